Background: an optimization exercise with open tools, aiming at small area, a short achievable clock period and few clock cycles per item. Do not read the settings as production practice.
RTL that was checked went through simulation tests only; none was proved equivalent to the original.
The runs stand in the order in which they began. Some may have run side by side, so a run need not build on the results above it, and the first need not be the original design.
Some runs may be left out. An edit can pass the tests and still lose a function that they never use.
The RTL of runs 5 to 7, 18 and 19 was laid out without a check of its function.
Power and IR drop assume default switching activity. The flow treats the clock pin as an ideal source, which a real chip does not have.

<file path="flow/constraint.sdc">
create_clock -name core_clock -period 5.0 [get_ports {aclk}]
set_input_delay 1.0000 -clock core_clock [delete_from_list [all_inputs] [get_ports {aclk}]]
set_output_delay 1.0000 -clock core_clock [all_outputs]
set_load 0.01 [all_outputs]
</file>
<file path="flow/design.v">
`timescale 1ns/100ps
package lb_pkg;
    localparam int N_REGIONS = 4;
    localparam int REGION_IDX_BITS = 2;
    localparam int N_LAYERS = REGION_IDX_BITS;
    localparam int N_PAIRS = N_REGIONS / 2;
    localparam int LAYER_BITS = (N_LAYERS > 1) ? $clog2(N_LAYERS) : 1;
    localparam logic [LAYER_BITS-1:0] LAST_LAYER = LAYER_BITS'(N_LAYERS - 1);
    localparam int QDEPTH = 16;
    localparam int QPTR_BITS = $clog2(QDEPTH);
    localparam int QCNT_BITS = $clog2(QDEPTH + 1);
    localparam logic [QCNT_BITS-1:0] Q_FULL_CNT = QCNT_BITS'(QDEPTH);
    localparam int LOAD_BITS = 4;
    localparam int OID_BITS = 16;
    localparam int META_BITS = 98;
    localparam int META_OID_LSB = 0;
    typedef logic [META_BITS-1:0] meta_t;
    typedef logic [OID_BITS-1:0] oid_t;
    typedef logic [LOAD_BITS-1:0] load_t;
    typedef logic [REGION_IDX_BITS-1:0] region_idx_t;
    typedef struct packed {
        oid_t  oid;
        load_t load;
    } region_stat_t;
    localparam int STAT_BITS = OID_BITS + LOAD_BITS;
    typedef logic [N_REGIONS*STAT_BITS-1:0] region_stats_t;
endpackage
`timescale 1ns/100ps
module meta_fifo (
    input  logic          aclk,
    input  logic          aresetn,
    input  logic          in_valid,
    output logic          in_ready,
    input  lb_pkg::meta_t in_meta,
    output logic          head_valid,
    output lb_pkg::meta_t head_meta,
    input  logic          pop
);
    lb_pkg::meta_t mem [lb_pkg::QDEPTH];
    logic [lb_pkg::QPTR_BITS-1:0] wr_ptr;
    logic [lb_pkg::QPTR_BITS-1:0] rd_ptr;
    logic [lb_pkg::QCNT_BITS-1:0] count;
    logic push_fire;
    logic pop_fire;
    assign in_ready = (count != lb_pkg::Q_FULL_CNT);
    assign head_valid = (count != '0);
    assign head_meta = mem[rd_ptr];
    assign push_fire = in_valid && in_ready;
    assign pop_fire = pop && head_valid;
    always_ff @(posedge aclk) begin
        if (!aresetn) begin
            wr_ptr <= '0;
            rd_ptr <= '0;
            count  <= '0;
        end else begin
            if (push_fire) begin
                wr_ptr <= wr_ptr + 1'b1;
            end
            if (pop_fire) begin
                rd_ptr <= rd_ptr + 1'b1;
            end
            case ({push_fire, pop_fire})
                2'b10: begin
                    count <= count + 1'b1;
                end
                2'b01: begin
                    count <= count - 1'b1;
                end
                default: begin
                    count <= count;
                end
            endcase
        end
    end
    always_ff @(posedge aclk) begin
        if (push_fire) begin
            mem[wr_ptr] <= in_meta;
        end
    end
endmodule
`timescale 1ns/100ps
module least_load_tree (
    input  logic                  aclk,
    input  logic                  aresetn,
    input  logic                  start,
    input  lb_pkg::region_stats_t region_stats,
    input  lb_pkg::oid_t          req_oid,
    output logic                  done,
    output lb_pkg::region_idx_t   winner
);
    lb_pkg::region_stats_t stats_q;
    lb_pkg::oid_t          oid_q;
    lb_pkg::load_t       cand_load [lb_pkg::N_REGIONS];
    lb_pkg::region_idx_t cand_idx [lb_pkg::N_REGIONS];
    lb_pkg::load_t       next_load [lb_pkg::N_PAIRS];
    lb_pkg::region_idx_t next_idx [lb_pkg::N_PAIRS];
    logic                          busy;
    logic [lb_pkg::LAYER_BITS-1:0] layer;
    logic                          last_layer;
    assign last_layer = (layer == lb_pkg::LAST_LAYER);
    always_comb begin
        for (int p = 0; p < lb_pkg::N_PAIRS; p++) begin
            if (cand_load[2*p] < cand_load[2*p+1]) begin
                next_load[p] = cand_load[2*p];
                next_idx[p]  = cand_idx[2*p];
            end else if (cand_load[2*p] > cand_load[2*p+1]) begin
                next_load[p] = cand_load[2*p+1];
                next_idx[p]  = cand_idx[2*p+1];
            end else if (stats_q[cand_idx[2*p]*lb_pkg::STAT_BITS +
                                    lb_pkg::LOAD_BITS +: lb_pkg::OID_BITS] == oid_q) begin
                next_load[p] = cand_load[2*p];
                next_idx[p]  = cand_idx[2*p];
            end else begin
                next_load[p] = cand_load[2*p+1];
                next_idx[p]  = cand_idx[2*p+1];
            end
        end
    end
    always_ff @(posedge aclk) begin
        if (!aresetn) begin
            busy  <= 1'b0;
            layer <= '0;
            done  <= 1'b0;
        end else begin
            done <= 1'b0;
            if (start) begin
                busy  <= 1'b1;
                layer <= '0;
            end else if (busy) begin
                layer <= layer + 1'b1;
                if (last_layer) begin
                    busy <= 1'b0;
                    done <= 1'b1;
                end
            end
        end
    end
    always_ff @(posedge aclk) begin
        if (start) begin
            stats_q <= region_stats;
            oid_q   <= req_oid;
            for (int i = 0; i < lb_pkg::N_REGIONS; i++) begin
                cand_load[i] <= region_stats[i*lb_pkg::STAT_BITS +: lb_pkg::LOAD_BITS];
                cand_idx[i]  <= lb_pkg::region_idx_t'(i);
            end
        end else if (busy) begin
            for (int p = 0; p < lb_pkg::N_PAIRS; p++) begin
                cand_load[p] <= next_load[p];
                cand_idx[p]  <= next_idx[p];
            end
        end
    end
    assign winner = cand_idx[0];
endmodule
`timescale 1ns/100ps
module dispatch_ctrl (
    input  logic                aclk,
    input  logic                aresetn,
    input  logic                head_valid,
    input  lb_pkg::meta_t       head_meta,
    output logic                pop,
    output logic                start,
    output lb_pkg::oid_t        req_oid,
    input  logic                done,
    input  lb_pkg::region_idx_t winner,
    output logic                proxy_valid,
    input  logic                proxy_ready,
    output lb_pkg::meta_t       proxy_meta,
    output lb_pkg::region_idx_t lb_ctrl
);
    typedef enum logic [1:0] {
        ST_IDLE,
        ST_SCHED,
        ST_OFFER
    } state_t;
    state_t state;
    assign pop = (state == ST_IDLE) && head_valid;
    assign req_oid = proxy_meta[lb_pkg::META_OID_LSB +: lb_pkg::OID_BITS];
    always_ff @(posedge aclk) begin
        if (!aresetn) begin
            state       <= ST_IDLE;
            start       <= 1'b0;
            proxy_valid <= 1'b0;
        end else begin
            start <= pop;
            case (state)
                ST_IDLE: begin
                    if (head_valid) begin
                        state <= ST_SCHED;
                    end
                end
                ST_SCHED: begin
                    if (done) begin
                        state       <= ST_OFFER;
                        proxy_valid <= 1'b1;
                    end
                end
                ST_OFFER: begin
                    if (proxy_ready) begin
                        state       <= ST_IDLE;
                        proxy_valid <= 1'b0;
                    end
                end
                default: begin
                    state       <= ST_IDLE;
                    proxy_valid <= 1'b0;
                end
            endcase
        end
    end
    always_ff @(posedge aclk) begin
        if (pop) begin
            proxy_meta <= head_meta;
        end
        if ((state == ST_SCHED) && done) begin
            lb_ctrl <= winner;
        end
    end
endmodule
`timescale 1ns/100ps
module load_balancer (
    input  logic                  aclk,
    input  logic                  aresetn,
    input  logic                  meta_in_valid,
    output logic                  meta_in_ready,
    input  lb_pkg::meta_t         meta_in_data,
    input  lb_pkg::region_stats_t region_stats,
    output logic                  proxy_valid,
    input  logic                  proxy_ready,
    output lb_pkg::meta_t         proxy_meta,
    output lb_pkg::region_idx_t   lb_ctrl
);
    logic                head_valid;
    lb_pkg::meta_t       head_meta;
    logic                pop;
    logic                start;
    lb_pkg::oid_t        req_oid;
    logic                done;
    lb_pkg::region_idx_t winner;
    meta_fifo meta_fifo_i (
        .aclk       (aclk),
        .aresetn    (aresetn),
        .in_valid   (meta_in_valid),
        .in_ready   (meta_in_ready),
        .in_meta    (meta_in_data),
        .head_valid (head_valid),
        .head_meta  (head_meta),
        .pop        (pop)
    );
    least_load_tree least_load_tree_i (
        .aclk         (aclk),
        .aresetn      (aresetn),
        .start        (start),
        .region_stats (region_stats),
        .req_oid      (req_oid),
        .done         (done),
        .winner       (winner)
    );
    dispatch_ctrl dispatch_ctrl_i (
        .aclk        (aclk),
        .aresetn     (aresetn),
        .head_valid  (head_valid),
        .head_meta   (head_meta),
        .pop         (pop),
        .start       (start),
        .req_oid     (req_oid),
        .done        (done),
        .winner      (winner),
        .proxy_valid (proxy_valid),
        .proxy_ready (proxy_ready),
        .proxy_meta  (proxy_meta),
        .lb_ctrl     (lb_ctrl)
    );
endmodule
</file>
<file path="flow/run.sh">
#!/bin/bash
# synth_recipe.tcl (not shown) runs the flow's synth.tcl, then flattens the netlist and writes it again
# the make line also repeats each setting of config.mk as NAME=value (left out here)
make -C /OpenROAD-flow-scripts/flow DESIGN_CONFIG=/design/flow/config.mk WORK_HOME=/design/flow/orfs CLKGATE_MAP_FILE= SYNTH_SCRIPT=/design/flow/synth_recipe.tcl finish
</file>
<file path="flow/config.mk">
export PLATFORM = sky130hd
export DESIGN_NAME = load_balancer
export DESIGN_NICKNAME = load_balancer
export VERILOG_FILES = /design/flow/design.v
export SDC_FILE = /design/flow/constraint.sdc
export NUM_CORES = 4
export LEC_CHECK = 0
export CAP_MARGIN = 20
export CORE_MARGIN = 2
export CORE_UTILIZATION = 40
export PLACE_DENSITY = 0.6
export SLEW_MARGIN = 20
</file>
==> results.txt, run 1 <==
Global route
After global routing the overflow that remains totals 0. Global routing consumed, over all layers together, 18.5% of the routing resources. The first global-routing pass estimated 234 mm of wire. The number of global-route vias before repair came to 32800. The maximum number of pins on one net before global-route repair is 104.

The number of antenna violations at the first check in global routing was 35.

Power and ir drop
The combinational power share is 21.9%. The leakage component of the power is 24.8 nW. Per report_power, the clock group accounts for 31.3% of the total. The internal power is 30.0 mW.

Of the total power, the share spent switching nets is 27.2%. The switching power summed over all nets is 11.2 mW. The design draws 41.1 mW. The peak supply drop is 0.641 mV.

The power density over the cells is 505 nW/um^2. The sequential fraction of design power is 46.8%.

Synthesis
The average instance in the mapped netlist occupies 24.1 um^2. The synthesized area is 69300 um^2. In this run the biggest area consumer among cell types represents 76.8% of the synthesized area. Summing the sequential cell areas from Yosys gives 77.5% of the chip area.

The number of warnings issued by yosys is 7. In the synthesized netlist the dominant register cell turns out to be edfxtp_1. The synthesized design contains 1772 enable-type register cells. The largest total area in the synthesized netlist belongs to edfxtp_1. In the synthesized netlist the async set-or-reset flop fraction comes to 0%. The synthesized netlist cell count is 2880. Counting flops and latches in the post-synthesis netlist gives 1796. After synthesis, the netlist uses 72 different library cells. The number of nets in the synthesized netlist is 3084. Sorting the synthesized cells by area gives the leading types as edfxtp_1 (77%), mux4_2 (18%), dfxtp_1 (0.69%).

Worst setup path
The worst setup path is launched from a flop. The slowest library cell on the worst path is ha_4. The type of the worst setup path is reg2reg. The worst setup path is captured at a flop. The critical path required time is 5.53 ns.

The signal on the critical path passes through inv_2, ha_4, mux2i_1, mux4_2, o221ai_1, xor2_1, a2111o_1, nor4_2, a31oi_2, or2_1. In this design, the largest share of critical-path delay is due to compound AO/OA/AOI/OAI gates. The maximum fanout along the worst path is 46. The data arrival time of the critical path is 4.51 ns. The number of buffers and inverters on the critical path is 1. In this run the critical register-to-register path is launched from least_load_tree_i.cand_idx[0][0].

The critical path starts at least_load_tree_i.cand_idx[0][0]. The count of cells along the worst register-to-register path is 10. The path length in cells of the critical path is 10.

The biggest cell delay along the critical path is 0.76 ns.

STA
The final critical path takes up 79.6% of the cycle. The clock arrives with 0.0589 ns of skew. The post-layout worst setup margin is 1.02 ns.

For the finished layout, the period the worst path requires is 3.98 ns. Static timing analysis puts the maximum clock frequency at 251 MHz. The number of slew-limit violations in the final report is 0. Across all hold checks on the routed design, the worst slack comes to 0.459 ns.

The transition time at the pin with the least slew margin is 0.999 ns. Setup repair after global routing left no endpoint under its margin. Measured against its own limit, the worst slew margin works out to 33.3%.

The hold violation count in the final report is 0. The final number of setup-violating endpoints is 0. Setup total negative slack on the finished layout was measured at 0 ns.

Clocking
The library cell used as clock root buffer is clkbuf_16. The number of setup buffers added after CTS is 0. The clock passes through at most 3 buffers. CTS built an H-tree with a depth of 4.

The number of clock buffers inserted by TritonCTS is 183. The total number of clock tree sinks is 1796. The number of hold buffers added after CTS was 0. The source-to-sink clock delay at the later pin of the worst-skew pair is 0.83 ns. The TritonCTS clock tree is built. The post-cts sizing count is 0. After clock tree synthesis, the clock-pin slew on the worst setup and hold paths is 0.06 ns.

Min path
The cell depth of the worst min-delay path is 0. The startpoint identified for the worst hold timing path is dispatch_ctrl_i.proxy_meta[12]. The classification of the worst-slack hold path is reg2reg.

Die
The chip width is 420 um. The total I/O pin count is 284. The count of standard-cell rows is 152. In this run the standard cell core region covers 172000 um^2.

The vertical die dimension is 420 um. The starting density of the core is 40.3%. The die area is 177000 um^2.

Drt
Detailed routing inserted a total of 31700 vias. The final antenna-violating net count is 0. For this block, the routed nets add up to 163 mm of wire. The via count normalized by instance count is 5.52.

The average wire per standard cell is 28.4 um. The count of TritonRoute iterations in the first routing pass is 5. The first routing iteration left 3424 violations. After detailed routing, the number of remaining DRC violations is 0.

Cells and area
In the layout the commonest cells are edfxtp_1 (1772), mux4_2 (542), clkdlybuf4s50_1 (283). Cells with a size suffix above 1 make up 26.7% of the layout. Once layout is done, the placed cells without fillers occupy 81400 um^2. The library cell used most frequently in the layout, excluding fill and tap cells, is edfxtp_1. The area overhead of the layout relative to synthesis is 17.5%.

For this run, the post-layout net count is 3482.

Job
The number of max-capacitance violations reported is 0.

Place
The total half-perimeter wirelength after legalization and detailed placement is 86.5 mm. OpenSTA, run right after detailed placement, puts the worst setup slack at 0.990 ns. The routability congestion estimate from global placement is 0.864. The number of buffers added on ports is 283. The instance area at placement is 75700 um^2.

Outcome
The flow ran to the end and the layout has no timing, DRC or antenna violations.
path summary, 6_finish.rpt:
path                                       end  slack (ns)
min                least_load_tree_i.oid_q[12]        0.46
min reg2reg        least_load_tree_i.oid_q[12]        0.46
max          least_load_tree_i.cand_load[0][0]        1.02
max reg2reg  least_load_tree_i.cand_load[0][0]        1.02
power by group through the flow:
stage | registers, mW | logic [mW] | clock network (mW)
2_1_floorplan | 19.3 | 5.89 | 0
4_1_cts | 19.3 | 9.19 | 13.2
3_3_place_gp | 19.6 | 9.14 | 0
3_5_place_dp | 19.6 | 9.15 | 0
6_report | 19.2 | 9.00 | 12.9
5_1_grt | 19.4 | 9.67 | 13.8
cell type report:
cell class	count	area (um^2)
clock buffer	222	4790
clock inverter	108	883
sequential	1796	53700
tap	2310	2890
multi-input combinational	915	15000
fill	13900	90500
inverter	20	75.1
antenna	7	17.5
timing repair buffer	362	4020
kinds of logic (layout without fill, tap and decap cells):
family,Yosys count,in the layout,synth area share (%)
xor+xnor,33,33,0.417
fa+ha+maj,22,22,0.408
simple gates,158,158,1.19
flops,1796,1796,77.5
compound gates,101,101,0.977
mux,601,601,18.5
buf+inv,169,712,1.06
other cells,0,7,0
stage by stage:
stage,instances,utilization (%)
final,5740,47.4
after global routing,5737,47.4
after CTS,5732,47.3
after detailed placement,5402,44.0
after global placement,5402,44.0
after floorplan,2880,-
routing by layer:
layer	routed length [um]	part of all wire [%]	track usage, %	vias to the layer above
li1	-	-	-	13200
met1	68600	42	25.2	17100
met2	80300	49	30.1	1058
met3	10400	6.4	4.11	283
met4	3750	2.3	4.99	26
met5	185	0.11	0	-
synth_stat cells, types with 10 or more instances:
cell type / number
nor2b_1: 13
inv_1: 17
mux2i_1: 47
buf_2: 11
buf_1: 32
clkbuf_1: 92
nor3_1: 10
o21ai_0: 24
dfxtp_1: 24
nor2_1: 39
a21oi_1: 22
mux4_2: 542
xor2_1: 18
xnor2_1: 15
mux2_2: 12
edfxtp_1: 1772
and2_1: 14
ha_1: 21
nand2_1: 36
state kept, by name (all words and copies together) (netlist names):
name and count:
least_load_tree_i.stats_q 74, least_load_tree_i.oid_q 16, meta_fifo_i.rd_ptr 4, dispatch_ctrl_i.proxy_meta 98, dispatch_ctrl_i.proxy_valid 1, meta_fifo_i.wr_ptr 4, meta_fifo_i.count 5, least_load_tree_i.cand_idx 4
least_load_tree_i.cand_load 14, dispatch_ctrl_i.state 2, meta_fifo_i.mem 1568, least_load_tree_i.busy 1, dispatch_ctrl_i.lb_ctrl 2, dispatch_ctrl_i.start 1, least_load_tree_i.done 1, least_load_tree_i.layer 1
Testbench counts, summed over its fixed seeds: cycles 19,208, items 3,200.
==> run 2: changes to the inputs <==
==> flow/design.v (replaced) <==
`timescale 1ns/100ps
package lb_pkg;
    localparam int N_REGIONS = 4;
    localparam int REGION_IDX_BITS = 2;
    localparam int N_LAYERS = REGION_IDX_BITS;
    localparam int N_PAIRS = N_REGIONS / 2;
    localparam int LAYER_BITS = (N_LAYERS > 1) ? $clog2(N_LAYERS) : 1;
    localparam logic [LAYER_BITS-1:0] LAST_LAYER = LAYER_BITS'(N_LAYERS - 1);
    localparam int QDEPTH = 16;
    localparam int QPTR_BITS = $clog2(QDEPTH);
    localparam int QCNT_BITS = $clog2(QDEPTH + 1);
    localparam logic [QCNT_BITS-1:0] Q_FULL_CNT = QCNT_BITS'(QDEPTH);
    localparam int LOAD_BITS = 4;
    localparam int OID_BITS = 16;
    localparam int META_BITS = 98;
    localparam int META_OID_LSB = 0;
    typedef logic [META_BITS-1:0] meta_t;
    typedef logic [OID_BITS-1:0] oid_t;
    typedef logic [LOAD_BITS-1:0] load_t;
    typedef logic [REGION_IDX_BITS-1:0] region_idx_t;
    typedef struct packed {
        oid_t  oid;
        load_t load;
    } region_stat_t;
    localparam int STAT_BITS = OID_BITS + LOAD_BITS;
    typedef logic [N_REGIONS*STAT_BITS-1:0] region_stats_t;
endpackage
`timescale 1ns/100ps
module meta_fifo (
    input  logic                aclk,
    input  logic                aresetn,
    input  logic                in_valid,
    output logic                in_ready,
    input  lb_pkg::meta_t       in_meta,
    input  lb_pkg::region_idx_t in_lb,
    output logic                head_valid,
    output lb_pkg::meta_t       head_meta,
    output lb_pkg::region_idx_t head_lb,
    input  logic                pop
);
    localparam int NE = lb_pkg::QDEPTH - 1;
    localparam int EW = lb_pkg::META_BITS + lb_pkg::REGION_IDX_BITS;
    localparam logic [3:0] LAST = 4'(NE - 1);
    logic [EW-1:0] mem [NE];
    logic [3:0] wr_ptr;
    logic [3:0] rd_ptr;
    logic [3:0] count;
    logic       full;
    logic push_fire;
    logic pop_fire;
    logic [3:0] count_nx;
    assign in_ready   = !full;
    assign head_valid = (count != 4'd0);
    assign {head_lb, head_meta} = mem[rd_ptr];
    assign push_fire = in_valid && !full;
    assign pop_fire  = pop && head_valid;
    always_comb begin
        count_nx = count;
        case ({push_fire, pop_fire})
            2'b10:   count_nx = count + 4'd1;
            2'b01:   count_nx = count - 4'd1;
            default: count_nx = count;
        endcase
    end
    always_ff @(posedge aclk) begin
        if (!aresetn) begin
            wr_ptr <= '0;
            rd_ptr <= '0;
            count  <= '0;
            full   <= 1'b0;
        end else begin
            if (push_fire) wr_ptr <= (wr_ptr == LAST) ? 4'd0 : wr_ptr + 4'd1;
            if (pop_fire)  rd_ptr <= (rd_ptr == LAST) ? 4'd0 : rd_ptr + 4'd1;
            count <= count_nx;
            full  <= (count_nx == 4'(NE));
        end
    end
    always_ff @(posedge aclk) begin
        for (int i = 0; i < NE; i++) begin
            if (!full && (wr_ptr == 4'(i))) mem[i] <= {in_lb, in_meta};
        end
    end
endmodule
`timescale 1ns/100ps
module least_load_tree (
    input  lb_pkg::region_stats_t region_stats,
    input  lb_pkg::oid_t          req_oid,
    output lb_pkg::region_idx_t   winner
);
    lb_pkg::load_t ld [lb_pkg::N_REGIONS];
    logic          om [lb_pkg::N_REGIONS];
    always_comb begin
        for (int i = 0; i < lb_pkg::N_REGIONS; i++) begin
            ld[i] = region_stats[i*lb_pkg::STAT_BITS +: lb_pkg::LOAD_BITS];
            om[i] = (region_stats[i*lb_pkg::STAT_BITS + lb_pkg::LOAD_BITS +: lb_pkg::OID_BITS]
                     == req_oid);
        end
    end
    logic          w01;
    logic          w23;
    lb_pkg::load_t l01;
    lb_pkg::load_t l23;
    logic          m01;
    logic          wf;
    assign w01 = (ld[0] < ld[1]) || ((ld[0] == ld[1]) && om[0]);
    assign w23 = (ld[2] < ld[3]) || ((ld[2] == ld[3]) && om[2]);
    assign l01 = w01 ? ld[0] : ld[1];
    assign l23 = w23 ? ld[2] : ld[3];
    assign m01 = w01 ? om[0] : om[1];
    assign wf  = (l01 < l23) || ((l01 == l23) && m01);
    assign winner = wf ? {1'b0, ~w01} : {1'b1, ~w23};
endmodule
`timescale 1ns/100ps
module dispatch_ctrl (
    input  logic                aclk,
    input  logic                aresetn,
    input  logic                head_valid,
    input  lb_pkg::meta_t       head_meta,
    input  lb_pkg::region_idx_t head_lb,
    output logic                pop,
    output logic                proxy_valid,
    input  logic                proxy_ready,
    output lb_pkg::meta_t       proxy_meta,
    output lb_pkg::region_idx_t lb_ctrl
);
    assign pop = head_valid && (!proxy_valid || proxy_ready);
    always_ff @(posedge aclk) begin
        if (!aresetn) begin
            proxy_valid <= 1'b0;
        end else if (!proxy_valid || proxy_ready) begin
            proxy_valid <= head_valid;
        end
    end
    always_ff @(posedge aclk) begin
        if (pop) begin
            proxy_meta <= head_meta;
            lb_ctrl    <= head_lb;
        end
    end
endmodule
`timescale 1ns/100ps
module load_balancer (
    input  logic                  aclk,
    input  logic                  aresetn,
    input  logic                  meta_in_valid,
    output logic                  meta_in_ready,
    input  lb_pkg::meta_t         meta_in_data,
    input  lb_pkg::region_stats_t region_stats,
    output logic                  proxy_valid,
    input  logic                  proxy_ready,
    output lb_pkg::meta_t         proxy_meta,
    output lb_pkg::region_idx_t   lb_ctrl
);
    lb_pkg::region_idx_t in_lb;
    logic                head_valid;
    lb_pkg::meta_t       head_meta;
    lb_pkg::region_idx_t head_lb;
    logic                pop;
    least_load_tree least_load_tree_i (
        .region_stats (region_stats),
        .req_oid      (meta_in_data[lb_pkg::META_OID_LSB +: lb_pkg::OID_BITS]),
        .winner       (in_lb)
    );
    meta_fifo meta_fifo_i (
        .aclk       (aclk),
        .aresetn    (aresetn),
        .in_valid   (meta_in_valid),
        .in_ready   (meta_in_ready),
        .in_meta    (meta_in_data),
        .in_lb      (in_lb),
        .head_valid (head_valid),
        .head_meta  (head_meta),
        .head_lb    (head_lb),
        .pop        (pop)
    );
    dispatch_ctrl dispatch_ctrl_i (
        .aclk        (aclk),
        .aresetn     (aresetn),
        .head_valid  (head_valid),
        .head_meta   (head_meta),
        .head_lb     (head_lb),
        .pop         (pop),
        .proxy_valid (proxy_valid),
        .proxy_ready (proxy_ready),
        .proxy_meta  (proxy_meta),
        .lb_ctrl     (lb_ctrl)
    );
endmodule
==> results.txt, run 2 <==
Synthesis
The library cell occupying the most area in the post-synthesis netlist is edfxtp_1 (unchanged). The synthesized area is 58200 um^2 (was 69300 um^2). The area share of the leading cell type in the synthesized netlist was 82.6% (was 76.8%). The post-synthesis sequential element count was 1614 (was 1796). The per-instance average area after synthesis is 19.2 um^2 (was 24.1 um^2). Synth top area cells: edfxtp_1 (83%), a22oi_1 (6.3%), a222oi_1 (1.7%) (was edfxtp_1 (77%), mux4_2 (18%), dfxtp_1 (0.69%)). The share of the yosys chip area belonging to registers is 83.1% (was 77.5%). The number of warnings issued by yosys was 6 (was 7). The library cell with the highest instance count after synthesis is edfxtp_1 (unchanged). The synthesized netlist cell count is 3021 (was 2880). The most common flop cell mapped by yosys is edfxtp_1 (unchanged). The share of synthesized flip-flops with an asynchronous set or reset was 0% (unchanged).

The number of enable-type register cells in the synthesized netlist is 1600 (was 1772). The number of distinct library cells after synthesis came to 60 (was 72). Most frequent cells after synthesis: edfxtp_1 (1600), a22oi_1 (486), a21oi_1 (108) (was edfxtp_1 (1772), mux4_2 (542), clkbuf_1 (92)). The post-synth net total came to 3219 (was 3084).

STA
The transition time at the pin with the least slew margin is 1.09 ns (was 0.999 ns). The headroom to the max-slew limit is 27.0% (was 33.3%). The number of slew-limit violations in the final report is 0 (unchanged). The post-route clock period utilization is 78.6% (was 79.6%). The time the final worst path needs with I/O delays and setup is 3.93 ns (was 3.98 ns).

The clock skew came to 0.0237 ns (was 0.0589 ns). The final number of setup-violating endpoints is 0 (unchanged). Unrepaired setup endpoints after global routing: no (unchanged). The worst hold slack across all endpoints is 0.506 ns (was 0.459 ns). The hold violation count in the final report was 0 (unchanged). The maximum operating frequency is 254 MHz (was 251 MHz).

Drt
The violation count after the first detailed-route iteration came to 3955 (was 3424). The total DRC errors in the routed layout is 0 (unchanged). The highest routed metal layer was met5 (unchanged).

The sum of routed wire length over all layers is 165 mm (was 163 mm). The final antenna-violating net count came to 0 (unchanged). The detailed-routed wire length on met2 is 80.4 mm (was 80.3 mm).

The count of TritonRoute iterations in the first routing pass came to 6 (was 5). The sum of routed wire segments on met1 was 66.7 mm (was 68.6 mm). The via count normalized by instance count came to 5.94 (was 5.52). The average wire per standard cell came to 30.5 um (was 28.4 um). The detailed route wirelength on metal3 is 14.6 mm (was 10.4 mm). The via total after detailed routing is 32100 (was 31700).

Worst setup path
The critical path required time is 5.52 ns (was 5.53 ns). The type of the worst setup path is in2reg (was reg2reg). The type of origin of the critical path is an input port (was flop). The data arrival time of the critical path is 4.45 ns (was 4.51 ns).

The maximum fanout along the worst path is 15 (was 46). The kind of end point of the critical path was a flop (unchanged).

Power and ir drop
The total power consumption of the routed design was 33.5 mW (was 41.1 mW). The peak supply drop is 0.570 mV (was 0.641 mV). The leakage component of the power is 21.4 nW (was 24.8 nW). The power density over the cells is 487 nW/um^2 (was 505 nW/um^2).

Clocking
The number of clock buffers inserted by TritonCTS is 165 (was 183). The clock edge transition at the registers on the reported setup and hold paths was 0.06 ns (about the same). The total number of clock tree sinks is 1614 (was 1796). The post-cts sizing count is 0 (unchanged).

The maximum buffer depth of the clock tree is 3 (unchanged). The maximum level of the CTS H-tree is 4 (unchanged). The number of buffers inserted for hold repair after clock tree synthesis was 0 (unchanged). The TritonCTS clock tree is built (unchanged).

The source-to-sink clock delay at the later pin of the worst-skew pair came to 0.79 ns (was 0.83 ns). The number of setup buffers added after CTS came to 0 (unchanged). The library cell used as clock root buffer was clkbuf_16 (unchanged).

Cells and area
The register with the most flip-flops is meta_fifo_i.mem (unchanged). Commonest cells after routing, fill and taps aside: edfxtp_1 (1600), a22oi_1 (486), clkdlybuf4s50_1 (267) (was edfxtp_1 (1772), mux4_2 (542), clkdlybuf4s50_1 (283)). The area overhead of the layout relative to synthesis is 18.4% (was 17.5%).

The share of the core filled with cells was 47.8% (was 47.4%). The number of flip-flops under the largest register name is 1500 (was 1568). The area of all placed cells without fillers is 68900 um^2 (was 81400 um^2). The most frequent standard cell in the layout excluding fill and tap cells is edfxtp_1 (unchanged). The layout cell share with drive strength beyond 1 is 10.3% (was 26.7%). Biggest registers after layout: meta_fifo_i.mem (1500), dispatch_ctrl_i.proxy_meta (98) (was meta_fifo_i.mem (1568), dispatch_ctrl_i.proxy_meta (98), least_load_tree_i.stats_q (74)). The number of fillers in the final layout is 12000 (was 13900).

The number of nets in the layout is 3567 (was 3482).

Global route
The number of global-route vias before repair is 31800 (was 32800). The global-route wire length before repair is 233 mm (was 234 mm). The overall track demand over capacity in global routing came to 22.0% (was 18.5%).

The final global-route overflow total is 0 (unchanged). The number of antenna violations at the first check in global routing was 18 (was 35). The maximum number of pins on one net before global-route repair is 107 (was 104).

Die
The chip width is 385 um (was 420 um). The vertical die dimension is 385 um (was 420 um). The placeable core area was 144000 um^2 (was 172000 um^2). The starting density of the core is 40.4% (was 40.3%). The total I/O pin count came to 284 (unchanged). The die area is 148000 um^2 (was 177000 um^2). The count of standard-cell rows is 139 (was 152).

Place
The routability congestion estimate from global placement is 0.760 (was 0.864). The number of buffers added on ports is 267 (was 283). The total half-perimeter wirelength after legalization and detailed placement came to 77.1 mm (was 86.5 mm). The instance area at placement is 63600 um^2 (was 75700 um^2).

Job
The number of max-capacitance violations reported came to 0 (unchanged).

Outcome
Outcome: no timing/DRC/antenna violations (unchanged).

Min path
The classification of the worst-slack hold path is reg2reg (unchanged).
run 2: cell types whose count changed in the layout (fill, tap and decap cells not counted), sizes merged, moves of 22 or more:
cell,delta
o21ai,-22
nand3,+99
mux2i,-41
o22a,+100
nand4,+98
edfxtp,-172
mux4,-542
clkinv,-27
a21oi,+86
a22oi,+482
a222oi,+100
xor2,+28
run 2: worst max-delay path, cell delays in order:
cell	delay, ns
clkdlybuf4s50_1	0.59
xor2_1	0.25
nor4_2	0.34
nand4_2	0.27
o21ai_4	0.34
mux2_4	0.33
ha_1	0.29
nor2b_1	0.14
o211ai_1	0.24
a211oi_1	0.12
a21oi_1	0.19
a32oi_1	0.10
buf_4	0.23
run 2: through the flow:
stage / setup slack [ns] / TNS [ns] / cells
floorplan: -0.599 / -579.70 / 3021
global placement: 0.317 / 0 / 5104
detailed placement: 0.287 / 0 / 5104
CTS: 1.12 / 0 / 5402
global route: 0.882 / 0 / 5406
finish: 1.07 / 0 / 5407
run 2: worst paths after layout:
path | depth (start not counted) | from | slack, ns | endpoint
setup / recovery | 13 | meta_in_data[10] | 1.07 | meta_fifo_i.mem[2][98]
hold / removal | 2 | dispatch_ctrl_i.proxy_valid | 0.51 | dispatch_ctrl_i.proxy_valid
setup reg to reg | 6 | meta_fifo_i.rd_ptr[2] | 1.81 | dispatch_ctrl_i.proxy_meta[11]
hold reg to reg | 2 | dispatch_ctrl_i.proxy_valid | 0.51 | dispatch_ctrl_i.proxy_valid
run 2: cells by family after synthesis:
group | Yosys count | share of synthesized area (%)
buffers and inverters | 195 | 1.61
xor gates and xnor gates | 51 | 0.768
adders and majority gates | 16 | 0.357
muxes | 10 | 0.200
and+or+nand+nor | 302 | 2.95
DFF | 1614 | 83.1
AOI/OAI and AO/OA | 833 | 11.0
run 2: power by group:
group          internal (mW)  switching, mW
Combinational           2.07           3.27
Sequential              16.0          0.284
Clock                   6.81           5.12
run 2: routing by layer:
metal / up-vias / track usage, %
li1: 13500 / -
met1: 16800 / 30.0
met2: 1515 / 36.2
met3: 226 / 4.33
met4: 22 / 5.81
met5: - / 0
run 2: cell type report:
type                    count  area, um^2  share of cell area, %
inverters                  16        60.1                 0.0872
well taps                1903        2380                   3.46
clock buffers             206        4300                   6.25
clock inverters            92         910                   1.32
diodes                      4        10.0                 0.0145
multi-input cells        1212        9080                   13.2
repair buffers            360        3780                   5.49
flip-flops and latches   1614       48300                   70.2
Testbench counts for the RTL of run 2, summed over its fixed seeds: cycles 3,216, items 3,200.
==> run 3: changes to the inputs <==
--- a/flow/config.mk
+++ b/flow/config.mk
@@ -5,8 +5,10 @@
 export SDC_FILE = /design/flow/constraint.sdc
 export NUM_CORES = 4
 export LEC_CHECK = 0
+export ABC_CLOCK_PERIOD_IN_PS = 2000
 export CAP_MARGIN = 20
 export CORE_MARGIN = 2
 export CORE_UTILIZATION = 40
 export PLACE_DENSITY = 0.6
+export SETUP_SLACK_MARGIN = 3.0
 export SLEW_MARGIN = 20
==> results.txt, run 3 <==
STA
The time the final worst path needs with I/O delays and setup was 3.24 ns (was 3.93 ns). The clock skew is 0.0467 ns (was 0.0237 ns). The worst hold slack across all endpoints was 0.498 ns (was 0.506 ns). The post-layout worst setup margin is 1.76 ns (was 1.07 ns). The post-route clock period utilization is 64.8% (was 78.6%). The number of slew-limit violations in the final report came to 0 (unchanged). The final number of setup-violating endpoints is 0 (unchanged). The hold violation count in the final report was 0 (unchanged).

The transition time at the pin with the least slew margin is 0.749 ns (was 1.09 ns). Unrepaired setup endpoints after global routing: yes (was no). The maximum operating frequency is 308 MHz (was 254 MHz). The setup TNS after final layout is 0 ns (unchanged). The headroom to the max-slew limit was 50.1% (was 27.0%).

Min path
The endpoint of the worst hold path was dispatch_ctrl_i.proxy_valid (unchanged). The hold path startpoint is dispatch_ctrl_i.proxy_valid (unchanged). The classification of the worst-slack hold path is reg2reg (unchanged). The cell depth of the worst min-delay path came to 2 (unchanged).

Worst setup path
The launching point of the worst reg2reg path was meta_fifo_i.rd_ptr[1] (was meta_fifo_i.rd_ptr[2]). The kind of end point of the critical path is a flop (unchanged). The count of cells along the worst register-to-register path is 12 (was 6). The critical path required time is 5.57 ns (was 5.52 ns). The type of the worst setup path was in2reg (unchanged). The type of origin of the critical path is an input port (unchanged).

The critical register-to-register path endpoint is dispatch_ctrl_i.proxy_meta[73] (was dispatch_ctrl_i.proxy_meta[11]). The data arrival time of the critical path is 3.81 ns (was 4.45 ns). The slack of the worst reg-to-reg path was 2.49 ns (was 1.81 ns).

The maximum fanout along the worst path came to 8 (was 15).

Power and ir drop
The total power consumption of the routed design is 35.9 mW (was 33.5 mW). The power density over the cells is 469 nW/um^2 (was 487 nW/um^2). The leakage component of the power is 24.9 nW (was 21.4 nW). The peak supply drop is 0.460 mV (was 0.570 mV).

Die
The starting density of the core is 40.4% (unchanged). The vertical die dimension is 385 um (unchanged). The die area came to 148000 um^2 (unchanged). The placeable core area is 144000 um^2 (unchanged). The total I/O pin count is 284 (unchanged). The chip width is 385 um (unchanged). The count of standard-cell rows is 139 (unchanged).

Synthesis
The area share of the leading cell type in the synthesized netlist is 82.6% (unchanged). The number of enable-type register cells in the synthesized netlist is 1600 (unchanged). The library cell with the highest instance count after synthesis is edfxtp_1 (unchanged). The post-synthesis sequential element count came to 1614 (unchanged). The number of warnings issued by yosys came to 6 (unchanged).

The synthesized area is 58200 um^2 (unchanged). Synth top area cells: edfxtp_1 (83%), a22oi_1 (6.3%), a222oi_1 (1.7%) (unchanged). The library cell occupying the most area in the post-synthesis netlist is edfxtp_1 (unchanged).

The per-instance average area after synthesis was 19.2 um^2 (unchanged). Most frequent cells after synthesis: edfxtp_1 (1600), a22oi_1 (486), a21oi_1 (108) (unchanged). The synthesized netlist cell count came to 3021 (unchanged). The number of distinct library cells after synthesis was 60 (unchanged). The post-synth net total came to 3219 (unchanged). The share of synthesized flip-flops with an asynchronous set or reset is 0% (unchanged). The most common flop cell mapped by yosys was edfxtp_1 (unchanged). The share of the yosys chip area belonging to registers is 83.1% (unchanged).

Drt
The detailed route wirelength on metal3 is 28.4 mm (was 14.6 mm). The violation count after the first detailed-route iteration is 5583 (was 3955). The count of TritonRoute iterations in the first routing pass was 9 (was 6). The final antenna-violating net count is 0 (unchanged). The highest routed metal layer is met5 (unchanged).

The total DRC errors in the routed layout is 0 (unchanged). The sum of routed wire length over all layers came to 216 mm (was 165 mm). The via total after detailed routing is 36700 (was 32100).

The sum of routed wire segments on met1 is 76.8 mm (was 66.7 mm). The average wire per standard cell is 37.2 um (was 30.5 um). The detailed-routed wire length on met2 is 100 mm (was 80.4 mm). The via count normalized by instance count is 6.34 (was 5.94).

Place
The worst setup slack after placement is 0.0746 ns (was 0.287 ns). The cell count after placement came to 5107 (was 5104). The routability congestion estimate from global placement is 0.768 (was 0.760). The number of buffers added on ports is 267 (unchanged). The total half-perimeter wirelength after legalization and detailed placement was 76.8 mm (was 77.1 mm).

Clocking
The TritonCTS clock tree is built (unchanged). The total number of clock tree sinks is 1614 (unchanged). The maximum level of the CTS H-tree is 4 (unchanged). The clock edge transition at the registers on the reported setup and hold paths is 0.06 ns (about the same). The number of clock buffers inserted by TritonCTS came to 164 (was 165). The library cell used as clock root buffer is clkbuf_16 (unchanged). The maximum buffer depth of the clock tree is 3 (unchanged). The source-to-sink clock delay at the later pin of the worst-skew pair is 0.84 ns (was 0.79 ns).

Cells and area
Biggest registers after layout: meta_fifo_i.mem (1500), dispatch_ctrl_i.proxy_meta (98) (unchanged). The area overhead of the layout relative to synthesis was 31.7% (was 18.4%). The number of flip-flops under the largest register name is 1500 (unchanged). The layout cell share with drive strength beyond 1 is 29.0% (was 10.3%). The register with the most flip-flops is meta_fifo_i.mem (unchanged). The number of nets in the layout is 3962 (was 3567). The number of fillers in the final layout is 11000 (was 12000).

The number of standard cells in the final layout excluding fillers is 5798 (was 5407). Commonest cells after routing, fill and taps aside: edfxtp_1 (1600), a22oi_1 (412), clkbuf_16 (192) (was edfxtp_1 (1600), a22oi_1 (486), clkdlybuf4s50_1 (267)). The most frequent standard cell in the layout excluding fill and tap cells is edfxtp_1 (unchanged).

Global route
The number of antenna violations at the first check in global routing is 17 (was 18). The maximum number of pins on one net before global-route repair came to 79 (was 107). The overall track demand over capacity in global routing is 27.2% (was 22.0%).

The final global-route overflow total was 0 (unchanged). The number of global-route vias before repair is 33900 (was 31800). The global-route wire length before repair came to 278 mm (was 233 mm).

Job
The number of max-capacitance violations reported came to 0 (unchanged).

Outcome
Outcome: no timing/DRC/antenna violations (unchanged).
[run 3: layout make-up]
cell class	count	area, um^2	share of cell area (%)
diodes	6	15.0	0.0196
clock buffers	187	4190	5.47
clock inverters	104	1030	1.35
inverters	16	65.1	0.0849
multi-input cells	1222	10400	13.6
flip-flops and latches	1614	48400	63.1
well taps	1903	2380	3.11
repair buffers	746	10100	13.2
[run 3: logic make-up (layout without fill, tap and decap cells)]
logic type	Yosys count	in the layout	synth area share, %
buf+inv	195	1053	1.61
fa+ha+maj	16	16	0.357
flops	1614	1614	83.1
compound gates	833	836	11.0
simple gates	302	309	2.95
other cells	0	6	0
mux	10	10	0.200
xor+xnor	51	51	0.768
[run 3: layer usage]
metal	vias to the layer above	track usage, %
met5	-	0
met4	20	10.9
met3	518	6.90
met2	2845	43.1
met1	18900	36.0
li1	14400	-
[run 3: how the worst max path moves through the flow]
| stage | start | to | slack (ns) | depth (start not counted) |
|---|---|---|---|---|
| after floorplan | meta_in_data[9] | meta_fifo_i.mem[0][98] | 1.34 | 11 |
| after global placement | meta_in_data[3] | meta_fifo_i.mem[0][99] | 0.17 | 12 |
| after detailed placement | meta_in_data[4] | meta_fifo_i.mem[3][99] | 0.07 | 12 |
| after CTS | meta_in_data[5] | meta_fifo_i.mem[5][98] | 1.86 | 16 |
| after global routing | meta_in_data[5] | meta_fifo_i.mem[13][98] | 1.64 | 16 |
| final | region_stats[18] | meta_fifo_i.mem[12][98] | 1.76 | 14 |
[run 3: metrics by stage]
step                      utilization [%]  instance area (um^2)
after global placement               44.3                 63700
final                                53.2                 76600
after CTS                            51.7                 74500
after global routing                 53.2                 76600
after floorplan                         -                 58400
after detailed placement             44.3                 63700
[run 3: power by group]
part           switching (mW)  leakage (nW)  internal [mW]
registers               0.302          14.7           16.0
clock network            5.33          2.55           6.83
logic                    4.47          7.60           3.04
total                    10.1          24.9           25.8
[run 3: critical path: stages]
cell and delay, ns:
dlygate4sd2_1 0.24, xor2_1 0.14, nor4_2 0.38, nand4_4 0.19
o21ai_4 0.23, mux2_4 0.34, ha_4 0.22, nor2b_1 0.12
o211ai_1 0.28, a211oi_2 0.12, a21oi_1 0.20, a32oi_2 0.07
buf_6 0.15, buf_6 0.13
[run 3: timing repair]
action | in CTS | in global routing
hold buffers | 0 | 0
setup buffers | 190 | 72
pin swaps | 276 | 177
endpoints found under the setup margin | 1603 | 1048
cloned | 99 | 33
resized for setup | 996 | 168
==> run 4: changes to the inputs <==
==> flow/config.mk (replaced) <==
export PLATFORM = sky130hd
export DESIGN_NAME = load_balancer
export DESIGN_NICKNAME = load_balancer
export VERILOG_FILES = /design/flow/design.v
export SDC_FILE = /design/flow/constraint.sdc
export NUM_CORES = 4
export LEC_CHECK = 0
export ABC_CLOCK_PERIOD_IN_PS = 2500
export CAP_MARGIN = 20
export CORE_MARGIN = 2
export CORE_UTILIZATION = 60
export PLACE_DENSITY = 0.7
export SETUP_SLACK_MARGIN = 2.5
export SLEW_MARGIN = 20
==> results.txt, run 4 <==
Clocking
The maximum buffer depth of the clock tree is 3 (unchanged). The total number of clock tree sinks is 1614 (unchanged). The maximum level of the CTS H-tree came to 4 (unchanged). The number of buffers inserted for hold repair after clock tree synthesis came to 0 (unchanged).

The source-to-sink clock delay at the later pin of the worst-skew pair is 0.76 ns (was 0.84 ns). The number of clock buffers inserted by TritonCTS is 155 (was 164). The TritonCTS clock tree is built (unchanged). The library cell used as clock root buffer is clkbuf_16 (unchanged). The clock edge transition at the registers on the reported setup and hold paths is 0.06 ns (about the same).

Drt
The via count normalized by instance count is 6.96 (was 6.34). The violation count after the first detailed-route iteration is 5227 (was 5583). The total DRC errors in the routed layout was 0 (unchanged). The sum of routed wire length over all layers is 163 mm (was 216 mm). The count of TritonRoute iterations in the first routing pass is 7 (was 9). The average wire per standard cell was 33.8 um (was 37.2 um).

The final antenna-violating net count is 0 (unchanged). The via total after detailed routing was 33600 (was 36700).

Cells and area
The share of the core filled with cells came to 71.1% (was 53.2%). The number of fillers in the final layout is 5881 (was 11000). The most frequent standard cell in the layout excluding fill and tap cells is edfxtp_1 (unchanged). The area taken by multi-input logic gates is 9660 um^2 (was 10400 um^2).

The layout cell share with drive strength beyond 1 is 14.9% (was 29.0%). The number of flip-flops under the largest register name is 1500 (unchanged). The number of nets in the layout is 3616 (was 3962). The area overhead of the layout relative to synthesis was 17.9% (was 31.7%).

Commonest cells after routing, fill and taps aside: edfxtp_1 (1600), a22oi_1 (486), clkbuf_16 (158) (was edfxtp_1 (1600), a22oi_1 (412), clkbuf_16 (192)). The register with the most flip-flops is meta_fifo_i.mem (unchanged). Biggest registers after layout: meta_fifo_i.mem (1500), dispatch_ctrl_i.proxy_meta (98) (unchanged). The sequential standard cell area is 48300 um^2 (was 48400 um^2).

Synthesis
The xor-xnor portion of the synthesized cell area came to 0.768% (unchanged). The per-instance average area after synthesis was 19.2 um^2 (unchanged). The share of synthesized flip-flops with an asynchronous set or reset is 0% (unchanged).

The post-synthesis sequential element count was 1614 (unchanged). The synthesized area is 58200 um^2 (unchanged). The post-synth net total came to 3219 (unchanged). The area share of the leading cell type in the synthesized netlist is 82.6% (unchanged). The share of the yosys chip area belonging to registers is 83.1% (unchanged).

The library cell with the highest instance count after synthesis was edfxtp_1 (unchanged). The number of enable-type register cells in the synthesized netlist is 1600 (unchanged). The synthesized netlist cell count came to 3021 (unchanged). The fraction of the mapped netlist area in compound gates came to 11.0% (unchanged). Synth top area cells: edfxtp_1 (83%), a22oi_1 (6.3%), a222oi_1 (1.7%) (unchanged). The most common flop cell mapped by yosys was edfxtp_1 (unchanged).

The dominant combinational cell family by area after synthesis is compound AO/OA/AOI/OAI gates (unchanged). The number of distinct library cells after synthesis came to 60 (unchanged). The library cell occupying the most area in the post-synthesis netlist is edfxtp_1 (unchanged).

The number of warnings issued by yosys is 6 (unchanged). The mux contribution to synthesized area is 0.200% (unchanged). Most frequent cells after synthesis: edfxtp_1 (1600), a22oi_1 (486), a21oi_1 (108) (unchanged). The adder-cell area share of the yosys netlist is 0.357% (unchanged). The basic-gate share of the synthesized area counting and, or, nand and nor cells is 2.95% (unchanged).

Global route
The routing usage on met2 is 53.1% (was 43.1%). The met1 demand-to-capacity share in global routing came to 44.9% (was 36.0%). The global-route wire length before repair was 230 mm (was 278 mm). The final global-route overflow total is 0 (unchanged).

The number of antenna violations at the first check in global routing is 10 (was 17). The met3 track demand over resource in global routing came to 6.27% (was 6.90%). The overall track demand over capacity in global routing is 32.8% (was 27.2%).

The maximum number of pins on one net before global-route repair is 107 (was 79). The most utilized layer in the global route result was met2 (unchanged). The number of global-route vias before repair was 33200 (was 33900).

Worst setup path
The startpoint of the most critical setup path is meta_in_data[9] (was region_stats[18]). The maximum fanout along the worst path was 8 (unchanged). The type of the worst setup path is in2reg (unchanged). Cell Chain, Critical Path: dlygate4sd2_1, xor2_1, nor4_2, nand4_2, o21ai_4, buf_12, mux2_4, ha_4, o211ai_1, buf_4, a211oi_2, a21oi_2, a32oi_4, buf_6 (was dlygate4sd2_1, xor2_1, nor4_2, nand4_4, o21ai_4, mux2_4, ha_4, nor2b_1, o211ai_1, a211oi_2, a21oi_1, a32oi_2, buf_6, buf_6). The slowest library cell on the worst path is mux2_4 (was nor4_2). The critical path required time is 5.61 ns (was 5.57 ns).

The type of origin of the critical path is an input port (unchanged). The kind of end point of the critical path is a flop (unchanged). The data arrival time of the critical path is 3.98 ns (was 3.81 ns).

The launching point of the worst reg2reg path is meta_fifo_i.rd_ptr[3] (was meta_fifo_i.rd_ptr[1]). The biggest cell delay along the critical path is 0.31 ns (was 0.38 ns).

Min path
The hold path startpoint was dispatch_ctrl_i.proxy_valid (unchanged). The classification of the worst-slack hold path is reg2reg (unchanged).

Power and ir drop
The leakage component of the power is 21.7 nW (was 24.9 nW). The power density over the cells was 476 nW/um^2 (was 469 nW/um^2). The peak supply drop was 0.682 mV (was 0.460 mV).

Outcome
Outcome: no timing/DRC/antenna violations (unchanged).

STA
Unrepaired setup endpoints after global routing: yes (unchanged). The setup TNS after final layout is 0 ns (unchanged). The maximum operating frequency came to 297 MHz (was 308 MHz).

The post-route clock period utilization is 67.4% (was 64.8%). The final number of setup-violating endpoints is 0 (unchanged). The time the final worst path needs with I/O delays and setup is 3.37 ns (was 3.24 ns). The transition time at the pin with the least slew margin is 1.02 ns (was 0.749 ns).

The clock skew is 0.0260 ns (was 0.0467 ns). The hold violation count in the final report came to 0 (unchanged). The headroom to the max-slew limit is 31.7% (was 50.1%). The number of slew-limit violations in the final report is 0 (unchanged).

Die
The vertical die dimension is 315 um (was 385 um). The placeable core area is 96400 um^2 (was 144000 um^2). The chip width is 315 um (was 385 um). The total I/O pin count is 284 (unchanged). The count of standard-cell rows is 114 (was 139). The starting density of the core is 60.3% (was 40.4%). The die area came to 99400 um^2 (was 148000 um^2).

Place
The total half-perimeter wirelength after legalization and detailed placement was 74.9 mm (was 76.8 mm). The number of buffers added on ports came to 267 (unchanged). The routability congestion estimate from global placement is 0.859 (was 0.768).

Job
The number of max-capacitance violations reported is 0 (unchanged).
[run 4: final timing paths]
path	endpoint	slack (ns)	cells past startpoint
setup / recovery	meta_fifo_i.mem[8][98]	1.63	14
hold / removal	dispatch_ctrl_i.proxy_valid	0.50	2
setup reg to reg	dispatch_ctrl_i.proxy_meta[91]	2.51	6
hold reg to reg	dispatch_ctrl_i.proxy_valid	0.50	2
[run 4: repair_timing]
action / in CTS / in global routing
setup endpoints to repair: 525 / 191
cloned: 12 / 1
gates resized for setup: 399 / 28
pin swaps: 47 / 9
hold endpoints to repair: 0 / 0
setup buffers: 37 / 9
[run 4: metrics by stage]
stage               hold slack (ns)  power (mW)  area [um^2]  worst slack [ns]  std cells
detailed placement            0.500        21.7        62900            0.0546       4477
CTS                           0.504        32.6        68300              1.78       4805
global placement              0.487        21.6        62900             0.151       4475
floorplan                     0.483        19.0        58400              1.34       3021
finish                        0.499        32.6        68500              1.63       4822
global route                  0.529        33.5        68500              1.56       4821
[run 4: cells by family (layout without fill, tap and decap cells)]
kind of cell	after synthesis	count (layout)
compound gates	833	836
xor+xnor	51	51
fa+ha+maj	16	16
buf+inv	195	702
flops	1614	1614
mux	10	10
other cells	0	6
simple gates	302	311
[run 4: worst max-delay path, delay by kind of cell]
family	cells	cell delay, ns
buffers and inverters	4	0.78
xor gates and xnor gates	1	0.19
adders and majority gates	1	0.30
AOI/OAI and AO/OA	5	0.99
muxes	1	0.31
and+or+nand+nor	2	0.40
[run 4: area by class of cell]
class / count / area share [%]
Antenna cell: 6 / 0.0219
Tap cell: 1276 / 2.33
Clock buffer: 196 / 5.99
Multi-Input combinational cell: 1224 / 14.1
Clock inverter: 83 / 1.02
Timing Repair Buffer: 407 / 5.92
Sequential cell: 1614 / 70.5
Inverter: 16 / 0.0876
[run 4: metal layers]
metal  up-vias  routed length (um)  share of wire (%)
li1      13700                   -                  -
met1     17100               58300                 36
met2      2446               79400                 49
met3       377               19600                 12
met4         6                5790                3.5
met5         -                  27              0.017
[run 4: report_power, final]
group / switching [mW] / internal (mW) / total (mW)
sequential: 0.326 / 16.0 / 16.3
combinational: 3.30 / 1.87 / 5.17
clock: 4.80 / 6.33 / 11.1
total: 8.43 / 24.2 / 32.6
==> run 5: changes to the inputs <==
--- a/flow/design.v
+++ b/flow/design.v
@@ -96,18 +96,35 @@
                      == req_oid);
         end
     end
-    logic          w01;
-    logic          w23;
-    lb_pkg::load_t l01;
-    lb_pkg::load_t l23;
-    logic          m01;
-    logic          wf;
-    assign w01 = (ld[0] < ld[1]) || ((ld[0] == ld[1]) && om[0]);
-    assign w23 = (ld[2] < ld[3]) || ((ld[2] == ld[3]) && om[2]);
-    assign l01 = w01 ? ld[0] : ld[1];
-    assign l23 = w23 ? ld[2] : ld[3];
-    assign m01 = w01 ? om[0] : om[1];
-    assign wf  = (l01 < l23) || ((l01 == l23) && m01);
+    function automatic logic beats(input lb_pkg::load_t a, input lb_pkg::load_t b,
+                                   input logic m);
+        logic lt;
+        logic eq;
+        lt = 1'b0;
+        eq = 1'b1;
+        for (int k = lb_pkg::LOAD_BITS - 1; k >= 0; k--) begin
+            lt = lt | (eq & ~a[k] & b[k]);
+            eq = eq & ~(a[k] ^ b[k]);
+        end
+        beats = lt | (eq & m);
+    endfunction
+    logic w01, w23;
+    logic f02, f03, f12, f13;
+    logic wf;
+    assign w01 = beats(ld[0], ld[1], om[0]);
+    assign w23 = beats(ld[2], ld[3], om[2]);
+    assign f02 = beats(ld[0], ld[2], om[0]);
+    assign f03 = beats(ld[0], ld[3], om[0]);
+    assign f12 = beats(ld[1], ld[2], om[1]);
+    assign f13 = beats(ld[1], ld[3], om[1]);
+    always_comb begin
+        case ({w01, w23})
+            2'b11:   wf = f02;
+            2'b10:   wf = f03;
+            2'b01:   wf = f12;
+            default: wf = f13;
+        endcase
+    end
     assign winner = wf ? {1'b0, ~w01} : {1'b1, ~w23};
 endmodule
 `timescale 1ns/100ps
==> results.txt, run 5 <==
Outcome
Outcome: no timing/DRC/antenna violations (unchanged).

Cells and area
The layout cell share with drive strength beyond 1 is 13.0% (was 14.9%). The most frequent standard cell in the layout excluding fill and tap cells is edfxtp_1 (unchanged). The number of standard cells in the final layout excluding fillers was 4805 (was 4822). The register with the most flip-flops is meta_fifo_i.mem (unchanged). Commonest cells after routing, fill and taps aside: edfxtp_1 (1600), a22oi_1 (500), clkbuf_16 (162) (was edfxtp_1 (1600), a22oi_1 (486), clkbuf_16 (158)). The share of the core filled with cells is 71.0% (was 71.1%). Biggest registers after layout: meta_fifo_i.mem (1500), dispatch_ctrl_i.proxy_meta (98) (unchanged). The number of fillers in the final layout is 5698 (was 5881).

The number of flip-flops under the largest register name is 1500 (unchanged). The area overhead of the layout relative to synthesis is 18.0% (was 17.9%). The number of nets in the layout came to 3596 (was 3616).

Drt
The count of TritonRoute iterations in the first routing pass is 8 (was 7). The final antenna-violating net count is 0 (unchanged). The total DRC errors in the routed layout is 0 (unchanged). The via count normalized by instance count came to 6.95 (was 6.96). The average wire per standard cell is 33.3 um (was 33.8 um). The violation count after the first detailed-route iteration is 5353 (was 5227). The via total after detailed routing is 33400 (was 33600). The sum of routed wire length over all layers is 160 mm (was 163 mm).

Die
The die area is 99200 um^2 (was 99400 um^2). The chip width came to 315 um (about the same). The starting density of the core was 60.2% (was 60.3%).

The placeable core area is 96300 um^2 (was 96400 um^2). The vertical die dimension is 315 um (about the same). The total I/O pin count is 284 (unchanged). The count of standard-cell rows came to 114 (unchanged).

Power and ir drop
The clock share of power was 34.8% (was 34.2%). The switching part of the total power was 25.3% (was 25.8%). The power density over the cells is 471 nW/um^2 (was 476 nW/um^2). The peak supply drop is 0.565 mV (was 0.682 mV). The switching power summed over all nets was 8.17 mW (was 8.43 mW).

The total power consumption of the routed design is 32.3 mW (was 32.6 mW). The leakage component of the power is 21.7 nW (about the same). The sequential fraction of design power is 50.5% (was 50.0%). The combinational power share is 14.7% (was 15.9%). The internal power is 24.1 mW (was 24.2 mW).

Synthesis
The most common flop cell mapped by yosys is edfxtp_1 (unchanged). The number of warnings issued by yosys is 6 (unchanged). The synthesized netlist cell count is 3037 (was 3021). The per-instance average area after synthesis is 19.1 um^2 (was 19.2 um^2).

Synth top area cells: edfxtp_1 (83%), a22oi_1 (6.5%), a222oi_1 (1.7%) (was edfxtp_1 (83%), a22oi_1 (6.3%), a222oi_1 (1.7%)). The area share of the leading cell type in the synthesized netlist came to 82.9% (was 82.6%). Most frequent cells after synthesis: edfxtp_1 (1600), a22oi_1 (500), clkbuf_1 (138) (was edfxtp_1 (1600), a22oi_1 (486), a21oi_1 (108)).

The synthesized area is 58000 um^2 (was 58200 um^2). The library cell occupying the most area in the post-synthesis netlist is edfxtp_1 (unchanged). The library cell with the highest instance count after synthesis is edfxtp_1 (unchanged).

The number of enable-type register cells in the synthesized netlist is 1600 (unchanged). The post-synth net total is 3229 (was 3219). The post-synthesis sequential element count is 1614 (unchanged). The share of the yosys chip area belonging to registers is 83.3% (was 83.1%).

The share of synthesized flip-flops with an asynchronous set or reset came to 0% (unchanged). The number of distinct library cells after synthesis came to 51 (was 60).

Worst setup path
The biggest cell delay along the critical path is 0.59 ns (was 0.31 ns). The critical path required time is 5.41 ns (was 5.61 ns). The critical register-to-register path endpoint is meta_fifo_i.mem[11][5] (was dispatch_ctrl_i.proxy_meta[91]). The count of cells along the worst register-to-register path is 5 (was 6). The slack of the worst reg-to-reg path is 2.47 ns (was 2.51 ns). Cell Chain, Critical Path: nand3b_1, nor2_4, buf_4, buf_12, buf_12 (was dlygate4sd2_1, xor2_1, nor4_2, nand4_2, o21ai_4, buf_12, mux2_4, ha_4, o211ai_1, buf_4, a211oi_2, a21oi_2, a32oi_4, buf_6). The critical path buffer and inverter count is 3 (was 4). The cell family contributing the most delay on the critical path is simple AND/OR/NAND/NOR gates (was compound AO/OA/AOI/OAI gates). The slowest library cell on the worst path is nand3b_1 (was mux2_4). The launching point of the worst reg2reg path was meta_fifo_i.wr_ptr[1] (was meta_fifo_i.rd_ptr[3]). The type of the worst setup path is reg2reg (was in2reg).

The type of origin of the critical path is a flop (was input port). The kind of end point of the critical path is a flop (unchanged). The maximum fanout along the worst path is 41 (was 8).

The data arrival time of the critical path is 2.93 ns (was 3.98 ns). In this design, the critical path's most frequently occurring cell is buf_12.

STA
The maximum operating frequency was 396 MHz (was 297 MHz). The time the final worst path needs with I/O delays and setup was 2.53 ns (was 3.37 ns). The post-layout worst setup margin came to 2.47 ns (was 1.63 ns). The clock skew is 0.0207 ns (was 0.0260 ns). The final number of setup-violating endpoints is 0 (unchanged). The transition time at the pin with the least slew margin is 1.22 ns (was 1.02 ns). The number of slew-limit violations in the final report is 0 (unchanged).

The hold violation count in the final report came to 0 (unchanged). Unrepaired setup endpoints after global routing: yes (unchanged). The headroom to the max-slew limit was 18.4% (was 31.7%). The post-route clock period utilization was 50.6% (was 67.4%). The setup TNS after final layout came to 0 ns (unchanged).

Global route
The global-route wire length before repair is 227 mm (was 230 mm). The final global-route overflow total is 0 (unchanged). The maximum number of pins on one net before global-route repair is 103 (was 107).

The number of global-route vias before repair is 32800 (was 33200). The number of antenna violations at the first check in global routing was 9 (was 10). The overall track demand over capacity in global routing is 32.4% (was 32.8%).

Clocking
The number of clock buffers inserted by TritonCTS is 155 (unchanged). The source-to-sink clock delay at the later pin of the worst-skew pair was 0.77 ns (was 0.76 ns). The TritonCTS clock tree is built (unchanged). The library cell used as clock root buffer is clkbuf_16 (unchanged). The total number of clock tree sinks is 1614 (unchanged). The maximum level of the CTS H-tree is 4 (unchanged).

The number of buffers inserted for hold repair after clock tree synthesis was 0 (unchanged). The clock edge transition at the registers on the reported setup and hold paths is 0.06 ns (about the same). The maximum buffer depth of the clock tree is 3 (unchanged).

Place
The total half-perimeter wirelength after legalization and detailed placement was 68.3 mm (was 74.9 mm). The worst setup slack after placement is 0.807 ns (was 0.0546 ns). The cell count after placement is 4465 (was 4477).

The number of buffers added on ports is 267 (unchanged). The routability congestion estimate from global placement is 0.809 (was 0.859).

Min path
The cell depth of the worst min-delay path is 1 (was 2). The classification of the worst-slack hold path is in2reg (was reg2reg). The hold path startpoint is meta_in_data[10] (was dispatch_ctrl_i.proxy_valid). The endpoint of the worst hold path was meta_fifo_i.mem[9][10] (was dispatch_ctrl_i.proxy_valid).

Job
The number of max-capacitance violations reported is 0 (unchanged).
run 5: area by class of cell:
class	instances	area, um^2	share of cell area [%]
flip-flops and latches	1614	48300	70.7
multi-input cells	1234	9520	13.9
clock buffers	191	4140	6.05
repair buffers	385	4020	5.88
well taps	1276	1600	2.33
clock inverters	89	724	1.06
inverters	14	56.3	0.0823
diodes	2	5.00	0.00732
run 5: timing repair:
item,in CTS,in global routing
setup buffers,27,19
pin swaps,17,44
endpoints found under the setup margin,484,326
gates resized for setup,309,99
cloned,11,1
run 5: power by group through the flow:
stage	Clock, mW	Combinational [mW]	Sequential [mW]
floorplan	0	2.18	16.6
global placement	0	4.74	16.5
detailed placement	0	4.81	16.6
CTS	11.3	4.65	16.3
global route	11.8	5.01	16.3
finish	11.2	4.74	16.3
run 5: worst max path at each step:
stage	from	endpoint	cells after the start
2_1_floorplan	proxy_ready	meta_fifo_i.full	11
3_3_place_gp	meta_in_data[4]	meta_fifo_i.mem[14][99]	8
3_5_place_dp	meta_in_data[4]	meta_fifo_i.mem[4][99]	8
4_1_cts	meta_fifo_i.wr_ptr[1]	meta_fifo_i.mem[11][5]	4
5_1_grt	meta_fifo_i.wr_ptr[1]	meta_fifo_i.mem[11][5]	5
6_report	meta_fifo_i.wr_ptr[1]	meta_fifo_i.mem[11][5]	5
run 5: routing by layer:
layer	wire length, um	vias up	global-route usage (%)
met5	84	-	0
li1	-	13600	-
met3	18500	400	5.60
met4	5550	14	11.9
met1	58100	17000	44.6
met2	78000	2389	52.9
run 5: cell families after synthesis:
family          count (synthesis)  share of synthesized area, %
buf+inv                       195                          1.35
fa+ha+maj                      19                         0.388
flops                        1614                          83.3
simple gates                  305                          2.95
compound gates                841                          11.0
xor+xnor                       63                         0.951
run 5: through the flow:
step	hold slack (ns)	cell area [um^2]
after floorplan	0.517	58200
after global placement	0.519	62700
after detailed placement	0.537	62700
after CTS	0.546	68000
after global routing	0.482	68400
final	0.491	68400
run 5: worst reg2reg max path, stage by stage (launching register included):
cell and delay (ns):
dfxtp_1 0.58, nand3b_1 0.59, nor2_4 0.23, buf_4 0.18, buf_12 0.20, buf_12 0.36
==> run 6: changes to the inputs <==
==> flow/flow/run.sh (new file) <==
#!/bin/bash
# standard layout, with the port buffers made of plain buffers instead of
# the delay cells buffer_ports picks by default
set -e
export BUFFER_PORTS_ARGS="-buffer_cell sky130_fd_sc_hd__buf_2"
bash standard.sh > standard.log 2>&1
==> flow/standard.sh (new file) <==
#!/bin/bash
# synth_recipe.tcl (not shown) runs the flow's synth.tcl, then flattens the netlist and writes it again
# the make line also repeats each setting of config.mk as NAME=value (left out here)
make -C /OpenROAD-flow-scripts/flow DESIGN_CONFIG=/design/flow/config.mk WORK_HOME=/design/flow/orfs CLKGATE_MAP_FILE= SYNTH_SCRIPT=/design/flow/synth_recipe.tcl "${@:-finish}"
removed: flow/run.sh
==> results.txt, run 6 <==
Outcome
Outcome: no timing/DRC/antenna violations (unchanged).

Synthesis
The post-synthesis sequential element count is 1614 (unchanged). The share of the yosys chip area belonging to registers is 83.3% (unchanged). The share of synthesized flip-flops with an asynchronous set or reset is 0% (unchanged).

The number of warnings issued by yosys came to 6 (unchanged). The area share of the leading cell type in the synthesized netlist is 82.9% (unchanged). The library cell with the highest instance count after synthesis was edfxtp_1 (unchanged). The synthesized netlist cell count was 3037 (unchanged). The library cell occupying the most area in the post-synthesis netlist is edfxtp_1 (unchanged). The most common flop cell mapped by yosys is edfxtp_1 (unchanged).

Most frequent cells after synthesis: edfxtp_1 (1600), a22oi_1 (500), clkbuf_1 (138) (unchanged). The post-synth net total came to 3229 (unchanged). The synthesized area is 58000 um^2 (unchanged). The per-instance average area after synthesis was 19.1 um^2 (unchanged). The number of enable-type register cells in the synthesized netlist came to 1600 (unchanged). The number of distinct library cells after synthesis is 51 (unchanged). Synth top area cells: edfxtp_1 (83%), a22oi_1 (6.5%), a222oi_1 (1.7%) (unchanged).

Worst setup path
The maximum fanout along the worst path is 100 (was 41). The launching point of the worst reg2reg path is meta_fifo_i.rd_ptr[2] (was meta_fifo_i.wr_ptr[1]). The kind of end point of the critical path is a flop (unchanged). The type of the worst setup path is reg2reg (unchanged). The data arrival time of the critical path is 3.08 ns (was 2.93 ns).

The startpoint of the most critical setup path was meta_fifo_i.rd_ptr[2] (was meta_fifo_i.wr_ptr[1]). The count of cells along the worst register-to-register path came to 6 (was 5). The type of origin of the critical path is a flop (unchanged). The critical path required time is 5.49 ns (was 5.41 ns).

Clocking
The clock edge transition at the registers on the reported setup and hold paths was 0.06 ns (about the same). The number of buffers inserted for hold repair after clock tree synthesis is 0 (unchanged). The source-to-sink clock delay at the later pin of the worst-skew pair came to 0.79 ns (was 0.77 ns). The maximum level of the CTS H-tree was 4 (unchanged). The maximum buffer depth of the clock tree is 3 (unchanged). The number of clock buffers inserted by TritonCTS came to 155 (unchanged).

The TritonCTS clock tree is built (unchanged). The total number of clock tree sinks came to 1614 (unchanged). The library cell used as clock root buffer was clkbuf_16 (unchanged).

Cells and area
The most frequent standard cell in the layout excluding fill and tap cells is edfxtp_1 (unchanged). Commonest cells after routing, fill and taps aside: edfxtp_1 (1600), a22oi_1 (500), buf_2 (252) (was edfxtp_1 (1600), a22oi_1 (500), clkbuf_16 (162)). The register with the most flip-flops is meta_fifo_i.mem (unchanged). The layout cell share with drive strength beyond 1 is 19.1% (was 13.0%). The number of fillers in the final layout came to 5908 (was 5698). Biggest registers after layout: meta_fifo_i.mem (1500), dispatch_ctrl_i.proxy_meta (98) (unchanged). The area overhead of the layout relative to synthesis is 15.8% (was 18.0%).

The number of flip-flops under the largest register name is 1500 (unchanged). The number of nets in the layout is 3568 (was 3596).

Min path
The classification of the worst-slack hold path is in2reg (unchanged). The hold path startpoint is meta_in_data[12] (was meta_in_data[10]). The cell depth of the worst min-delay path came to 1 (unchanged).

STA
The worst hold slack across all endpoints is 0.473 ns (was 0.491 ns). The setup TNS after final layout is 0 ns (unchanged). The headroom to the max-slew limit was 27.7% (was 18.4%). The post-route clock period utilization is 51.7% (was 50.6%). The final number of setup-violating endpoints was 0 (unchanged). Unrepaired setup endpoints after global routing: yes (unchanged).

The number of slew-limit violations in the final report is 0 (unchanged). The time the final worst path needs with I/O delays and setup is 2.58 ns (was 2.53 ns). The hold violation count in the final report came to 0 (unchanged).

The clock skew was 0.0297 ns (was 0.0207 ns). The transition time at the pin with the least slew margin is 1.08 ns (was 1.22 ns). The maximum operating frequency is 387 MHz (was 396 MHz).

Drt
The via total after detailed routing came to 33100 (was 33400). The average wire per standard cell came to 33.1 um (was 33.3 um). The final antenna-violating net count is 0 (unchanged). The total DRC errors in the routed layout is 0 (unchanged). The sum of routed wire length over all layers was 158 mm (was 160 mm). The count of TritonRoute iterations in the first routing pass was 9 (was 8). The via count normalized by instance count is 6.92 (was 6.95). The violation count after the first detailed-route iteration came to 5345 (was 5353).

Global route
The number of global-route vias before repair was 32900 (was 32800). The number of antenna violations at the first check in global routing came to 20 (was 9). The global-route wire length before repair is 225 mm (was 227 mm).

The maximum number of pins on one net before global-route repair is 103 (unchanged). The overall track demand over capacity in global routing is 32.0% (was 32.4%). The final global-route overflow total is 0 (unchanged).

Power and ir drop
The power density over the cells came to 483 nW/um^2 (was 471 nW/um^2). The peak supply drop was 0.400 mV (was 0.565 mV). The leakage component of the power is 21.3 nW (was 21.7 nW).

Place
The number of buffers added on ports is 267 (unchanged). The total half-perimeter wirelength after legalization and detailed placement came to 67.9 mm (was 68.3 mm). The routability congestion estimate from global placement is 0.828 (was 0.809).

Die
The vertical die dimension came to 315 um (unchanged). The die area is 99200 um^2 (unchanged). The starting density of the core is 60.2% (unchanged).

The total I/O pin count is 284 (unchanged). The chip width is 315 um (unchanged). The count of standard-cell rows is 114 (unchanged). The placeable core area is 96300 um^2 (unchanged).

Job
The number of max-capacitance violations reported is 0 (unchanged).
-- run 6: final timing paths --
path | end | slack [ns]
setup / recovery | dispatch_ctrl_i.proxy_meta[11] | 2.42
setup reg to reg | dispatch_ctrl_i.proxy_meta[11] | 2.42
hold reg to reg | dispatch_ctrl_i.proxy_valid | 0.54
hold / removal | meta_fifo_i.mem[12][12] | 0.47
-- run 6: cells by family (layout without fill, tap and decap cells) --
kind of cell    Yosys count  after routing  synth area share, %
flops                  1614           1614                 83.3
xor+xnor                 63             63                0.951
compound gates          841            843                 11.0
other cells               0              5                    0
fa+ha+maj                19             19                0.388
simple gates            305            307                 2.95
buf+inv                 195            655                 1.35
-- run 6: area by class of cell --
type / instances / area (um^2) / share of cell area [%]
Timing Repair Buffer: 359 / 2680 / 4.00
Clock buffer: 181 / 4020 / 5.99
Clock inverter: 101 / 1020 / 1.52
Tap cell: 1276 / 1600 / 2.38
Sequential cell: 1614 / 48300 / 72.0
Antenna cell: 5 / 12.5 / 0.0186
Inverter: 14 / 56.3 / 0.0839
Multi-Input combinational cell: 1232 / 9410 / 14.0
-- run 6: repair_timing --
item,4_1_cts,5_1_grt
resized for setup,42,64
setup endpoints to repair,561,154
setup buffers,25,6
pin swaps,16,19
gates cloned,6,1
-- run 6: power breakdown --
group | total [mW] | switching (mW) | leakage (nW) | internal, mW
clock | 11.6 | 4.94 | 2.45 | 6.62
sequential | 16.3 | 0.357 | 14.7 | 15.9
combinational | 4.56 | 2.99 | 4.12 | 1.57
total | 32.4 | 8.29 | 21.3 | 24.1
-- run 6: worst max-delay path, stage by stage, from the launching register on --
cell and delay (ns):
dfxtp_2 0.51, nand2b_2 0.33, nor2_4 0.06, buf_12 0.23, a222oi_1 0.50, nand3_1 0.14
o22a_1 0.23
-- run 6: routing by layer --
| metal | GRT usage, % | wire (um) |
|---|---|---|
| met3 | 6.16 | 17700 |
| met2 | 52.7 | 78200 |
| met4 | 12.3 | 5220 |
| met1 | 42.7 | 56900 |
| met5 | 0 | 153 |
-- run 6: stage by stage --
stage / setup WS, ns / std cells / power (mW) / util (%) / area [um^2]
3_3_place_gp: 1.45 / 4457 / 20.8 / 63.7 / 61300
2_1_floorplan: 0.710 / 3037 / 18.8 / - / 58200
6_report: 2.42 / 4782 / 32.4 / 69.7 / 67100
5_1_grt: 2.48 / 4782 / 33.3 / 69.7 / 67100
4_1_cts: 2.41 / 4770 / 32.4 / 69.4 / 66800
3_5_place_dp: 1.42 / 4457 / 20.9 / 63.7 / 61300
==> run 7: changes to the inputs <==
==> flow/run.sh (new file) <==
#!/bin/bash
# synth_recipe.tcl (not shown) runs the flow's synth.tcl, then flattens the netlist and writes it again
# the make line also repeats each setting of config.mk as NAME=value (left out here)
make -C /OpenROAD-flow-scripts/flow DESIGN_CONFIG=/design/flow/config.mk WORK_HOME=/design/flow/orfs CLKGATE_MAP_FILE= SYNTH_SCRIPT=/design/flow/synth_recipe.tcl finish
--- a/flow/config.mk
+++ b/flow/config.mk
@@ -5,10 +5,10 @@
 export SDC_FILE = /design/flow/constraint.sdc
 export NUM_CORES = 4
 export LEC_CHECK = 0
-export ABC_CLOCK_PERIOD_IN_PS = 2500
+export ABC_CLOCK_PERIOD_IN_PS = 1800
 export CAP_MARGIN = 20
 export CORE_MARGIN = 2
 export CORE_UTILIZATION = 60
 export PLACE_DENSITY = 0.7
-export SETUP_SLACK_MARGIN = 2.5
+export SETUP_SLACK_MARGIN = 3.2
 export SLEW_MARGIN = 20
removed: flow/flow/run.sh
removed: flow/standard.sh
==> results.txt, run 7 <==
Synthesis
The synthesized area is 58000 um^2 (unchanged). The most common flop cell mapped by yosys is edfxtp_1 (unchanged). The area share of the leading cell type in the synthesized netlist is 82.9% (unchanged). The share of the yosys chip area belonging to registers is 83.3% (unchanged). Most frequent cells after synthesis: edfxtp_1 (1600), a22oi_1 (500), clkbuf_1 (138) (unchanged). Synth top area cells: edfxtp_1 (83%), a22oi_1 (6.5%), a222oi_1 (1.7%) (unchanged). The number of enable-type register cells in the synthesized netlist came to 1600 (unchanged).

The post-synthesis sequential element count is 1614 (unchanged). The library cell occupying the most area in the post-synthesis netlist is edfxtp_1 (unchanged). The library cell with the highest instance count after synthesis is edfxtp_1 (unchanged). The number of warnings issued by yosys is 6 (unchanged). The post-synth net total is 3229 (unchanged).

The synthesized netlist cell count is 3037 (unchanged). The share of synthesized flip-flops with an asynchronous set or reset is 0% (unchanged). The number of distinct library cells after synthesis was 51 (unchanged). The per-instance average area after synthesis is 19.1 um^2 (unchanged).

Place
The worst setup slack after placement is 0.807 ns (was 1.42 ns). The total half-perimeter wirelength after legalization and detailed placement is 68.3 mm (was 67.9 mm). The routability congestion estimate from global placement came to 0.809 (was 0.828). The cell count after placement is 4465 (was 4457). The number of buffers added on ports is 267 (unchanged).

The instance area at placement was 62700 um^2 (was 61300 um^2).

Worst setup path
The path length in cells of the critical path came to 11 (was 6). The biggest cell delay along the critical path is 0.39 ns (was 0.51 ns). The cell family contributing the most delay on the critical path is simple AND/OR/NAND/NOR gates (was compound AO/OA/AOI/OAI gates).

The type of the worst setup path is reg2reg (unchanged). The critical register-to-register path endpoint is meta_fifo_i.count[3] (was dispatch_ctrl_i.proxy_meta[11]). The destination of the critical timing path was meta_fifo_i.count[3] (was dispatch_ctrl_i.proxy_meta[11]). The critical path buffer and inverter count is 2 (was 1). The critical path required time is 5.65 ns (was 5.49 ns).

The data arrival time of the critical path was 3.50 ns (was 3.08 ns). The kind of end point of the critical path is a flop (unchanged). The slowest library cell on the worst path is xnor2_1 (was dfxtp_2).

The slack of the worst reg-to-reg path is 2.15 ns (was 2.42 ns). The startpoint of the most critical setup path is meta_fifo_i.count[0] (was meta_fifo_i.rd_ptr[2]). The type of origin of the critical path is a flop (unchanged). The count of cells along the worst register-to-register path was 11 (was 6). The launching point of the worst reg2reg path is meta_fifo_i.count[0] (was meta_fifo_i.rd_ptr[2]). The maximum fanout along the worst path is 3 (was 100).

Cell Chain, Critical Path: nor4_4, nand2b_4, clkinvlp_4, ha_4, buf_6, ha_4, a21oi_2, xnor2_1, nor2_1, xnor2_1, nor2b_1 (was nand2b_2, nor2_4, buf_12, a222oi_1, nand3_1, o22a_1).

Die
The vertical die dimension was 315 um (unchanged). The starting density of the core is 60.2% (unchanged). The chip width is 315 um (unchanged). The placeable core area is 96300 um^2 (unchanged).

The die area is 99200 um^2 (unchanged). The total I/O pin count was 284 (unchanged). The count of standard-cell rows is 114 (unchanged).

Clocking
The TritonCTS clock tree is built (unchanged). The number of clock buffers inserted by TritonCTS is 155 (unchanged). The library cell used as clock root buffer was clkbuf_16 (unchanged). The maximum buffer depth of the clock tree is 3 (unchanged). The maximum level of the CTS H-tree is 4 (unchanged). The total number of clock tree sinks was 1614 (unchanged). The source-to-sink clock delay at the later pin of the worst-skew pair is 0.81 ns (was 0.79 ns). The clock edge transition at the registers on the reported setup and hold paths was 0.07 ns (was 0.06 ns).

Cells and area
Biggest registers after layout: meta_fifo_i.mem (1500), dispatch_ctrl_i.proxy_meta (98) (unchanged). The area overhead of the layout relative to synthesis is 35.8% (was 15.8%). The number of flip-flops under the largest register name is 1500 (unchanged). The most frequent standard cell in the layout excluding fill and tap cells is edfxtp_1 (unchanged).

Commonest cells after routing, fill and taps aside: edfxtp_1 (1600), a22oi_1 (483), clkbuf_16 (239) (was edfxtp_1 (1600), a22oi_1 (500), buf_2 (252)). The register with the most flip-flops is meta_fifo_i.mem (unchanged). The area of all placed cells without fillers is 78800 um^2 (was 67100 um^2). The share of the core filled with cells was 81.8% (was 69.7%).

The number of standard cells in the final layout excluding fillers came to 5326 (was 4782). The layout cell share with drive strength beyond 1 is 28.6% (was 19.1%). The number of nets in the layout came to 4065 (was 3568).

Global route
The maximum number of pins on one net before global-route repair is 52 (was 103). The final global-route overflow total came to 0 (unchanged). The overall track demand over capacity in global routing is 45.2% (was 32.0%).

The global-route wire length before repair is 300 mm (was 225 mm). The number of antenna violations at the first check in global routing was 48 (was 20). The number of global-route vias before repair is 37200 (was 32900).

Power and ir drop
The leakage component of the power is 25.9 nW (was 21.3 nW). The total power consumption of the routed design is 37.9 mW (was 32.4 mW). The peak supply drop was 0.418 mV (was 0.400 mV).

The power density over the cells is 481 nW/um^2 (was 483 nW/um^2).

Drt
The via count normalized by instance count is 8.41 (was 6.92). The via total after detailed routing is 44800 (was 33100). The count of TritonRoute iterations in the first routing pass is 14 (was 9). The sum of routed wire length over all layers came to 285 mm (was 158 mm). The average wire per standard cell came to 53.5 um (was 33.1 um). The final antenna-violating net count was 0 (unchanged). The total DRC errors in the routed layout is 0 (unchanged). The violation count after the first detailed-route iteration is 11500 (was 5345).

STA
The setup TNS after final layout is 0 ns (unchanged). The final number of setup-violating endpoints is 0 (unchanged). The post-layout worst setup margin is 2.15 ns (was 2.42 ns). Unrepaired setup endpoints after global routing: yes (unchanged). The number of slew-limit violations in the final report is 0 (unchanged). The transition time at the pin with the least slew margin is 0.728 ns (was 1.08 ns). The post-route clock period utilization came to 57.0% (was 51.7%). The maximum operating frequency is 351 MHz (was 387 MHz).

The worst hold slack across all endpoints is 0.456 ns (was 0.473 ns). The time the final worst path needs with I/O delays and setup is 2.85 ns (was 2.58 ns). The headroom to the max-slew limit is 51.3% (was 27.7%). The clock skew was 0.0416 ns (was 0.0297 ns). The hold violation count in the final report was 0 (unchanged).

Job
The number of max-capacitance violations reported is 0 (unchanged).

Min path
The classification of the worst-slack hold path is in2reg (unchanged).

Outcome
Outcome: no timing/DRC/antenna violations (unchanged).
-- run 7: area by class of cell --
cell class | count | area [um^2]
tap | 1276 | 1600
sequential | 1614 | 48400
fill | 4026 | 17500
clock buffer | 191 | 4140
clock inverter | 89 | 724
timing repair buffer | 849 | 13400
antenna | 54 | 135
multi-input combinational | 1239 | 10300
inverter | 14 | 63.8
-- run 7: timing repair --
action | 4_1_cts | 5_1_grt
setup endpoints to repair | 1816 | 1695
gates resized for setup | 1018 | 323
pin swaps | 202 | 184
hold buffers | 0 | 0
setup buffers | 195 | 87
gates cloned | 134 | 111
-- run 7: kinds of logic after synthesis --
group	count (synthesis)	share of synthesized area [%]
AO/OA/AOI/OAI	841	11.0
buffers and inverters	195	1.35
flip-flops	1614	83.3
adder cells (fa/ha/maj)	19	0.388
AND/OR/NAND/NOR	305	2.95
XOR/XNOR	63	0.951
-- run 7: worst reg2reg max path: cells and delay by family (launching register included) --
family / cells / cell delay [ns]
simple gates: 4 / 0.82
xor+xnor: 2 / 0.68
fa+ha+maj: 2 / 0.50
flops: 1 / 0.37
buf+inv: 2 / 0.29
compound gates: 1 / 0.06
-- run 7: how the worst min path moves through the flow --
stage	to	startpoint	depth (start not counted)	slack [ns]
final	meta_fifo_i.mem[2][10]	meta_in_data[10]	1	0.46
after global routing	meta_fifo_i.mem[10][10]	meta_in_data[10]	1	0.46
after global placement	dispatch_ctrl_i.proxy_valid	dispatch_ctrl_i.proxy_valid	2	0.52
after detailed placement	dispatch_ctrl_i.proxy_meta[19]	meta_fifo_i.mem[0][19]	1	0.54
after floorplan	meta_fifo_i.count[2]	meta_fifo_i.count[2]	2	0.52
after CTS	meta_fifo_i.mem[10][10]	meta_in_data[10]	1	0.45
-- run 7: power breakdown --
group	internal [mW]	switching, mW
Combinational	3.69	5.79
Clock	6.46	5.55
Sequential	15.9	0.461
Total	26.1	11.8
-- run 7: layer usage --
layer | GRT usage (%) | vias to the layer above | share of wire [%]
met5 | 0 | - | 0.46
met1 | 55.8 | 21100 | 27
met3 | 18.9 | 2446 | 21
met4 | 32.8 | 56 | 13
met2 | 64.7 | 6421 | 39
li1 | - | 14700 | -
==> run 8: changes to the inputs <==
--- a/flow/design.v
+++ b/flow/design.v
@@ -32,57 +32,76 @@
     input  logic                in_valid,
     output logic                in_ready,
     input  lb_pkg::meta_t       in_meta,
-    input  lb_pkg::region_idx_t in_lb,
+    input  lb_pkg::region_idx_t late_lb,
     output logic                head_valid,
     output lb_pkg::meta_t       head_meta,
     output lb_pkg::region_idx_t head_lb,
     input  logic                pop
 );
     localparam int NE = lb_pkg::QDEPTH - 1;
-    localparam int EW = lb_pkg::META_BITS + lb_pkg::REGION_IDX_BITS;
-    localparam logic [3:0] LAST = 4'(NE - 1);
-    logic [EW-1:0] mem [NE];
-    logic [3:0] wr_ptr;
-    logic [3:0] rd_ptr;
-    logic [3:0] count;
-    logic       full;
+    lb_pkg::meta_t       mem [NE];
+    lb_pkg::region_idx_t lbm [NE];
+    logic [NE-1:0] wr_en;
+    logic [NE-1:0] rd_oh;
+    logic [NE-1:0] lb_en;
+    logic [3:0]    count;
+    logic          full;
     logic push_fire;
     logic pop_fire;
-    logic [3:0] count_nx;
+    logic full_nx;
     assign in_ready   = !full;
     assign head_valid = (count != 4'd0);
-    assign {head_lb, head_meta} = mem[rd_ptr];
     assign push_fire = in_valid && !full;
     assign pop_fire  = pop && head_valid;
     always_comb begin
-        count_nx = count;
-        case ({push_fire, pop_fire})
-            2'b10:   count_nx = count + 4'd1;
-            2'b01:   count_nx = count - 4'd1;
-            default: count_nx = count;
-        endcase
+        if (full) full_nx = !pop_fire;
+        else      full_nx = (count == 4'(NE - 1)) && push_fire && !pop_fire;
     end
     always_ff @(posedge aclk) begin
         if (!aresetn) begin
-            wr_ptr <= '0;
-            rd_ptr <= '0;
-            count  <= '0;
-            full   <= 1'b0;
+            wr_en <= NE'(1);
+            rd_oh <= NE'(1);
+            lb_en <= '0;
+            count <= '0;
+            full  <= 1'b0;
         end else begin
-            if (push_fire) wr_ptr <= (wr_ptr == LAST) ? 4'd0 : wr_ptr + 4'd1;
-            if (pop_fire)  rd_ptr <= (rd_ptr == LAST) ? 4'd0 : rd_ptr + 4'd1;
-            count <= count_nx;
-            full  <= (count_nx == 4'(NE));
+            if (full_nx)                wr_en <= '0;
+            else if (full && pop_fire)  wr_en <= rd_oh;
+            else if (push_fire)         wr_en <= {wr_en[NE-2:0], wr_en[NE-1]};
+            if (pop_fire) rd_oh <= {rd_oh[NE-2:0], rd_oh[NE-1]};
+            lb_en <= push_fire ? wr_en : '0;
+            case ({push_fire, pop_fire})
+                2'b10:   count <= count + 4'd1;
+                2'b01:   count <= count - 4'd1;
+                default: count <= count;
+            endcase
+            full <= full_nx;
         end
     end
     always_ff @(posedge aclk) begin
         for (int i = 0; i < NE; i++) begin
-            if (!full && (wr_ptr == 4'(i))) mem[i] <= {in_lb, in_meta};
+            if (wr_en[i]) mem[i] <= in_meta;
+            if (lb_en[i]) lbm[i] <= late_lb;
+        end
+    end
+    always_comb begin
+        head_meta = '0;
+        head_lb   = '0;
+        for (int i = 0; i < NE; i++) begin
+            head_meta = head_meta | (in_meta & '0) | ({lb_pkg::META_BITS{rd_oh[i]}} & mem[i]);
+        end
+        if (|(rd_oh & lb_en)) begin
+            head_lb = late_lb;
+        end else begin
+            for (int i = 0; i < NE; i++) begin
+                head_lb = head_lb | ({lb_pkg::REGION_IDX_BITS{rd_oh[i]}} & lbm[i]);
+            end
         end
     end
 endmodule
 `timescale 1ns/100ps
 module least_load_tree (
+    input  logic                  aclk,
     input  lb_pkg::region_stats_t region_stats,
     input  lb_pkg::oid_t          req_oid,
     output lb_pkg::region_idx_t   winner
@@ -108,24 +127,26 @@
         end
         beats = lt | (eq & m);
     endfunction
-    logic w01, w23;
-    logic f02, f03, f12, f13;
+    logic w01_q, w23_q;
+    logic f02_q, f03_q, f12_q, f13_q;
     logic wf;
-    assign w01 = beats(ld[0], ld[1], om[0]);
-    assign w23 = beats(ld[2], ld[3], om[2]);
-    assign f02 = beats(ld[0], ld[2], om[0]);
-    assign f03 = beats(ld[0], ld[3], om[0]);
-    assign f12 = beats(ld[1], ld[2], om[1]);
-    assign f13 = beats(ld[1], ld[3], om[1]);
-    always_comb begin
-        case ({w01, w23})
-            2'b11:   wf = f02;
-            2'b10:   wf = f03;
-            2'b01:   wf = f12;
-            default: wf = f13;
+    always_ff @(posedge aclk) begin
+        w01_q <= beats(ld[0], ld[1], om[0]);
+        w23_q <= beats(ld[2], ld[3], om[2]);
+        f02_q <= beats(ld[0], ld[2], om[0]);
+        f03_q <= beats(ld[0], ld[3], om[0]);
+        f12_q <= beats(ld[1], ld[2], om[1]);
+        f13_q <= beats(ld[1], ld[3], om[1]);
+    end
+    always_comb begin
+        case ({w01_q, w23_q})
+            2'b11:   wf = f02_q;
+            2'b10:   wf = f03_q;
+            2'b01:   wf = f12_q;
+            default: wf = f13_q;
         endcase
     end
-    assign winner = wf ? {1'b0, ~w01} : {1'b1, ~w23};
+    assign winner = wf ? {1'b0, ~w01_q} : {1'b1, ~w23_q};
 endmodule
 `timescale 1ns/100ps
 module dispatch_ctrl (
@@ -168,15 +189,16 @@
     output lb_pkg::meta_t         proxy_meta,
     output lb_pkg::region_idx_t   lb_ctrl
 );
-    lb_pkg::region_idx_t in_lb;
+    lb_pkg::region_idx_t late_lb;
     logic                head_valid;
     lb_pkg::meta_t       head_meta;
     lb_pkg::region_idx_t head_lb;
     logic                pop;
     least_load_tree least_load_tree_i (
+        .aclk         (aclk),
         .region_stats (region_stats),
         .req_oid      (meta_in_data[lb_pkg::META_OID_LSB +: lb_pkg::OID_BITS]),
-        .winner       (in_lb)
+        .winner       (late_lb)
     );
     meta_fifo meta_fifo_i (
         .aclk       (aclk),
@@ -184,7 +206,7 @@
         .in_valid   (meta_in_valid),
         .in_ready   (meta_in_ready),
         .in_meta    (meta_in_data),
-        .in_lb      (in_lb),
+        .late_lb    (late_lb),
         .head_valid (head_valid),
         .head_meta  (head_meta),
         .head_lb    (head_lb),
==> flow/config.mk (replaced) <==
export PLATFORM = sky130hd
export DESIGN_NAME = load_balancer
export DESIGN_NICKNAME = load_balancer
export VERILOG_FILES = /design/flow/design.v
export SDC_FILE = /design/flow/constraint.sdc
export NUM_CORES = 4
export LEC_CHECK = 0
export ABC_CLOCK_PERIOD_IN_PS = 2200
export CAP_MARGIN = 20
export CORE_MARGIN = 2
export CORE_UTILIZATION = 50
export PLACE_DENSITY = 0.65
export SETUP_SLACK_MARGIN = 2.8
export SLEW_MARGIN = 20
==> results.txt, run 8 <==
Outcome
Outcome: no timing/DRC/antenna violations (unchanged).

Place
The instance area at placement is 63500 um^2 (was 62700 um^2). The total half-perimeter wirelength after legalization and detailed placement was 74.4 mm (was 68.3 mm). The number of buffers added on ports is 267 (unchanged).

The routability congestion estimate from global placement is 0.814 (was 0.809).

Drt
The violation count after the first detailed-route iteration came to 4973 (was 11500). The sum of routed wire length over all layers came to 167 mm (was 285 mm). The final antenna-violating net count is 0 (unchanged). The average wire per standard cell was 33.5 um (was 53.5 um).

The total DRC errors in the routed layout came to 0 (unchanged). The count of TritonRoute iterations in the first routing pass is 6 (was 14). The via total after detailed routing was 33100 (was 44800). The via count normalized by instance count came to 6.62 (was 8.41).

Power and ir drop
The switching part of the total power came to 23.9% (was 31.2%). The clock share of power is 36.5% (was 31.7%). The combinational power share is 10.5% (was 25.0%). The sequential fraction of design power was 53.0% (was 43.3%).

The switching power summed over all nets was 7.49 mW (was 11.8 mW). The power density over the cells is 458 nW/um^2 (was 481 nW/um^2). The peak supply drop is 0.556 mV (was 0.418 mV). The internal power is 23.8 mW (was 26.1 mW). The leakage component of the power came to 21.3 nW (was 25.9 nW).

Die
The count of standard-cell rows came to 125 (was 114). The placeable core area is 117000 um^2 (was 96300 um^2). The die area is 121000 um^2 (was 99200 um^2). The total I/O pin count is 284 (unchanged). The starting density of the core is 50.5% (was 60.2%). The vertical die dimension is 347 um (was 315 um). The chip width is 347 um (was 315 um).

Worst setup path
The slowest library cell on the worst path was edfxtp_1 (was xnor2_1). The critical path required time is 4.00 ns (was 5.65 ns). Cell Chain, Critical Path: buf_2 (was nor4_4, nand2b_4, clkinvlp_4, ha_4, buf_6, ha_4, a21oi_2, xnor2_1, nor2_1, xnor2_1, nor2b_1).

The slack of the worst reg-to-reg path is 2.83 ns (was 2.15 ns). The data arrival time of the critical path is 1.45 ns (was 3.50 ns). The type of origin of the critical path was a flop (unchanged). The type of the worst setup path is reg2out (was reg2reg). The critical register-to-register path endpoint is meta_fifo_i.count[3] (unchanged). The launching point of the worst reg2reg path was meta_fifo_i.full (was meta_fifo_i.count[0]). The biggest cell delay along the critical path is 0.50 ns (was 0.39 ns). The count of cells along the worst register-to-register path was 11 (unchanged).

The cell family contributing the most delay on the critical path is flip-flops (was simple AND/OR/NAND/NOR gates). The maximum fanout along the worst path is 1 (was 3). The kind of end point of the critical path is a primary output (was flop). The critical path buffer and inverter count was 1 (was 2).

Cells and area
Biggest registers after layout: meta_fifo_i.mem (1470), dispatch_ctrl_i.proxy_meta (98), meta_fifo_i.lbm (30) (was meta_fifo_i.mem (1500), dispatch_ctrl_i.proxy_meta (98)). The register with the most flip-flops is meta_fifo_i.mem (unchanged). The number of nets in the layout is 3536 (was 4065).

The area overhead of the layout relative to synthesis is 16.2% (was 35.8%). The area of all placed cells without fillers was 68400 um^2 (was 78800 um^2). The most frequent standard cell in the layout excluding fill and tap cells is edfxtp_1 (unchanged). Commonest cells after routing, fill and taps aside: edfxtp_1 (1600), a22oi_1 (427), clkbuf_16 (167) (was edfxtp_1 (1600), a22oi_1 (483), clkbuf_16 (239)). The layout cell share with drive strength beyond 1 is 12.9% (was 28.6%). The number of flip-flops under the largest register name is 1470 (was 1500).

STA
The setup TNS after final layout is 0 ns (unchanged). The hold violation count in the final report was 0 (unchanged). The post-route clock period utilization came to 49.0% (was 57.0%). The transition time at the pin with the least slew margin is 1.14 ns (was 0.728 ns). The time the final worst path needs with I/O delays and setup is 2.45 ns (was 2.85 ns). The clock skew is 0.0296 ns (was 0.0416 ns). Unrepaired setup endpoints after global routing: yes (unchanged).

The maximum operating frequency is 408 MHz (was 351 MHz). The final number of setup-violating endpoints came to 0 (unchanged). The number of slew-limit violations in the final report is 0 (unchanged). The headroom to the max-slew limit is 23.8% (was 51.3%).

Min path
The endpoint of the worst hold path is meta_fifo_i.lbm[3][0] (was meta_fifo_i.mem[2][10]). The cell depth of the worst min-delay path is 0 (was 1). The hold path startpoint is meta_fifo_i.lb_en[3] (was meta_in_data[10]). The classification of the worst-slack hold path is reg2reg (was in2reg).

Clocking
The source-to-sink clock delay at the later pin of the worst-skew pair was 0.77 ns (was 0.81 ns). The TritonCTS clock tree is built (unchanged). The number of clock buffers inserted by TritonCTS is 161 (was 155). The clock edge transition at the registers on the reported setup and hold paths is 0.06 ns (was 0.07 ns). The library cell used as clock root buffer is clkbuf_16 (unchanged).

The maximum buffer depth of the clock tree came to 3 (unchanged). The total number of clock tree sinks is 1657 (was 1614). The maximum level of the CTS H-tree is 4 (unchanged).

Global route
The number of antenna violations at the first check in global routing was 19 (was 48). The final global-route overflow total is 0 (unchanged). The global-route wire length before repair is 234 mm (was 300 mm). The maximum number of pins on one net before global-route repair is 119 (was 52). The overall track demand over capacity in global routing came to 27.3% (was 45.2%). The number of global-route vias before repair came to 32900 (was 37200).

Synthesis
The number of distinct library cells after synthesis was 45 (was 51). The post-synth net total is 3227 (was 3229). Synth top area cells: edfxtp_1 (82%), a22oi_1 (5.4%), dfxtp_1 (1.9%) (was edfxtp_1 (83%), a22oi_1 (6.5%), a222oi_1 (1.7%)). The area share of the leading cell type in the synthesized netlist is 81.6% (was 82.9%).

The number of warnings issued by yosys came to 7 (was 6). The number of enable-type register cells in the synthesized netlist is 1600 (unchanged). The per-instance average area after synthesis came to 19.4 um^2 (was 19.1 um^2). The library cell with the highest instance count after synthesis is edfxtp_1 (unchanged). The share of the yosys chip area belonging to registers is 83.5% (was 83.3%). The library cell occupying the most area in the post-synthesis netlist is edfxtp_1 (unchanged). The most common flop cell mapped by yosys is edfxtp_1 (unchanged). Most frequent cells after synthesis: edfxtp_1 (1600), a22oi_1 (427), clkbuf_1 (121) (was edfxtp_1 (1600), a22oi_1 (500), clkbuf_1 (138)). The post-synthesis sequential element count came to 1657 (was 1614). The synthesized netlist cell count was 3035 (was 3037). The synthesized area came to 58900 um^2 (was 58000 um^2). The share of synthesized flip-flops with an asynchronous set or reset came to 0% (unchanged).

Job
The number of max-capacitance violations reported is 0 (unchanged).
[run 8: cell count changes after synthesis, sizes merged, moves of 15 or more]
cell	before	now
a21oi	112	25
a221oi	0	103
a22o	0	98
a22oi	500	427
and3	1	113
buf	42	73
clkbuf	139	121
dfxtp	14	57
nand2	13	38
nand3	104	4
nor2	24	9
o22a	101	0
xnor2	32	48
xor2	31	4
[run 8: how the worst max path moves through the flow]
stage / start / end / cells after the start
after CTS: dispatch_ctrl_i.proxy_meta[70] / proxy_meta[70] / 1
after detailed placement: meta_in_valid / meta_fifo_i.count[3] / 11
after global routing: dispatch_ctrl_i.proxy_meta[70] / proxy_meta[70] / 1
after floorplan: proxy_ready / meta_fifo_i.count[3] / 11
after global placement: meta_in_data[15] / least_load_tree_i.f03_q / 6
final: dispatch_ctrl_i.proxy_meta[96] / proxy_meta[96] / 1
[run 8: kinds of logic after synthesis]
| kind of cell | after synthesis | synth area share (%) |
|---|---|---|
| buffers and inverters | 211 | 1.45 |
| muxes | 2 | 0.0553 |
| DFF | 1657 | 83.5 |
| and+or+nand+nor | 299 | 3.03 |
| AOI/OAI and AO/OA | 803 | 10.9 |
| adders and majority gates | 11 | 0.242 |
| xor gates and xnor gates | 52 | 0.774 |
[run 8: power by group through the flow]
stage	clock network (mW)	logic [mW]	registers, mW
detailed placement	0	3.49	16.9
global placement	0	3.43	16.9
global route	12.1	3.50	16.6
CTS	11.5	3.27	16.6
finish	11.4	3.30	16.6
floorplan	0	1.45	16.8
[run 8: metal layers]
layer,up-vias,part of all wire [%],global-route usage (%)
met4,20,2.4,8.40
li1,13600,-,-
met5,-,0.074,0
met2,2159,50,45.8
met3,302,11,4.51
met1,17100,37,36.8
[run 8: cell type report]
class / instances / area, um^2
sequential: 1657 / 49300
fill: 8292 / 48100
multi-input combinational: 1167 / 8900
clock buffer: 210 / 4360
timing repair buffer: 340 / 3230
tap: 1524 / 1910
clock inverter: 78 / 601
inverter: 17 / 68.8
antenna: 7 / 17.5
[run 8: what timing repair did]
action / in CTS / in global routing
cloned: 1 / 0
hold buffers: 0 / 0
resized for setup: 455 / 29
setup buffers: 16 / 7
pin swaps: 3 / 5
endpoints found under the setup margin: 314 / 113
[run 8: metrics by stage]
stage | setup slack [ns] | cells | hold slack [ns] | power [mW] | utilization (%)
after floorplan | 1.94 | 3035 | 0.464 | 18.3 | -
final | 2.55 | 5000 | 0.504 | 31.3 | 58.7
after detailed placement | 1.49 | 4681 | 0.491 | 20.4 | 54.5
after global placement | 1.59 | 4681 | 0.484 | 20.4 | 54.5
after CTS | 2.52 | 4986 | 0.505 | 31.4 | 58.6
after global routing | 2.52 | 4996 | 0.519 | 32.2 | 58.7
Testbench counts for the RTL of run 8, summed over its fixed seeds: cycles 3,216, items 3,200.
==> run 9: changes to the inputs <==
--- a/flow/config.mk
+++ b/flow/config.mk
@@ -5,10 +5,10 @@
 export SDC_FILE = /design/flow/constraint.sdc
 export NUM_CORES = 4
 export LEC_CHECK = 0
-export ABC_CLOCK_PERIOD_IN_PS = 2200
+export ABC_CLOCK_PERIOD_IN_PS = 2500
 export CAP_MARGIN = 20
 export CORE_MARGIN = 2
 export CORE_UTILIZATION = 50
 export PLACE_DENSITY = 0.65
-export SETUP_SLACK_MARGIN = 2.8
+export SETUP_SLACK_MARGIN = 2.5
 export SLEW_MARGIN = 20
==> results.txt, run 9 <==
Cells and area
Biggest registers after layout: meta_fifo_i.mem (1470), dispatch_ctrl_i.proxy_meta (98), meta_fifo_i.lbm (30) (unchanged). The layout cell share with drive strength beyond 1 is 9.66% (was 12.9%). Commonest cells after routing, fill and taps aside: edfxtp_1 (1600), a22oi_1 (427), clkbuf_16 (168) (was edfxtp_1 (1600), a22oi_1 (427), clkbuf_16 (167)). The number of standard cells in the final layout excluding fillers came to 4989 (was 5000).

The number of nets in the layout came to 3519 (was 3536). The number of fillers in the final layout is 8255 (was 8292). The most frequent standard cell in the layout excluding fill and tap cells was edfxtp_1 (unchanged). The number of flip-flops under the largest register name came to 1470 (unchanged). The area overhead of the layout relative to synthesis is 16.6% (was 16.2%). The register with the most flip-flops is meta_fifo_i.mem (unchanged).

STA
The time the final worst path needs with I/O delays and setup was 2.46 ns (was 2.45 ns). Unrepaired setup endpoints after global routing: yes (unchanged). The clock skew came to 0.0164 ns (was 0.0296 ns).

The post-layout worst setup margin is 2.54 ns (was 2.55 ns). The maximum operating frequency is 407 MHz (was 408 MHz). The number of slew-limit violations in the final report came to 0 (unchanged). The transition time at the pin with the least slew margin is 1.15 ns (was 1.14 ns).

The post-route clock period utilization came to 49.2% (was 49.0%). The hold violation count in the final report is 0 (unchanged). The worst hold slack across all endpoints is 0.502 ns (was 0.504 ns). The final number of setup-violating endpoints is 0 (unchanged).

The headroom to the max-slew limit is 23.3% (was 23.8%). The setup TNS after final layout is 0 ns (unchanged).

Drt
The via count normalized by instance count is 6.60 (was 6.62). The count of TritonRoute iterations in the first routing pass is 6 (unchanged). The average wire per standard cell was 32.2 um (was 33.5 um). The via total after detailed routing is 32900 (was 33100). The total DRC errors in the routed layout is 0 (unchanged). The final antenna-violating net count is 0 (unchanged).

The violation count after the first detailed-route iteration was 4932 (was 4973). The sum of routed wire length over all layers came to 161 mm (was 167 mm).

Clocking
The source-to-sink clock delay at the later pin of the worst-skew pair is 0.75 ns (was 0.77 ns). The library cell used as clock root buffer is clkbuf_16 (unchanged). The maximum buffer depth of the clock tree is 3 (unchanged).

The clock edge transition at the registers on the reported setup and hold paths is 0.06 ns (about the same). The TritonCTS clock tree is built (unchanged). The number of clock buffers inserted by TritonCTS is 162 (was 161).

The maximum level of the CTS H-tree was 4 (unchanged). The total number of clock tree sinks is 1657 (unchanged).

Power and ir drop
The leakage component of the power is 21.4 nW (was 21.3 nW). The peak supply drop is 0.623 mV (was 0.556 mV). The power density over the cells came to 463 nW/um^2 (was 458 nW/um^2).

Die
The starting density of the core was 50.5% (unchanged). The chip width is 347 um (unchanged). The count of standard-cell rows is 125 (unchanged).

The total I/O pin count is 284 (unchanged). The die area was 121000 um^2 (unchanged). The placeable core area was 117000 um^2 (unchanged). The vertical die dimension was 347 um (unchanged).

Global route
The number of global-route vias before repair came to 33300 (was 32900). The final global-route overflow total is 0 (unchanged). The maximum number of pins on one net before global-route repair came to 119 (unchanged). The overall track demand over capacity in global routing is 26.3% (was 27.3%).

The number of antenna violations at the first check in global routing was 15 (was 19). The global-route wire length before repair is 229 mm (was 234 mm).

Synthesis
The number of distinct library cells after synthesis was 45 (unchanged). Synth top area cells: edfxtp_1 (82%), a22oi_1 (5.4%), dfxtp_1 (1.9%) (unchanged). The most common flop cell mapped by yosys is edfxtp_1 (unchanged).

The per-instance average area after synthesis was 19.4 um^2 (unchanged). The number of enable-type register cells in the synthesized netlist is 1600 (unchanged). The library cell occupying the most area in the post-synthesis netlist is edfxtp_1 (unchanged). The post-synth net total is 3227 (unchanged). The synthesized netlist cell count is 3035 (unchanged). The share of the yosys chip area belonging to registers was 83.5% (unchanged). The library cell with the highest instance count after synthesis is edfxtp_1 (unchanged). The area share of the leading cell type in the synthesized netlist is 81.6% (unchanged). The post-synthesis sequential element count was 1657 (unchanged). Most frequent cells after synthesis: edfxtp_1 (1600), a22oi_1 (427), clkbuf_1 (121) (unchanged).

The number of warnings issued by yosys came to 7 (unchanged). The synthesized area is 58900 um^2 (unchanged). The share of synthesized flip-flops with an asynchronous set or reset is 0% (unchanged).

Min path
The endpoint of the worst hold path is meta_fifo_i.lbm[14][1] (was meta_fifo_i.lbm[3][0]). The cell depth of the worst min-delay path is 0 (unchanged). The hold path startpoint is meta_fifo_i.lb_en[14] (was meta_fifo_i.lb_en[3]).

The classification of the worst-slack hold path was reg2reg (unchanged).

Worst setup path
The critical path required time is 4.00 ns (about the same). The critical register-to-register path endpoint is dispatch_ctrl_i.proxy_meta[92] (was meta_fifo_i.count[3]). The biggest cell delay along the critical path is 0.41 ns (was 0.50 ns). The type of the worst setup path is reg2out (unchanged).

The slowest library cell on the worst path is edfxtp_1 (unchanged). The kind of end point of the critical path was a primary output (unchanged). The slack of the worst reg-to-reg path is 2.61 ns (was 2.83 ns). The count of cells along the worst register-to-register path is 4 (was 11). The type of origin of the critical path is a flop (unchanged). The critical path buffer and inverter count is 1 (unchanged).

The maximum fanout along the worst path is 1 (unchanged). The cell family contributing the most delay on the critical path is flip-flops (unchanged). The data arrival time of the critical path is 1.46 ns (was 1.45 ns). The launching point of the worst reg2reg path is meta_fifo_i.rd_oh[4] (was meta_fifo_i.full). Cell Chain, Critical Path: dlygate4sd2_1 (was buf_2).

Place
The number of buffers added on ports is 267 (unchanged). The routability congestion estimate from global placement was 0.824 (was 0.814). The cell count after placement is 4681 (unchanged). The total half-perimeter wirelength after legalization and detailed placement is 73.0 mm (was 74.4 mm). The worst setup slack after placement was 1.47 ns (was 1.49 ns).

Job
The number of max-capacitance violations reported came to 0 (unchanged).

Outcome
Outcome: no timing/DRC/antenna violations (unchanged).
[run 9: changes by cell type in the layout (fill, tap and decap cells not counted), moves of 5 or more]
cell	change
buf_12	-7
buf_2	-87
buf_4	-6
buf_6	-6
bufinv_16	+8
clkbuf_1	-5
clkbuf_2	-5
clkdlybuf4s15_1	+6
dlygate4sd2_1	+86
dlymetal6s2s_1	+7
[run 9: worst max-delay path by stage]
stage / cells after the start / to / slack (ns) / from
final: 1 / proxy_meta[68] / 2.54 / dispatch_ctrl_i.proxy_meta[68]
after global routing: 6 / least_load_tree_i.f03_q / 2.47 / meta_in_data[6]
after CTS: 2 / meta_in_ready / 2.38 / meta_fifo_i.full
after detailed placement: 11 / meta_fifo_i.count[3] / 1.47 / meta_in_valid
after global placement: 11 / meta_fifo_i.count[3] / 1.59 / meta_in_valid
after floorplan: 11 / meta_fifo_i.count[3] / 1.94 / proxy_ready
[run 9: repair_timing]
| item | in CTS | in global routing |
|---|---|---|
| hold buffers | 0 | 0 |
| pin swaps | 0 | 0 |
| gates resized for setup | 150 | 22 |
| gates cloned | 1 | 0 |
| endpoints found under the hold margin | 0 | 0 |
| setup buffers | 2 | 3 |
| setup endpoints to repair | 109 | 16 |
[run 9: through the flow]
stage	util, %	instance area [um^2]	power (mW)
after floorplan	-	58900	18.3
after global placement	54.5	63500	20.4
after detailed placement	54.5	63500	20.5
after CTS	58.8	68600	32.0
after global routing	58.9	68700	32.8
final	58.9	68700	31.8
[run 9: cell families after synthesis]
family | after synthesis | share of synthesized area, %
AOI/OAI and AO/OA | 803 | 10.9
xor gates and xnor gates | 52 | 0.774
adders and majority gates | 11 | 0.242
buffers and inverters | 211 | 1.45
DFF | 1657 | 83.5
muxes | 2 | 0.0553
and+or+nand+nor | 299 | 3.03
[run 9: layout make-up]
| class | count | area (um^2) | area share (%) |
|---|---|---|---|
| Antenna cell | 7 | 17.5 | 0.0255 |
| Clock buffer | 208 | 4390 | 6.40 |
| Sequential cell | 1657 | 49300 | 71.8 |
| Tap cell | 1524 | 1910 | 2.78 |
| Clock inverter | 87 | 833 | 1.21 |
| Multi-Input combinational cell | 1167 | 8870 | 12.9 |
| Timing Repair Buffer | 322 | 3270 | 4.77 |
| Inverter | 17 | 63.8 | 0.0929 |
[run 9: layer usage]
metal	GRT usage [%]	vias to the layer above	wire length, um
li1	-	13500	-
met1	35.5	17000	60800
met2	43.9	2088	79900
met3	4.73	286	16200
met4	7.91	12	3780
met5	0	-	70
[run 9: report_power, final]
group / switching [mW] / internal [mW] / total, mW / leakage, nW
combinational: 1.93 / 1.30 / 3.22 / 3.77
sequential: 0.547 / 16.1 / 16.6 / 15.1
clock: 4.98 / 6.93 / 11.9 / 2.55
==> run 10: changes to the inputs <==
--- a/flow/config.mk
+++ b/flow/config.mk
@@ -5,10 +5,12 @@
 export SDC_FILE = /design/flow/constraint.sdc
 export NUM_CORES = 4
 export LEC_CHECK = 0
-export ABC_CLOCK_PERIOD_IN_PS = 2500
+export ABC_CLOCK_PERIOD_IN_PS = 2200
 export CAP_MARGIN = 20
 export CORE_MARGIN = 2
 export CORE_UTILIZATION = 50
+export CTS_CLUSTER_DIAMETER = 100
+export CTS_CLUSTER_SIZE = 30
 export PLACE_DENSITY = 0.65
-export SETUP_SLACK_MARGIN = 2.5
+export SETUP_SLACK_MARGIN = 2.8
 export SLEW_MARGIN = 20
==> results.txt, run 10 <==
Job
The number of max-capacitance violations reported is 0 (unchanged).

STA
The clock skew came to 0.0539 ns (was 0.0164 ns). Unrepaired setup endpoints after global routing: yes (unchanged). The final number of setup-violating endpoints is 0 (unchanged).

The post-route clock period utilization was 48.1% (was 49.2%). The hold violation count in the final report is 0 (unchanged). The transition time at the pin with the least slew margin is 1.15 ns (about the same). The number of slew-limit violations in the final report came to 0 (unchanged). The setup TNS after final layout is 0 ns (unchanged). The maximum operating frequency came to 416 MHz (was 407 MHz).

The time the final worst path needs with I/O delays and setup is 2.41 ns (was 2.46 ns). The headroom to the max-slew limit came to 23.5% (was 23.3%).

Die
The vertical die dimension is 347 um (unchanged). The count of standard-cell rows is 125 (unchanged). The die area came to 121000 um^2 (unchanged).

The chip width is 347 um (unchanged). The total I/O pin count is 284 (unchanged). The starting density of the core is 50.5% (unchanged). The placeable core area is 117000 um^2 (unchanged).

Min path
The cell depth of the worst min-delay path is 0 (unchanged). The endpoint of the worst hold path is meta_fifo_i.lbm[4][1] (was meta_fifo_i.lbm[14][1]). The hold path startpoint is meta_fifo_i.lb_en[4] (was meta_fifo_i.lb_en[14]). The classification of the worst-slack hold path is reg2reg (unchanged).

Cells and area
The number of nets in the layout is 3440 (was 3519). The register with the most flip-flops is meta_fifo_i.mem (unchanged). The area overhead of the layout relative to synthesis was 10.9% (was 16.6%).

The number of flip-flops under the largest register name is 1470 (unchanged). Biggest registers after layout: meta_fifo_i.mem (1470), dispatch_ctrl_i.proxy_meta (98), meta_fifo_i.lbm (30) (unchanged). Commonest cells after routing, fill and taps aside: edfxtp_1 (1600), a22oi_1 (427), clkdlybuf4s50_1 (147) (was edfxtp_1 (1600), a22oi_1 (427), clkbuf_16 (168)).

The most frequent standard cell in the layout excluding fill and tap cells is edfxtp_1 (unchanged). The layout cell share with drive strength beyond 1 is 9.71% (was 9.66%).

Power and ir drop
The sequential fraction of design power was 62.7% (was 52.4%). The total power consumption of the routed design is 26.4 mW (was 31.8 mW). The combinational power share came to 12.4% (was 10.1%).

The switching part of the total power came to 24.6% (was 23.5%). The switching power summed over all nets was 6.50 mW (was 7.46 mW). The clock share of power is 24.9% (was 37.5%).

The internal power was 19.9 mW (was 24.3 mW). The leakage component of the power was 19.7 nW (was 21.4 nW). The peak supply drop is 0.574 mV (was 0.623 mV). The power density over the cells is 404 nW/um^2 (was 463 nW/um^2).

Clocking
The maximum level of the CTS H-tree is 3 (was 4). The source-to-sink clock delay at the later pin of the worst-skew pair is 0.70 ns (was 0.75 ns). The TritonCTS clock tree is built (unchanged). The maximum buffer depth of the clock tree is 3 (unchanged). The library cell used as clock root buffer was clkbuf_16 (unchanged). The number of clock buffers inserted by TritonCTS is 66 (was 162). The number of buffers inserted for hold repair after clock tree synthesis was 0 (unchanged). The clock edge transition at the registers on the reported setup and hold paths came to 0.12 ns (was 0.06 ns).

The total number of clock tree sinks is 1657 (unchanged).

Synthesis
The area share of the leading cell type in the synthesized netlist is 81.6% (unchanged). The library cell with the highest instance count after synthesis is edfxtp_1 (unchanged). The number of warnings issued by yosys is 7 (unchanged). The share of synthesized flip-flops with an asynchronous set or reset is 0% (unchanged). The post-synthesis sequential element count is 1657 (unchanged). The post-synth net total is 3227 (unchanged). The share of the yosys chip area belonging to registers is 83.5% (unchanged). The most common flop cell mapped by yosys is edfxtp_1 (unchanged).

The number of enable-type register cells in the synthesized netlist came to 1600 (unchanged). The synthesized netlist cell count was 3035 (unchanged). Most frequent cells after synthesis: edfxtp_1 (1600), a22oi_1 (427), clkbuf_1 (121) (unchanged). The library cell occupying the most area in the post-synthesis netlist is edfxtp_1 (unchanged). Synth top area cells: edfxtp_1 (82%), a22oi_1 (5.4%), dfxtp_1 (1.9%) (unchanged). The synthesized area is 58900 um^2 (unchanged). The number of distinct library cells after synthesis is 45 (unchanged). The per-instance average area after synthesis is 19.4 um^2 (unchanged).

Global route
The global-route wire length before repair is 230 mm (was 229 mm). The overall track demand over capacity in global routing is 26.9% (was 26.3%). The final global-route overflow total is 0 (unchanged). The number of global-route vias before repair was 31800 (was 33300). The maximum number of pins on one net before global-route repair is 119 (unchanged). The number of antenna violations at the first check in global routing came to 18 (was 15).

Worst setup path
The data arrival time of the critical path is 1.41 ns (was 1.46 ns). The startpoint of the most critical setup path is dispatch_ctrl_i.proxy_meta[96] (was dispatch_ctrl_i.proxy_meta[68]). The type of the worst setup path is reg2out (unchanged). The critical path buffer and inverter count is 1 (unchanged). Cell Chain, Critical Path: buf_2 (was dlygate4sd2_1). The type of origin of the critical path was a flop (unchanged). The cell family contributing the most delay on the critical path is flip-flops (unchanged). The kind of end point of the critical path is a primary output (unchanged). The critical register-to-register path endpoint is dispatch_ctrl_i.lb_ctrl[0] (was dispatch_ctrl_i.proxy_meta[92]). The count of cells along the worst register-to-register path came to 5 (was 4). The launching point of the worst reg2reg path is meta_fifo_i.rd_oh[13] (was meta_fifo_i.rd_oh[4]). The maximum fanout along the worst path is 1 (unchanged).

The slack of the worst reg-to-reg path is 2.80 ns (was 2.61 ns). The critical path required time was 4.00 ns (about the same). The biggest cell delay along the critical path is 0.51 ns (was 0.41 ns). The path length in cells of the critical path is 1 (unchanged).

The slowest library cell on the worst path is edfxtp_1 (unchanged).

Place
The total half-perimeter wirelength after legalization and detailed placement is 74.4 mm (was 73.0 mm). The number of buffers added on ports came to 267 (unchanged). The routability congestion estimate from global placement is 0.814 (was 0.824).

Drt
The sum of routed wire length over all layers is 165 mm (was 161 mm). The final antenna-violating net count is 0 (unchanged). The violation count after the first detailed-route iteration is 5030 (was 4932). The via total after detailed routing is 32400 (was 32900).

The via count normalized by instance count is 6.73 (was 6.60). The count of TritonRoute iterations in the first routing pass came to 8 (was 6). The average wire per standard cell was 34.4 um (was 32.2 um). The total DRC errors in the routed layout came to 0 (unchanged).

Outcome
Outcome: no timing/DRC/antenna violations (unchanged).
-- run 10: cell counts after synthesis --
No cell type changed its count.
-- run 10: how the worst max path moves through the flow --
| stage | to | slack (ns) |
|---|---|---|
| floorplan | meta_fifo_i.count[3] | 1.94 |
| global placement | least_load_tree_i.f03_q | 1.59 |
| detailed placement | meta_fifo_i.count[3] | 1.49 |
| CTS | proxy_meta[96] | 2.57 |
| global route | proxy_meta[96] | 2.58 |
| finish | proxy_meta[96] | 2.59 |
-- run 10: timing repair --
action | in CTS | in global routing
setup endpoints to repair | 319 | 109
pin swaps | 5 | 2
cloned | 1 | 0
gates resized for setup | 475 | 22
setup buffers | 19 | 3
-- run 10: layout make-up --
type | count | area [um^2]
clock buffer | 89 | 1800
inverter | 17 | 68.8
antenna | 7 | 17.5
timing repair buffer | 339 | 3230
sequential | 1657 | 49300
multi-input combinational | 1167 | 8900
fill | 8534 | 51200
clock inverter | 6 | 73.8
tap | 1524 | 1910
-- run 10: power groups by stage --
| stage | Clock [mW] | Combinational, mW | Sequential (mW) |
|---|---|---|---|
| finish | 6.57 | 3.28 | 16.6 |
| global route | 7.08 | 3.49 | 16.6 |
| CTS | 6.66 | 3.27 | 16.6 |
| detailed placement | 0 | 3.49 | 16.9 |
| global placement | 0 | 3.43 | 16.9 |
| floorplan | 0 | 1.45 | 16.8 |
-- run 10: worst register-to-register path, cell delays in order, from the launching register on --
cell and delay [ns]:
dfxtp_4 0.77, buf_8 0.47, a22oi_1 0.20, nand4_1 0.13
nor2_1 0.09, a21oi_1 0.30
-- run 10: stage by stage --
stage	hold slack [ns]	util [%]	instances	setup WS [ns]	cell area, um^2
after CTS	0.513	56.0	4796	2.57	65300
after detailed placement	0.491	54.5	4681	1.49	63500
after floorplan	0.464	-	3035	1.94	58900
after global routing	0.521	56.0	4802	2.58	65300
final	0.518	56.1	4806	2.59	65300
after global placement	0.484	54.5	4681	1.59	63500
-- run 10: kinds of logic after synthesis --
family | count (synthesis) | share of synthesized area [%]
DFF | 1657 | 83.5
buffers and inverters | 211 | 1.45
adders and majority gates | 11 | 0.242
AOI/OAI and AO/OA | 803 | 10.9
xor gates and xnor gates | 52 | 0.774
and+or+nand+nor | 299 | 3.03
muxes | 2 | 0.0553
-- run 10: metal layers --
metal	track usage (%)	wire, um	vias up
met5	0	122	-
met4	7.28	3910	20
met3	4.24	17500	259
met2	45.6	81900	2029
met1	36.3	61900	16800
li1	-	-	13200
==> run 11: changes to the inputs <==
==> flow/flow/run.sh (new file) <==
#!/bin/bash
# the standard layout, with two changes:
# - port buffers are plain buffers rather than the delay cells buffer_ports picks
# - before resizing, each output register is placed next to its port buffer
set -e
here=$(pwd)
export BUFFER_PORTS_ARGS="-buffer_cell sky130_fd_sc_hd__buf_1"
export PRE_RESIZE_TCL="$here/flow/move_out_ffs.tcl"
bash standard.sh > standard.log 2>&1
==> flow/flow/move_out_ffs.tcl (new file) <==
# PRE_RESIZE hook: put each flip-flop that drives an output port buffer next
# to that buffer, so the register-to-output paths use short wires; detailed
# placement legalizes the moved cells afterwards
set block [ord::get_db_block]
set core [$block getCoreArea]
set cx0 [$core xMin]; set cy0 [$core yMin]; set cx1 [$core xMax]; set cy1 [$core yMax]
set step 8000
set moved 0
foreach bt [$block getBTerms] {
  if {[$bt getIoType] != "OUTPUT"} { continue }
  set net [$bt getNet]
  if {$net == "NULL"} { continue }
  set buf ""
  foreach it [$net getITerms] { if {[$it isOutputSignal]} { set buf [$it getInst] } }
  if {$buf == ""} { continue }
  set n2 ""
  foreach it [$buf getITerms] { if {[$it isInputSignal]} { set n2 [$it getNet] } }
  if {$n2 == "" || $n2 == "NULL"} { continue }
  set ff ""
  foreach it [$n2 getITerms] { if {[$it isOutputSignal]} { set ff [$it getInst] } }
  if {$ff == ""} { continue }
  if {![[$ff getMaster] isSequential]} { continue }
  # only a flop whose output feeds this buffer alone
  if {[llength [$n2 getITerms]] != 2} { continue }
  lassign [$buf getLocation] bx by
  set bb [$bt getBBox]
  set px [$bb xMin]; set py [$bb yMin]
  # step from the buffer away from the pin, into the core
  set dx 0; set dy 0
  if {$px <= $cx0} { set dx $step } elseif {$px >= $cx1} { set dx -$step } elseif {$py <= $cy0} { set dy $step } else { set dy -$step }
  set x [expr {$bx + $dx}]; set y [expr {$by + $dy}]
  set x [expr {max($cx0, min($x, $cx1 - 20000))}]
  set y [expr {max($cy0, min($y, $cy1 - 3000))}]
  $ff setLocation $x $y
  incr moved
}
puts "move_out_ffs: moved $moved output flip-flops next to their port buffers"
==> flow/standard.sh (new file) <==
#!/bin/bash
# synth_recipe.tcl (not shown) runs the flow's synth.tcl, then flattens the netlist and writes it again
# the make line also repeats each setting of config.mk as NAME=value (left out here)
make -C /OpenROAD-flow-scripts/flow DESIGN_CONFIG=/design/flow/config.mk WORK_HOME=/design/flow/orfs CLKGATE_MAP_FILE= SYNTH_SCRIPT=/design/flow/synth_recipe.tcl "${@:-finish}"
removed: flow/run.sh
==> results.txt, run 11 <==
Outcome
Outcome: no timing/DRC/antenna violations (unchanged).

Die
The count of standard-cell rows is 125 (unchanged). The starting density of the core came to 50.5% (unchanged). The total I/O pin count came to 284 (unchanged).

The placeable core area is 117000 um^2 (unchanged). The chip width is 347 um (unchanged). The die area came to 121000 um^2 (unchanged). The vertical die dimension is 347 um (unchanged).

Drt
The highest routed metal layer is met5 (unchanged). The count of TritonRoute iterations in the first routing pass came to 6 (was 8). The via count normalized by instance count is 6.76 (was 6.73). The via total after detailed routing is 32500 (was 32400). The average wire per standard cell is 34.1 um (was 34.4 um). The violation count after the first detailed-route iteration came to 4689 (was 5030). The sum of routed wire segments on met1 is 61.9 mm (about the same). The detailed-routed wire length on met2 was 80.6 mm (was 81.9 mm). The total DRC errors in the routed layout is 0 (unchanged). The final antenna-violating net count was 0 (unchanged). The detailed route wirelength on metal3 was 16.5 mm (was 17.5 mm). The sum of routed wire length over all layers is 164 mm (was 165 mm).

Worst setup path
The critical path buffer and inverter count is 1 (unchanged). The type of origin of the critical path is a flop (unchanged). The maximum fanout along the worst path is 1 (unchanged). The biggest cell delay along the critical path is 0.44 ns (was 0.51 ns).

The count of cells along the worst register-to-register path was 9 (was 5). Cell Chain, Critical Path: clkbuf_2 (was buf_2). The path length in cells of the critical path is 1 (unchanged). The data arrival time of the critical path was 1.31 ns (was 1.41 ns).

The critical path required time is 4.00 ns (about the same). The kind of end point of the critical path is a primary output (unchanged). The slowest library cell on the worst path is edfxtp_1 (unchanged). The cell family contributing the most delay on the critical path is flip-flops (unchanged). The type of the worst setup path is reg2out (unchanged).

Cells and area
The layout cell share with drive strength beyond 1 is 8.95% (was 9.71%). Commonest cells after routing, fill and taps aside: edfxtp_1 (1600), a22oi_1 (427), buf_1 (163) (was edfxtp_1 (1600), a22oi_1 (427), clkdlybuf4s50_1 (147)). The register with the most flip-flops is meta_fifo_i.mem (unchanged). The number of flip-flops under the largest register name came to 1470 (unchanged). The number of nets in the layout is 3439 (was 3440). Biggest registers after layout: meta_fifo_i.mem (1470), dispatch_ctrl_i.proxy_meta (98), meta_fifo_i.lbm (30) (unchanged).

The most frequent standard cell in the layout excluding fill and tap cells is edfxtp_1 (unchanged). The area overhead of the layout relative to synthesis is 8.98% (was 10.9%).

Global route
The final global-route overflow total was 0 (unchanged). The number of antenna violations at the first check in global routing is 22 (was 18). The maximum number of pins on one net before global-route repair is 119 (unchanged). The global-route wire length before repair is 229 mm (was 230 mm). The overall track demand over capacity in global routing came to 26.6% (was 26.9%). The number of global-route vias before repair is 31600 (was 31800).

Clocking
The total number of clock tree sinks was 1657 (unchanged). The library cell used as clock root buffer is clkbuf_16 (unchanged). The source-to-sink clock delay at the later pin of the worst-skew pair is 0.74 ns (was 0.70 ns).

The clock edge transition at the registers on the reported setup and hold paths came to 0.12 ns (about the same). The maximum level of the CTS H-tree is 2 (was 3). The maximum buffer depth of the clock tree is 3 (unchanged). The TritonCTS clock tree was built (unchanged). The number of clock buffers inserted by TritonCTS came to 61 (was 66).

Power and ir drop
The combinational power share is 12.5% (was 12.4%). The power density over the cells was 404 nW/um^2 (about the same). The peak supply drop is 0.329 mV (was 0.574 mV). The switching power summed over all nets is 6.38 mW (was 6.50 mW). The switching part of the total power was 24.6% (about the same). The leakage component of the power is 19.2 nW (was 19.7 nW). The clock share of power is 24.0% (was 24.9%). The sequential fraction of design power is 63.5% (was 62.7%).

The internal power was 19.5 mW (was 19.9 mW).

Synthesis
The post-synthesis sequential element count came to 1657 (unchanged). The number of warnings issued by yosys is 7 (unchanged). Synth top area cells: edfxtp_1 (82%), a22oi_1 (5.4%), dfxtp_1 (1.9%) (unchanged).

The synthesized netlist cell count is 3035 (unchanged). The share of synthesized flip-flops with an asynchronous set or reset is 0% (unchanged). The share of the yosys chip area belonging to registers came to 83.5% (unchanged). The most common flop cell mapped by yosys is edfxtp_1 (unchanged). The post-synth net total is 3227 (unchanged). Most frequent cells after synthesis: edfxtp_1 (1600), a22oi_1 (427), clkbuf_1 (121) (unchanged). The number of distinct library cells after synthesis was 45 (unchanged). The number of enable-type register cells in the synthesized netlist is 1600 (unchanged). The per-instance average area after synthesis is 19.4 um^2 (unchanged).

The area share of the leading cell type in the synthesized netlist is 81.6% (unchanged). The synthesized area is 58900 um^2 (unchanged). The library cell occupying the most area in the post-synthesis netlist was edfxtp_1 (unchanged).

The library cell with the highest instance count after synthesis is edfxtp_1 (unchanged).

STA
The setup TNS after final layout is 0 ns (unchanged). The number of slew-limit violations in the final report was 0 (unchanged). The headroom to the max-slew limit is 21.9% (was 23.5%). The worst hold slack across all endpoints is 0.508 ns (was 0.518 ns). The clock skew is 0.0266 ns (was 0.0539 ns).

The maximum operating frequency is 433 MHz (was 416 MHz). The hold violation count in the final report is 0 (unchanged). The post-layout worst setup margin is 2.69 ns (was 2.59 ns).

The final number of setup-violating endpoints came to 0 (unchanged). The time the final worst path needs with I/O delays and setup is 2.31 ns (was 2.41 ns). The transition time at the pin with the least slew margin is 1.17 ns (was 1.15 ns).

The post-route clock period utilization is 46.2% (was 48.1%). Unrepaired setup endpoints after global routing: yes (unchanged).

Min path
The classification of the worst-slack hold path is reg2reg (unchanged). The cell depth of the worst min-delay path is 0 (unchanged).

Place
The worst setup slack after placement is 1.82 ns (was 1.49 ns). The number of buffers added on ports is 267 (unchanged). The total half-perimeter wirelength after legalization and detailed placement came to 73.7 mm (was 74.4 mm). The routability congestion estimate from global placement is 0.842 (was 0.814).

Job
The number of max-capacitance violations reported is 0 (unchanged).
run 11: layout make-up:
cell class | count | area [um^2]
antenna | 8 | 20.0
clock buffer | 87 | 1670
clock inverter | 2 | 38.8
fill | 8681 | 52400
inverter | 17 | 68.8
multi-input combinational | 1167 | 8880
sequential | 1657 | 49300
tap | 1524 | 1910
timing repair buffer | 343 | 2280
run 11: worst paths after layout:
| check | slack [ns] | startpoint | to |
|---|---|---|---|
| min reg2reg | 0.51 | meta_fifo_i.lb_en[13] | meta_fifo_i.lbm[13][1] |
| min | 0.51 | meta_fifo_i.lb_en[13] | meta_fifo_i.lbm[13][1] |
| max | 2.69 | dispatch_ctrl_i.proxy_meta[12] | proxy_meta[12] |
| max reg2reg | 2.73 | meta_fifo_i.count[0] | meta_fifo_i.count[3] |
run 11: cell families (layout without fill, tap and decap cells):
group	Yosys count	in the layout	synth area share [%]
flops	1657	1657	83.5
compound gates	803	803	10.9
fa+ha+maj	11	11	0.242
other cells	0	8	0
buf+inv	211	449	1.45
xor+xnor	52	52	0.774
mux	2	2	0.0553
simple gates	299	299	3.03
run 11: through the flow:
stage               util [%]  std cells  instance area [um^2]  total power, mW
global route            55.1       4801                 64200             26.7
finish                  55.1       4805                 64200             25.9
detailed placement      53.0       4682                 61800             19.8
floorplan                  -       3035                 58900             18.3
global placement        53.0       4682                 61800             19.7
CTS                     54.9       4791                 63900             25.9
run 11: timing repair:
action | CTS | global route
pin swaps | 1 | 3
hold buffers | 0 | 0
endpoints found under the setup margin | 195 | 112
gates resized for setup | 18 | 117
setup buffers | 20 | 6
run 11: layer usage:
metal | GRT usage [%] | vias to the layer above
li1 | - | 13200
met1 | 36.5 | 16900
met2 | 44.5 | 1984
met3 | 4.02 | 308
met4 | 7.46 | 24
met5 | 0 | -
run 11: power by group through the flow:
stage               clock network [mW]  registers, mW  logic [mW]
floorplan                            0           16.8        1.45
global placement                     0           17.0        2.75
detailed placement                   0           16.9        2.89
CTS                               6.31           16.5        3.14
global route                      6.76           16.5        3.45
finish                            6.23           16.5        3.23
==> run 12: changes to the inputs <==
--- a/flow/design.v
+++ b/flow/design.v
@@ -44,37 +44,48 @@
     logic [NE-1:0] wr_en;
     logic [NE-1:0] rd_oh;
     logic [NE-1:0] lb_en;
+    logic          pushed;
     logic [3:0]    count;
     logic          full;
     logic push_fire;
     logic pop_fire;
     logic full_nx;
+    logic up;
+    logic dn;
+    logic [3:0] count_inc;
+    logic [3:0] count_dec;
+    logic       count_14;
     assign in_ready   = !full;
     assign head_valid = (count != 4'd0);
     assign push_fire = in_valid && !full;
     assign pop_fire  = pop && head_valid;
+    assign up        = push_fire && !pop_fire;
+    assign dn        = pop_fire && !push_fire;
+    assign count_inc = count + 4'd1;
+    assign count_dec = count - 4'd1;
+    assign count_14  = (count == 4'(NE - 1));
     always_comb begin
         if (full) full_nx = !pop_fire;
-        else      full_nx = (count == 4'(NE - 1)) && push_fire && !pop_fire;
-    end
+        else      full_nx = count_14 && up;
+    end
+    assign lb_en = !pushed ? '0
+                 : full    ? {rd_oh[0], rd_oh[NE-1:1]}
+                 :           {wr_en[0], wr_en[NE-1:1]};
     always_ff @(posedge aclk) begin
         if (!aresetn) begin
             wr_en <= NE'(1);
             rd_oh <= NE'(1);
-            lb_en <= '0;
-            count <= '0;
+            pushed <= 1'b0;
+            count  <= '0;
             full  <= 1'b0;
         end else begin
             if (full_nx)                wr_en <= '0;
             else if (full && pop_fire)  wr_en <= rd_oh;
             else if (push_fire)         wr_en <= {wr_en[NE-2:0], wr_en[NE-1]};
             if (pop_fire) rd_oh <= {rd_oh[NE-2:0], rd_oh[NE-1]};
-            lb_en <= push_fire ? wr_en : '0;
-            case ({push_fire, pop_fire})
-                2'b10:   count <= count + 4'd1;
-                2'b01:   count <= count - 4'd1;
-                default: count <= count;
-            endcase
+            pushed <= push_fire;
+            if (up)      count <= count_inc;
+            else if (dn) count <= count_dec;
             full <= full_nx;
         end
     end
==> results.txt, run 12 <==
Outcome
Outcome: no timing/DRC/antenna violations (unchanged).

STA
The number of slew-limit violations in the final report is 0 (unchanged). The headroom to the max-slew limit came to 28.1% (was 21.9%). Unrepaired setup endpoints after global routing: yes (unchanged).

The post-layout worst setup margin is 2.58 ns (was 2.69 ns). The setup TNS after final layout was 0 ns (unchanged). The final number of setup-violating endpoints was 0 (unchanged).

The time the final worst path needs with I/O delays and setup was 2.42 ns (was 2.31 ns). The transition time at the pin with the least slew margin is 1.08 ns (was 1.17 ns). The clock skew is 0.0470 ns (was 0.0266 ns). The hold violation count in the final report is 0 (unchanged). The maximum operating frequency is 414 MHz (was 433 MHz). The worst hold slack across all endpoints came to 0.563 ns (was 0.508 ns). The post-route clock period utilization is 48.3% (was 46.2%).

Worst setup path
The biggest cell delay along the critical path came to 0.38 ns (was 0.44 ns). The type of origin of the critical path was a flop (unchanged). The slowest library cell on the worst path is dfxtp_4 (was edfxtp_1). The launching point of the worst reg2reg path was meta_fifo_i.wr_en[3] (was meta_fifo_i.count[0]). The critical register-to-register path endpoint is dispatch_ctrl_i.lb_ctrl[0] (was meta_fifo_i.count[3]). The maximum fanout along the worst path is 2 (was 1). The slack of the worst reg-to-reg path is 2.69 ns (was 2.73 ns). The data arrival time of the critical path is 1.42 ns (was 1.31 ns).

The kind of end point of the critical path is a primary output (unchanged). The critical path required time is 4.00 ns (about the same). The count of cells along the worst register-to-register path is 5 (was 9).

Cell Chain, Critical Path: clkinvlp_4, clkbuf_2 (was clkbuf_2). The type of the worst setup path is reg2out (unchanged).

Place
The routability congestion estimate from global placement was 0.853 (was 0.842). The number of buffers added on ports came to 267 (unchanged). The instance area at placement is 61600 um^2 (was 61800 um^2). The cell count after placement is 4700 (was 4682). The worst setup slack after placement is 1.59 ns (was 1.82 ns). The total half-perimeter wirelength after legalization and detailed placement is 77.4 mm (was 73.7 mm).

Clocking
The clock edge transition at the registers on the reported setup and hold paths is 0.12 ns (about the same). The maximum buffer depth of the clock tree is 3 (unchanged). The library cell used as clock root buffer is clkbuf_16 (unchanged). The maximum level of the CTS H-tree is 2 (unchanged). The TritonCTS clock tree was built (unchanged). The number of clock buffers inserted by TritonCTS came to 61 (unchanged). The source-to-sink clock delay at the later pin of the worst-skew pair is 0.73 ns (was 0.74 ns).

The total number of clock tree sinks is 1643 (was 1657).

Synthesis
The area share of the leading cell type in the synthesized netlist is 81.7% (was 81.6%). The share of the yosys chip area belonging to registers is 83.2% (was 83.5%). The synthesized area is 58800 um^2 (was 58900 um^2).

The post-synth net total is 3236 (was 3227). The library cell with the highest instance count after synthesis is edfxtp_1 (unchanged). Synth top area cells: edfxtp_1 (82%), a22oi_1 (5.3%), a222oi_1 (1.7%) (was edfxtp_1 (82%), a22oi_1 (5.4%), dfxtp_1 (1.9%)). The number of enable-type register cells in the synthesized netlist is 1600 (unchanged). The synthesized netlist cell count is 3044 (was 3035).

The share of synthesized flip-flops with an asynchronous set or reset is 0% (unchanged). Most frequent cells after synthesis: edfxtp_1 (1600), a22oi_1 (415), clkbuf_1 (119) (was edfxtp_1 (1600), a22oi_1 (427), clkbuf_1 (121)). The post-synthesis sequential element count was 1643 (was 1657). The per-instance average area after synthesis is 19.3 um^2 (was 19.4 um^2). The library cell occupying the most area in the post-synthesis netlist is edfxtp_1 (unchanged). The most common flop cell mapped by yosys was edfxtp_1 (unchanged). The number of distinct library cells after synthesis was 50 (was 45). The number of warnings issued by yosys was 7 (unchanged).

Power and ir drop
The clock share of power was 24.3% (was 24.0%). The total power consumption of the routed design is 26.2 mW (was 25.9 mW). The sequential fraction of design power came to 62.4% (was 63.5%). The internal power came to 19.6 mW (was 19.5 mW). The peak supply drop is 0.442 mV (was 0.329 mV). The leakage component of the power is 19.2 nW (about the same).

The switching power summed over all nets is 6.59 mW (was 6.38 mW). The combinational power share is 13.3% (was 12.5%). The switching part of the total power is 25.2% (was 24.6%). The power density over the cells came to 407 nW/um^2 (was 404 nW/um^2).

Min path
The cell depth of the worst min-delay path is 2 (was 0). The classification of the worst-slack hold path is reg2reg (unchanged). The endpoint of the worst hold path was dispatch_ctrl_i.proxy_meta[8] (was meta_fifo_i.lbm[13][1]).

The hold path startpoint is meta_fifo_i.mem[7][8] (was meta_fifo_i.lb_en[13]).

Global route
The maximum number of pins on one net before global-route repair is 87 (was 119). The number of global-route vias before repair came to 32400 (was 31600). The number of antenna violations at the first check in global routing is 18 (was 22).

The global-route wire length before repair is 233 mm (was 229 mm). The final global-route overflow total is 0 (unchanged). The overall track demand over capacity in global routing is 27.0% (was 26.6%).

Cells and area
The area overhead of the layout relative to synthesis is 9.31% (was 8.98%). The number of fillers in the final layout came to 8729 (was 8681). The area of all placed cells without fillers is 64300 um^2 (was 64200 um^2). The share of the core filled with cells is 55.2% (was 55.1%). The number of nets in the layout is 3458 (was 3439). The most frequent standard cell in the layout excluding fill and tap cells is edfxtp_1 (unchanged). Commonest cells after routing, fill and taps aside: edfxtp_1 (1600), a22oi_1 (415), buf_1 (158) (was edfxtp_1 (1600), a22oi_1 (427), buf_1 (163)).

The number of flip-flops under the largest register name is 1470 (unchanged). The number of standard cells in the final layout excluding fillers is 4849 (was 4805). The register with the most flip-flops is meta_fifo_i.mem (unchanged).

The layout cell share with drive strength beyond 1 is 9.94% (was 8.95%). Biggest registers after layout: meta_fifo_i.mem (1470), dispatch_ctrl_i.proxy_meta (98), meta_fifo_i.lbm (30) (unchanged).

Die
The count of standard-cell rows is 125 (unchanged). The vertical die dimension is 347 um (about the same). The placeable core area is 116000 um^2 (was 117000 um^2). The starting density of the core came to 50.5% (about the same).

The chip width is 347 um (about the same). The total I/O pin count is 284 (unchanged). The die area is 120000 um^2 (was 121000 um^2).

Drt
The violation count after the first detailed-route iteration is 5228 (was 4689). The via count normalized by instance count came to 6.75 (was 6.76). The average wire per standard cell is 34.5 um (was 34.1 um).

The final antenna-violating net count was 0 (unchanged). The via total after detailed routing is 32700 (was 32500). The count of TritonRoute iterations in the first routing pass is 9 (was 6). The sum of routed wire length over all layers is 167 mm (was 164 mm). The total DRC errors in the routed layout is 0 (unchanged).

Job
The number of max-capacitance violations reported is 0 (unchanged).
-- run 12: changes by cell type in the layout (fill, tap and decap cells not counted), moves of 16 or more --
cell	delta
clkbuf_2	-18
o21ai_0	-16
xnor2_1	-28
clkbuf_1	+25
xor2_1	+28
buf_2	+17
nand2_1	+22
-- run 12: what timing repair did --
item	in CTS	in global routing
pin swaps	2	4
setup buffers	20	5
hold buffers	0	0
endpoints found under the setup margin	335	133
gates cloned	0	2
resized for setup	61	102
-- run 12: worst max-delay path, delay by kind of cell (launching register included) --
family	cells	cell delay, ns
buffers and inverters	2	0.30
DFF	1	0.38
-- run 12: cells by family (layout without fill, tap and decap cells) --
| family | count (synthesis) | count (layout) | synth area share (%) |
|---|---|---|---|
| other | 0 | 6 | 0 |
| and+or+nand+nor | 319 | 319 | 3.17 |
| buffers and inverters | 211 | 486 | 1.48 |
| muxes | 19 | 19 | 0.353 |
| AOI/OAI and AO/OA | 784 | 784 | 10.7 |
| DFF | 1643 | 1643 | 83.2 |
| adders and majority gates | 17 | 17 | 0.351 |
| xor gates and xnor gates | 51 | 51 | 0.760 |
-- run 12: how the worst max path moves through the flow --
| stage | from | to | slack (ns) | cells past startpoint |
|---|---|---|---|---|
| 2_1_floorplan | proxy_ready | meta_fifo_i.count[3] | 2.27 | 12 |
| 3_3_place_gp | proxy_ready | dispatch_ctrl_i.proxy_meta[12] | 1.60 | 5 |
| 3_5_place_dp | proxy_ready | meta_fifo_i.rd_oh[14] | 1.59 | 7 |
| 4_1_cts | meta_fifo_i.full | meta_in_ready | 2.56 | 2 |
| 5_1_grt | meta_fifo_i.full | meta_in_ready | 2.56 | 2 |
| 6_report | meta_fifo_i.full | meta_in_ready | 2.58 | 2 |
-- run 12: power by group through the flow --
stage,logic [mW],clock network [mW],registers [mW]
after floorplan,1.54,0,16.7
after global placement,2.96,0,16.9
after detailed placement,3.12,0,16.7
after CTS,3.38,6.41,16.4
after global routing,3.70,6.86,16.4
final,3.48,6.36,16.4
-- run 12: cell type report --
cell class / instances / area [um^2] / share of cell area (%)
tap: 1524 / 1910 / 2.97
antenna: 6 / 15.0 / 0.0234
inverter: 17 / 82.6 / 0.128
multi-input combinational: 1190 / 9150 / 14.2
clock buffer: 112 / 1760 / 2.74
sequential: 1643 / 49000 / 76.3
clock inverter: 4 / 48.8 / 0.0759
timing repair buffer: 353 / 2280 / 3.55
-- run 12: per-layer routing --
layer  up-vias  track usage [%]  wire, um
met5         -                0       147
met4        24             7.93      5020
met3       293             4.81     18700
met2      2151             44.7     80800
met1     17000             37.0     62700
li1      13300                -         -
Testbench counts for the RTL of run 12, summed over its fixed seeds: cycles 3,216, items 3,200.
==> run 13: changes to the inputs <==
--- a/flow/config.mk
+++ b/flow/config.mk
@@ -8,9 +8,9 @@
 export ABC_CLOCK_PERIOD_IN_PS = 2200
 export CAP_MARGIN = 20
 export CORE_MARGIN = 2
-export CORE_UTILIZATION = 50
+export CORE_UTILIZATION = 65
 export CTS_CLUSTER_DIAMETER = 100
 export CTS_CLUSTER_SIZE = 30
-export PLACE_DENSITY = 0.65
+export PLACE_DENSITY = 0.75
 export SETUP_SLACK_MARGIN = 2.8
 export SLEW_MARGIN = 20
==> results.txt, run 13 <==
Synthesis
The share of synthesized flip-flops with an asynchronous set or reset is 0% (unchanged). Most frequent cells after synthesis: edfxtp_1 (1600), a22oi_1 (415), clkbuf_1 (119) (unchanged). The post-synth net total is 3236 (unchanged). The number of enable-type register cells in the synthesized netlist was 1600 (unchanged).

The library cell with the highest instance count after synthesis was edfxtp_1 (unchanged). The library cell occupying the most area in the post-synthesis netlist was edfxtp_1 (unchanged). The share of the yosys chip area belonging to registers is 83.2% (unchanged). Synth top area cells: edfxtp_1 (82%), a22oi_1 (5.3%), a222oi_1 (1.7%) (unchanged). The per-instance average area after synthesis came to 19.3 um^2 (unchanged). The area share of the leading cell type in the synthesized netlist is 81.7% (unchanged). The post-synthesis sequential element count is 1643 (unchanged). The number of distinct library cells after synthesis was 50 (unchanged). The most common flop cell mapped by yosys was edfxtp_1 (unchanged). The number of warnings issued by yosys is 7 (unchanged). The synthesized netlist cell count is 3044 (unchanged). The synthesized area is 58800 um^2 (unchanged).

Die
The chip width came to 305 um (was 347 um). The placeable core area is 89900 um^2 (was 116000 um^2). The starting density of the core is 65.4% (was 50.5%). The die area is 92900 um^2 (was 120000 um^2). The count of standard-cell rows is 110 (was 125). The vertical die dimension came to 305 um (was 347 um). The total I/O pin count is 284 (unchanged).

Drt
The total DRC errors in the routed layout came to 0 (unchanged). The violation count after the first detailed-route iteration is 5723 (was 5228). The count of TritonRoute iterations in the first routing pass is 7 (was 9). The final antenna-violating net count is 0 (unchanged). The via total after detailed routing is 32600 (was 32700). The via count normalized by instance count is 7.28 (was 6.75).

The average wire per standard cell was 34.4 um (was 34.5 um). The sum of routed wire length over all layers came to 154 mm (was 167 mm).

Place
The total half-perimeter wirelength after legalization and detailed placement is 70.8 mm (was 77.4 mm). The routability congestion estimate from global placement was 0.906 (was 0.853). The instance area at placement is 61200 um^2 (was 61600 um^2).

The number of buffers added on ports is 267 (unchanged).

Clocking
The maximum level of the CTS H-tree came to 2 (unchanged). The clock edge transition at the registers on the reported setup and hold paths is 0.12 ns (about the same). The TritonCTS clock tree is built (unchanged). The source-to-sink clock delay at the later pin of the worst-skew pair is 0.70 ns (was 0.73 ns). The library cell used as clock root buffer is clkbuf_16 (unchanged).

The total number of clock tree sinks is 1643 (unchanged). The number of clock buffers inserted by TritonCTS came to 61 (unchanged). The maximum buffer depth of the clock tree is 3 (unchanged).

Worst setup path
The type of origin of the critical path is a flop (unchanged). The launching point of the worst reg2reg path is meta_fifo_i.rd_oh[1] (was meta_fifo_i.wr_en[3]). The slowest library cell on the worst path was edfxtp_1 (was dfxtp_4).

The maximum fanout along the worst path is 1 (was 2). The data arrival time of the critical path is 1.29 ns (was 1.42 ns). The critical register-to-register path endpoint is dispatch_ctrl_i.proxy_meta[30] (was dispatch_ctrl_i.lb_ctrl[0]). The count of cells along the worst register-to-register path was 4 (was 5). The biggest cell delay along the critical path is 0.43 ns (was 0.38 ns). Cell Chain, Critical Path: buf_6 (was clkinvlp_4, clkbuf_2). The type of the worst setup path was reg2out (unchanged). The critical path buffer and inverter count is 1 (was 2).

The kind of end point of the critical path was a primary output (unchanged). The cell family contributing the most delay on the critical path is flip-flops (unchanged). The critical path required time is 4.00 ns (about the same). The slack of the worst reg-to-reg path was 2.78 ns (was 2.69 ns).

Min path
The hold path startpoint is meta_fifo_i.count[3] (was meta_fifo_i.mem[7][8]). The cell depth of the worst min-delay path is 2 (unchanged). The classification of the worst-slack hold path is reg2reg (unchanged). The endpoint of the worst hold path is meta_fifo_i.count[3] (was dispatch_ctrl_i.proxy_meta[8]).

Power and ir drop
The leakage component of the power was 19.1 nW (was 19.2 nW). The peak supply drop is 0.437 mV (was 0.442 mV). The power density over the cells is 406 nW/um^2 (was 407 nW/um^2).

Global route
The final global-route overflow total was 0 (unchanged). The number of antenna violations at the first check in global routing was 16 (was 18). The maximum number of pins on one net before global-route repair is 97 (was 87). The overall track demand over capacity in global routing is 32.8% (was 27.0%).

The global-route wire length before repair was 220 mm (was 233 mm). The number of global-route vias before repair is 31900 (was 32400).

STA
The post-route clock period utilization is 45.7% (was 48.3%). The transition time at the pin with the least slew margin is 1.16 ns (was 1.08 ns). The number of slew-limit violations in the final report is 0 (unchanged).

The headroom to the max-slew limit is 22.9% (was 28.1%). The final number of setup-violating endpoints was 0 (unchanged). The hold violation count in the final report is 0 (unchanged). The time the final worst path needs with I/O delays and setup is 2.29 ns (was 2.42 ns). The clock skew is 0.0241 ns (was 0.0470 ns). The maximum operating frequency is 437 MHz (was 414 MHz). The setup TNS after final layout is 0 ns (unchanged).

Unrepaired setup endpoints after global routing: yes (unchanged).

Cells and area
The share of the core filled with cells was 70.8% (was 55.2%). The area overhead of the layout relative to synthesis is 8.26% (was 9.31%). The area of all placed cells without fillers came to 63700 um^2 (was 64300 um^2). The most frequent standard cell in the layout excluding fill and tap cells was edfxtp_1 (unchanged). The register with the most flip-flops is meta_fifo_i.mem (unchanged). Commonest cells after routing, fill and taps aside: edfxtp_1 (1600), a22oi_1 (415), buf_1 (166) (was edfxtp_1 (1600), a22oi_1 (415), buf_1 (158)). Biggest registers after layout: meta_fifo_i.mem (1470), dispatch_ctrl_i.proxy_meta (98), meta_fifo_i.lbm (30) (unchanged). The layout cell share with drive strength beyond 1 is 9.65% (was 9.94%). The number of nets in the layout is 3452 (was 3458). The number of flip-flops under the largest register name came to 1470 (unchanged).

Outcome
Outcome: no timing/DRC/antenna violations (unchanged).

Job
The number of max-capacitance violations reported came to 0 (unchanged).
run 13: changes by cell type in the layout (fill, tap and decap cells not counted), moves of 4 or more:
| cell | before | now |
|---|---|---|
| buf_1 | 158 | 166 |
| buf_12 | 20 | 16 |
| buf_2 | 19 | 14 |
| clkbuf_1 | 49 | 37 |
| clkbuf_2 | 80 | 76 |
| clkdlybuf4s15_2 | 8 | 3 |
| diode_2 | 6 | 11 |
| mux2i_1 | 15 | 11 |
| mux2i_2 | 1 | 5 |
run 13: what timing repair did:
action                                  4_1_cts  5_1_grt
hold buffers                                  0        0
endpoints found under the setup margin      414      114
cloned                                        0        1
pin swaps                                     2        4
setup buffers                                17        7
resized for setup                            60      103
hold endpoints to repair                      0        0
run 13: power by group:
part	total, mW	internal (mW)	switching [mW]	leakage (nW)
Sequential	16.4	16.0	0.389	15.0
Clock	6.14	2.33	3.82	0.815
Combinational	3.35	1.20	2.15	3.33
Total	25.9	19.5	6.36	19.1
run 13: area by class of cell:
cell class	count	area, um^2
flip-flops and latches	1643	49000
fillers	5297	26200
multi-input cells	1190	9170
repair buffers	347	2180
clock buffers	98	1670
well taps	1176	1470
inverters	17	81.3
clock inverters	2	40.0
diodes	11	27.5
run 13: worst max-delay path by stage:
stage,cells after the start,to,from
2_1_floorplan,12,meta_fifo_i.count[3],proxy_ready
3_3_place_gp,5,dispatch_ctrl_i.proxy_meta[50],proxy_ready
3_5_place_dp,5,dispatch_ctrl_i.proxy_meta[62],proxy_ready
4_1_cts,1,proxy_meta[97],dispatch_ctrl_i.proxy_meta[97]
5_1_grt,1,proxy_meta[97],dispatch_ctrl_i.proxy_meta[97]
6_report,1,proxy_meta[97],dispatch_ctrl_i.proxy_meta[97]
run 13: metal layers:
metal / track usage (%) / up-vias / share of wire, %
li1: - / 13300 / -
met1: 46.3 / 16600 / 35
met2: 54.6 / 2504 / 50
met3: 4.53 / 254 / 12
met4: 9.36 / 10 / 2.6
met5: 0 / - / 0.041
run 13: cells by family (layout without fill, tap and decap cells):
kind of cell,Yosys count,count (layout),synth area share (%)
xor+xnor,51,51,0.760
compound gates,784,784,10.7
other cells,0,11,0
mux,19,19,0.353
buf+inv,211,464,1.48
fa+ha+maj,17,17,0.351
flops,1643,1643,83.2
simple gates,319,319,3.17
run 13: per-stage QoR:
stage / setup WS (ns) / hold slack [ns] / power (mW) / instances
after floorplan: 2.27 / 0.485 / 18.3 / 3044
after global placement: 1.55 / 0.525 / 19.7 / 4348
after detailed placement: 1.62 / 0.537 / 19.7 / 4348
after CTS: 2.69 / 0.563 / 25.7 / 4465
after global routing: 2.69 / 0.561 / 26.6 / 4482
final: 2.71 / 0.559 / 25.9 / 4484
==> run 14: changes to the inputs <==
--- a/flow/config.mk
+++ b/flow/config.mk
@@ -5,6 +5,7 @@
 export SDC_FILE = /design/flow/constraint.sdc
 export NUM_CORES = 4
 export LEC_CHECK = 0
+export ABC_AREA = 1
 export ABC_CLOCK_PERIOD_IN_PS = 2200
 export CAP_MARGIN = 20
 export CORE_MARGIN = 2
==> results.txt, run 14 <==
Outcome
Outcome: no timing/DRC/antenna violations (unchanged).

STA
The clock skew is 0.0140 ns (was 0.0241 ns). The maximum operating frequency came to 430 MHz (was 437 MHz). The setup TNS after final layout is 0 ns (unchanged).

The time the final worst path needs with I/O delays and setup came to 2.33 ns (was 2.29 ns). The transition time at the pin with the least slew margin is 1.17 ns (was 1.16 ns). Unrepaired setup endpoints after global routing: yes (unchanged). The number of slew-limit violations in the final report is 0 (unchanged). The post-route clock period utilization is 46.6% (was 45.7%). The hold violation count in the final report is 0 (unchanged). The headroom to the max-slew limit came to 21.9% (was 22.9%). The post-layout worst setup margin came to 2.67 ns (was 2.71 ns). The final number of setup-violating endpoints came to 0 (unchanged). The worst hold slack across all endpoints is 0.546 ns (was 0.559 ns).

Synthesis
The synthesized netlist cell count is 4002 (was 3044). Most frequent cells after synthesis: edfxtp_1 (1600), nand2_1 (1126), nand3_1 (195) (was edfxtp_1 (1600), a22oi_1 (415), clkbuf_1 (119)). The share of synthesized flip-flops with an asynchronous set or reset is 0% (unchanged). The library cell with the highest instance count after synthesis is edfxtp_1 (unchanged). The number of warnings issued by yosys is 7 (unchanged). The library cell occupying the most area in the post-synthesis netlist is edfxtp_1 (unchanged). The post-synthesis sequential element count is 1643 (unchanged). The most common flop cell mapped by yosys is edfxtp_1 (unchanged).

The number of distinct library cells after synthesis is 39 (was 50). The post-synth net total is 4194 (was 3236). The number of enable-type register cells in the synthesized netlist is 1600 (unchanged). The synthesized area is 60700 um^2 (was 58800 um^2). The area share of the leading cell type in the synthesized netlist is 79.2% (was 81.7%). The per-instance average area after synthesis is 15.2 um^2 (was 19.3 um^2). Synth top area cells: edfxtp_1 (79%), nand2_1 (7.0%), a221oi_1 (1.8%) (was edfxtp_1 (82%), a22oi_1 (5.3%), a222oi_1 (1.7%)). The share of the yosys chip area belonging to registers came to 80.6% (was 83.2%).

Drt
The via count normalized by instance count is 6.43 (was 7.28). The total DRC errors in the routed layout is 0 (unchanged). The average wire per standard cell is 28.2 um (was 34.4 um).

The violation count after the first detailed-route iteration is 5440 (was 5723). The count of TritonRoute iterations in the first routing pass is 8 (was 7). The via total after detailed routing was 35600 (was 32600). The final antenna-violating net count is 0 (unchanged).

The sum of routed wire length over all layers is 157 mm (was 154 mm).

Worst setup path
The slowest library cell on the worst path was dfxtp_4 (was edfxtp_1). The critical path required time is 4.00 ns (about the same). Cell Chain, Critical Path: clkinv_8, buf_6 (was buf_6).

The data arrival time of the critical path is 1.33 ns (was 1.29 ns). The kind of end point of the critical path is a primary output (unchanged). The type of origin of the critical path is a flop (unchanged). The maximum fanout along the worst path is 5 (was 1). The biggest cell delay along the critical path came to 0.43 ns (about the same). The type of the worst setup path is reg2out (unchanged).

Cells and area
The number of flip-flops under the largest register name came to 1470 (unchanged). The number of nets in the layout is 4442 (was 3452). The area overhead of the layout relative to synthesis is 8.13% (was 8.26%).

Commonest cells after routing, fill and taps aside: edfxtp_1 (1600), nand2_1 (1124), nand3_1 (195) (was edfxtp_1 (1600), a22oi_1 (415), buf_1 (166)). The register with the most flip-flops is meta_fifo_i.mem (unchanged). The layout cell share with drive strength beyond 1 came to 7.46% (was 9.65%). The number of standard cells in the final layout excluding fillers came to 5547 (was 4484). The most frequent standard cell in the layout excluding fill and tap cells was edfxtp_1 (unchanged). The area of all placed cells without fillers was 65600 um^2 (was 63700 um^2). Biggest registers after layout: meta_fifo_i.mem (1470), dispatch_ctrl_i.proxy_meta (98), meta_fifo_i.lbm (30) (unchanged). The share of the core filled with cells is 70.6% (was 70.8%).

Place
The instance area at placement is 63000 um^2 (was 61200 um^2). The cell count after placement is 5399 (was 4348). The total half-perimeter wirelength after legalization and detailed placement was 77.1 mm (was 70.8 mm). The number of buffers added on ports was 267 (unchanged). The worst setup slack after placement is 1.58 ns (was 1.62 ns). The routability congestion estimate from global placement came to 0.816 (was 0.906).

Die
The chip width is 310 um (was 305 um). The total I/O pin count is 284 (unchanged). The placeable core area is 92900 um^2 (was 89900 um^2). The count of standard-cell rows is 112 (was 110). The starting density of the core is 65.3% (was 65.4%). The die area is 95800 um^2 (was 92900 um^2). The vertical die dimension is 310 um (was 305 um).

Clocking
The source-to-sink clock delay at the later pin of the worst-skew pair came to 0.69 ns (was 0.70 ns). The clock edge transition at the registers on the reported setup and hold paths is 0.11 ns (was 0.12 ns). The library cell used as clock root buffer is clkbuf_16 (unchanged). The maximum level of the CTS H-tree was 2 (unchanged). The number of clock buffers inserted by TritonCTS is 60 (was 61). The TritonCTS clock tree is built (unchanged). The total number of clock tree sinks came to 1643 (unchanged). The maximum buffer depth of the clock tree came to 3 (unchanged).

The number of buffers inserted for hold repair after clock tree synthesis is 0 (unchanged).

Global route
The overall track demand over capacity in global routing is 32.2% (was 32.8%). The number of global-route vias before repair is 33100 (was 31900). The global-route wire length before repair is 220 mm (about the same). The number of antenna violations at the first check in global routing is 18 (was 16). The final global-route overflow total came to 0 (unchanged). The maximum number of pins on one net before global-route repair is 94 (was 97).

Power and ir drop
The total power consumption of the routed design was 32.4 mW (was 25.9 mW). The leakage component of the power is 21.5 nW (was 19.1 nW). The peak supply drop was 0.478 mV (was 0.437 mV). The power density over the cells was 494 nW/um^2 (was 406 nW/um^2).

Min path
The classification of the worst-slack hold path was reg2reg (unchanged).

Job
The number of max-capacitance violations reported is 0 (unchanged).
[run 14: changes by cell type after synthesis, sizes merged, moves of 83 or more]
cell and delta:
nand2 +1075, a22oi -415, a222oi -100, and3 -83, nand3 +192, nor2 +93
[run 14: logic make-up (layout without fill, tap and decap cells)]
family                   after synthesis  after routing  synth area share [%]
buffers and inverters                261            546                  1.96
AND/OR/NAND/NOR                     1620           1621                  11.3
AO/OA/AOI/OAI                        420            420                  5.23
other                                  0              5                     0
adder cells (fa/ha/maj)               10             10                 0.219
XOR/XNOR                              48             48                 0.693
flip-flops                          1643           1643                  80.6
[run 14: layer usage]
layer / track usage [%] / vias up / wire (um)
met5: 0 / - / 158
met4: 8.97 / 24 / 4300
met3: 5.34 / 301 / 19900
met2: 52.1 / 2471 / 75200
met1: 46.2 / 17500 / 57000
li1: - / 15400 / -
[run 14: timing repair]
| item | in CTS | in global routing |
|---|---|---|
| hold endpoints to repair | 0 | 0 |
| resized for setup | 35 | 101 |
| gates cloned | 1 | 2 |
| setup buffers | 17 | 23 |
| pin swaps | 1 | 4 |
| setup endpoints to repair | 405 | 124 |
[run 14: worst paths after layout]
| kind | startpoint | endpoint | slack [ns] | cells past startpoint |
|---|---|---|---|---|
| max | meta_fifo_i.full | meta_in_ready | 2.67 | 2 |
| min | meta_fifo_i.mem[9][54] | dispatch_ctrl_i.proxy_meta[54] | 0.55 | 2 |
| max reg2reg | meta_fifo_i.rd_oh[13] | dispatch_ctrl_i.proxy_meta[15] | 2.81 | 5 |
| min reg2reg | meta_fifo_i.mem[9][54] | dispatch_ctrl_i.proxy_meta[54] | 0.55 | 2 |
[run 14: layout make-up]
class	count	area (um^2)
sequential	1643	49000
fill	5864	27300
multi-input combinational	2099	10600
timing repair buffer	369	2360
clock buffer	98	1670
tap	1254	1570
inverter	76	314
antenna	5	12.5
clock inverter	2	10.0
timing repair inverter	1	7.51
[run 14: worst max-delay path, delay by kind of cell, from the launching register on]
kind                   cells  cell delay [ns]
flip-flops                 1             0.43
buffers and inverters      2             0.20
[run 14: where the power goes]
part | switching, mW | leakage, nW | internal, mW
sequential | 1.08 | 14.9 | 16.1
clock | 3.75 | 0.801 | 2.31
combinational | 6.32 | 5.89 | 2.90
==> run 15: changes to the inputs <==
--- a/flow/config.mk
+++ b/flow/config.mk
@@ -5,8 +5,7 @@
 export SDC_FILE = /design/flow/constraint.sdc
 export NUM_CORES = 4
 export LEC_CHECK = 0
-export ABC_AREA = 1
-export ABC_CLOCK_PERIOD_IN_PS = 2200
+export ABC_CLOCK_PERIOD_IN_PS = 4000
 export CAP_MARGIN = 20
 export CORE_MARGIN = 2
 export CORE_UTILIZATION = 65
==> results.txt, run 15 <==
Outcome
Outcome: no timing/DRC/antenna violations (unchanged).

STA
The number of slew-limit violations in the final report is 0 (unchanged). The maximum operating frequency was 437 MHz (was 430 MHz). The post-layout worst setup margin is 2.71 ns (was 2.67 ns). The post-route clock period utilization is 45.7% (was 46.6%).

The clock skew is 0.0241 ns (was 0.0140 ns). The time the final worst path needs with I/O delays and setup is 2.29 ns (was 2.33 ns). The hold violation count in the final report came to 0 (unchanged). The transition time at the pin with the least slew margin is 1.16 ns (was 1.17 ns). The headroom to the max-slew limit is 22.9% (was 21.9%). The worst hold slack across all endpoints is 0.559 ns (was 0.546 ns). The setup TNS after final layout is 0 ns (unchanged). Unrepaired setup endpoints after global routing: yes (unchanged).

The final number of setup-violating endpoints was 0 (unchanged).

Clocking
The number of clock buffers inserted by TritonCTS is 61 (was 60). The source-to-sink clock delay at the later pin of the worst-skew pair was 0.70 ns (was 0.69 ns). The clock edge transition at the registers on the reported setup and hold paths is 0.12 ns (was 0.11 ns).

The total number of clock tree sinks is 1643 (unchanged). The TritonCTS clock tree is built (unchanged). The maximum buffer depth of the clock tree was 3 (unchanged).

The library cell used as clock root buffer is clkbuf_16 (unchanged). The maximum level of the CTS H-tree was 2 (unchanged).

Die
The starting density of the core is 65.4% (was 65.3%). The count of standard-cell rows is 110 (was 112). The total I/O pin count is 284 (unchanged). The placeable core area is 89900 um^2 (was 92900 um^2). The vertical die dimension is 305 um (was 310 um).

The chip width came to 305 um (was 310 um). The die area is 92900 um^2 (was 95800 um^2).

Cells and area
Biggest registers after layout: meta_fifo_i.mem (1470), dispatch_ctrl_i.proxy_meta (98), meta_fifo_i.lbm (30) (unchanged). The area of all placed cells without fillers was 63700 um^2 (was 65600 um^2). The most frequent standard cell in the layout excluding fill and tap cells is edfxtp_1 (unchanged). The area overhead of the layout relative to synthesis is 8.26% (was 8.13%). The number of standard cells in the final layout excluding fillers is 4484 (was 5547). The layout cell share with drive strength beyond 1 is 9.65% (was 7.46%). The share of the core filled with cells came to 70.8% (was 70.6%). The register with the most flip-flops is meta_fifo_i.mem (unchanged).

The number of nets in the layout is 3452 (was 4442). The number of flip-flops under the largest register name was 1470 (unchanged). Commonest cells after routing, fill and taps aside: edfxtp_1 (1600), a22oi_1 (415), buf_1 (166) (was edfxtp_1 (1600), nand2_1 (1124), nand3_1 (195)).

Place
The instance area at placement is 61200 um^2 (was 63000 um^2). The worst setup slack after placement is 1.62 ns (was 1.58 ns). The total half-perimeter wirelength after legalization and detailed placement came to 70.8 mm (was 77.1 mm). The number of buffers added on ports is 267 (unchanged). The cell count after placement is 4348 (was 5399). The routability congestion estimate from global placement was 0.906 (was 0.816).

Worst setup path
The type of the worst setup path is reg2out (unchanged). The data arrival time of the critical path was 1.29 ns (was 1.33 ns). The critical path buffer and inverter count was 1 (was 2). Cell Chain, Critical Path: buf_6 (was clkinv_8, buf_6).

The biggest cell delay along the critical path came to 0.43 ns (about the same). The kind of end point of the critical path is a primary output (unchanged). The cell family contributing the most delay on the critical path was flip-flops (unchanged). The slowest library cell on the worst path is edfxtp_1 (was dfxtp_4).

The critical path required time was 4.00 ns (about the same). The type of origin of the critical path is a flop (unchanged). The maximum fanout along the worst path is 1 (was 5).

Drt
The average wire per standard cell is 34.4 um (was 28.2 um). The count of TritonRoute iterations in the first routing pass was 7 (was 8). The violation count after the first detailed-route iteration came to 5723 (was 5440). The total DRC errors in the routed layout is 0 (unchanged). The final antenna-violating net count is 0 (unchanged). The via count normalized by instance count is 7.28 (was 6.43). The sum of routed wire length over all layers is 154 mm (was 157 mm).

The via total after detailed routing is 32600 (was 35600).

Synthesis
The per-instance average area after synthesis is 19.3 um^2 (was 15.2 um^2). The area share of the leading cell type in the synthesized netlist came to 81.7% (was 79.2%). The post-synthesis sequential element count is 1643 (unchanged).

The number of distinct library cells after synthesis came to 50 (was 39). The library cell with the highest instance count after synthesis is edfxtp_1 (unchanged). The share of the yosys chip area belonging to registers is 83.2% (was 80.6%). The number of enable-type register cells in the synthesized netlist was 1600 (unchanged). The number of warnings issued by yosys is 7 (unchanged). The synthesized netlist cell count is 3044 (was 4002). The synthesized area is 58800 um^2 (was 60700 um^2). The most common flop cell mapped by yosys is edfxtp_1 (unchanged). The post-synth net total is 3236 (was 4194). Most frequent cells after synthesis: edfxtp_1 (1600), a22oi_1 (415), clkbuf_1 (119) (was edfxtp_1 (1600), nand2_1 (1126), nand3_1 (195)). The library cell occupying the most area in the post-synthesis netlist is edfxtp_1 (unchanged). Synth top area cells: edfxtp_1 (82%), a22oi_1 (5.3%), a222oi_1 (1.7%) (was edfxtp_1 (79%), nand2_1 (7.0%), a221oi_1 (1.8%)). The share of synthesized flip-flops with an asynchronous set or reset was 0% (unchanged).

Job
The number of max-capacitance violations reported is 0 (unchanged).

Power and ir drop
The peak supply drop is 0.437 mV (was 0.478 mV). The total power consumption of the routed design is 25.9 mW (was 32.4 mW). The power density over the cells is 406 nW/um^2 (was 494 nW/um^2).

The leakage component of the power is 19.1 nW (was 21.5 nW).

Global route
The maximum number of pins on one net before global-route repair is 97 (was 94). The number of antenna violations at the first check in global routing is 16 (was 18). The final global-route overflow total is 0 (unchanged). The overall track demand over capacity in global routing was 32.8% (was 32.2%).

The global-route wire length before repair is 220 mm (about the same). The number of global-route vias before repair is 31900 (was 33100).

Min path
The classification of the worst-slack hold path is reg2reg (unchanged).
run 15: cell types whose count changed in the layout (fill, tap and decap cells not counted), sizes merged, moves of 83 or more:
cell / change
nand3: -192
and3: +83
a222oi: +100
nand2: -1076
nor2: -93
a22oi: +415
run 15: cell families after synthesis:
group / Yosys count / synth area share (%)
AND/OR/NAND/NOR: 319 / 3.17
buffers and inverters: 211 / 1.48
XOR/XNOR: 51 / 0.760
flip-flops: 1643 / 83.2
adder cells (fa/ha/maj): 17 / 0.351
AO/OA/AOI/OAI: 784 / 10.7
multiplexers: 19 / 0.353
run 15: layer usage:
layer | wire, um | share of wire, % | track usage [%] | up-vias
li1 | - | - | - | 13300
met1 | 54300 | 35 | 46.3 | 16600
met2 | 76800 | 50 | 54.6 | 2504
met3 | 18900 | 12 | 4.53 | 254
met4 | 3990 | 2.6 | 9.36 | 10
met5 | 63 | 0.041 | 0 | -
run 15: what timing repair did:
item | CTS | global route
hold endpoints to repair | 0 | 0
setup buffers | 17 | 7
gates cloned | 0 | 1
hold buffers | 0 | 0
resized for setup | 60 | 103
pin swaps | 2 | 4
setup endpoints to repair | 414 | 114
run 15: worst paths after layout:
kind / startpoint / to / slack (ns) / cells past startpoint
worst max-delay path: dispatch_ctrl_i.proxy_meta[97] / proxy_meta[97] / 2.71 / 1
worst min-delay path: meta_fifo_i.count[3] / meta_fifo_i.count[3] / 0.56 / 2
worst max register to register: meta_fifo_i.rd_oh[1] / dispatch_ctrl_i.proxy_meta[30] / 2.78 / 4
worst min register to register: meta_fifo_i.count[3] / meta_fifo_i.count[3] / 0.56 / 2
run 15: area by class of cell:
cell class,instances,area (um^2)
Tap cell,1176,1470
Fill cell,5297,26200
Antenna cell,11,27.5
Clock buffer,98,1670
Multi-Input combinational cell,1190,9170
Sequential cell,1643,49000
Clock inverter,2,40.0
Timing Repair Buffer,347,2180
Inverter,17,81.3
run 15: power by group:
part / internal [mW] / total [mW] / switching, mW
Combinational: 1.20 / 3.35 / 2.15
Sequential: 16.0 / 16.4 / 0.389
Clock: 2.33 / 6.14 / 3.82
Total: 19.5 / 25.9 / 6.36
==> run 16: changes to the inputs <==
==> flow/config.mk (replaced) <==
export PLATFORM = sky130hd
export DESIGN_NAME = load_balancer
export DESIGN_NICKNAME = load_balancer
export VERILOG_FILES = /design/flow/design.v
export SDC_FILE = /design/flow/constraint.sdc
export NUM_CORES = 4
export LEC_CHECK = 0
export ABC_CLOCK_PERIOD_IN_PS = 2200
export CAP_MARGIN = 20
export CORE_MARGIN = 2
export CORE_UTILIZATION = 70
export CTS_CLUSTER_DIAMETER = 100
export CTS_CLUSTER_SIZE = 30
export PLACE_DENSITY = 0.8
export SETUP_SLACK_MARGIN = 3.0
export SLEW_MARGIN = 20
==> results.txt, run 16 <==
Synthesis
The share of synthesized flip-flops with an asynchronous set or reset is 0% (unchanged). The number of warnings issued by yosys is 7 (unchanged). The area share of the leading cell type in the synthesized netlist is 81.7% (unchanged). The mux contribution to synthesized area is 0.353% (unchanged). The library cell occupying the most area in the post-synthesis netlist is edfxtp_1 (unchanged).

The number of enable-type register cells in the synthesized netlist is 1600 (unchanged). The fraction of the mapped netlist area in compound gates was 10.7% (unchanged). The adder-cell area share of the yosys netlist is 0.351% (unchanged).

The number of distinct library cells after synthesis came to 50 (unchanged). The post-synthesis sequential element count was 1643 (unchanged). The library cell with the highest instance count after synthesis was edfxtp_1 (unchanged).

The dominant combinational cell family by area after synthesis is compound AO/OA/AOI/OAI gates (unchanged). The synthesized area was 58800 um^2 (unchanged). The basic-gate share of the synthesized area counting and, or, nand and nor cells was 3.17% (unchanged). Most frequent cells after synthesis: edfxtp_1 (1600), a22oi_1 (415), clkbuf_1 (119) (unchanged). The xor-xnor portion of the synthesized cell area is 0.760% (unchanged). The most common flop cell mapped by yosys is edfxtp_1 (unchanged).

The synthesized netlist cell count is 3044 (unchanged). Synth top area cells: edfxtp_1 (82%), a22oi_1 (5.3%), a222oi_1 (1.7%) (unchanged). The post-synth net total is 3236 (unchanged). The per-instance average area after synthesis is 19.3 um^2 (unchanged). The share of the yosys chip area belonging to registers came to 83.2% (unchanged).

STA
The hold violation count in the final report is 0 (unchanged). The number of slew-limit violations in the final report came to 0 (unchanged). The transition time at the pin with the least slew margin is 1.12 ns (was 1.16 ns). The post-layout worst setup margin is 2.56 ns (was 2.71 ns). The time the final worst path needs with I/O delays and setup is 2.44 ns (was 2.29 ns). The headroom to the max-slew limit was 25.2% (was 22.9%). The post-route clock period utilization is 48.8% (was 45.7%).

The worst hold slack across all endpoints was 0.568 ns (was 0.559 ns). The clock skew was 0.0486 ns (was 0.0241 ns). The maximum operating frequency is 410 MHz (was 437 MHz).

Unrepaired setup endpoints after global routing: yes (unchanged). The final number of setup-violating endpoints was 0 (unchanged). The setup TNS after final layout is 0 ns (unchanged).

Die
The die area is 86300 um^2 (was 92900 um^2). The vertical die dimension was 294 um (was 305 um). The starting density of the core is 70.5% (was 65.4%). The count of standard-cell rows is 106 (was 110). The placeable core area was 83400 um^2 (was 89900 um^2).

The chip width was 294 um (was 305 um). The total I/O pin count is 284 (unchanged).

Drt
The via count normalized by instance count is 7.67 (was 7.28). The total DRC errors in the routed layout is 0 (unchanged). The average wire per standard cell is 36.9 um (was 34.4 um). The sum of routed wire length over all layers is 164 mm (was 154 mm). The final antenna-violating net count was 0 (unchanged). The count of TritonRoute iterations in the first routing pass was 10 (was 7). The violation count after the first detailed-route iteration is 6408 (was 5723). The via total after detailed routing is 34200 (was 32600).

Worst setup path
The data arrival time of the critical path was 3.08 ns (was 1.29 ns). The cell family contributing the most delay on the critical path is simple AND/OR/NAND/NOR gates (was flip-flops). Cell Chain, Critical Path: buf_1, nor2b_1, buf_6, ha_4, inv_4, ha_4, a21o_1, a21oi_2, xnor2_2, or3_4, a21boi_2 (was buf_6). The type of the worst setup path is in2reg (was reg2out). The kind of end point of the critical path is a flop (was primary output). The critical path buffer and inverter count was 3 (was 1). The critical path required time came to 5.64 ns (was 4.00 ns). The maximum fanout along the worst path is 3 (was 1). The biggest cell delay along the critical path is 0.40 ns (was 0.43 ns). The slowest library cell on the worst path is or3_4 (was edfxtp_1). By instance count, the cell type seen most on the critical path is ha_4.

The type of origin of the critical path is an input port (was flop).

Cells and area
The area overhead of the layout relative to synthesis is 9.84% (was 8.26%). The number of flip-flops under the largest register name is 1470 (unchanged). Commonest cells after routing, fill and taps aside: edfxtp_1 (1600), a22oi_1 (415), buf_1 (156) (was edfxtp_1 (1600), a22oi_1 (415), buf_1 (166)). The number of nets in the layout was 3500 (was 3452).

The most frequent standard cell in the layout excluding fill and tap cells is edfxtp_1 (unchanged). The layout cell share with drive strength beyond 1 is 11.8% (was 9.65%). Biggest registers after layout: meta_fifo_i.mem (1470), dispatch_ctrl_i.proxy_meta (98), meta_fifo_i.lbm (30) (unchanged). The number of fillers in the final layout was 4104 (was 5297). The register with the most flip-flops is meta_fifo_i.mem (unchanged).

Job
The number of max-capacitance violations reported came to 0 (unchanged).

Power and ir drop
The total power consumption of the routed design is 26.3 mW (was 25.9 mW). The sequential fraction of design power is 61.9% (was 63.3%). The switching part of the total power is 25.1% (was 24.6%). The combinational power share is 14.7% (was 13.0%).

The internal power came to 19.7 mW (was 19.5 mW). The leakage component of the power came to 19.6 nW (was 19.1 nW). The power density over the cells is 408 nW/um^2 (was 406 nW/um^2).

The peak supply drop is 0.352 mV (was 0.437 mV). The clock share of power came to 23.4% (was 23.8%). The switching power summed over all nets was 6.62 mW (was 6.36 mW).

Global route
The number of antenna violations at the first check in global routing came to 13 (was 16). The number of global-route vias before repair is 33500 (was 31900). The overall track demand over capacity in global routing is 37.0% (was 32.8%).

The final global-route overflow total is 0 (unchanged). The global-route wire length before repair was 226 mm (was 220 mm). The maximum number of pins on one net before global-route repair came to 104 (was 97).

Clocking
The maximum buffer depth of the clock tree is 3 (unchanged). The clock edge transition at the registers on the reported setup and hold paths is 0.12 ns (about the same). The library cell used as clock root buffer is clkbuf_16 (unchanged).

The TritonCTS clock tree is built (unchanged). The total number of clock tree sinks is 1643 (unchanged). The maximum level of the CTS H-tree is 2 (unchanged). The source-to-sink clock delay at the later pin of the worst-skew pair is 0.71 ns (was 0.70 ns). The number of clock buffers inserted by TritonCTS is 60 (was 61). The number of buffers inserted for hold repair after clock tree synthesis is 0 (unchanged).

Outcome
Outcome: no timing/DRC/antenna violations (unchanged).

Place
The routability congestion estimate from global placement is 0.856 (was 0.906). The worst setup slack after placement came to 1.61 ns (was 1.62 ns). The total half-perimeter wirelength after legalization and detailed placement came to 71.5 mm (was 70.8 mm). The number of buffers added on ports is 267 (unchanged).

Min path
The classification of the worst-slack hold path is reg2reg (unchanged).
## run 16: cell types whose count changed in the layout (fill, tap and decap cells not counted), sizes merged
cell	change
bufbuf	+1
clkbuf	+25
buf	+39
clkdlybuf4s15	-3
diode	+2
inv	+2
clkinv	-1
## run 16: final timing paths
path                                 from                              to  slack [ns]  cells past startpoint
setup / recovery            meta_in_valid            meta_fifo_i.count[3]        2.56                     11
hold / removal    meta_fifo_i.mem[11][34]  dispatch_ctrl_i.proxy_meta[34]        0.57                      2
setup reg to reg     meta_fifo_i.count[0]            meta_fifo_i.count[3]        2.59                     10
hold reg to reg   meta_fifo_i.mem[11][34]  dispatch_ctrl_i.proxy_meta[34]        0.57                      2
## run 16: power groups by stage
stage / Clock (mW) / Combinational [mW] / Sequential (mW)
after detailed placement: 0 / 2.99 / 16.7
after CTS: 6.11 / 3.38 / 16.3
final: 6.16 / 3.86 / 16.3
after global placement: 0 / 2.82 / 16.8
after global routing: 6.56 / 4.00 / 16.4
after floorplan: 0 / 1.54 / 16.7
## run 16: routing by layer
metal,vias to the layer above,share of wire [%],GRT usage [%],routed length [um]
met5,-,0.050,0,83
met4,12,4.8,15.7,7960
met3,550,15,8.09,24700
met2,3260,48,59.1,78200
met1,17000,33,50.2,53500
li1,13400,-,-,-
## run 16: timing repair
action / CTS / global route
setup buffers: 43 / 28
cloned: 1 / 5
endpoints found under the setup margin: 652 / 217
pin swaps: 9 / 14
gates resized for setup: 127 / 127
## run 16: cell families (layout without fill, tap and decap cells)
group           count (synthesis)  in the layout
simple gates                  319            319
other cells                     0             13
compound gates                784            784
fa+ha+maj                      17             17
buf+inv                       211            527
mux                            19             19
flops                        1643           1643
xor+xnor                       51             51
## run 16: area by class of cell
| class | count | area, um^2 | share of cell area, % |
|---|---|---|---|
| clock buffers | 111 | 1710 | 2.65 |
| repair buffers | 396 | 3040 | 4.70 |
| well taps | 1080 | 1350 | 2.09 |
| inverters | 17 | 85.1 | 0.132 |
| flip-flops and latches | 1643 | 49000 | 75.9 |
| clock inverters | 3 | 26.3 | 0.0407 |
| diodes | 13 | 32.5 | 0.0504 |
| multi-input cells | 1190 | 9310 | 14.4 |
## run 16: worst register-to-register path, cell delays in order, from the launching register on
cell,delay (ns)
dfxtp_4,0.38
nor4_4,0.34
or2_4,0.21
ha_4,0.16
inv_4,0.06
ha_4,0.20
a21o_1,0.16
a21oi_2,0.19
xnor2_2,0.12
or3_4,0.40
a21boi_2,0.14
## run 16: through the flow
| stage | util, % | cells | instance area (um^2) |
|---|---|---|---|
| after global placement | 73.1 | 4249 | 61000 |
| after floorplan | - | 3044 | 59000 |
| after CTS | 76.5 | 4407 | 63800 |
| after detailed placement | 73.1 | 4249 | 61000 |
| final | 77.4 | 4453 | 64600 |
| after global routing | 77.4 | 4447 | 64600 |
==> run 17: changes to the inputs <==
--- a/flow/flow/move_out_ffs.tcl
+++ b/flow/flow/move_out_ffs.tcl
@@ -4,7 +4,7 @@
 set block [ord::get_db_block]
 set core [$block getCoreArea]
 set cx0 [$core xMin]; set cy0 [$core yMin]; set cx1 [$core xMax]; set cy1 [$core yMax]
-set step 8000
+set step 4000
 set moved 0
 foreach bt [$block getBTerms] {
   if {[$bt getIoType] != "OUTPUT"} { continue }
--- a/flow/config.mk
+++ b/flow/config.mk
@@ -8,9 +8,9 @@
 export ABC_CLOCK_PERIOD_IN_PS = 2200
 export CAP_MARGIN = 20
 export CORE_MARGIN = 2
-export CORE_UTILIZATION = 70
+export CORE_UTILIZATION = 65
 export CTS_CLUSTER_DIAMETER = 100
 export CTS_CLUSTER_SIZE = 30
-export PLACE_DENSITY = 0.8
-export SETUP_SLACK_MARGIN = 3.0
+export PLACE_DENSITY = 0.75
+export SETUP_SLACK_MARGIN = 2.8
 export SLEW_MARGIN = 20
==> results.txt, run 17 <==
Drt
The final antenna-violating net count was 0 (unchanged). The via count normalized by instance count is 7.30 (was 7.67). The violation count after the first detailed-route iteration is 5595 (was 6408).

The sum of routed wire length over all layers was 156 mm (was 164 mm). The average wire per standard cell is 34.6 um (was 36.9 um). The count of TritonRoute iterations in the first routing pass was 7 (was 10). The via total after detailed routing is 32900 (was 34200).

The total DRC errors in the routed layout is 0 (unchanged).

STA
Unrepaired setup endpoints after global routing: yes (unchanged). The headroom to the max-slew limit is 32.9% (was 25.2%). The number of slew-limit violations in the final report is 0 (unchanged).

The transition time at the pin with the least slew margin is 1.01 ns (was 1.12 ns). The maximum operating frequency is 435 MHz (was 410 MHz). The post-route clock period utilization is 46.0% (was 48.8%).

The worst hold slack across all endpoints is 0.565 ns (was 0.568 ns). The clock skew was 0.0262 ns (was 0.0486 ns). The setup TNS after final layout is 0 ns (unchanged).

The time the final worst path needs with I/O delays and setup is 2.30 ns (was 2.44 ns). The final number of setup-violating endpoints was 0 (unchanged). The hold violation count in the final report came to 0 (unchanged).

Worst setup path
The count of cells along the worst register-to-register path came to 4 (was 10). The type of the worst setup path is reg2out (was in2reg). The slack of the worst reg-to-reg path is 2.79 ns (was 2.59 ns). The path length in cells of the critical path was 1 (was 11). The slowest library cell on the worst path is edfxtp_1 (was or3_4). The critical path required time was 4.00 ns (was 5.64 ns).

The kind of end point of the critical path is a primary output (was flop). The critical register-to-register path endpoint was dispatch_ctrl_i.proxy_meta[30] (was meta_fifo_i.count[3]). The launching point of the worst reg2reg path is meta_fifo_i.rd_oh[10] (was meta_fifo_i.count[0]). Cell Chain, Critical Path: buf_6 (was buf_1, nor2b_1, buf_6, ha_4, inv_4, ha_4, a21o_1, a21oi_2, xnor2_2, or3_4, a21boi_2).

The data arrival time of the critical path is 1.30 ns (was 3.08 ns). The biggest cell delay along the critical path is 0.44 ns (was 0.40 ns). The critical path buffer and inverter count came to 1 (was 3). The maximum fanout along the worst path is 1 (was 3). The cell family contributing the most delay on the critical path is flip-flops (was simple AND/OR/NAND/NOR gates). The type of origin of the critical path is a flop (was input port).

Outcome
Outcome: no timing/DRC/antenna violations (unchanged).

Place
The cell count after placement was 4348 (was 4249). The instance area at placement is 61200 um^2 (was 61000 um^2). The number of buffers added on ports is 267 (unchanged). The routability congestion estimate from global placement is 0.906 (was 0.856). The total half-perimeter wirelength after legalization and detailed placement was 71.1 mm (was 71.5 mm).

Cells and area
The layout cell share with drive strength beyond 1 is 10.1% (was 11.8%). The number of fillers in the final layout is 5255 (was 4104). The register with the most flip-flops was meta_fifo_i.mem (unchanged). The most frequent standard cell in the layout excluding fill and tap cells is edfxtp_1 (unchanged).

The share of the core filled with cells is 71.1% (was 77.4%). The number of nets in the layout is 3455 (was 3500). The area overhead of the layout relative to synthesis is 8.73% (was 9.84%). Biggest registers after layout: meta_fifo_i.mem (1470), dispatch_ctrl_i.proxy_meta (98), meta_fifo_i.lbm (30) (unchanged). The area of all placed cells without fillers is 63900 um^2 (was 64600 um^2). The number of flip-flops under the largest register name is 1470 (unchanged). The number of standard cells in the final layout excluding fillers is 4504 (was 4453). Commonest cells after routing, fill and taps aside: edfxtp_1 (1600), a22oi_1 (415), buf_1 (159) (was edfxtp_1 (1600), a22oi_1 (415), buf_1 (156)).

Die
The vertical die dimension came to 305 um (was 294 um). The chip width is 305 um (was 294 um). The die area was 92900 um^2 (was 86300 um^2). The starting density of the core came to 65.4% (was 70.5%). The total I/O pin count is 284 (unchanged).

The placeable core area is 89900 um^2 (was 83400 um^2). The count of standard-cell rows is 110 (was 106).

Synthesis
The per-instance average area after synthesis is 19.3 um^2 (unchanged). The library cell with the highest instance count after synthesis is edfxtp_1 (unchanged). Synth top area cells: edfxtp_1 (82%), a22oi_1 (5.3%), a222oi_1 (1.7%) (unchanged).

The share of the yosys chip area belonging to registers is 83.2% (unchanged). Most frequent cells after synthesis: edfxtp_1 (1600), a22oi_1 (415), clkbuf_1 (119) (unchanged). The share of synthesized flip-flops with an asynchronous set or reset is 0% (unchanged). The number of enable-type register cells in the synthesized netlist is 1600 (unchanged). The dominant combinational cell family by area after synthesis is compound AO/OA/AOI/OAI gates (unchanged). The area share of the leading cell type in the synthesized netlist is 81.7% (unchanged). The library cell occupying the most area in the post-synthesis netlist is edfxtp_1 (unchanged).

The most common flop cell mapped by yosys is edfxtp_1 (unchanged). The basic-gate share of the synthesized area counting and, or, nand and nor cells is 3.17% (unchanged). The number of distinct library cells after synthesis is 50 (unchanged).

The mux contribution to synthesized area is 0.353% (unchanged). The adder-cell area share of the yosys netlist came to 0.351% (unchanged). The synthesized area is 58800 um^2 (unchanged). The post-synthesis sequential element count is 1643 (unchanged). The synthesized netlist cell count is 3044 (unchanged). The post-synth net total came to 3236 (unchanged). The xor-xnor portion of the synthesized cell area is 0.760% (unchanged). The fraction of the mapped netlist area in compound gates was 10.7% (unchanged). The number of warnings issued by yosys was 7 (unchanged).

Global route
The final global-route overflow total came to 0 (unchanged). The global-route wire length before repair is 221 mm (was 226 mm). The number of antenna violations at the first check in global routing came to 18 (was 13). The overall track demand over capacity in global routing was 32.9% (was 37.0%). The number of global-route vias before repair was 32300 (was 33500). The maximum number of pins on one net before global-route repair came to 97 (was 104).

Clocking
The TritonCTS clock tree is built (unchanged). The total number of clock tree sinks is 1643 (unchanged). The number of buffers inserted for hold repair after clock tree synthesis was 0 (unchanged). The library cell used as clock root buffer was clkbuf_16 (unchanged).

The source-to-sink clock delay at the later pin of the worst-skew pair is 0.70 ns (was 0.71 ns). The number of clock buffers inserted by TritonCTS was 61 (was 60). The clock edge transition at the registers on the reported setup and hold paths is 0.11 ns (was 0.12 ns). The maximum level of the CTS H-tree is 2 (unchanged). The maximum buffer depth of the clock tree is 3 (unchanged).

Min path
The hold path startpoint is meta_fifo_i.mem[11][4] (was meta_fifo_i.mem[11][34]). The classification of the worst-slack hold path is reg2reg (unchanged). The cell depth of the worst min-delay path was 2 (unchanged). The endpoint of the worst hold path is dispatch_ctrl_i.proxy_meta[4] (was dispatch_ctrl_i.proxy_meta[34]).

Power and ir drop
The switching part of the total power is 24.7% (was 25.1%). The switching power summed over all nets is 6.45 mW (was 6.62 mW). The internal power was 19.7 mW (about the same). The leakage component of the power came to 19.3 nW (was 19.6 nW). The sequential fraction of design power is 62.6% (was 61.9%). The power density over the cells came to 408 nW/um^2 (about the same).

The combinational power share came to 13.3% (was 14.7%). The clock share of power is 24.1% (was 23.4%). The peak supply drop came to 0.358 mV (was 0.352 mV).

Job
The number of max-capacitance violations reported is 0 (unchanged).
run 17: cell counts after synthesis:
No cell type changed its count.
run 17: metrics by stage:
step | worst slack [ns] | power, mW
2_1_floorplan | 2.27 | 18.3
3_5_place_dp | 1.62 | 19.7
6_report | 2.70 | 26.1
3_3_place_gp | 1.55 | 19.7
5_1_grt | 2.67 | 26.9
4_1_cts | 2.68 | 25.9
run 17: how the worst max path moves through the flow:
| stage | start | endpoint | slack (ns) |
|---|---|---|---|
| 2_1_floorplan | proxy_ready | meta_fifo_i.count[3] | 2.27 |
| 3_3_place_gp | proxy_ready | dispatch_ctrl_i.proxy_meta[50] | 1.55 |
| 3_5_place_dp | proxy_ready | dispatch_ctrl_i.proxy_meta[62] | 1.62 |
| 4_1_cts | dispatch_ctrl_i.proxy_meta[97] | proxy_meta[97] | 2.68 |
| 5_1_grt | dispatch_ctrl_i.proxy_meta[12] | proxy_meta[12] | 2.67 |
| 6_report | dispatch_ctrl_i.proxy_meta[97] | proxy_meta[97] | 2.70 |
run 17: repair_timing:
action                                  CTS  global route
pin swaps                                 2             4
endpoints found under the setup margin  413           126
gates cloned                              0             3
setup buffers                            19             5
resized for setup                        61           125
run 17: metal layers:
layer  up-vias  routed length (um)  GRT usage, %
met2      2554               75700          53.5
met5         -                  61             0
li1      13300                   -             -
met1     16700               55000          46.1
met4        10                5130          11.3
met3       362               20100          5.38
run 17: area by class of cell:
cell class              instances  area (um^2)  area share, %
diodes                         12         30.0         0.0470
clock buffers                 113         1790           2.79
clock inverters                 3         45.0         0.0705
inverters                      17         81.3          0.127
multi-input cells            1190         9210           14.4
flip-flops and latches       1643        49000           76.7
well taps                    1176         1470           2.30
repair buffers                350         2280           3.57
run 17: cells by family (layout without fill, tap and decap cells):
kind of cell | after synthesis | count (layout)
mux | 19 | 19
other cells | 0 | 12
fa+ha+maj | 17 | 17
simple gates | 319 | 319
compound gates | 784 | 784
buf+inv | 211 | 483
xor+xnor | 51 | 51
flops | 1643 | 1643
run 17: worst register-to-register path, stage by stage (launching register included):
cell,delay [ns]
dfxtp_4,0.50
clkbuf_8,0.40
a222oi_1,0.45
and3_1,0.20
nand4_1,0.29
run 17: power by group through the flow:
stage                     registers, mW  clock network (mW)  logic (mW)
after global routing               16.4                6.79        3.68
after detailed placement           16.7                   0        3.08
after global placement             16.7                   0        2.94
final                              16.3                6.29        3.48
after CTS                          16.3                6.33        3.22
after floorplan                    16.7                   0        1.54
==> run 18: changes to the inputs <==
--- a/flow/design.v
+++ b/flow/design.v
@@ -99,7 +99,7 @@
         head_meta = '0;
         head_lb   = '0;
         for (int i = 0; i < NE; i++) begin
-            head_meta = head_meta | (in_meta & '0) | ({lb_pkg::META_BITS{rd_oh[i]}} & mem[i]);
+            head_meta = head_meta | ({lb_pkg::META_BITS{rd_oh[i]}} & mem[i]);
         end
         if (|(rd_oh & lb_en)) begin
             head_lb = late_lb;
==> flow/flow/run.sh (replaced) <==
#!/bin/bash
# the standard layout, with two changes:
# - port buffers are plain buffers rather than the delay cells buffer_ports picks
# - before resizing, each output register is placed next to its port buffer
# - clock tree sinks are clustered as config.mk says, without dummy loads
set -e
here=$(pwd)
export BUFFER_PORTS_ARGS="-buffer_cell sky130_fd_sc_hd__buf_1"
export PRE_RESIZE_TCL="$here/flow/move_out_ffs.tcl"
export CTS_ARGS="-sink_clustering_enable -repair_clock_nets -sink_clustering_size 24 -sink_clustering_max_diameter 100 -dont_use_dummy_load"
bash standard.sh > standard.log 2>&1
--- a/flow/flow/move_out_ffs.tcl
+++ b/flow/flow/move_out_ffs.tcl
@@ -4,7 +4,7 @@
 set block [ord::get_db_block]
 set core [$block getCoreArea]
 set cx0 [$core xMin]; set cy0 [$core yMin]; set cx1 [$core xMax]; set cy1 [$core yMax]
-set step 4000
+set step 8000
 set moved 0
 foreach bt [$block getBTerms] {
   if {[$bt getIoType] != "OUTPUT"} { continue }
==> results.txt, run 18 <==
Worst setup path
The data arrival time of the critical path is 2.86 ns (was 1.30 ns). The most numerous cell type found on the critical path is ha_4. The cell family contributing the most delay on the critical path was simple AND/OR/NAND/NOR gates (was flip-flops). The kind of end point of the critical path is a flop (was primary output). Cell Chain, Critical Path: nor4_4, or2_4, ha_4, inv_4, ha_4, a21o_1, a21oi_2, xnor2_1, or3_1, a21boi_1 (was buf_6). The maximum fanout along the worst path is 4 (was 1). The critical path required time is 5.58 ns (was 4.00 ns). The slowest library cell on the worst path is dfxtp_2 (was edfxtp_1).

The type of origin of the critical path is a flop (unchanged). The critical path buffer and inverter count was 1 (unchanged). The type of the worst setup path is reg2reg (was reg2out). The biggest cell delay along the critical path is 0.36 ns (was 0.44 ns).

Die
The chip width is 305 um (about the same). The starting density of the core is 65.4% (about the same). The count of standard-cell rows is 110 (unchanged).

The vertical die dimension is 305 um (about the same). The die area is 92900 um^2 (about the same). The total I/O pin count is 284 (unchanged). The placeable core area is 89900 um^2 (unchanged).

Synthesis
The number of enable-type register cells in the synthesized netlist is 1600 (unchanged). The library cell occupying the most area in the post-synthesis netlist is edfxtp_1 (unchanged). The share of the yosys chip area belonging to registers is 83.2% (about the same).

The post-synth net total is 3237 (was 3236). The per-instance average area after synthesis came to 19.3 um^2 (about the same). The most common flop cell mapped by yosys is edfxtp_1 (unchanged). The library cell with the highest instance count after synthesis is edfxtp_1 (unchanged). Synth top area cells: edfxtp_1 (82%), a22oi_1 (5.3%), a222oi_1 (1.7%) (unchanged).

The number of distinct library cells after synthesis is 53 (was 50). The post-synthesis sequential element count is 1643 (unchanged). The area share of the leading cell type in the synthesized netlist is 81.7% (about the same). Most frequent cells after synthesis: edfxtp_1 (1600), a22oi_1 (415), clkbuf_1 (124) (was edfxtp_1 (1600), a22oi_1 (415), clkbuf_1 (119)). The number of warnings issued by yosys came to 7 (unchanged). The synthesized netlist cell count is 3045 (was 3044). The share of synthesized flip-flops with an asynchronous set or reset is 0% (unchanged). The synthesized area came to 58800 um^2 (about the same).

Cells and area
The sequential standard cell area is 49000 um^2 (unchanged). Commonest cells after routing, fill and taps aside: edfxtp_1 (1600), a22oi_1 (415), buf_1 (179) (was edfxtp_1 (1600), a22oi_1 (415), buf_1 (159)). The area of all placed cells without fillers is 64000 um^2 (was 63900 um^2). The area overhead of the layout relative to synthesis came to 8.88% (was 8.73%). The number of flip-flops under the largest register name is 1470 (unchanged). The number of fillers in the final layout came to 5242 (was 5255). The number of nets in the layout is 3473 (was 3455). The number of standard cells in the final layout excluding fillers is 4465 (was 4504).

The layout cell share with drive strength beyond 1 is 9.88% (was 10.1%). Biggest registers after layout: meta_fifo_i.mem (1470), dispatch_ctrl_i.proxy_meta (98), meta_fifo_i.lbm (30) (unchanged). The register with the most flip-flops is meta_fifo_i.mem (unchanged). The area taken by multi-input logic gates is 9210 um^2 (about the same).

The most frequent standard cell in the layout excluding fill and tap cells is edfxtp_1 (unchanged).

Clocking
The total number of clock tree sinks is 1643 (unchanged). The number of clock buffers inserted by TritonCTS came to 78 (was 61). The clock edge transition at the registers on the reported setup and hold paths was 0.10 ns (was 0.11 ns). The source-to-sink clock delay at the later pin of the worst-skew pair was 0.67 ns (was 0.70 ns). The library cell used as clock root buffer is clkbuf_16 (unchanged). The maximum buffer depth of the clock tree came to 3 (unchanged). The maximum level of the CTS H-tree was 3 (was 2). The number of buffers inserted for hold repair after clock tree synthesis is 0 (unchanged). The TritonCTS clock tree is built (unchanged).

Job
The number of max-capacitance violations reported is 0 (unchanged).

Outcome
Outcome: no timing/DRC/antenna violations (unchanged).

Drt
The via count normalized by instance count is 7.40 (was 7.30). The average wire per standard cell is 35.0 um (was 34.6 um). The total DRC errors in the routed layout is 0 (unchanged). The violation count after the first detailed-route iteration is 5999 (was 5595). The count of TritonRoute iterations in the first routing pass was 9 (was 7). The sum of routed wire length over all layers is 156 mm (about the same). The via total after detailed routing is 33000 (was 32900). The final antenna-violating net count is 0 (unchanged).

STA
The hold violation count in the final report was 0 (unchanged). The clock skew is 0.0367 ns (was 0.0262 ns). The time the final worst path needs with I/O delays and setup came to 2.28 ns (was 2.30 ns). The setup TNS after final layout is 0 ns (unchanged). The worst hold slack across all endpoints is 0.536 ns (was 0.565 ns). The headroom to the max-slew limit is 27.5% (was 32.9%). The transition time at the pin with the least slew margin came to 1.09 ns (was 1.01 ns). The post-route clock period utilization was 45.6% (was 46.0%). The final number of setup-violating endpoints was 0 (unchanged). The number of slew-limit violations in the final report is 0 (unchanged). The maximum operating frequency is 439 MHz (was 435 MHz). Unrepaired setup endpoints after global routing: yes (unchanged).

Global route
The final global-route overflow total was 0 (unchanged). The overall track demand over capacity in global routing is 33.3% (was 32.9%). The number of global-route vias before repair is 32700 (was 32300). The maximum number of pins on one net before global-route repair came to 105 (was 97). The global-route wire length before repair came to 223 mm (was 221 mm).

The number of antenna violations at the first check in global routing is 19 (was 18).

Place
The routability congestion estimate from global placement is 0.842 (was 0.906). The total half-perimeter wirelength after legalization and detailed placement is 71.4 mm (was 71.1 mm). The instance area at placement came to 61200 um^2 (about the same). The cell count after placement is 4347 (was 4348). The number of buffers added on ports came to 267 (unchanged).

Power and ir drop
The peak supply drop is 0.365 mV (was 0.358 mV). The leakage component of the power is 19.3 nW (about the same). The power density over the cells is 413 nW/um^2 (was 408 nW/um^2).

The total power consumption of the routed design is 26.5 mW (was 26.1 mW).

Min path
The classification of the worst-slack hold path was reg2reg (unchanged).
[run 18: cell types whose count changed after synthesis, sizes merged, moves of 2 or more]
cell	change
and2b	+2
buf	-3
clkbuf	+4
nand4	-3
nor2b	-2
nor4	+2
xnor2	-12
xor2	+13
[run 18: worst paths after layout]
path / from / to / slack (ns) / cells after the start
worst max-delay path: meta_fifo_i.count[3] / meta_fifo_i.count[3] / 2.72 / 10
worst min-delay path: meta_fifo_i.count[3] / meta_fifo_i.count[3] / 0.54 / 2
worst max register to register: meta_fifo_i.count[3] / meta_fifo_i.count[3] / 2.72 / 10
worst min register to register: meta_fifo_i.count[3] / meta_fifo_i.count[3] / 0.54 / 2
[run 18: final cells by class]
class | instances | area share, %
antenna | 10 | 0.0391
inverter | 17 | 0.133
timing repair buffer | 351 | 3.53
sequential | 1643 | 76.6
tap | 1176 | 2.30
clock buffer | 78 | 3.05
multi-input combinational | 1190 | 14.4
[run 18: logic make-up after synthesis]
kind of cell             share of synthesized area, %
multiplexers                                    0.353
flip-flops                                       83.2
XOR/XNOR                                        0.774
AO/OA/AOI/OAI                                    10.7
buffers and inverters                            1.46
adder cells (fa/ha/maj)                         0.351
AND/OR/NAND/NOR                                  3.16
[run 18: through the flow]
stage               setup WS, ns  util, %
detailed placement          1.58     68.1
global placement            1.59     68.1
CTS                         2.72     70.7
finish                      2.72     71.2
global route                2.64     71.2
floorplan                   2.27        -
[run 18: what timing repair did]
item,CTS,global route
cloned,0,1
endpoints found under the setup margin,370,115
setup buffers,15,14
resized for setup,58,98
pin swaps,3,3
[run 18: layer usage]
layer	wire length (um)	vias up	GRT usage (%)	part of all wire, %
met2	76400	2617	54.1	49
met3	20300	336	6.06	13
met1	54800	16800	46.6	35
li1	-	13300	-	-
met4	4890	18	11.1	3.1
met5	118	-	0	0.075
[run 18: tightest hold or removal path: cells and delay by family, from the launching register on]
family / cells / cell delay [ns]
AO/OA/AOI/OAI: 2 / 0.14
flip-flops: 1 / 0.36
[run 18: power breakdown]
part           leakage, nW  internal [mW]  switching (mW)
logic                 3.37           1.22            2.24
registers             15.0           16.0           0.390
clock network        0.961           2.80            3.86
total                 19.3           20.0            6.49
==> run 19: changes to the inputs <==
--- a/flow/flow/run.sh
+++ b/flow/flow/run.sh
@@ -7,5 +7,5 @@
 here=$(pwd)
 export BUFFER_PORTS_ARGS="-buffer_cell sky130_fd_sc_hd__buf_1"
 export PRE_RESIZE_TCL="$here/flow/move_out_ffs.tcl"
-export CTS_ARGS="-sink_clustering_enable -repair_clock_nets -sink_clustering_size 24 -sink_clustering_max_diameter 100 -dont_use_dummy_load"
+export CTS_ARGS="-sink_clustering_enable -repair_clock_nets -sink_clustering_size 30 -sink_clustering_max_diameter 100 -dont_use_dummy_load"
 bash standard.sh > standard.log 2>&1
==> results.txt, run 19 <==
Synthesis
The number of warnings issued by yosys is 7 (unchanged). The post-synth net total is 3237 (unchanged). The library cell with the highest instance count after synthesis is edfxtp_1 (unchanged).

The share of synthesized flip-flops with an asynchronous set or reset was 0% (unchanged). Synth top area cells: edfxtp_1 (82%), a22oi_1 (5.3%), a222oi_1 (1.7%) (unchanged). The most common flop cell mapped by yosys is edfxtp_1 (unchanged). The number of distinct library cells after synthesis came to 53 (unchanged).

Most frequent cells after synthesis: edfxtp_1 (1600), a22oi_1 (415), clkbuf_1 (124) (unchanged). The share of the yosys chip area belonging to registers is 83.2% (unchanged). The synthesized area was 58800 um^2 (unchanged).

The library cell occupying the most area in the post-synthesis netlist is edfxtp_1 (unchanged). The post-synthesis sequential element count is 1643 (unchanged). The per-instance average area after synthesis is 19.3 um^2 (unchanged). The synthesized netlist cell count came to 3045 (unchanged). The area share of the leading cell type in the synthesized netlist came to 81.7% (unchanged). The number of enable-type register cells in the synthesized netlist came to 1600 (unchanged).

Power and ir drop
The power density over the cells is 404 nW/um^2 (was 413 nW/um^2). The combinational power share is 13.5% (was 13.1%). The switching part of the total power came to 24.6% (was 24.5%). The clock share of power came to 22.8% (was 25.1%). The total power consumption of the routed design was 25.7 mW (was 26.5 mW).

The peak supply drop was 0.317 mV (was 0.365 mV). The leakage component of the power is 19.1 nW (was 19.3 nW). The switching power summed over all nets was 6.31 mW (was 6.49 mW). The sequential fraction of design power is 63.7% (was 61.8%). The internal power is 19.4 mW (was 20.0 mW).

Drt
The sum of routed wire length over all layers is 155 mm (was 156 mm). The violation count after the first detailed-route iteration is 6045 (was 5999). The average wire per standard cell is 34.9 um (was 35.0 um). The count of TritonRoute iterations in the first routing pass is 8 (was 9). The final antenna-violating net count is 0 (unchanged). The total DRC errors in the routed layout is 0 (unchanged). The via count normalized by instance count is 7.42 (was 7.40). The via total after detailed routing is 33000 (about the same).

Die
The vertical die dimension is 305 um (unchanged). The starting density of the core is 65.4% (unchanged). The count of standard-cell rows is 110 (unchanged). The placeable core area was 89900 um^2 (unchanged). The chip width came to 305 um (unchanged). The total I/O pin count is 284 (unchanged). The die area is 92900 um^2 (unchanged).

Clocking
The library cell used as clock root buffer is clkbuf_16 (unchanged). The maximum level of the CTS H-tree is 2 (was 3). The total number of clock tree sinks is 1643 (unchanged). The clock edge transition at the registers on the reported setup and hold paths is 0.11 ns (was 0.10 ns). The maximum buffer depth of the clock tree was 3 (unchanged).

The number of clock buffers inserted by TritonCTS was 60 (was 78). The source-to-sink clock delay at the later pin of the worst-skew pair came to 0.71 ns (was 0.67 ns). The TritonCTS clock tree is built (unchanged).

STA
The time the final worst path needs with I/O delays and setup was 2.29 ns (was 2.28 ns). The setup TNS after final layout is 0 ns (unchanged). The number of slew-limit violations in the final report is 0 (unchanged).

The post-route clock period utilization is 45.8% (was 45.6%). The clock skew is 0.0536 ns (was 0.0367 ns). The transition time at the pin with the least slew margin was 1.07 ns (was 1.09 ns). The final number of setup-violating endpoints is 0 (unchanged).

The maximum operating frequency came to 436 MHz (was 439 MHz). The post-layout worst setup margin is 2.71 ns (was 2.72 ns). The hold violation count in the final report is 0 (unchanged). The worst hold slack across all endpoints is 0.562 ns (was 0.536 ns). The headroom to the max-slew limit was 28.7% (was 27.5%). Unrepaired setup endpoints after global routing: yes (unchanged).

Worst setup path
The count of cells along the worst register-to-register path was 10 (unchanged). The type of origin of the critical path is a flop (unchanged). The critical path required time is 5.61 ns (was 5.58 ns). The type of the worst setup path was reg2reg (unchanged). The most used cell along the critical path is ha_4 (unchanged).

The slowest library cell on the worst path is dfxtp_2 (unchanged). Cell Chain, Critical Path: nor4_4, or2_4, ha_4, inv_4, ha_4, a21o_1, a21oi_2, xnor2_1, or3_1, a21boi_1 (unchanged). The maximum fanout along the worst path is 4 (unchanged). The kind of end point of the critical path is a flop (unchanged). The slack of the worst reg-to-reg path is 2.71 ns (was 2.72 ns). The biggest cell delay along the critical path is 0.37 ns (was 0.36 ns). The critical register-to-register path endpoint was meta_fifo_i.count[3] (unchanged). The data arrival time of the critical path came to 2.90 ns (was 2.86 ns). The launching point of the worst reg2reg path was meta_fifo_i.count[3] (unchanged).

Global route
The overall track demand over capacity in global routing is 32.8% (was 33.3%). The final global-route overflow total is 0 (unchanged). The maximum number of pins on one net before global-route repair is 105 (unchanged). The global-route wire length before repair was 220 mm (was 223 mm). The number of antenna violations at the first check in global routing is 21 (was 19). The number of global-route vias before repair is 32500 (was 32700).

Cells and area
The number of flip-flops under the largest register name is 1470 (unchanged). The number of nets in the layout is 3452 (was 3473). The layout cell share with drive strength beyond 1 is 9.36% (was 9.88%). Biggest registers after layout: meta_fifo_i.mem (1470), dispatch_ctrl_i.proxy_meta (98), meta_fifo_i.lbm (30) (unchanged). Commonest cells after routing, fill and taps aside: edfxtp_1 (1600), a22oi_1 (415), buf_1 (172) (was edfxtp_1 (1600), a22oi_1 (415), buf_1 (179)). The register with the most flip-flops is meta_fifo_i.mem (unchanged). The area overhead of the layout relative to synthesis came to 8.02% (was 8.88%).

The most frequent standard cell in the layout excluding fill and tap cells is edfxtp_1 (unchanged). The number of fillers in the final layout was 5287 (was 5242). The share of the core filled with cells is 70.7% (was 71.2%).

Place
The total half-perimeter wirelength after legalization and detailed placement is 71.4 mm (unchanged). The number of buffers added on ports is 267 (unchanged). The routability congestion estimate from global placement came to 0.842 (unchanged). The worst setup slack after placement is 1.58 ns (unchanged).

Job
The number of max-capacitance violations reported is 0 (unchanged).

Min path
The hold path startpoint is meta_fifo_i.count[3] (unchanged). The endpoint of the worst hold path was meta_fifo_i.count[3] (unchanged). The cell depth of the worst min-delay path was 2 (unchanged). The classification of the worst-slack hold path is reg2reg (unchanged).

Outcome
Outcome: no timing/DRC/antenna violations (unchanged).
-- run 19: changes by cell type in the layout (fill, tap and decap cells not counted), sizes merged --
cell,before,now
clkbuf,139,128
buf,286,277
clkdlybuf4s15,4,3
diode,10,11
-- run 19: critical path: cells and delay by family, from the launching register on --
kind | cells | cell delay, ns
simple gates | 3 | 0.90
compound gates | 3 | 0.45
flops | 1 | 0.37
fa+ha+maj | 2 | 0.37
xor+xnor | 1 | 0.10
buf+inv | 1 | 0.05
-- run 19: power groups by stage --
stage,Sequential [mW],Clock [mW],Combinational [mW]
after floorplan,16.7,0,1.54
after global placement,16.8,0,2.90
after detailed placement,16.7,0,3.04
after CTS,16.4,5.87,3.28
after global routing,16.4,6.29,3.65
final,16.3,5.85,3.46
-- run 19: final cells by class --
class                   instances  area [um^2]  share of cell area, %
flip-flops and latches       1643        49000                   77.2
multi-input cells            1190         9150                   14.4
repair buffers                348         2260                   3.56
clock buffers                  60         1500                   2.36
well taps                    1176         1470                   2.32
inverters                      17         85.1                  0.134
diodes                         11         27.5                 0.0433
-- run 19: how the worst max path moves through the flow --
stage | start | to | slack (ns) | cells past startpoint
final | meta_fifo_i.count[3] | meta_fifo_i.count[3] | 2.71 | 10
after floorplan | proxy_ready | meta_fifo_i.count[3] | 2.27 | 12
after detailed placement | proxy_ready | meta_fifo_i.count[3] | 1.58 | 11
after global placement | proxy_ready | dispatch_ctrl_i.proxy_meta[49] | 1.59 | 5
after global routing | meta_fifo_i.count[3] | meta_fifo_i.count[3] | 2.59 | 10
after CTS | dispatch_ctrl_i.proxy_meta[43] | proxy_meta[43] | 2.72 | 1
-- run 19: per-layer routing --
layer	wire length (um)	track usage [%]	part of all wire, %	up-vias
li1	-	-	-	13200
met5	123	0	0.079	-
met4	5110	10.1	3.3	20
met2	75300	53.8	49	2696
met1	54400	46.1	35	16700
met3	20300	5.41	13	325
-- run 19: metrics by stage --
stage,cells,cell area (um^2)
after CTS,4422,63100
after floorplan,3045,59000
after global routing,4442,63500
final,4445,63500
after detailed placement,4347,61200
after global placement,4347,61200
-- run 19: timing repair --
item | in CTS | in global routing
setup buffers | 15 | 11
gates resized for setup | 65 | 88
hold buffers | 0 | 0
setup endpoints to repair | 409 | 128
endpoints found under the hold margin | 0 | 0
cloned | 0 | 1
pin swaps | 2 | 2
-- run 19: cell families after synthesis --
kind of cell | Yosys count | synth area share, %
adder cells (fa/ha/maj) | 17 | 0.351
XOR/XNOR | 52 | 0.774
AND/OR/NAND/NOR | 317 | 3.16
buffers and inverters | 212 | 1.46
multiplexers | 19 | 0.353
flip-flops | 1643 | 83.2
AO/OA/AOI/OAI | 785 | 10.7

## re-timing with driven ports
No port has a modelled driver above. Below, the same layouts with a new extraction and two added sets of constraints.
Step 1 (the two cells are an assumption about what drives the block):
set clk [get_ports {aclk}]
set_driving_cell -lib_cell sky130_fd_sc_hd__clkbuf_16 $clk
set_driving_cell -lib_cell sky130_fd_sc_hd__buf_2 [delete_from_list [all_inputs] $clk]
Step 2 times the ports against the registers' clock, not the clock port: input delays grow and output delays shrink by t, the midpoint of the rising clock arrivals with the driver on.
Slacks: ideal / step 1 / step 2; pairs: ideal / step 1.
run	t, ns	slack for setup (ns)	worst data-port slew with drivers (ns)	cell pins on the clock port's net
run 1	0.875	1.021 / 1.021 / 1.021	0.19	1
run 2	0.861	1.068 / 1.127 / 0.265	0.14	1
run 3	0.905	1.758 / 1.825 / 0.920	0.16	1
run 4	0.823	1.630 / 1.655 / 0.832	0.15	1
run 5	0.831	2.472 / 2.450 / 1.742	0.15	1
run 6	0.843	2.416 / 2.416 / 1.690	0.12	1
run 7	0.867	2.151 / 2.151 / 1.491	0.29	1
run 8	0.832	2.549 / 2.471 / 1.974	0.16	1
run 9	0.820	2.541 / 2.461 / 1.886	0.19	1
run 10	0.752	2.593 / 2.514 / 2.054	0.16	1
run 11	0.797	2.690 / 2.609 / 2.001	0.15	1
run 12	0.786	2.583 / 2.507 / 2.020	0.17	1
run 13	0.758	2.714 / 2.640 / 2.110	0.13	1
run 14	0.756	2.672 / 2.599 / 2.166	0.17	1
run 15	0.758	2.714 / 2.640 / 2.110	0.13	1
run 16	0.753	2.560 / 2.519 / 1.766	0.12	1
run 17	0.764	2.701 / 2.629 / 2.079	0.12	1
run 18	0.725	2.721 / 2.704 / 1.991	0.12	1
run 19	0.750	2.709 / 2.661 / 2.086	0.13	1
After both steps setup and hold are still met in every run listed. For run 3, which loses most, drivers alone change the setup slack by +0.067 ns; drivers and shift together by -0.838 ns.
